Source: an optimization exercise on an open RTL-to-GDS flow (aim: small area, a short achievable clock period and few clock cycles). Production flows keep margins and buffers that such runs may drop.
Where RTL was checked, it was by simulation tests only, not by an equivalence proof against the original.
Order is by start time. A run may have started before the one above it ended, and the first run may already hold edits.
The series may have gaps, and a smaller design here may also do less where the tests do not look.
The RTL of runs 4 to 8, 10, 12 to 15, 17 and 20 was laid out without a check of its function.

## flow/config.mk

```make
export PLATFORM = sky130hd
export DESIGN_NAME = fifo_queue_with_match_remove
export DESIGN_NICKNAME = fifo_queue_with_match_remove
export VERILOG_FILES = /design/flow/design.v
export SDC_FILE = /design/flow/constraint.sdc
export NUM_CORES = 4
export LEC_CHECK = 0
export CAP_MARGIN = 20
export CORE_MARGIN = 2
export CORE_UTILIZATION = 40
export PLACE_DENSITY = 0.6
export SLEW_MARGIN = 20
```

## flow/constraint.sdc

```tcl
create_clock -name core_clock -period 5.0 [get_ports {i_clk}]
set_input_delay 1.0000 -clock core_clock [delete_from_list [all_inputs] [get_ports {i_clk}]]
set_output_delay 1.0000 -clock core_clock [all_outputs]
set_load 0.01 [all_outputs]
```

## flow/design.v

```verilog
`default_nettype none
package fqmr_pkg;
    localparam int DATA_BITS = 32;
    localparam int MAX_VALUE_BITS = 64;
    localparam int DEF_QUEUE_DEPTH = 16;
    localparam int DEF_VALUE_BITS  = 32;
    typedef enum logic [1:0] {
        FUNC_PUSH   = 2'd0,
        FUNC_POP    = 2'd1,
        FUNC_REMOVE = 2'd2,
        FUNC_LIST   = 2'd3
    } t_func;
    typedef enum logic [1:0] {
        STAT_OK    = 2'd0,
        STAT_FULL  = 2'd1,
        STAT_EMPTY = 2'd2
    } t_status;
    typedef struct packed {
        logic we;
        logic re;
    } t_mem_ctl;
    typedef struct packed {
        t_status               status;
        logic                  removed;
        logic [DATA_BITS-1:0]  entry_value;
        logic                  entry_valid;
        logic [DATA_BITS-1:0]  front_value;
        logic                  queue_empty;
        logic                  last;
    } t_result;
endpackage
`default_nettype wire
`default_nettype none
module fqmr_store #(
    parameter int QUEUE_DEPTH = fqmr_pkg::DEF_QUEUE_DEPTH,
    parameter int VALUE_BITS  = fqmr_pkg::DEF_VALUE_BITS
) (
    input  wire                              i_clk,
    input  fqmr_pkg::t_mem_ctl               i_ctl,
    input  wire  [$clog2(QUEUE_DEPTH)-1:0]   i_waddr,
    input  wire  [VALUE_BITS-1:0]            i_wdata,
    input  wire  [$clog2(QUEUE_DEPTH)-1:0]   i_raddr,
    output logic [VALUE_BITS-1:0]            o_rdata
);
    logic [VALUE_BITS-1:0] r_mem [QUEUE_DEPTH];
    logic [VALUE_BITS-1:0] r_rdata;
    always_ff @(posedge i_clk) begin
        if (i_ctl.we) begin
            r_mem[i_waddr] <= i_wdata;
        end
        if (i_ctl.re) begin
            r_rdata <= r_mem[i_raddr];
        end
    end
    assign o_rdata = r_rdata;
endmodule
`default_nettype wire
`default_nettype none
module fqmr_seq #(
    parameter int QUEUE_DEPTH = fqmr_pkg::DEF_QUEUE_DEPTH,
    parameter int VALUE_BITS  = fqmr_pkg::DEF_VALUE_BITS
) (
    input  wire                                i_clk,
    input  wire                                i_rst_n,
    input  wire                                i_valid,
    output logic                               o_ready,
    input  fqmr_pkg::t_func                    i_func,
    input  wire  [fqmr_pkg::DATA_BITS-1:0]     i_data,
    output logic                               o_res_valid,
    output fqmr_pkg::t_result                  o_res,
    input  wire                                i_res_ready,
    output fqmr_pkg::t_mem_ctl                 o_mem_ctl,
    output logic [$clog2(QUEUE_DEPTH)-1:0]     o_waddr,
    output logic [VALUE_BITS-1:0]              o_wdata,
    output logic [$clog2(QUEUE_DEPTH)-1:0]     o_raddr,
    input  wire  [VALUE_BITS-1:0]              i_rdata
);
    localparam int AW = $clog2(QUEUE_DEPTH);
    localparam int CW = $clog2(QUEUE_DEPTH + 1);
    typedef enum logic [7:0] {
        S_IDLE = 8'b0000_0001,
        S_RD   = 8'b0000_0010,
        S_CMP  = 8'b0000_0100,
        S_SHR  = 8'b0000_1000,
        S_SHW  = 8'b0001_0000,
        S_EMIT = 8'b0010_0000,
        S_LRD  = 8'b0100_0000,
        S_LEM  = 8'b1000_0000
    } t_state;
    t_state                r_state, n_state;
    logic [CW-1:0]         r_count, n_count;
    logic [CW-1:0]         r_idx, n_idx;
    logic [VALUE_BITS-1:0] r_key, n_key;
    logic [VALUE_BITS-1:0] r_front, n_front;
    logic [VALUE_BITS-1:0] r_eval, n_eval;
    logic                  r_evalid, n_evalid;
    logic                  r_removed, n_removed;
    fqmr_pkg::t_status               r_status, n_status;
    logic [fqmr_pkg::MAX_VALUE_BITS-1:0] in_wide;
    logic [VALUE_BITS-1:0]     v_in;
    logic [fqmr_pkg::MAX_VALUE_BITS-1:0] front_wide, eval_wide, rdata_wide;
    logic [CW-1:0]             idx_inc, idx_dec;
    logic                      key_hit;
    logic                      list_last;
    logic                      full_push;
    logic                      idx_held;
    assign in_wide    = fqmr_pkg::MAX_VALUE_BITS'(i_data);
    assign v_in       = in_wide[VALUE_BITS-1:0];
    assign front_wide = fqmr_pkg::MAX_VALUE_BITS'(r_front);
    assign eval_wide  = fqmr_pkg::MAX_VALUE_BITS'(r_eval);
    assign rdata_wide = fqmr_pkg::MAX_VALUE_BITS'(i_rdata);
    assign idx_inc    = CW'(r_idx + CW'(1));
    assign idx_dec    = CW'(r_idx - CW'(1));
    assign key_hit    = (i_rdata == r_key);
    assign list_last  = (idx_inc == r_count);
    assign full_push  = i_valid && o_ready && (i_func == fqmr_pkg::FUNC_PUSH) &&
                        (r_count == CW'(QUEUE_DEPTH));
    assign idx_held   = (r_idx != '0) && (r_idx < r_count);
    always_comb begin
        n_state   = r_state;
        n_count   = r_count;
        n_idx     = r_idx;
        n_key     = r_key;
        n_front   = r_front;
        n_eval    = r_eval;
        n_evalid  = r_evalid;
        n_removed = r_removed;
        n_status  = r_status;
        o_ready     = 1'b0;
        o_mem_ctl   = '0;
        o_waddr     = idx_dec[AW-1:0];
        o_wdata     = i_rdata;
        o_raddr     = r_idx[AW-1:0];
        o_res_valid = 1'b0;
        o_res.status      = r_status;
        o_res.removed     = r_removed;
        o_res.entry_value = eval_wide[fqmr_pkg::DATA_BITS-1:0];
        o_res.entry_valid = r_evalid;
        o_res.front_value = (r_count == '0) ? '0 : front_wide[fqmr_pkg::DATA_BITS-1:0];
        o_res.queue_empty = (r_count == '0);
        o_res.last        = 1'b1;
        unique case (r_state)
            S_IDLE: begin
                o_ready = 1'b1;
                if (i_valid) begin
                    n_removed = 1'b0;
                    n_eval    = '0;
                    n_evalid  = 1'b0;
                    n_status  = fqmr_pkg::STAT_OK;
                    n_key     = v_in;
                    n_idx     = '0;
                    n_state   = S_EMIT;
                    unique case (i_func)
                        fqmr_pkg::FUNC_PUSH: begin
                            if (r_count == CW'(QUEUE_DEPTH)) begin
                                n_status = fqmr_pkg::STAT_FULL;
                            end else begin
                                o_mem_ctl.we = 1'b1;
                                o_waddr      = r_count[AW-1:0];
                                o_wdata      = v_in;
                                if (r_count == '0) begin
                                    n_front = v_in;
                                end
                                n_count = CW'(r_count + CW'(1));
                            end
                        end
                        fqmr_pkg::FUNC_POP: begin
                            if (r_count == '0) begin
                                n_status = fqmr_pkg::STAT_EMPTY;
                            end else begin
                                n_eval   = r_front;
                                n_evalid = 1'b1;
                                n_idx    = CW'(1);
                                n_state  = S_SHR;
                            end
                        end
                        fqmr_pkg::FUNC_REMOVE: begin
                            if (r_count != '0) begin
                                n_state = S_RD;
                            end
                        end
                        fqmr_pkg::FUNC_LIST: begin
                            if (r_count != '0) begin
                                n_state = S_LRD;
                            end
                        end
                        default: begin
                            n_state = S_EMIT;
                        end
                    endcase
                end
            end
            S_RD: begin
                o_mem_ctl.re = 1'b1;
                n_state      = S_CMP;
            end
            S_CMP: begin
                n_idx = idx_inc;
                if (key_hit) begin
                    n_removed = 1'b1;
                    n_state   = S_SHR;
                end else if (idx_inc == r_count) begin
                    n_state = S_EMIT;
                end else begin
                    n_state = S_RD;
                end
            end
            S_SHR: begin
                if (r_idx >= r_count) begin
                    n_count = CW'(r_count - CW'(1));
                    n_state = S_EMIT;
                end else begin
                    o_mem_ctl.re = 1'b1;
                    n_state      = S_SHW;
                end
            end
            S_SHW: begin
                o_mem_ctl.we = 1'b1;
                if (idx_dec == '0) begin
                    n_front = i_rdata;
                end
                n_idx   = idx_inc;
                n_state = S_SHR;
            end
            S_EMIT: begin
                o_res_valid = 1'b1;
                if (i_res_ready) begin
                    n_state = S_IDLE;
                end
            end
            S_LRD: begin
                o_mem_ctl.re = 1'b1;
                n_state      = S_LEM;
            end
            S_LEM: begin
                o_res_valid       = 1'b1;
                o_res.status      = fqmr_pkg::STAT_OK;
                o_res.removed     = 1'b0;
                o_res.entry_value = rdata_wide[fqmr_pkg::DATA_BITS-1:0];
                o_res.entry_valid = 1'b1;
                o_res.last        = list_last;
                if (i_res_ready) begin
                    if (list_last) begin
                        n_state = S_IDLE;
                    end else begin
                        n_idx   = idx_inc;
                        n_state = S_LRD;
                    end
                end
            end
            default: begin
                n_state = S_IDLE;
            end
        endcase
    end
    always_ff @(posedge i_clk) begin
        if (!i_rst_n) begin
            r_state <= S_IDLE;
            r_count <= '0;
        end else begin
            r_state <= n_state;
            r_count <= n_count;
        end
        r_idx     <= n_idx;
        r_key     <= n_key;
        r_front   <= n_front;
        r_eval    <= n_eval;
        r_evalid  <= n_evalid;
        r_removed <= n_removed;
        r_status  <= n_status;
    end
endmodule
`default_nettype wire
`default_nettype none
module fifo_queue_with_match_remove #(
    parameter int QUEUE_DEPTH = fqmr_pkg::DEF_QUEUE_DEPTH,
    parameter int VALUE_BITS  = fqmr_pkg::DEF_VALUE_BITS
) (
    input  wire         i_clk,
    input  wire         i_rst_n,
    input  wire         i_s_tvalid,
    output logic        o_s_tready,
    input  wire  [31:0] i_s_tdata,    
    input  wire  [1:0]  i_s_tuser,    
    output logic        o_m_tvalid,
    input  wire         i_m_tready,
    output logic [63:0] o_m_tdata,    
    output logic [4:0]  o_m_tuser,    
    output logic        o_m_tlast     
);
    localparam int AW = $clog2(QUEUE_DEPTH);
    fqmr_pkg::t_mem_ctl              mem_ctl;
    logic [AW-1:0]         mem_waddr, mem_raddr;
    logic [VALUE_BITS-1:0] mem_wdata, mem_rdata;
    logic                  res_valid, res_ready;
    fqmr_pkg::t_result               res;
    logic    r_out_valid;
    fqmr_pkg::t_result r_out;
    fqmr_seq #(
        .QUEUE_DEPTH (QUEUE_DEPTH),
        .VALUE_BITS  (VALUE_BITS)
    ) u_seq (
        .i_clk       (i_clk),
        .i_rst_n     (i_rst_n),
        .i_valid     (i_s_tvalid),
        .o_ready     (o_s_tready),
        .i_func      (fqmr_pkg::t_func'(i_s_tuser)),
        .i_data      (i_s_tdata),
        .o_res_valid (res_valid),
        .o_res       (res),
        .i_res_ready (res_ready),
        .o_mem_ctl   (mem_ctl),
        .o_waddr     (mem_waddr),
        .o_wdata     (mem_wdata),
        .o_raddr     (mem_raddr),
        .i_rdata     (mem_rdata)
    );
    fqmr_store #(
        .QUEUE_DEPTH (QUEUE_DEPTH),
        .VALUE_BITS  (VALUE_BITS)
    ) u_store (
        .i_clk   (i_clk),
        .i_ctl   (mem_ctl),
        .i_waddr (mem_waddr),
        .i_wdata (mem_wdata),
        .i_raddr (mem_raddr),
        .o_rdata (mem_rdata)
    );
    assign res_ready = !r_out_valid || i_m_tready;
    always_ff @(posedge i_clk) begin
        if (!i_rst_n) begin
            r_out_valid <= 1'b0;
        end else if (res_ready) begin
            r_out_valid <= res_valid;
        end
        if (res_ready && res_valid) begin
            r_out <= res;
        end
    end
    assign o_m_tvalid = r_out_valid;
    assign o_m_tdata  = {r_out.front_value, r_out.entry_value};
    assign o_m_tuser  = {r_out.queue_empty, r_out.entry_valid, r_out.removed, r_out.status};
    assign o_m_tlast  = r_out.last;
endmodule
`default_nettype wire
```

## flow/run.sh

```bash
#!/bin/bash
# synth_recipe.tcl (not shown) runs the flow's synth.tcl, then flattens the netlist and writes it again
# the make line also repeats each setting of config.mk as NAME=value (left out here)
make -C /OpenROAD-flow-scripts/flow DESIGN_CONFIG=/design/flow/config.mk WORK_HOME=/design/flow/orfs CLKGATE_MAP_FILE= SYNTH_SCRIPT=/design/flow/synth_recipe.tcl finish
```

==> results of run 1 <==
-- worst register-to-register path, stage by stage (launching register included) --
cell     delay [ns]
dfxtp_1        0.39
or2_1          0.30
or4_1          0.57
nand3_4        0.28
buf_4          0.37
nand3_1        0.12
o21a_1         0.26
nor2_4         0.12
buf_4          0.55
-- cell families (layout without fill, tap and decap cells) --
family,after synthesis,count (layout),synth area share (%)
adders and majority gates,12,12,0.5398
xor gates and xnor gates,49,49,1.470
other,0,2,0
buffers and inverters,90,295,1.332
DFF,733,733,74.89
and+or+nand+nor,372,372,6.114
muxes,256,256,11.88
AOI/OAI and AO/OA,166,166,3.775
-- through the flow --
| stage | hold WS, ns | setup WS, ns | area, um^2 |
|---|---|---|---|
| after floorplan | 0.4773 | 0.1870 | 29200 |
| after global placement | 0.4871 | 0.9919 | 31710 |
| after detailed placement | 0.5110 | 0.9132 | 31710 |
| after CTS | 0.5264 | 1.557 | 34090 |
| after global routing | 0.5427 | 1.374 | 34110 |
| final | 0.5189 | 1.508 | 34120 |
-- sequential cells by signal, indices dropped and copies added, names as in the netlist --
| signal | count |
|---|---|
| u_store.r_mem | 512 |
| r_out | 70 |
| u_seq.r_eval | 32 |
| u_seq.r_front | 32 |
| u_seq.r_key | 32 |
| u_store.r_rdata | 32 |
| u_seq.r_state | 8 |
| u_seq.r_count | 5 |
| u_seq.r_idx | 5 |
| u_seq.r_status | 2 |
| r_out_valid | 1 |
| u_seq.r_evalid | 1 |
| u_seq.r_removed | 1 |
-- cell usage in the layout (no fill, tap or decap), drive strengths merged, types with 3 or more instances in the layout --
cell,count
a211oi,3
a21boi,4
a21o,4
a21oi,41
a221oi,31
a22oi,31
a31oi,7
and2,39
and3,4
buf,42
bufinv,8
clkbuf,93
clkdlybuf4s50,109
clkinv,29
dfxtp,14
edfxtp,719
ha,11
inv,14
mux2,64
mux2i,126
mux4,66
nand2,171
nand2b,5
nand3,8
nand3b,3
nand4,3
nor2,67
nor2b,39
nor3,9
nor3b,4
nor4,11
o21ai,35
xnor2,11
xor2,38
-- final cells by class --
cell class,count,area (um^2)
Inverter,11,46.29
Fill cell,6092,38470
Sequential cell,733,21870
Antenna cell,2,5.005
Clock buffer,93,1966
Timing Repair Buffer,151,1501
Tap cell,959,1200
Clock inverter,40,407.9
Multi-Input combinational cell,855,7122
-- layer usage --
metal	routed length (um)	vias up
met1	29180	7799
met4	1472	0
met2	31990	451
met3	3959	85
li1	-	6829
met5	0	-
-- worst max-delay path by stage --
stage | endpoint | slack (ns) | depth (start not counted)
2_1_floorplan | r_out[0] | 0.19 | 2
3_3_place_gp | u_store.r_mem[10][18] | 0.99 | 7
3_5_place_dp | u_store.r_mem[3][29] | 0.91 | 7
4_1_cts | u_store.r_mem[10][19] | 1.56 | 7
5_1_grt | u_store.r_mem[3][1] | 1.37 | 8
6_report | u_store.r_mem[10][19] | 1.51 | 7
==> summary.txt, run 1 <==
met2 Use GR=slightly below 30%; syn nets=~1700; antenna violations before repair=4; Slowest-stage cell, CP=nor2_4; Die Area=~75000 um^2; DRT Wirelength=66610 um; R2R setup slack=between 1.5 and 2 ns; CP Cell Sequence=clkdlybuf4s50_1 -> nor2_1 -> and2_1 -> and3_1 -> a31oi_1 -> nor2_4 -> buf_12; cts hold-fix bufs=0; Buf/Inv on CP=2; Slew Limit Fails=0; htree depth=3; Reg clk slew, reported paths=roughly 0.060 ns; GR peak layer=met2; CTS tree=done; Reg2Reg Launch Point=u_seq.r_count[1]; largest cells by area after synthesis=edfxtp_1 74%, mux4_2 5.1%, mux2i_1 4.3%; I/O Pins=110; Crit. End Element=flip-flop; clk sinks=733; Clock Skews=about 0.024 ns; met1 Use GR=24.73%; nets=1877; Critical Path Max Stage Delay=0.73 ns; hold path depth=1; min Tclk post-route=between 3 and 4 ns; Post-synth EDFFs=719; main flop type after synthesis=edfxtp_1; max cap viols=0; RSZ-0062 raised after global routing=no; worst-skew pair later-pin latency=roughly 0.62 ns; post-DR vias/cell=between 5 and 6; layout cell share with drive strength beyond 1=12.69%; drt initial violations=about 1300; Final Cycle Share=a little over two thirds; worst path arrival time=3.79 ns; GRT Total Usage=between 10% and 20%; area leader, netlist=edfxtp_1; Inst Count DP=2708; root buffer cell=clkbuf_16; ys async rst share=0%; R2R Path End=u_store.r_mem[8][1]; Worst Min Path Start=u_seq.r_evalid; largest net degree at the start of global routing=between 80 and 90; # Post-CTS Setup Buffers=0; post-synth top area share=roughly three quarters; final core utilization=47.00%; Remaining DRCs=0; crit path max fanout=18; die height=approximately 270 um; port bufs=roughly 110; Mean Syn Cell Area=17.40 um^2; Detail Route Antenna Nets=0; GR Overflow Total=0; Starting Density=40.23%; Req. time, crit path=approximately 5.3 ns; post-synthesis cell type count=between 60 and 70; first-pass GRT wire length=around 98000 um; Worst setup startpoint=i_s_tuser[0]; drt wl/cell=around 23 um; Crit Path Class=in -> reg; Post-CTS Resized=0; routed via count=~15000; final setup vio count=0; CP Launch Type=input port; area grow syn2layout=16.83%; status=no timing/DRC/antenna violations; Finished Layout Cells=2844; number of core rows=99; Yosys reg bits=approximately 730; Core ar.=72590 um^2; slew margin rel.=28.35%; vias in the first global route=about 15000; Fin. Hold Viols=0; Die W=approximately 270 um; HP Class=reg -> reg; Num CTS Buffers=75; Worst Hold End=r_out[34]; synthesized instance count=between 1500 and 2000; Pre-Repair DR Iteration Count=5; Max Root-Sink Buffers=3; worst-margin pin slew=1.065 ns; count leader, synth=edfxtp_1; post-synthesis sequential area ratio=between 70% and 80%; grt met3 use=under 10%; f_max=about 290 MHz; kind of cell adding the most delay to the critical path=simple AND/OR/NAND/NOR gates; Worst Reg-to-Reg Cells=8; setup TNS=0 ns; DP Wirelength=roughly 40000 um; top post-synthesis cells by count=719 x edfxtp_1, 171 x nand2_1, 126 x mux2i_1; Yosys warning total=3; Mapped Area=~29000 um^2; Placer Congestion=between 0.8 and 0.9
Testbench counts, summed over its fixed seeds: cycles 38,937.
Power of run 1 is not shown: the default activity estimate is doubtful for this run.
==> run 2, diff against run 1 <==
==> flow/design.v (replaced) <==
`default_nettype none
package fqmr_pkg;
    localparam int DEF_QUEUE_DEPTH = 16;
    localparam int DEF_VALUE_BITS  = 32;
    localparam logic [1:0] FUNC_PUSH   = 2'd0;
    localparam logic [1:0] FUNC_POP    = 2'd1;
    localparam logic [1:0] FUNC_REMOVE = 2'd2;
    localparam logic [1:0] FUNC_LIST   = 2'd3;
    localparam logic [1:0] STAT_OK    = 2'd0;
    localparam logic [1:0] STAT_FULL  = 2'd1;
    localparam logic [1:0] STAT_EMPTY = 2'd2;
endpackage
`default_nettype wire
`default_nettype none
module fqmr_store #(
    parameter int QUEUE_DEPTH = fqmr_pkg::DEF_QUEUE_DEPTH,
    parameter int VALUE_BITS  = fqmr_pkg::DEF_VALUE_BITS
) (
    input  wire                               i_clk,
    input  wire  [QUEUE_DEPTH-1:0]            i_sh,
    input  wire  [QUEUE_DEPTH-1:0]            i_ld,
    input  wire  [VALUE_BITS-1:0]             i_wdata,
    output logic [QUEUE_DEPTH*VALUE_BITS-1:0] o_q
);
    logic [VALUE_BITS-1:0] r_q [QUEUE_DEPTH];
    always_ff @(posedge i_clk) begin
        for (int i = 0; i < QUEUE_DEPTH; i++) begin
            if (i_ld[i]) begin
                r_q[i] <= i_wdata;
            end else if (i_sh[i] && i < QUEUE_DEPTH - 1) begin
                r_q[i] <= r_q[(i + 1) % QUEUE_DEPTH];
            end
        end
    end
    always_comb begin
        for (int i = 0; i < QUEUE_DEPTH; i++) begin
            o_q[i*VALUE_BITS +: VALUE_BITS] = r_q[i];
        end
    end
endmodule
`default_nettype wire
`default_nettype none
module fqmr_seq #(
    parameter int QUEUE_DEPTH = fqmr_pkg::DEF_QUEUE_DEPTH,
    parameter int VALUE_BITS  = fqmr_pkg::DEF_VALUE_BITS
) (
    input  wire  [VALUE_BITS-1:0]             i_key,
    input  wire  [QUEUE_DEPTH*VALUE_BITS-1:0] i_q,
    input  wire  [VALUE_BITS-1:0]             i_wdata,
    output logic [QUEUE_DEPTH-1:0]            o_eq,
    output logic                              o_eq_wdata
);
    always_comb begin
        for (int i = 0; i < QUEUE_DEPTH; i++) begin
            o_eq[i] = (i_q[i*VALUE_BITS +: VALUE_BITS] == i_key);
        end
        o_eq_wdata = (i_wdata == i_key);
    end
endmodule
`default_nettype wire
`default_nettype none
module fifo_queue_with_match_remove #(
    parameter int QUEUE_DEPTH = fqmr_pkg::DEF_QUEUE_DEPTH,
    parameter int VALUE_BITS  = fqmr_pkg::DEF_VALUE_BITS
) (
    input  wire         i_clk,
    input  wire         i_rst_n,
    input  wire         i_s_tvalid,
    output logic        o_s_tready,
    input  wire  [31:0] i_s_tdata,    
    input  wire  [1:0]  i_s_tuser,    
    output logic        o_m_tvalid,
    input  wire         i_m_tready,
    output logic [63:0] o_m_tdata,    
    output logic [4:0]  o_m_tuser,    
    output logic        o_m_tlast     
);
    localparam int N = QUEUE_DEPTH;
    localparam int W = VALUE_BITS;
    logic         r_sk_v;
    logic [1:0]   r_sk_f;
    logic [W-1:0] r_sk_d;
    logic         r_v;
    logic         r_push, r_pop, r_rem, r_list;
    logic [W-1:0] r_d;
    logic [N-1:0] r_e;      
    logic         r_lk;     
    logic [N-3:0] r_w;      
    logic [N-1:0] r_len;
    logic [N*W-1:0] q;
    logic [W-1:0]   q0, q1;
    logic [N-1:0]   sh, ld;
    logic [W-1:0]   wdata;
    logic [N-1:0]   eq;
    logic           eq_wd;
    logic           c_v;
    logic [1:0]     c_f;
    logic [W-1:0]   c_d;
    logic           exec, last, done, load, rot;
    logic [N-1:0]   h, pre;
    logic           hit, h0;
    logic [N-1:0]   e_nxt;
    assign q0 = q[0 +: W];
    assign q1 = q[W +: W];
    assign c_v = r_sk_v | i_s_tvalid;
    assign c_f = r_sk_v ? r_sk_f : i_s_tuser;
    assign c_d = r_sk_v ? r_sk_d : i_s_tdata;
    assign o_s_tready = !r_sk_v;
    assign exec = r_v && i_m_tready;
    assign last = !r_list || !r_len[0] || (r_lk ? !r_w[0] : !r_len[1]);
    assign done = exec && last;
    assign load = c_v && (!r_v || done);
    assign rot  = r_list && r_lk;
    assign h = r_e & r_len;
    always_comb begin
        pre[0] = h[0];
        for (int i = 1; i < N; i++) begin
            pre[i] = pre[i-1] | h[i];
        end
    end
    assign hit = pre[N-1];
    assign h0  = h[0];
    always_comb begin
        for (int i = 0; i < N; i++) begin
            sh[i] = exec && (r_pop || (r_rem && pre[i]) ||
                             (rot && i >= 1 && i < N - 1 && r_len[(i + 1) % N]));
            ld[i] = exec && ((r_push && !r_len[i] && (i == 0 || r_len[(i + N - 1) % N])) ||
                             (rot && i >= 1 && r_len[i] && (i == N - 1 || !r_len[(i + 1) % N])));
        end
    end
    assign wdata = rot ? q1 : r_d;
    fqmr_store #(
        .QUEUE_DEPTH (N),
        .VALUE_BITS  (W)
    ) u_store (
        .i_clk   (i_clk),
        .i_sh    (sh),
        .i_ld    (ld),
        .i_wdata (wdata),
        .o_q     (q)
    );
    fqmr_seq #(
        .QUEUE_DEPTH (N),
        .VALUE_BITS  (W)
    ) u_cmp (
        .i_key      (c_d),
        .i_q        (q),
        .i_wdata    (r_d),
        .o_eq       (eq),
        .o_eq_wdata (eq_wd)
    );
    always_comb begin
        for (int i = 0; i < N; i++) begin
            if (ld[i]) begin
                e_nxt[i] = rot ? eq[1] : eq_wd;
            end else if (sh[i]) begin
                e_nxt[i] = (i < N - 1) ? eq[(i + 1) % N] : 1'b0;
            end else begin
                e_nxt[i] = eq[i];
            end
        end
    end
    always_ff @(posedge i_clk) begin
        if (!i_rst_n) begin
            r_sk_v <= 1'b0;
            r_v    <= 1'b0;
            r_len  <= '0;
            r_lk   <= 1'b0;
        end else begin
            if (r_sk_v) begin
                if (load) r_sk_v <= 1'b0;
            end else if (i_s_tvalid && !load) begin
                r_sk_v <= 1'b1;
            end
            if (load) begin
                r_v  <= 1'b1;
                r_lk <= 1'b0;
            end else if (done) begin
                r_v <= 1'b0;
            end else if (exec && r_list) begin
                r_lk <= 1'b1;
            end
            if (exec) begin
                if (r_push) begin
                    r_len <= {r_len[N-2:0], 1'b1};
                end else if (r_pop || (r_rem && hit)) begin
                    r_len <= {1'b0, r_len[N-1:1]};
                end
            end
        end
        if (!r_sk_v) begin
            r_sk_f <= i_s_tuser;
            r_sk_d <= i_s_tdata;
        end
        if (load) begin
            r_push <= (c_f == fqmr_pkg::FUNC_PUSH);
            r_pop  <= (c_f == fqmr_pkg::FUNC_POP);
            r_rem  <= (c_f == fqmr_pkg::FUNC_REMOVE);
            r_list <= (c_f == fqmr_pkg::FUNC_LIST);
            r_d    <= c_d;
            r_e    <= e_nxt;
        end
        if (exec && r_list) begin
            r_w <= r_lk ? {1'b0, r_w[N-3:1]} : r_len[N-1:2];
        end
    end
    logic fq0, fq1, fd, e0, e1;
    assign fq0 = r_len[0] && (r_push || (r_rem && !h0) || r_list);
    assign fq1 = r_len[1] && (r_pop || (r_rem && h0));
    assign fd  = r_push && !r_len[0];
    assign e0  = r_len[0] && (r_pop || (r_list && !r_lk));
    assign e1  = rot;
    assign o_m_tvalid        = r_v;
    assign o_m_tdata[63:32]  = ({W{fq0}} & q0) | ({W{fq1}} & q1) | ({W{fd}} & r_d);
    assign o_m_tdata[31:0]   = ({W{e0}} & q0) | ({W{e1}} & q1);
    assign o_m_tuser[0]      = r_push && r_len[N-1];
    assign o_m_tuser[1]      = r_pop && !r_len[0];
    assign o_m_tuser[2]      = r_rem && hit;
    assign o_m_tuser[3]      = (r_pop || r_list) && r_len[0];
    assign o_m_tuser[4]      = !r_push && ((r_pop || (r_rem && h0)) ? !r_len[1] : !r_len[0]);
    assign o_m_tlast         = last;
endmodule
`default_nettype wire
==> run 2 against run 1 <==
Final cell count grew 50%; area after synthesis grew 13%; critical endpoint is now o_m_tuser[2]; count of clock-buffer cells in the layout down 2; register-to-register slack worse by 0.54 ns; via count rose by 54%; synthesized cell count rose by 85%; flip-flop and latch count shrank 102; still clean; non-clock buffer count up 76.
==> summary.txt, run 2 <==
setup TNS=0 ns; post-synth top area share=roughly 52%; Slew Limit Fails=0; CTS tree=done; worst-margin pin slew=1.060 ns; f_max=approximately 220 MHz; Mapped Area=~33000 um^2; hold path depth=2; diodes inserted=0; R2R setup slack=roughly 1.1 ns; synthesized instance count=3103; worst-skew pair later-pin latency=a little over 0.6 ns; status=no timing/DRC/antenna violations; Detail Route Antenna Nets=0; post-synthesis cell type count=between 40 and 50; Pre-Repair DR Iteration Count=9; Req. time, crit path=about 4 ns; syn nets=3141; post-DR vias/cell=~5.5; area grow syn2layout=15.39%; Worst Min Path Start=r_sk_f[1]; Yosys reg bits=between 600 and 700; htree depth=3; Post-CTS Resized=0; count leader, synth=edfxtp_1; Post-synth EDFFs=578; Placer Congestion=0.9521; DRT Wirelength=97500 um; number of flip-flops under the largest register name=a little over 500; placed cell area=approximately 36000 um^2; RSZ-0062 raised after global routing=no; min Tclk post-route=4.480 ns; post-synthesis sequential area ratio=a little under three fifths; Regs by FF count=u_store.r_q (512), r_d (32), r_sk_d (32); most common cell after layout, fill and taps aside=edfxtp_1; clk sinks=roughly 630; Reg2Reg Launch Point=r_sk_v; Worst Hold End=r_sk_f[1]; DP Wirelength=~74000 um; crit path max fanout=7; first-pass GRT wire length=approximately 140000 um; top post-synthesis cells by count=578 x edfxtp_1, 514 x xnor2_1, 493 x nor2_1; worst path arrival time=3.48 ns; drt initial violations=between 2000 and 2500; Worst Reg-to-Reg Cells=9; GRT Total Usage=between 20% and 30%; root buffer cell=clkbuf_16; drt wl/cell=22.87 um; final setup vio count=0; number of core rows=between 100 and 150; Starting Density=40.36%; nets=between 3000 and 4000; final core utilization=46.58%; Final Cycle Share=about nine tenths; Crit Path Class=reg -> out; Die Area=85040 um^2; Num CTS Buffers=72; R2R Path End=r_e[5]; Die W=291.6 um; Remaining DRCs=0; Yosys warning total=4; largest net degree at the start of global routing=just under 70; ys async rst share=0%; design area=~38000 um^2; Reg clk slew, reported paths=about 0.060 ns; antenna violations before repair=1; port bufs=109; Mean Syn Cell Area=approximately 11 um^2; vias in the first global route=approximately 22000; I/O Pins=110; Core ar.=81980 um^2; commonest non-fill, non-tap cells in the layout=578 x edfxtp_1, 514 x xnor2_1, 481 x nor2_1, 435 x a21oi_1, 130 x nor4_1; Most flops, register=u_store.r_q; largest cells by area after synthesis=edfxtp_1 52%, xnor2_1 14%, a21oi_1 6.7%; CP Launch Type=flip-flop; # Post-CTS Setup Buffers=0; Fin. Hold Viols=0; cts hold-fix bufs=0; Max Root-Sink Buffers=3; GR Overflow Total=0; Clock Skews=around 0.024 ns; layout cell share with drive strength beyond 1=under 10%; slew margin rel.=29.17%; HP Class=reg -> reg; max cap viols=0; area leader, netlist=edfxtp_1; die height=between 200 and 300 um; routed via count=about 23000; Crit. End Element=output pin; main flop type after synthesis=edfxtp_1
-- run 2: cell families after synthesis --
logic type | Yosys count | share of synthesized area (%)
AND/OR/NAND/NOR | 822 | 10.97
AO/OA/AOI/OAI | 640 | 11.14
flip-flops | 631 | 55.66
XOR/XNOR | 544 | 14.40
buffers and inverters | 366 | 4.753
multiplexers | 100 | 3.078
-- run 2: worst max path at each step --
stage / end / slack [ns] / cells past startpoint / start
3_5_place_dp: r_e[5] / 0.87 / 9 / i_s_tdata[19]
3_3_place_gp: r_e[5] / 0.88 / 9 / i_s_tdata[19]
6_report: o_m_tuser[2] / 0.52 / 5 / r_e[0]
4_1_cts: o_m_tuser[2] / 0.58 / 5 / r_e[0]
5_1_grt: o_m_tuser[2] / 0.46 / 5 / r_e[0]
2_1_floorplan: u_store.r_q[0][0] / 0.52 / 5 / i_m_tready
-- run 2: metrics by stage --
stage,hold WS [ns],instances,setup slack [ns]
6_report,0.5336,4263,0.5197
4_1_cts,0.5378,4263,0.5751
3_5_place_dp,0.5227,4136,0.8658
2_1_floorplan,0.4863,3103,0.5232
5_1_grt,0.5589,4263,0.4621
3_3_place_gp,0.5129,4136,0.8798
-- run 2: area by class of cell --
cell class                      count  area (um^2)
Inverter                          102        382.9
Multi-Input combinational cell   2106        13850
Clock inverter                     36        207.7
Fill cell                        7635        43800
Clock buffer                       91         1979
Sequential cell                   631        18420
Tap cell                         1070         1339
Timing Repair Buffer              227         2002
-- run 2: worst max-delay path, stage by stage (launching register included) --
cell	delay (ns)
edfxtp_1	0.52
a222oi_1	0.89
and4_1	0.54
nand4_2	0.18
and2_1	0.23
clkdlybuf4s50_1	0.48
-- run 2: routing by layer --
| metal | wire length, um | global-route usage (%) |
|---|---|---|
| met5 | 0 | 0 |
| met4 | 5509 | 11.72 |
| met3 | 4823 | 2.786 |
| met2 | 47170 | 38.66 |
| met1 | 40000 | 28.26 |
Testbench counts for the RTL of run 2, summed over its fixed seeds: cycles 5,439.
Power of run 2 is not shown: the default activity estimate is doubtful for this run.
==> run 3, diff against run 2 <==
--- a/flow/design.v
+++ b/flow/design.v
@@ -24,12 +24,14 @@
 );
     logic [VALUE_BITS-1:0] r_q [QUEUE_DEPTH];
+    logic [QUEUE_DEPTH-1:0] hold;
+    assign hold = ~(i_ld | i_sh);
     always_ff @(posedge i_clk) begin
-        for (int i = 0; i < QUEUE_DEPTH; i++) begin
-            if (i_ld[i]) begin
-                r_q[i] <= i_wdata;
-            end else if (i_sh[i] && i < QUEUE_DEPTH - 1) begin
-                r_q[i] <= r_q[(i + 1) % QUEUE_DEPTH];
-            end
-        end
+        for (int i = 0; i < QUEUE_DEPTH - 1; i++) begin
+            r_q[i] <= ({VALUE_BITS{i_ld[i]}} & i_wdata) |
+                      ({VALUE_BITS{i_sh[i]}} & r_q[i + 1]) |
+                      ({VALUE_BITS{hold[i]}} & r_q[i]);
+        end
+        r_q[QUEUE_DEPTH-1] <= ({VALUE_BITS{i_ld[QUEUE_DEPTH-1]}} & i_wdata) |
+                              ({VALUE_BITS{!i_ld[QUEUE_DEPTH-1]}} & r_q[QUEUE_DEPTH-1]);
     end
     always_comb begin
@@ -79,4 +81,5 @@
     localparam int W = VALUE_BITS;
     logic         r_sk_v;
+    logic         r_rdy;    
     logic [1:0]   r_sk_f;
     logic [W-1:0] r_sk_d;
@@ -106,6 +109,12 @@
     assign c_f = r_sk_v ? r_sk_f : i_s_tuser;
     assign c_d = r_sk_v ? r_sk_d : i_s_tdata;
-    assign o_s_tready = !r_sk_v;
-    assign exec = r_v && i_m_tready;
+    assign o_s_tready = r_rdy;
+    logic          r_o_v;
+    logic [63:0]   r_o_data;
+    logic [4:0]    r_o_user;
+    logic          r_o_last;
+    logic          ofree;
+    assign ofree = !r_o_v || i_m_tready;
+    assign exec = r_v && ofree;
     assign last = !r_list || !r_len[0] || (r_lk ? !r_w[0] : !r_len[1]);
     assign done = exec && last;
@@ -164,12 +173,21 @@
         if (!i_rst_n) begin
             r_sk_v <= 1'b0;
+            r_rdy  <= 1'b1;
             r_v    <= 1'b0;
+            r_o_v  <= 1'b0;
             r_len  <= '0;
             r_lk   <= 1'b0;
         end else begin
             if (r_sk_v) begin
-                if (load) r_sk_v <= 1'b0;
+                if (load) begin
+                    r_sk_v <= 1'b0;
+                    r_rdy  <= 1'b1;
+                end
             end else if (i_s_tvalid && !load) begin
                 r_sk_v <= 1'b1;
+                r_rdy  <= 1'b0;
+            end
+            if (ofree) begin
+                r_o_v <= r_v;
             end
             if (load) begin
@@ -201,4 +219,9 @@
             r_e    <= e_nxt;
         end
+        if (ofree) begin
+            r_o_data <= res_data;
+            r_o_user <= res_user;
+            r_o_last <= last;
+        end
         if (exec && r_list) begin
             r_w <= r_lk ? {1'b0, r_w[N-3:1]} : r_len[N-1:2];
@@ -206,4 +229,6 @@
     end
     logic fq0, fq1, fd, e0, e1;
+    logic [63:0] res_data;
+    logic [4:0]  res_user;
     assign fq0 = r_len[0] && (r_push || (r_rem && !h0) || r_list);
     assign fq1 = r_len[1] && (r_pop || (r_rem && h0));
@@ -211,13 +236,15 @@
     assign e0  = r_len[0] && (r_pop || (r_list && !r_lk));
     assign e1  = rot;
-    assign o_m_tvalid        = r_v;
-    assign o_m_tdata[63:32]  = ({W{fq0}} & q0) | ({W{fq1}} & q1) | ({W{fd}} & r_d);
-    assign o_m_tdata[31:0]   = ({W{e0}} & q0) | ({W{e1}} & q1);
-    assign o_m_tuser[0]      = r_push && r_len[N-1];
-    assign o_m_tuser[1]      = r_pop && !r_len[0];
-    assign o_m_tuser[2]      = r_rem && hit;
-    assign o_m_tuser[3]      = (r_pop || r_list) && r_len[0];
-    assign o_m_tuser[4]      = !r_push && ((r_pop || (r_rem && h0)) ? !r_len[1] : !r_len[0]);
-    assign o_m_tlast         = last;
+    assign res_data[63:32] = ({W{fq0}} & q0) | ({W{fq1}} & q1) | ({W{fd}} & r_d);
+    assign res_data[31:0]  = ({W{e0}} & q0) | ({W{e1}} & q1);
+    assign res_user[0]     = r_push && r_len[N-1];
+    assign res_user[1]     = r_pop && !r_len[0];
+    assign res_user[2]     = r_rem && hit;
+    assign res_user[3]     = (r_pop || r_list) && r_len[0];
+    assign res_user[4]     = !r_push && ((r_pop || (r_rem && h0)) ? !r_len[1] : !r_len[0]);
+    assign o_m_tvalid = r_o_v;
+    assign o_m_tdata  = r_o_data;
+    assign o_m_tuser  = r_o_user;
+    assign o_m_tlast  = r_o_last;
 endmodule
 `default_nettype wire
--- a/flow/config.mk
+++ b/flow/config.mk
@@ -6,7 +6,9 @@
 export NUM_CORES = 4
 export LEC_CHECK = 0
+export ABC_CLOCK_PERIOD_IN_PS = 2500
 export CAP_MARGIN = 20
 export CORE_MARGIN = 2
 export CORE_UTILIZATION = 40
 export PLACE_DENSITY = 0.6
+export SETUP_SLACK_MARGIN = 2.5
 export SLEW_MARGIN = 20
==> run 3 against run 2 <==
Final cell count is 8.1% higher; still clean on timing, DRC and antenna; clock skew rose by 0.0033 ns; area after synthesis shrank 0.40%; critical endpoint is now u_store.r_q[9][3]; register-to-register slack improved by 1.1 ns; first-iteration DRC count is 100% higher; sequential share of layout area decreased by 11 points.
==> summary.txt, run 3 <==
status=no timing/DRC/antenna violations; synthesized instance count=approximately 3200; Worst Hold End=u_store.r_q[14][20]; hold path depth=1; Post-synth EDFFs=approximately 170; Crit Path Class=reg -> reg; commonest non-fill, non-tap cells in the layout=524 x dfxtp_1, 506 x nor2_1, 483 x xnor2_1, 481 x a221o_1, 217 x buf_4; Mean Syn Cell Area=~10 um^2; root buffer cell=clkbuf_16; htree depth=3; Pre-Repair DR Iteration Count=8; complex-gate fraction of the synthesized area=between 15 and 20%; die height=a little under 300 um; Crit. End Element=flip-flop; I/O Pins=110; max cap viols=0; simple-gate share of the synthesized area=around 11%; nets=3512; DRT Wirelength=between 100000 and 150000 um; post-synth top area share=between 30% and 40%; Regs by FF count=u_store.r_q (480), r_o_data (64); slew margin rel.=between 30% and 40%; xor-xnor portion of the synthesized cell area=14.46%; layout cell share with drive strength beyond 1=a little over a fifth; count leader, synth=dfxtp_1; Slew Limit Fails=0; DP Wirelength=~82000 um; Final Cycle Share=around 56%; most common cell after layout, fill and taps aside=dfxtp_1; post-DR vias/cell=6.207; Worst setup startpoint=r_e[0]; min Tclk post-route=roughly 2.8 ns; RSZ-0062 raised after global routing=yes; final setup vio count=0; Num CTS Buffers=76; drt wl/cell=approximately 28 um; antenna violations before repair=0; Reg2Reg Launch Point=r_e[0]; Max Root-Sink Buffers=3; R2R setup slack=roughly 2.2 ns; clk sinks=between 700 and 800; Fin. Hold Viols=0; worst-margin pin slew=about 0.98 ns; Placer Congestion=around 0.9; Yosys warning total=4; Core ar.=81850 um^2; HP Class=reg -> reg; top post-synthesis cells by count=535 x dfxtp_1, 533 x nor2_1, 513 x xnor2_1; Yosys reg bits=approximately 700; Remaining DRCs=0; adder-cell area share of the yosys netlist=0%; GRT Total Usage=between 20% and 30%; CTS tree=done; post-synthesis sequential area ratio=around 48%; area leader, netlist=dfxtp_1; number of core rows=approximately 110; Reg area=between 15000 and 20000 um^2; Die Area=between 80000 and 90000 um^2; Reg clk slew, reported paths=roughly 0.06 ns; Clock Skews=0.02686 ns; Detail Route Antenna Nets=0; routed via count=roughly 29000; f_max=roughly 360 MHz; cts hold-fix bufs=0; worst-skew pair later-pin latency=between 0.6 and 0.7 ns; largest family of logic cells by synthesized area=compound AO/OA/AOI/OAI gates; ys async rst share=0%; first-pass GRT wire length=roughly 180000 um; largest cells by area after synthesis=dfxtp_1 32%, edfxtp_1 15%, a221o_1 15%; Mapped Area=32960 um^2; syn nets=3240; Most flops, register=u_store.r_q; worst path arrival time=3.34 ns; Req. time, crit path=around 5.6 ns; port bufs=approximately 110; Worst Reg-to-Reg Cells=11; number of flip-flops under the largest register name=480; area grow syn2layout=30.28%; R2R Path End=u_store.r_q[9][3]; largest net degree at the start of global routing=65; post-synthesis cell type count=53; setup TNS=0 ns; fill cell count=7031; GR Overflow Total=0; mux share of post-synthesis cell area=approximately 3.3%; main flop type after synthesis=dfxtp_1; Die W=between 200 and 300 um; Multi-input gate area=around 17000 um^2; drt initial violations=4499; vias in the first global route=around 26000; CP Launch Type=flip-flop; Starting Density=40.27%; crit path max fanout=8
==> run 3: repair_timing <==
item | 4_1_cts | 5_1_grt
gates resized for setup | 375 | 99
gates cloned | 22 | 14
setup buffers | 146 | 49
pin swaps | 91 | 48
hold endpoints to repair | 0 | 0
endpoints found under the setup margin | 707 | 540
==> run 3: per-layer routing <==
layer | track usage, % | vias to the layer above | share of wire, %
met5 | 0 | - | 0.056
met4 | 7.330 | 2 | 2.4
met3 | 6.444 | 216 | 12
met2 | 42.65 | 1815 | 44
met1 | 40.57 | 14206 | 42
li1 | - | 12358 | -
==> run 3: worst max-delay path: stages (launching register included) <==
cell	delay [ns]
edfxtp_1	0.47
a222oi_1	0.35
buf_4	0.20
nand4_1	0.22
a21o_1	0.30
a221oi_2	0.27
nor2_2	0.09
buf_12	0.14
a21oi_4	0.17
buf_6	0.19
buf_12	0.15
a221o_1	0.16
==> run 3: stage by stage <==
step / std cells / utilization, % / area, um^2 / setup WS [ns] / hold slack [ns]
2_1_floorplan: 3202 / - / 33070 / 1.934 / 0.4863
3_3_place_gp: 4234 / 43.72 / 35780 / 0.8100 / 0.4988
3_5_place_dp: 4235 / 43.73 / 35800 / 0.8039 / 0.5136
4_1_cts: 4543 / 50.96 / 41710 / 2.322 / 0.5300
5_1_grt: 4606 / 52.46 / 42930 / 2.161 / 0.5384
6_report: 4607 / 52.46 / 42940 / 2.225 / 0.5307
==> run 3: worst max path at each step <==
stage | end | slack, ns | cells past startpoint
floorplan | r_d[0] | 1.93 | 3
global placement | r_e[14] | 0.81 | 9
detailed placement | r_e[14] | 0.80 | 9
CTS | u_store.r_q[9][3] | 2.32 | 11
global route | u_store.r_q[9][3] | 2.16 | 11
finish | u_store.r_q[9][3] | 2.22 | 11
==> run 3: final cells by class <==
type                       instances  share of cell area (%)
multi-input combinational       2108                   40.25
sequential                       703                   36.75
timing repair buffer             483                   13.10
clock buffer                     111                   5.213
tap                             1070                   3.118
inverter                         102                  0.8917
clock inverter                    29                  0.6790
antenna                            1                0.005828
==> run 3: cell families (layout without fill, tap and decap cells) <==
group                     count (synthesis)  in the layout
AOI/OAI and AO/OA                       645            646
DFF                                     703            703
and+or+nand+nor                         811            814
xor gates and xnor gates                544            544
other                                     0              1
muxes                                   104            104
buffers and inverters                   395            725
Testbench counts for the RTL of run 3, summed over its fixed seeds: cycles 5,447.
Power of run 3 is not shown: the default activity estimate is doubtful for this run.
==> run 4, diff against run 3 <==
--- a/flow/design.v
+++ b/flow/design.v
@@ -49,7 +49,5 @@
     input  wire  [VALUE_BITS-1:0]             i_key,
     input  wire  [QUEUE_DEPTH*VALUE_BITS-1:0] i_q,
-    input  wire  [VALUE_BITS-1:0]             i_wdata,
-    output logic [QUEUE_DEPTH-1:0]            o_eq,
-    output logic                              o_eq_wdata
+    output logic [QUEUE_DEPTH-1:0]            o_eq
 );
     always_comb begin
@@ -57,5 +55,4 @@
             o_eq[i] = (i_q[i*VALUE_BITS +: VALUE_BITS] == i_key);
         end
-        o_eq_wdata = (i_wdata == i_key);
     end
 endmodule
@@ -86,39 +83,38 @@
     logic         r_v;
     logic         r_push, r_pop, r_rem, r_list;
-    logic [W-1:0] r_d;
+    logic         r_full;   
     logic [N-1:0] r_e;      
     logic         r_lk;     
     logic [N-3:0] r_w;      
+    logic         r_o_v;
+    logic [63:0]  r_o_data;
+    logic [4:0]   r_o_user;
+    logic         r_o_last;
     logic [N-1:0] r_len;
     logic [N*W-1:0] q;
     logic [W-1:0]   q0, q1;
-    logic [N-1:0]   sh, ld;
+    logic [N-1:0]   sh, ld, ld_rot;
     logic [W-1:0]   wdata;
     logic [N-1:0]   eq;
-    logic           eq_wd;
-    logic           c_v;
+    logic           c_v, c_push;
     logic [1:0]     c_f;
     logic [W-1:0]   c_d;
-    logic           exec, last, done, load, rot;
-    logic [N-1:0]   h, pre;
+    logic           ofree, exec, last, done, load, rot, shrink, wpush;
+    logic [N-1:0]   h, pre, len_eff;
     logic           hit, h0;
     logic [N-1:0]   e_nxt;
     assign q0 = q[0 +: W];
     assign q1 = q[W +: W];
-    assign c_v = r_sk_v | i_s_tvalid;
-    assign c_f = r_sk_v ? r_sk_f : i_s_tuser;
-    assign c_d = r_sk_v ? r_sk_d : i_s_tdata;
+    assign c_v    = r_sk_v | i_s_tvalid;
+    assign c_f    = r_sk_v ? r_sk_f : i_s_tuser;
+    assign c_d    = r_sk_v ? r_sk_d : i_s_tdata;
+    assign c_push = (c_f == fqmr_pkg::FUNC_PUSH);
     assign o_s_tready = r_rdy;
-    logic          r_o_v;
-    logic [63:0]   r_o_data;
-    logic [4:0]    r_o_user;
-    logic          r_o_last;
-    logic          ofree;
     assign ofree = !r_o_v || i_m_tready;
-    assign exec = r_v && ofree;
-    assign last = !r_list || !r_len[0] || (r_lk ? !r_w[0] : !r_len[1]);
-    assign done = exec && last;
-    assign load = c_v && (!r_v || done);
-    assign rot  = r_list && r_lk;
+    assign exec  = r_v && ofree;
+    assign rot   = r_v && r_list && r_lk;
+    assign last  = !r_list || !r_len[0] || (r_lk ? !r_w[0] : !r_len[1]);
+    assign done  = exec && last;
+    assign load  = c_v && (!r_v || done) && !(rot && c_push);
     assign h = r_e & r_len;
     always_comb begin
@@ -130,13 +126,17 @@
     assign hit = pre[N-1];
     assign h0  = h[0];
+    assign shrink  = exec && (r_pop || (r_rem && hit));
+    assign len_eff = shrink ? {1'b0, r_len[N-1:1]} : r_len;
+    assign wpush   = load && c_push && !len_eff[N-1];
     always_comb begin
         for (int i = 0; i < N; i++) begin
-            sh[i] = exec && (r_pop || (r_rem && pre[i]) ||
-                             (rot && i >= 1 && i < N - 1 && r_len[(i + 1) % N]));
-            ld[i] = exec && ((r_push && !r_len[i] && (i == 0 || r_len[(i + N - 1) % N])) ||
-                             (rot && i >= 1 && r_len[i] && (i == N - 1 || !r_len[(i + 1) % N])));
-        end
-    end
-    assign wdata = rot ? q1 : r_d;
+            sh[i]     = exec && (i < N - 1) && r_len[(i + 1) % N] &&
+                        (r_pop || (r_rem && pre[i]) || (rot && i >= 1));
+            ld_rot[i] = exec && rot && (i >= 1) && r_len[i] && (i == N - 1 || !r_len[(i + 1) % N]);
+            ld[i]     = ld_rot[i] ||
+                        (wpush && !len_eff[i] && (i == 0 || len_eff[(i + N - 1) % N]));
+        end
+    end
+    assign wdata = rot ? q1 : c_d;
     fqmr_store #(
         .QUEUE_DEPTH (N),
@@ -153,16 +153,14 @@
         .VALUE_BITS  (W)
     ) u_cmp (
-        .i_key      (c_d),
-        .i_q        (q),
-        .i_wdata    (r_d),
-        .o_eq       (eq),
-        .o_eq_wdata (eq_wd)
+        .i_key (c_d),
+        .i_q   (q),
+        .o_eq  (eq)
     );
     always_comb begin
         for (int i = 0; i < N; i++) begin
-            if (ld[i]) begin
-                e_nxt[i] = rot ? eq[1] : eq_wd;
+            if (ld_rot[i]) begin
+                e_nxt[i] = eq[1];
             end else if (sh[i]) begin
-                e_nxt[i] = (i < N - 1) ? eq[(i + 1) % N] : 1'b0;
+                e_nxt[i] = eq[(i + 1) % N];
             end else begin
                 e_nxt[i] = eq[i];
@@ -170,4 +168,18 @@
         end
     end
+    logic        fq0, fq1, e0, e1;
+    logic [63:0] res_data;
+    logic [4:0]  res_user;
+    assign fq0 = r_len[0] && (r_push || (r_rem && !h0) || r_list);
+    assign fq1 = r_len[1] && (r_pop || (r_rem && h0));
+    assign e0  = r_len[0] && (r_pop || (r_list && !r_lk));
+    assign e1  = rot;
+    assign res_data[63:32] = ({W{fq0}} & q0) | ({W{fq1}} & q1);
+    assign res_data[31:0]  = ({W{e0}} & q0) | ({W{e1}} & q1);
+    assign res_user[0]     = r_push && r_full;
+    assign res_user[1]     = r_pop && !r_len[0];
+    assign res_user[2]     = r_rem && hit;
+    assign res_user[3]     = (r_pop || r_list) && r_len[0];
+    assign res_user[4]     = !r_push && ((r_pop || (r_rem && h0)) ? !r_len[1] : !r_len[0]);
     always_ff @(posedge i_clk) begin
         if (!i_rst_n) begin
@@ -199,11 +211,5 @@
                 r_lk <= 1'b1;
             end
-            if (exec) begin
-                if (r_push) begin
-                    r_len <= {r_len[N-2:0], 1'b1};
-                end else if (r_pop || (r_rem && hit)) begin
-                    r_len <= {1'b0, r_len[N-1:1]};
-                end
-            end
+            r_len <= wpush ? {len_eff[N-2:0], 1'b1} : len_eff;
         end
         if (!r_sk_v) begin
@@ -212,9 +218,9 @@
         end
         if (load) begin
-            r_push <= (c_f == fqmr_pkg::FUNC_PUSH);
+            r_push <= c_push;
             r_pop  <= (c_f == fqmr_pkg::FUNC_POP);
             r_rem  <= (c_f == fqmr_pkg::FUNC_REMOVE);
             r_list <= (c_f == fqmr_pkg::FUNC_LIST);
-            r_d    <= c_d;
+            r_full <= len_eff[N-1];
             r_e    <= e_nxt;
         end
@@ -228,19 +234,4 @@
         end
     end
-    logic fq0, fq1, fd, e0, e1;
-    logic [63:0] res_data;
-    logic [4:0]  res_user;
-    assign fq0 = r_len[0] && (r_push || (r_rem && !h0) || r_list);
-    assign fq1 = r_len[1] && (r_pop || (r_rem && h0));
-    assign fd  = r_push && !r_len[0];
-    assign e0  = r_len[0] && (r_pop || (r_list && !r_lk));
-    assign e1  = rot;
-    assign res_data[63:32] = ({W{fq0}} & q0) | ({W{fq1}} & q1) | ({W{fd}} & r_d);
-    assign res_data[31:0]  = ({W{e0}} & q0) | ({W{e1}} & q1);
-    assign res_user[0]     = r_push && r_len[N-1];
-    assign res_user[1]     = r_pop && !r_len[0];
-    assign res_user[2]     = r_rem && hit;
-    assign res_user[3]     = (r_pop || r_list) && r_len[0];
-    assign res_user[4]     = !r_push && ((r_pop || (r_rem && h0)) ? !r_len[1] : !r_len[0]);
     assign o_m_tvalid = r_o_v;
     assign o_m_tdata  = r_o_data;
--- a/flow/config.mk
+++ b/flow/config.mk
@@ -6,5 +6,4 @@
 export NUM_CORES = 4
 export LEC_CHECK = 0
-export ABC_CLOCK_PERIOD_IN_PS = 2500
 export CAP_MARGIN = 20
 export CORE_MARGIN = 2
==> run 4 against run 3 <==
Flip-flop and latch count down 31; global-route usage increased by 6.1 points; still clean; die area up 0.12%; core utilization grew 2.4 points.
==> summary.txt, run 4 <==
Yosys warning total=4; Remaining DRCs=0; vias in the first global route=about 30000; number of core rows=roughly 110; most used cell, CP=buf_12; synthesized instance count=3200; Yosys reg bits=between 600 and 700; main flop type after synthesis=dfxtp_1; ys async rst share=0%; Req. time, crit path=around 5.5 ns; post-synth top area share=32.46%; min Tclk post-route=~3 ns; Die W=291.2 um; layout cell share with drive strength beyond 1=between 20% and 30%; most common cell after layout, fill and taps aside=dfxtp_1; largest cells by area after synthesis=dfxtp_1 32%, a221o_1 14%, edfxtp_1 12%; port bufs=roughly 110; nets=roughly 3600; Pre-Repair DR Iteration Count=8; Fin. Hold Viols=0; Multi-input gate area=around 19000 um^2; worst-skew pair later-pin latency=~0.65 ns; Critical Path Max Stage Delay=about 0.53 ns; area leader, netlist=dfxtp_1; cts hold-fix bufs=0; Reg area=14850 um^2; htree depth=3; largest net degree at the start of global routing=73; post-synthesis sequential area ratio=about 45%; syn nets=3238; CP Launch Type=input port; first-pass GRT wire length=213500 um; Core ar.=81850 um^2; drt wl/cell=around 32 um; RSZ-0062 raised after global routing=yes; drt initial violations=4100; worst slack, placed=between 0.6 and 0.7 ns; status=no timing/DRC/antenna violations; Most flops, register=u_store.r_q; setup TNS=0 ns; Crit Path Class=in -> reg; DP Wirelength=93920 um; Clock Skews=roughly 0.033 ns; top post-synthesis cells by count=535 x dfxtp_1, 448 x a221o_1, 421 x and2_1; root buffer cell=clkbuf_16; worst-margin pin slew=1.031 ns; Num CTS Buffers=76; Die Area=84810 um^2; worst path arrival time=between 3 and 4 ns; GRT Total Usage=around a third; clk sinks=~670; number of flip-flops under the largest register name=480; Worst Slack Setup Final=2.006 ns; Final Cycle Share=59.88%; Max Root-Sink Buffers=3; HP Class=reg -> reg; antenna violations before repair=2; Reg clk slew, reported paths=around 0.060 ns; commonest non-fill, non-tap cells in the layout=524 x dfxtp_1, 448 x a221o_1, 418 x and2_1, 391 x xor2_1, 187 x buf_4; f_max=~330 MHz; DRT Wirelength=151800 um; post-DR vias/cell=6.500; routed via count=30487; Detail Route Antenna Nets=0; Crit. End Element=flip-flop; Post-synth EDFFs=137; I/O Pins=110; Mapped Area=between 30000 and 40000 um^2; count leader, synth=dfxtp_1; post-synthesis cell type count=61; Regs by FF count=u_store.r_q (480), r_o_data (64), r_sk_d (32); CTS tree=done; final setup vio count=0; crit path max fanout=8; die height=a little under 300 um; Starting Density=between 40% and 50%; Slowest-stage cell, CP=clkdlybuf4s50_1; fill cell count=around 7000; Slew Limit Fails=0; Placer Congestion=between 0.9 and 1; GR Overflow Total=0; Mean Syn Cell Area=~10 um^2; slew margin rel.=a little under a third; area grow syn2layout=36.05%; max cap viols=0; CP Cell Sequence=clkdlybuf4s50_1 -> nor2_1 -> or2_2 -> nor4_4 -> and2_4 -> buf_12 -> buf_16 -> buf_8 -> a221oi_4 -> buf_4 -> buf_12 -> a221o_1
-- run 4: cell types whose count changed in the layout (fill, tap and decap cells not counted), moves of 32 or more --
cell,before,now
a22o_1,34,66
xnor2_1,483,86
a221o_1,481,448
nand2_1,50,100
nor4_2,56,15
xor2_1,23,391
nor2_1,506,82
nor4_1,63,7
o211ai_1,1,78
and2_1,5,418
mux2i_1,48,3
nand4_1,39,121
buf_12,83,121
-- run 4: worst paths after layout --
check                              to                start  slack, ns  cells after the start
hold reg to reg   u_store.r_q[14][24]  u_store.r_q[14][24]       0.49                      1
hold / removal    u_store.r_q[14][24]  u_store.r_q[14][24]       0.49                      1
setup reg to reg   u_store.r_q[12][6]              r_e[10]       2.02                     12
setup / recovery   u_store.r_q[12][6]           i_s_tvalid       2.01                     12
-- run 4: timing repair --
action	4_1_cts	5_1_grt
resized for setup	462	99
setup buffers	194	67
cloned	44	11
pin swaps	99	130
setup endpoints to repair	679	573
-- run 4: logic make-up after synthesis --
family,Yosys count,synth area share [%]
XOR/XNOR,512,13.59
buffers and inverters,351,4.368
flip-flops,672,44.92
multiplexers,47,1.467
AND/OR/NAND/NOR,882,15.31
AO/OA/AOI/OAI,736,20.34
-- run 4: critical path: cells and delay by family --
family          cells  cell delay (ns)
compound gates      2             0.41
simple gates        4             0.88
buf+inv             6             1.21
-- run 4: cell type report --
cell class	count	share of cell area (%)
clock inverter	35	0.5574
tap	1070	2.982
sequential	672	33.07
timing repair inverter	1	0.01393
inverter	75	0.6661
clock buffer	104	4.743
multi-input combinational	2189	42.44
antenna	3	0.01672
timing repair buffer	541	15.51
-- run 4: routing by layer --
metal / GRT usage (%) / vias up / wire [um]
met2: 52.81 / 2073 / 66400
met1: 44.41 / 15236 / 58360
met3: 7.383 / 522 / 16200
met5: 0 / - / 34
li1: - / 12652 / -
met4: 20.64 / 4 / 10820
-- run 4: through the flow --
step,area (um^2),instances,util (%),hold slack [ns]
floorplan,33550,3200,-,0.4548
global placement,36310,4231,44.36,0.4734
detailed placement,36350,4232,44.41,0.4745
CTS,43590,4609,53.26,0.4882
global route,44890,4687,54.84,0.5021
finish,44890,4690,54.85,0.4883
Power of run 4 is not shown: the default activity estimate is doubtful for this run.
==> run 5, diff against run 4 <==
--- a/flow/config.mk
+++ b/flow/config.mk
@@ -9,4 +9,5 @@
 export CORE_MARGIN = 2
 export CORE_UTILIZATION = 40
+export CTS_BUF_LIST = sky130_fd_sc_hd__clkbuf_8
 export PLACE_DENSITY = 0.6
 export SETUP_SLACK_MARGIN = 2.5
==> run 5 against run 4 <==
Still clean on timing, DRC and antenna; maximum frequency decreased by 0.21%; global-route usage down 1.2 points; hold slack improved by 0.0051 ns; non-clock buffer count grew 45; setup slack got worse by 0.0062 ns; sequential share of layout area fell by 0.072 points; via count rose by 1.5%; routed wire length shrank 0.53%; area after synthesis is the same; critical path depth fell by 2; critical endpoint is now u_store.r_q[5][31].
==> summary.txt, run 5 <==
status=no timing/DRC/antenna violations; count leader, synth=dfxtp_1; most used cell, CP=buf_12; Crit. End Element=flip-flop; DP Wirelength=93920 um; R2R setup slack=about 2 ns; Clock Skews=approximately 0.058 ns; Yosys warning total=4; worst path arrival time=between 3 and 4 ns; number of core rows=about 110; final setup vio count=0; drt wl/cell=about 31 um; GR Overflow Total=0; Hold WS=roughly 0.5 ns; largest cells by area after synthesis=dfxtp_1 32%, a221o_1 14%, edfxtp_1 12%; post-synth top area share=about 32%; root buffer cell=clkbuf_8; Max Root-Sink Buffers=3; Crit path depth=10; area grow syn2layout=36.31%; routed via count=a little over 30000; max cap viols=0; worst-skew pair later-pin latency=between 0.7 and 0.8 ns; cts hold-fix bufs=0; first-pass GRT wire length=between 200000 and 250000 um; post-DR vias/cell=roughly 6.4; f_max=333.3 MHz; vias in the first global route=~30000; Crit Path Class=reg -> reg; Pre-Repair DR Iteration Count=6; commonest non-fill, non-tap cells in the layout=525 x dfxtp_1, 448 x a221o_1, 418 x and2_1, 395 x xor2_1, 238 x buf_4; most common cell after layout, fill and taps aside=dfxtp_1; largest net degree at the start of global routing=73; Mapped Area=around 33000 um^2; Yosys reg bits=around 670; Buf/Inv on CP=4; Mean Syn Cell Area=10.31 um^2; Remaining DRCs=0; Critical Path Max Stage Delay=0.53 ns; worst-margin pin slew=around 1.1 ns; post-synthesis sequential area ratio=44.92%; kind of cell adding the most delay to the critical path=compound AO/OA/AOI/OAI gates; synthesized instance count=3200; hold path depth=1; CP Cell Sequence=a222oi_1 -> buf_4 -> nand4_4 -> o311ai_4 -> and2_4 -> buf_12 -> a221oi_4 -> buf_6 -> buf_12 -> a221o_1; Worst Slack Setup Final=~2 ns; antenna violations before repair=1; Reg clk slew, reported paths=around 0.060 ns; clk sinks=672; top post-synthesis cells by count=535 x dfxtp_1, 448 x a221o_1, 421 x and2_1; number of flip-flops under the largest register name=480; Regs by FF count=u_store.r_q (480), r_o_data (64), r_sk_d (32); syn nets=~3200; htree depth=3; DRT Wirelength=151000 um; Most flops, register=u_store.r_q; crit path max fanout=8; post-synthesis cell type count=around 60; I/O Pins=between 100 and 150; drt initial violations=around 4200; Core ar.=81850 um^2; Final Cycle Share=60.00%; Slowest-stage cell, CP=edfxtp_1; Detail Route Antenna Nets=0; ys async rst share=0%; Post-synth EDFFs=137; final core utilization=a little over half; Fin. Hold Viols=0; CP Launch Type=flip-flop; Worst Reg-to-Reg Cells=10; CTS tree=done; Die Area=between 80000 and 90000 um^2; area leader, netlist=dfxtp_1; Placer Congestion=roughly 0.94; slew margin rel.=between 20% and 30%; RSZ-0062 raised after global routing=yes; worst slack, placed=between 0.6 and 0.7 ns; HP Class=reg -> reg; die height=roughly 290 um; Starting Density=around two fifths; main flop type after synthesis=dfxtp_1; port bufs=~110; min Tclk post-route=about 3.0 ns; Die W=~290 um; setup TNS=0 ns; Slew Limit Fails=0; layout cell share with drive strength beyond 1=23.96%; Req. time, crit path=roughly 5.6 ns; GRT Total Usage=33.24%; Num CTS Buffers=117; nets=3681
-- run 5: per-layer routing --
layer / GRT usage [%] / share of wire [%]
met1: 42.70 / 39
met2: 50.61 / 44
met5: 0 / 0
met3: 7.666 / 11
met4: 20.47 / 6.8
-- run 5: path summary, 6_finish.rpt --
kind,start,to
min reg2reg,u_store.r_q[14][24],u_store.r_q[14][24]
max,r_e[10],u_store.r_q[5][31]
max reg2reg,r_e[10],u_store.r_q[5][31]
min,u_store.r_q[14][24],u_store.r_q[14][24]
-- run 5: cell families (layout without fill, tap and decap cells) --
kind of cell,after synthesis,in the layout,share of synthesized area (%)
DFF,672,672,44.92
AOI/OAI and AO/OA,736,743,20.34
muxes,47,47,1.467
buffers and inverters,351,878,4.368
xor gates and xnor gates,512,512,13.59
other,0,1,0
and+or+nand+nor,882,887,15.31
-- run 5: metrics by stage --
| stage | instance area [um^2] | std cells |
|---|---|---|
| global placement | 36310 | 4231 |
| finish | 44980 | 4810 |
| detailed placement | 36350 | 4232 |
| global route | 44980 | 4810 |
| CTS | 42520 | 4625 |
| floorplan | 33550 | 3200 |
-- run 5: worst reg2reg max path, cell delays in order, from the launching register on --
cell and delay (ns):
edfxtp_1 0.53, a222oi_1 0.37, buf_4 0.20, nand4_4 0.13, o311ai_4 0.42, and2_4 0.26, buf_12 0.19, a221oi_4 0.10
buf_6 0.18, buf_12 0.14, a221o_1 0.34
-- run 5: cell type report --
class / instances / area (um^2)
inverters: 75 / 299.0
clock inverters: 68 / 337.8
repair buffers: 586 / 7303
well taps: 1070 / 1339
fillers: 7042 / 36870
diodes: 1 / 2.502
clock buffers: 147 / 2023
flip-flops and latches: 672 / 14840
repair inverters: 2 / 12.51
multi-input cells: 2189 / 18820
-- run 5: timing repair --
action,in CTS,in global routing
pin swaps,102,138
resized for setup,407,129
setup buffers,145,154
endpoints found under the setup margin,683,568
cloned,33,30
Power of run 5 is not shown: the default activity estimate is doubtful for this run.
==> run 6, diff against run 5 <==
--- a/flow/design.v
+++ b/flow/design.v
@@ -81,8 +81,11 @@
     logic [1:0]   r_sk_f;
     logic [W-1:0] r_sk_d;
+    logic         r_h_v;
+    logic [1:0]   r_h_f;
+    logic [W-1:0] r_h_d;
     logic         r_v;
     logic         r_push, r_pop, r_rem, r_list;
     logic         r_full;   
-    logic [N-1:0] r_e;      
+    logic [N-1:0] r_pm;     
     logic         r_lk;     
     logic [N-3:0] r_w;      
@@ -97,17 +100,13 @@
     logic [W-1:0]   wdata;
     logic [N-1:0]   eq;
-    logic           c_v, c_push;
-    logic [1:0]     c_f;
-    logic [W-1:0]   c_d;
+    logic           c_push, acc, h_free;
     logic           ofree, exec, last, done, load, rot, shrink, wpush;
-    logic [N-1:0]   h, pre, len_eff;
+    logic [N-1:0]   len_eff;
     logic           hit, h0;
-    logic [N-1:0]   e_nxt;
+    logic [N-1:0]   e_nxt, m_nxt, pm_nxt;
     assign q0 = q[0 +: W];
     assign q1 = q[W +: W];
-    assign c_v    = r_sk_v | i_s_tvalid;
-    assign c_f    = r_sk_v ? r_sk_f : i_s_tuser;
-    assign c_d    = r_sk_v ? r_sk_d : i_s_tdata;
-    assign c_push = (c_f == fqmr_pkg::FUNC_PUSH);
+    assign c_push = (r_h_f == fqmr_pkg::FUNC_PUSH);
+    assign acc    = r_rdy && i_s_tvalid;
     assign o_s_tready = r_rdy;
     assign ofree = !r_o_v || i_m_tready;
@@ -116,14 +115,8 @@
     assign last  = !r_list || !r_len[0] || (r_lk ? !r_w[0] : !r_len[1]);
     assign done  = exec && last;
-    assign load  = c_v && (!r_v || done) && !(rot && c_push);
-    assign h = r_e & r_len;
-    always_comb begin
-        pre[0] = h[0];
-        for (int i = 1; i < N; i++) begin
-            pre[i] = pre[i-1] | h[i];
-        end
-    end
-    assign hit = pre[N-1];
-    assign h0  = h[0];
+    assign load  = r_h_v && (!r_v || done) && !(rot && c_push);
+    assign h_free = !r_h_v || load;
+    assign hit = r_pm[N-1];
+    assign h0  = r_pm[0];
     assign shrink  = exec && (r_pop || (r_rem && hit));
     assign len_eff = shrink ? {1'b0, r_len[N-1:1]} : r_len;
@@ -132,5 +125,5 @@
         for (int i = 0; i < N; i++) begin
             sh[i]     = exec && (i < N - 1) && r_len[(i + 1) % N] &&
-                        (r_pop || (r_rem && pre[i]) || (rot && i >= 1));
+                        (r_pop || (r_rem && r_pm[i]) || (rot && i >= 1));
             ld_rot[i] = exec && rot && (i >= 1) && r_len[i] && (i == N - 1 || !r_len[(i + 1) % N]);
             ld[i]     = ld_rot[i] ||
@@ -138,5 +131,5 @@
         end
     end
-    assign wdata = rot ? q1 : c_d;
+    assign wdata = rot ? q1 : r_h_d;
     fqmr_store #(
         .QUEUE_DEPTH (N),
@@ -153,5 +146,5 @@
         .VALUE_BITS  (W)
     ) u_cmp (
-        .i_key (c_d),
+        .i_key (r_h_d),
         .i_q   (q),
         .o_eq  (eq)
@@ -166,4 +159,9 @@
                 e_nxt[i] = eq[i];
             end
+        end
+        m_nxt = e_nxt & len_eff;
+        pm_nxt[0] = m_nxt[0];
+        for (int i = 1; i < N; i++) begin
+            pm_nxt[i] = pm_nxt[i-1] | m_nxt[i];
         end
     end
@@ -186,4 +184,5 @@
             r_sk_v <= 1'b0;
             r_rdy  <= 1'b1;
+            r_h_v  <= 1'b0;
             r_v    <= 1'b0;
             r_o_v  <= 1'b0;
@@ -191,10 +190,9 @@
             r_lk   <= 1'b0;
         end else begin
-            if (r_sk_v) begin
-                if (load) begin
-                    r_sk_v <= 1'b0;
-                    r_rdy  <= 1'b1;
-                end
-            end else if (i_s_tvalid && !load) begin
+            if (h_free) begin
+                r_h_v  <= r_sk_v || acc;
+                r_sk_v <= 1'b0;
+                r_rdy  <= 1'b1;
+            end else if (acc) begin
                 r_sk_v <= 1'b1;
                 r_rdy  <= 1'b0;
@@ -213,15 +211,19 @@
             r_len <= wpush ? {len_eff[N-2:0], 1'b1} : len_eff;
         end
-        if (!r_sk_v) begin
+        if (r_rdy) begin
             r_sk_f <= i_s_tuser;
             r_sk_d <= i_s_tdata;
         end
+        if (h_free) begin
+            r_h_f <= r_sk_v ? r_sk_f : i_s_tuser;
+            r_h_d <= r_sk_v ? r_sk_d : i_s_tdata;
+        end
         if (load) begin
             r_push <= c_push;
-            r_pop  <= (c_f == fqmr_pkg::FUNC_POP);
-            r_rem  <= (c_f == fqmr_pkg::FUNC_REMOVE);
-            r_list <= (c_f == fqmr_pkg::FUNC_LIST);
+            r_pop  <= (r_h_f == fqmr_pkg::FUNC_POP);
+            r_rem  <= (r_h_f == fqmr_pkg::FUNC_REMOVE);
+            r_list <= (r_h_f == fqmr_pkg::FUNC_LIST);
             r_full <= len_eff[N-1];
-            r_e    <= e_nxt;
+            r_pm   <= pm_nxt;
         end
         if (ofree) begin
--- a/flow/config.mk
+++ b/flow/config.mk
@@ -9,6 +9,5 @@
 export CORE_MARGIN = 2
 export CORE_UTILIZATION = 40
-export CTS_BUF_LIST = sky130_fd_sc_hd__clkbuf_8
 export PLACE_DENSITY = 0.6
-export SETUP_SLACK_MARGIN = 2.5
+export SETUP_SLACK_MARGIN = 2.6
 export SLEW_MARGIN = 20
==> run 6 against run 5 <==
Count of clock-buffer cells in the layout fell by 31; register-to-register slack got worse by 0.09 ns; cell area rose by 2.4%; flip-flop and latch count rose by 35; sequential share of layout area rose by 2.2 points; clock skew fell by 0.017 ns; first-iteration DRC count rose by 22%; final cell count fell by 3.5%; critical endpoint is now r_pm[14].
==> summary.txt, run 6 <==
DP Wirelength=91160 um; metal3 WL=19840 um; Starting Density=approximately two fifths; met1 wire length=roughly 54000 um; htree depth=3; vias in the first global route=between 20000 and 30000; Req. time, crit path=~5.5 ns; die height=292.4 um; final setup vio count=0; drt initial violations=about 5100; area grow syn2layout=38.45%; Buf/Inv on CP=2; Slowest-stage cell, CP=or3_4; post-synth top area share=30.20%; HP Class=reg -> reg; simple-gate share of the synthesized area=11.53%; top post-synthesis cells by count=511 x nor2_1, 502 x dfxtp_1, 480 x a221o_1; Hold WS=around 0.53 ns; clk sinks=707; CP Cell Sequence=buf_4 -> xor2_1 -> nor4_2 -> nand4_1 -> or3_4 -> a21oi_4 -> a2111oi_4 -> buf_4 -> and4_4 -> nand4b_1; adder-cell area share of the yosys netlist=0%; commonest non-fill, non-tap cells in the layout=494 x dfxtp_1, 480 x a221o_1, 407 x xnor2_1, 389 x nor2_1; port bufs=approximately 110; crit path max fanout=8; Regs by FF count=u_store.r_q (480), r_o_data (64); post-synthesis sequential area ratio=roughly 50%; Crit. End Element=flip-flop; Yosys reg bits=a little over 700; area leader, netlist=dfxtp_1; Die W=~290 um; status=no timing/DRC/antenna violations; synthesized instance count=3108; kind of cell adding the most delay to the critical path=simple AND/OR/NAND/NOR gates; Die Area=about 86000 um^2; GR Overflow Total=0; CTS tree=done; RSZ-0062 raised after global routing=yes; worst path arrival time=roughly 3.6 ns; CP Launch Type=flip-flop; Num CTS Buffers=76; worst-margin pin slew=between 1 and 1.5 ns; placed cell area=~36000 um^2; layout cell share with drive strength beyond 1=27.46%; first-pass GRT wire length=209000 um; Reg clk slew, reported paths=~0.060 ns; main flop type after synthesis=dfxtp_1; max cap viols=0; Worst Min Path Start=u_store.r_q[6][15]; Reg2Reg Launch Point=r_h_d[15]; slew margin rel.=31.25%; Slew Limit Fails=0; Clock Skews=~0.04 ns; number of core rows=105; Fin. Hold Viols=0; most used cell, CP=buf_4; syn nets=3146; top layer in use=met5; largest family of logic cells by synthesized area=compound AO/OA/AOI/OAI gates; complex-gate fraction of the synthesized area=a little under a fifth; Placer Congestion=0.9679; worst-skew pair later-pin latency=between 0.6 and 0.7 ns; Critical Path Max Stage Delay=~0.52 ns; post-synthesis cell type count=78; fill cell count=about 6600; Pre-Repair DR Iteration Count=9; largest net degree at the start of global routing=72; count leader, synth=nor2_1; most common cell after layout, fill and taps aside=dfxtp_1; routed via count=roughly 31000; Crit Path Class=reg -> reg; Finished Layout Cells=about 4600; root buffer cell=clkbuf_16; f_max=about 320 MHz; antenna violations before repair=3; Yosys warning total=4; diodes inserted=0; Post-synth EDFFs=between 200 and 250; setup TNS=0 ns; ys async rst share=0%; Mapped Area=~33000 um^2; Most flops, register=u_store.r_q; largest cells by area after synthesis=dfxtp_1 30%, edfxtp_1 19%, a221o_1 14%; Final Cycle Share=between 60% and 70%; design area=between 40000 and 50000 um^2; I/O Pins=110; Mean Syn Cell Area=between 10 and 15 um^2; number of flip-flops under the largest register name=480; drt wl/cell=roughly 33 um; Max Root-Sink Buffers=3; cts hold-fix bufs=0; xor-xnor portion of the synthesized cell area=13.48%; met2 routed WL=roughly 64000 um; Remaining DRCs=0; Core ar.=between 80000 and 90000 um^2; mux share of post-synthesis cell area=between 2 and 3%; Worst setup startpoint=r_h_d[15]; nets=between 3000 and 4000; min Tclk post-route=around 3.1 ns; Detail Route Antenna Nets=0; post-DR vias/cell=around 6.6; GRT Total Usage=around a third; DRT Wirelength=approximately 150000 um; Inst Count DP=around 4100
run 6: cell count changes after synthesis, moves of 35 or more:
cell / change
xor2_1: -320
nand2_1: -51
and2_1: -416
mux2_2: +35
nor2_1: +424
xnor2_1: +320
edfxtp_1: +68
buf_2: +48
clkbuf_1: -61
o211ai_1: -78
run 6: final timing paths:
| path | end | slack (ns) | cells after the start |
|---|---|---|---|
| max reg2reg | r_pm[14] | 1.91 | 10 |
| max | r_pm[14] | 1.91 | 10 |
| min reg2reg | u_store.r_q[5][15] | 0.53 | 1 |
| min | u_store.r_q[5][15] | 0.53 | 1 |
run 6: layout make-up:
type | instances | area [um^2] | share of cell area [%]
clock inverters | 24 | 170.2 | 0.3694
multi-input cells | 2073 | 17830 | 38.71
repair inverters | 1 | 8.758 | 0.01901
well taps | 1070 | 1339 | 2.906
repair buffers | 604 | 7988 | 17.34
clock buffers | 116 | 2303 | 5.000
inverters | 47 | 201.4 | 0.4373
flip-flops and latches | 707 | 16220 | 35.22
run 6: stage by stage:
step / util [%] / worst slack (ns)
6_report: 56.02 / 1.911
5_1_grt: 56.02 / 1.995
4_1_cts: 53.37 / 2.068
3_5_place_dp: 43.58 / 0.4191
3_3_place_gp: 43.57 / 0.4546
2_1_floorplan: - / 1.736
run 6: cells by family (layout without fill, tap and decap cells):
family | count (synthesis) | count (layout)
AOI/OAI and AO/OA | 645 | 647
xor gates and xnor gates | 512 | 512
and+or+nand+nor | 817 | 821
muxes | 93 | 93
DFF | 707 | 707
buffers and inverters | 334 | 792
run 6: timing repair:
| item | 4_1_cts | 5_1_grt |
|---|---|---|
| setup endpoints to repair | 740 | 530 |
| setup buffers | 211 | 82 |
| gates resized for setup | 451 | 316 |
| cloned | 68 | 9 |
| pin swaps | 35 | 47 |
run 6: worst register-to-register path: cells and delay by family, from the launching register on:
| kind | cells | cell delay (ns) |
|---|---|---|
| AND/OR/NAND/NOR | 5 | 1.52 |
| buffers and inverters | 2 | 0.45 |
| XOR/XNOR | 1 | 0.20 |
| flip-flops | 1 | 0.51 |
| AO/OA/AOI/OAI | 2 | 0.25 |
run 6: per-layer routing:
layer / global-route usage, % / vias up
met5: 0 / -
met1: 42.95 / 14901
met4: 25.03 / 2
li1: - / 12446
met2: 48.79 / 2604
met3: 8.582 / 624
Power of run 6 is not shown: the default activity estimate is doubtful for this run.
==> run 7, diff against run 6 <==
--- a/flow/design.v
+++ b/flow/design.v
@@ -87,5 +87,8 @@
     logic         r_push, r_pop, r_rem, r_list;
     logic         r_full;   
-    logic [N-1:0] r_pm;     
+    localparam int G = N / 4;
+    logic [N-1:0] r_m;      
+    logic [G-1:0] r_g;      
+    logic [N-1:0] pm;       
     logic         r_lk;     
     logic [N-3:0] r_w;      
@@ -104,5 +107,6 @@
     logic [N-1:0]   len_eff;
     logic           hit, h0;
-    logic [N-1:0]   e_nxt, m_nxt, pm_nxt;
+    logic [N-1:0]   e_nxt, m_nxt;
+    logic [G-1:0]   g_nxt;
     assign q0 = q[0 +: W];
     assign q1 = q[W +: W];
@@ -117,6 +121,17 @@
     assign load  = r_h_v && (!r_v || done) && !(rot && c_push);
     assign h_free = !r_h_v || load;
-    assign hit = r_pm[N-1];
-    assign h0  = r_pm[0];
+    always_comb begin
+        for (int i = 0; i < N; i++) begin
+            pm[i] = 1'b0;
+            for (int k = 0; k < i / 4; k++) begin
+                pm[i] = pm[i] | r_g[k];
+            end
+            for (int j = (i / 4) * 4; j <= i; j++) begin
+                pm[i] = pm[i] | r_m[j];
+            end
+        end
+    end
+    assign hit = |r_g;
+    assign h0  = r_m[0];
     assign shrink  = exec && (r_pop || (r_rem && hit));
     assign len_eff = shrink ? {1'b0, r_len[N-1:1]} : r_len;
@@ -125,5 +140,5 @@
         for (int i = 0; i < N; i++) begin
             sh[i]     = exec && (i < N - 1) && r_len[(i + 1) % N] &&
-                        (r_pop || (r_rem && r_pm[i]) || (rot && i >= 1));
+                        (r_pop || (r_rem && pm[i]) || (rot && i >= 1));
             ld_rot[i] = exec && rot && (i >= 1) && r_len[i] && (i == N - 1 || !r_len[(i + 1) % N]);
             ld[i]     = ld_rot[i] ||
@@ -161,7 +176,6 @@
         end
         m_nxt = e_nxt & len_eff;
-        pm_nxt[0] = m_nxt[0];
-        for (int i = 1; i < N; i++) begin
-            pm_nxt[i] = pm_nxt[i-1] | m_nxt[i];
+        for (int k = 0; k < G; k++) begin
+            g_nxt[k] = |m_nxt[4*k +: 4];
         end
     end
@@ -225,5 +239,6 @@
             r_list <= (r_h_f == fqmr_pkg::FUNC_LIST);
             r_full <= len_eff[N-1];
-            r_pm   <= pm_nxt;
+            r_m    <= m_nxt;
+            r_g    <= g_nxt;
         end
         if (ofree) begin
==> run 7 against run 6 <==
Still clean on timing, DRC and antenna; non-clock buffer count down 34; hold slack better by 0.0039 ns; setup slack better by 0.25 ns; area after synthesis down 1.0%; sequential share of layout area up 0.14 points; flip-flop and latch count up 3; clock skew down 0.024 ns; register-to-register slack better by 0.25 ns; core utilization up 0.32 points; routed wire length down 1.2%; global-route usage down 0.21 points.
==> summary.txt, run 7 <==
main flop type after synthesis=dfxtp_1; Slowest-stage cell, CP=o41a_1; min Tclk post-route=about 2.8 ns; HP Class=reg -> reg; Yosys warning total=4; post-DR vias/cell=around 6.7; Worst Reg-to-Reg Cells=13; Crit path depth=13; Most flops, register=u_store.r_q; Starting Density=40.24%; Worst setup startpoint=r_g[1]; worst-skew pair later-pin latency=roughly 0.64 ns; top post-synthesis cells by count=502 x dfxtp_1, 361 x nor2_1, 320 x a221o_1, 320 x xor2_1, 208 x edfxtp_1; most used cell, CP=buf_6; most common cell after layout, fill and taps aside=dfxtp_1; area grow syn2layout=39.98%; Remaining DRCs=0; Mapped Area=~33000 um^2; diodes inserted=0; syn nets=approximately 3200; antenna violations before repair=3; GRT Total Usage=33.36%; first-pass GRT wire length=between 200000 and 250000 um; Num CTS Buffers=76; Placer Congestion=~0.95; crit path max fanout=8; port bufs=109; area leader, netlist=dfxtp_1; root buffer cell=clkbuf_16; CP Cell Sequence=o41a_1 -> o211ai_4 -> buf_12 -> buf_6 -> buf_4 -> buf_6 -> nand3b_1 -> a21oi_4 -> a211oi_4 -> buf_6 -> buf_16 -> a22oi_2 -> o21ai_1; number of core rows=around 110; Clock Skews=between 0.015 and 0.02 ns; Regs by FF count=u_store.r_q (480), r_o_data (64); Detail Route Antenna Nets=0; Reg clk slew, reported paths=around 0.06 ns; Core ar.=81850 um^2; number of flip-flops under the largest register name=480; largest cells by area after synthesis=dfxtp_1 31%, edfxtp_1 19%, a221o_1 9.7%; synthesized instance count=approximately 3100; CP Launch Type=flip-flop; Slew Limit Fails=0; Pre-Repair DR Iteration Count=8; htree depth=3; Die Area=between 80000 and 90000 um^2; kind of cell adding the most delay to the critical path=compound AO/OA/AOI/OAI gates; slew margin rel.=approximately 38%; commonest non-fill, non-tap cells in the layout=497 x dfxtp_1, 320 x a221o_1, 318 x xor2_1, 217 x nor2_1, 208 x edfxtp_1; Crit Path Class=reg -> reg; Buf/Inv on CP=6; R2R Path End=u_store.r_q[2][12]; die height=291.0 um; Crit. End Element=flip-flop; Mean Syn Cell Area=about 11 um^2; routed via count=around 31000; Fin. Hold Viols=0; drt wl/cell=around 33 um; final setup vio count=0; Final Cycle Share=56.81%; post-synthesis cell type count=66; R2R setup slack=~2.2 ns; RSZ-0062 raised after global routing=yes; f_max=approximately 350 MHz; Critical Path Max Stage Delay=between 0.5 and 0.6 ns; Post-synth EDFFs=208; layout cell share with drive strength beyond 1=a little under a third; clk sinks=between 700 and 800; Reg2Reg Launch Point=r_g[1]; Max Root-Sink Buffers=3; GR Overflow Total=0; status=no timing/DRC/antenna violations; largest net degree at the start of global routing=39; CTS tree=done; DRT Wirelength=around 150000 um; vias in the first global route=between 20000 and 30000; post-synthesis sequential area ratio=roughly 49%; Hold WS=between 0.5 and 0.6 ns; max cap viols=0; DP Wirelength=85500 um; I/O Pins=110; post-synth top area share=a little under a third; worst-margin pin slew=around 0.91 ns; count leader, synth=dfxtp_1; Yosys reg bits=a little over 700; cts hold-fix bufs=0; worst path arrival time=between 3 and 4 ns; crit path to=u_store.r_q[2][12]; ys async rst share=0%; nets=3528; drt initial violations=4584; Die W=~290 um; setup TNS=0 ns; Req. time, crit path=5.50 ns
-- run 7: cell types whose count changed in the layout (fill, tap and decap cells not counted), sizes merged, moves of 6 or more --
cell	change
xnor2	-224
xor2	+224
o21ai	+169
a221o	-159
a22oi	+157
nor2	-152
nand4	-41
nor4	+41
buf	-38
nor3	+10
nor3b	-10
a21boi	-9
inv	-9
nand2	+6
-- run 7: stage by stage --
stage / setup slack (ns) / util [%] / cells / cell area [um^2]
4_1_cts: 2.219 / 53.50 / 4506 / 43790
3_5_place_dp: 0.8031 / 43.66 / 4139 / 35730
3_3_place_gp: 0.8689 / 43.57 / 4136 / 35660
6_report: 2.159 / 56.33 / 4617 / 46110
5_1_grt: 2.108 / 56.33 / 4617 / 46110
2_1_floorplan: 1.852 / - / 3129 / 33410
-- run 7: worst min-delay path by stage --
stage	startpoint	endpoint	slack, ns	cells after the start
3_5_place_dp	r_h_v	r_rdy	0.49	1
6_report	flip-flop	u_store.r_q[14][27]	0.53	1
3_3_place_gp	r_h_v	r_rdy	0.47	1
4_1_cts	r_h_v	r_rdy	0.51	1
5_1_grt	flip-flop	u_store.r_q[14][31]	0.55	1
2_1_floorplan	r_h_v	r_rdy	0.44	1
-- run 7: logic make-up (layout without fill, tap and decap cells) --
kind of cell | count (synthesis) | in the layout | synth area share, %
flops | 710 | 710 | 49.48
compound gates | 802 | 802 | 19.71
xor+xnor | 512 | 512 | 13.61
mux | 94 | 94 | 3.077
buf+inv | 329 | 746 | 4.372
simple gates | 682 | 683 | 9.748
-- run 7: timing repair --
item / CTS / global route
pin swaps: 66 / 69
resized for setup: 679 / 279
endpoints found under the setup margin: 648 / 542
setup buffers: 163 / 100
gates cloned: 69 / 10
-- run 7: per-layer routing --
layer	GRT usage (%)	wire length, um
met5	0	353
met4	21.72	13210
met3	12.09	20010
met2	48.77	62160
met1	41.41	54480
-- run 7: layout make-up --
type                            instances  area (um^2)
Clock buffer                          111         2197
Fill cell                            6487        35740
Sequential cell                       710        16300
Tap cell                             1070         1339
Timing Repair Buffer                  570         7574
Clock inverter                         24        225.2
Multi-Input combinational cell       2091        18280
Inverter                               38        158.9
Timing Repair inverter                  3        26.28
Power of run 7 is not shown: the default activity estimate is doubtful for this run.
==> run 8, diff against run 7 <==
==> flow/flow/run.sh (new file) <==
#!/bin/bash
# Standard layout (the standard flow's own synthesis and ORFS steps), with two changes to how
# the layout is made: the port buffers are buf_4 cells instead of the delay
# buffers buffer_ports picks by default, and the resizer may swap a cell for one
# with a different footprint. Each tool's full output goes to a log file here.
set -euo pipefail
bash standard.sh MATCH_CELL_FOOTPRINT=0 \
    "BUFFER_PORTS_ARGS=-buffer_cell sky130_fd_sc_hd__buf_4" \
    finish > standard_flow.log 2>&1
==> flow/standard.sh (new file) <==
#!/bin/bash
# synth_recipe.tcl (not shown) runs the flow's synth.tcl, then flattens the netlist and writes it again
# the make line also repeats each setting of config.mk as NAME=value (left out here)
make -C /OpenROAD-flow-scripts/flow DESIGN_CONFIG=/design/flow/config.mk WORK_HOME=/design/flow/orfs CLKGATE_MAP_FILE= SYNTH_SCRIPT=/design/flow/synth_recipe.tcl "${@:-finish}"
--- a/flow/config.mk
+++ b/flow/config.mk
@@ -10,4 +10,4 @@
 export CORE_UTILIZATION = 40
 export PLACE_DENSITY = 0.6
-export SETUP_SLACK_MARGIN = 2.6
+export SETUP_SLACK_MARGIN = 2.8
 export SLEW_MARGIN = 20
removed: flow/run.sh
==> run 8 against run 7 <==
Hold slack worse by 0.015 ns; sequential share of layout area up 1.2 points; register-to-register slack worse by 0.09 ns; via count down 3.2%; clock skew up 0.00081 ns; highest routed layer is now met4.
==> summary.txt, run 8 <==
diodes inserted=0; synthesized instance count=approximately 3100; GRT Total Usage=around a third; Core ar.=between 80000 and 90000 um^2; Detail Route Antenna Nets=0; post-DR vias/cell=around 6.6; Placer Congestion=~0.94; largest net degree at the start of global routing=40; area grow syn2layout=35.30%; htree depth=3; setup TNS=0 ns; Worst Reg-to-Reg Cells=10; Reg clk slew, reported paths=about 0.060 ns; drt wl/cell=31.48 um; Req. time, crit path=5.35 ns; Max Root-Sink Buffers=3; worst path arrival time=approximately 3.3 ns; Starting Density=40.24%; root buffer cell=clkbuf_16; largest cells by area after synthesis=dfxtp_1 31%, edfxtp_1 19%, a221o_1 9.7%; Num CTS Buffers=78; final core utilization=a little over half; final setup vio count=0; status=no timing/DRC/antenna violations; post-synth top area share=30.51%; worst-skew pair later-pin latency=around 0.65 ns; vias in the first global route=roughly 28000; Post-synth EDFFs=~210; top post-synthesis cells by count=502 x dfxtp_1, 361 x nor2_1, 320 x a221o_1, 320 x xor2_1, 208 x edfxtp_1; design area=roughly 45000 um^2; Worst setup startpoint=r_g[0]; post-synthesis sequential area ratio=slightly below 50%; Die W=291.0 um; routed via count=around 30000; CP Launch Type=flip-flop; cts hold-fix bufs=0; Slew Limit Fails=0; first-pass GRT wire length=approximately 200000 um; Die Area=approximately 85000 um^2; post-synthesis cell type count=66; Yosys reg bits=710; most common cell after layout, fill and taps aside=dfxtp_1; main flop type after synthesis=dfxtp_1; clk sinks=710; DRT Wirelength=around 140000 um; crit path max fanout=8; Regs by FF count=u_store.r_q (480), r_o_data (64); ys async rst share=0%; placed cell area=about 35000 um^2; Crit. End Element=flip-flop; CTS tree=done; Reg area=about 16000 um^2; syn nets=~3200; Final Cycle Share=between 50 and 60%; layout cell share with drive strength beyond 1=32.64%; number of core rows=105; Mapped Area=32940 um^2; Multi-input gate area=between 15000 and 20000 um^2; Most flops, register=u_store.r_q; HP Class=reg -> reg; fill cell count=about 6800; Mean Syn Cell Area=approximately 11 um^2; slew margin rel.=between 50 and 60%; count leader, synth=dfxtp_1; die height=between 200 and 300 um; Remaining DRCs=0; drt initial violations=between 4000 and 5000; commonest non-fill, non-tap cells in the layout=499 x dfxtp_1, 320 x a221o_1, 317 x xor2_1, 244 x buf_4, 243 x nor2_1; port bufs=between 100 and 150; DP Wirelength=83540 um; Reg2Reg Launch Point=r_g[0]; Pre-Repair DR Iteration Count=6; f_max=341.4 MHz; nets=approximately 3500; worst-margin pin slew=0.7425 ns; number of flip-flops under the largest register name=480; Yosys warning total=4; I/O Pins=110; antenna violations before repair=1; R2R setup slack=slightly above 2 ns; Fin. Hold Viols=0; min Tclk post-route=about 2.9 ns; Clock Skews=about 0.018 ns; Crit Path Class=reg -> reg; RSZ-0062 raised after global routing=yes; GR Overflow Total=0; area leader, netlist=dfxtp_1; max cap viols=0
## run 8: worst min-delay path by stage
stage | start | to | slack, ns | cells after the start
floorplan | r_h_v | r_rdy | 0.44 | 1
global placement | r_h_v | r_rdy | 0.47 | 1
detailed placement | r_h_v | r_rdy | 0.48 | 1
CTS | i_s_tdata[0] | r_sk_d[0] | 0.52 | 1
global route | i_s_tdata[0] | r_sk_d[0] | 0.53 | 1
finish | r_v | r_v | 0.52 | 2
## run 8: final cells by class
cell class | instances | share of cell area [%]
repair buffers | 483 | 13.04
well taps | 1070 | 3.004
clock inverters | 27 | 0.6345
flip-flops and latches | 710 | 36.59
inverters | 38 | 0.3790
multi-input cells | 2099 | 41.19
clock buffers | 115 | 5.104
repair inverters | 2 | 0.05054
## run 8: repair_timing
action,CTS,global route
pin swaps,80,96
cloned,43,17
setup buffers,153,53
setup endpoints to repair,650,586
gates resized for setup,456,396
## run 8: metrics by stage
stage / setup WS, ns / hold WS, ns / cells
floorplan: 1.860 / 0.4396 / 3129
global placement: 0.7496 / 0.4741 / 4135
detailed placement: 0.7334 / 0.4817 / 4136
CTS: 2.090 / 0.5156 / 4474
global route: 2.070 / 0.5276 / 4544
finish: 2.071 / 0.5192 / 4544
## run 8: cells by family after synthesis
group	after synthesis	share of synthesized area (%)
AO/OA/AOI/OAI	802	19.71
XOR/XNOR	512	13.61
buffers and inverters	329	4.372
flip-flops	710	49.48
multiplexers	94	3.077
AND/OR/NAND/NOR	682	9.748
## run 8: critical path, stage by stage (launching register included)
cell       delay, ns
edfxtp_1        0.50
o41a_1          0.34
o211ai_4        0.15
buf_6           0.14
buf_6           0.11
buf_6           0.10
a221o_4         0.51
buf_6           0.16
nor2_4          0.21
o2bb2ai_4       0.20
clkbuf_16       0.21
## run 8: routing by layer
metal	share of wire, %	track usage (%)	up-vias	wire length (um)
met3	12	10.40	627	17370
li1	-	-	12275	-
met2	43	47.00	2206	61340
met4	7.8	19.98	0	11160
met1	37	39.73	14732	53180
met5	0	0	-	0
Power of run 8 is not shown: the default activity estimate is doubtful for this run.
==> run 9, diff against run 8 <==
==> flow/design.v: back to that of run 3 <==
==> flow/run.sh (new file) <==
#!/bin/bash
# synth_recipe.tcl (not shown) runs the flow's synth.tcl, then flattens the netlist and writes it again
# the make line also repeats each setting of config.mk as NAME=value (left out here)
make -C /OpenROAD-flow-scripts/flow DESIGN_CONFIG=/design/flow/config.mk WORK_HOME=/design/flow/orfs CLKGATE_MAP_FILE= SYNTH_SCRIPT=/design/flow/synth_recipe.tcl finish
--- a/flow/config.mk
+++ b/flow/config.mk
@@ -10,4 +10,4 @@
 export CORE_UTILIZATION = 40
 export PLACE_DENSITY = 0.6
-export SETUP_SLACK_MARGIN = 2.8
+export SETUP_SLACK_MARGIN = 2.5
 export SLEW_MARGIN = 20
removed: flow/flow/run.sh
removed: flow/standard.sh
==> run 9 against run 8 <==
Register-to-register slack improved by 0.15 ns; via count fell by 4.2%; non-clock buffer count stayed put; hold slack gained 0.012 ns; area after synthesis about the same; flip-flop and latch count down 7; core utilization shrank 2.0 points; maximum frequency grew 5.5%; setup slack better by 0.15 ns; global-route usage decreased by 3.4 points; final cell count grew 1.4%; clock skew up 0.0092 ns.
==> summary.txt, run 9 <==
status=no timing/DRC/antenna violations; GRT Total Usage=about 28%; DRT Wirelength=127800 um; GR Overflow Total=0; number of flip-flops under the largest register name=480; area leader, netlist=dfxtp_1; kind of cell adding the most delay to the critical path=compound AO/OA/AOI/OAI gates; number of core rows=around 110; post-synthesis cell type count=53; Req. time, crit path=~5.6 ns; routed via count=roughly 29000; main flop type after synthesis=dfxtp_1; Post-synth EDFFs=between 150 and 200; post-DR vias/cell=just over 6; Final Cycle Share=roughly 56%; HP Class=reg -> reg; clk sinks=~700; nets=approximately 3500; most used cell, CP=buf_12; drt wl/cell=27.73 um; Buf/Inv on CP=4; final setup vio count=0; synthesized instance count=between 3000 and 4000; Clock Skews=0.02686 ns; Most flops, register=u_store.r_q; Reg area=15780 um^2; DP Wirelength=around 80000 um; fill cell count=~7000; Die Area=~85000 um^2; setup TNS=0 ns; max cap viols=0; f_max=360.3 MHz; Core ar.=approximately 82000 um^2; CP Cell Sequence=a222oi_1 -> buf_4 -> nand4_1 -> a21o_1 -> a221oi_2 -> nor2_2 -> buf_12 -> a21oi_4 -> buf_6 -> buf_12 -> a221o_1; ys async rst share=0%; Remaining DRCs=0; Crit Path Class=reg -> reg; min Tclk post-route=about 2.8 ns; CTS tree=done; first-pass GRT wire length=182100 um; Mapped Area=about 33000 um^2; most common cell after layout, fill and taps aside=dfxtp_1; top post-synthesis cells by count=535 x dfxtp_1, 533 x nor2_1, 513 x xnor2_1; RSZ-0062 raised after global routing=yes; antenna violations before repair=0; Pre-Repair DR Iteration Count=8; Max Root-Sink Buffers=3; Crit. End Element=flip-flop; crit path max fanout=8; Mean Syn Cell Area=10.29 um^2; commonest non-fill, non-tap cells in the layout=524 x dfxtp_1, 506 x nor2_1, 483 x xnor2_1, 481 x a221o_1, 217 x buf_4; worst path arrival time=approximately 3.3 ns; vias in the first global route=around 26000; Critical Path Max Stage Delay=0.47 ns; drt initial violations=4499; die height=around 290 um; layout cell share with drive strength beyond 1=20.84%; area grow syn2layout=30.28%; CP Launch Type=flip-flop; I/O Pins=110; Starting Density=between 40% and 50%; largest net degree at the start of global routing=65; largest cells by area after synthesis=dfxtp_1 32%, edfxtp_1 15%, a221o_1 15%; Fin. Hold Viols=0; Die W=just under 300 um; Reg clk slew, reported paths=roughly 0.06 ns; Detail Route Antenna Nets=0; post-synth top area share=32.50%; root buffer cell=clkbuf_16; Yosys reg bits=703; count leader, synth=dfxtp_1; htree depth=3; worst slack, placed=between 0.8 and 0.9 ns; Placer Congestion=slightly above 0.9; Worst Slack Setup Final=~2.2 ns; Multi-input gate area=~17000 um^2; Yosys warning total=4; syn nets=roughly 3200; Regs by FF count=u_store.r_q (480), r_o_data (64); worst-margin pin slew=0.9849 ns; post-synthesis sequential area ratio=47.81%; cts hold-fix bufs=0; Slew Limit Fails=0; Num CTS Buffers=between 70 and 80; worst-skew pair later-pin latency=~0.64 ns; port bufs=between 100 and 150; slew margin rel.=34.34%; Slowest-stage cell, CP=edfxtp_1
[run 9: changes by cell type after synthesis, moves of 35 or more]
cell	before	now
a221o_1	320	481
a22oi_1	161	5
edfxtp_1	208	168
inv_1	36	102
mux2_2	49	14
mux2i_1	42	88
nor2_1	361	533
nor4_1	92	129
o21ai_1	159	5
xnor2_1	192	513
xor2_1	320	31
[run 9: path summary, 6_finish.rpt]
check | start | cells past startpoint | slack [ns] | endpoint
setup / recovery | r_e[0] | 11 | 2.22 | u_store.r_q[9][3]
hold / removal | flip-flop | 1 | 0.53 | u_store.r_q[14][20]
setup reg to reg | r_e[0] | 11 | 2.22 | u_store.r_q[9][3]
hold reg to reg | flip-flop | 1 | 0.53 | u_store.r_q[14][20]
[run 9: cell families (layout without fill, tap and decap cells)]
logic type | after synthesis | in the layout | synth area share [%]
multiplexers | 104 | 104 | 3.288
flip-flops | 703 | 703 | 47.81
other | 0 | 1 | 0
AO/OA/AOI/OAI | 645 | 646 | 18.56
XOR/XNOR | 544 | 544 | 14.46
AND/OR/NAND/NOR | 811 | 814 | 10.87
buffers and inverters | 395 | 725 | 5.015
[run 9: per-layer routing]
metal | up-vias | GRT usage [%] | share of wire (%)
li1 | 12358 | - | -
met1 | 14206 | 40.57 | 42
met2 | 1815 | 42.65 | 44
met3 | 216 | 6.444 | 12
met4 | 2 | 7.330 | 2.4
met5 | - | 0 | 0.056
[run 9: area by class of cell]
cell class / instances / share of cell area, %
flip-flops and latches: 703 / 36.75
clock inverters: 29 / 0.6790
repair buffers: 483 / 13.10
multi-input cells: 2108 / 40.25
clock buffers: 111 / 5.213
well taps: 1070 / 3.118
diodes: 1 / 0.005828
inverters: 102 / 0.8917
[run 9: repair_timing]
action	CTS	global route
cloned	22	14
pin swaps	91	48
endpoints found under the setup margin	707	540
resized for setup	375	99
setup buffers	146	49
[run 9: metrics by stage]
stage                     hold WS, ns  util [%]  std cells  instance area (um^2)
final                          0.5307     52.46       4607                 42940
after detailed placement       0.5136     43.73       4235                 35800
after global placement         0.4988     43.72       4234                 35780
after global routing           0.5384     52.46       4606                 42930
after CTS                      0.5300     50.96       4543                 41710
after floorplan                0.4863         -       3202                 33070
Testbench counts for the RTL of run 9, summed over its fixed seeds: cycles 5,447.
Power of run 9 is not shown: the default activity estimate is doubtful for this run.
==> run 10, diff against run 9 <==
--- a/flow/design.v
+++ b/flow/design.v
@@ -80,14 +80,16 @@
     localparam int N = QUEUE_DEPTH;
     localparam int W = VALUE_BITS;
-    logic         r_sk_v;
-    logic         r_rdy;    
-    logic [1:0]   r_sk_f;
-    logic [W-1:0] r_sk_d;
     logic         r_v;
     logic         r_push, r_pop, r_rem, r_list;
     logic [W-1:0] r_d;
-    logic [N-1:0] r_e;      
+    localparam int G = N / 4;
+    logic [N-1:0] r_m;      
+    logic [G-1:0] r_g;      
     logic         r_lk;     
     logic [N-3:0] r_w;      
+    logic         r_o_v;
+    logic [W-1:0] r_o_entry;
+    logic [4:0]   r_o_user;
+    logic         r_o_last;
     logic [N-1:0] r_len;
     logic [N*W-1:0] q;
@@ -97,37 +99,31 @@
     logic [N-1:0]   eq;
     logic           eq_wd;
-    logic           c_v;
-    logic [1:0]     c_f;
-    logic [W-1:0]   c_d;
-    logic           exec, last, done, load, rot;
-    logic [N-1:0]   h, pre;
+    logic           ofree, exec, last, done, load, rot;
+    logic [N-1:0]   pre, len_nxt;
     logic           hit, h0;
-    logic [N-1:0]   e_nxt;
+    logic [N-1:0]   e_nxt, m_nxt;
+    logic [G-1:0]   g_nxt;
     assign q0 = q[0 +: W];
     assign q1 = q[W +: W];
-    assign c_v = r_sk_v | i_s_tvalid;
-    assign c_f = r_sk_v ? r_sk_f : i_s_tuser;
-    assign c_d = r_sk_v ? r_sk_d : i_s_tdata;
-    assign o_s_tready = r_rdy;
-    logic          r_o_v;
-    logic [63:0]   r_o_data;
-    logic [4:0]    r_o_user;
-    logic          r_o_last;
-    logic          ofree;
     assign ofree = !r_o_v || i_m_tready;
-    assign exec = r_v && ofree;
-    assign last = !r_list || !r_len[0] || (r_lk ? !r_w[0] : !r_len[1]);
-    assign done = exec && last;
-    assign load = c_v && (!r_v || done);
-    assign rot  = r_list && r_lk;
-    assign h = r_e & r_len;
-    always_comb begin
-        pre[0] = h[0];
-        for (int i = 1; i < N; i++) begin
-            pre[i] = pre[i-1] | h[i];
-        end
-    end
-    assign hit = pre[N-1];
-    assign h0  = h[0];
+    assign exec  = r_v && ofree;
+    assign last  = !r_list || !r_len[0] || (r_lk ? !r_w[0] : !r_len[1]);
+    assign done  = exec && last;
+    assign rot   = r_list && r_lk;
+    assign o_s_tready = !r_v || (ofree && last);
+    assign load       = i_s_tvalid && o_s_tready;
+    always_comb begin
+        for (int i = 0; i < N; i++) begin
+            pre[i] = 1'b0;
+            for (int k = 0; k < i / 4; k++) begin
+                pre[i] = pre[i] | r_g[k];
+            end
+            for (int j = (i / 4) * 4; j <= i; j++) begin
+                pre[i] = pre[i] | r_m[j];
+            end
+        end
+    end
+    assign hit = |r_g;
+    assign h0  = r_m[0];
     always_comb begin
         for (int i = 0; i < N; i++) begin
@@ -153,5 +149,5 @@
         .VALUE_BITS  (W)
     ) u_cmp (
-        .i_key      (c_d),
+        .i_key      (i_s_tdata),
         .i_q        (q),
         .i_wdata    (r_d),
@@ -169,23 +165,37 @@
             end
         end
-    end
+        m_nxt = e_nxt & len_nxt;
+        for (int k = 0; k < G; k++) begin
+            g_nxt[k] = |m_nxt[4*k +: 4];
+        end
+    end
+    always_comb begin
+        len_nxt = r_len;
+        if (exec) begin
+            if (r_push) begin
+                len_nxt = {r_len[N-2:0], 1'b1};
+            end else if (r_pop || (r_rem && hit)) begin
+                len_nxt = {1'b0, r_len[N-1:1]};
+            end
+        end
+    end
+    logic         e0, e1;
+    logic [W-1:0] res_entry;
+    logic [4:0]   res_user;
+    assign e0 = r_len[0] && (r_pop || (r_list && !r_lk));
+    assign e1 = rot;
+    assign res_entry   = ({W{e0}} & q0) | ({W{e1}} & q1);
+    assign res_user[0] = r_push && r_len[N-1];
+    assign res_user[1] = r_pop && !r_len[0];
+    assign res_user[2] = r_rem && hit;
+    assign res_user[3] = (r_pop || r_list) && r_len[0];
+    assign res_user[4] = !r_push && ((r_pop || (r_rem && h0)) ? !r_len[1] : !r_len[0]);
     always_ff @(posedge i_clk) begin
         if (!i_rst_n) begin
-            r_sk_v <= 1'b0;
-            r_rdy  <= 1'b1;
-            r_v    <= 1'b0;
-            r_o_v  <= 1'b0;
-            r_len  <= '0;
-            r_lk   <= 1'b0;
+            r_v   <= 1'b0;
+            r_o_v <= 1'b0;
+            r_len <= '0;
+            r_lk  <= 1'b0;
         end else begin
-            if (r_sk_v) begin
-                if (load) begin
-                    r_sk_v <= 1'b0;
-                    r_rdy  <= 1'b1;
-                end
-            end else if (i_s_tvalid && !load) begin
-                r_sk_v <= 1'b1;
-                r_rdy  <= 1'b0;
-            end
             if (ofree) begin
                 r_o_v <= r_v;
@@ -199,28 +209,19 @@
                 r_lk <= 1'b1;
             end
-            if (exec) begin
-                if (r_push) begin
-                    r_len <= {r_len[N-2:0], 1'b1};
-                end else if (r_pop || (r_rem && hit)) begin
-                    r_len <= {1'b0, r_len[N-1:1]};
-                end
-            end
-        end
-        if (!r_sk_v) begin
-            r_sk_f <= i_s_tuser;
-            r_sk_d <= i_s_tdata;
+            r_len <= len_nxt;
         end
         if (load) begin
-            r_push <= (c_f == fqmr_pkg::FUNC_PUSH);
-            r_pop  <= (c_f == fqmr_pkg::FUNC_POP);
-            r_rem  <= (c_f == fqmr_pkg::FUNC_REMOVE);
-            r_list <= (c_f == fqmr_pkg::FUNC_LIST);
-            r_d    <= c_d;
-            r_e    <= e_nxt;
+            r_push <= (i_s_tuser == fqmr_pkg::FUNC_PUSH);
+            r_pop  <= (i_s_tuser == fqmr_pkg::FUNC_POP);
+            r_rem  <= (i_s_tuser == fqmr_pkg::FUNC_REMOVE);
+            r_list <= (i_s_tuser == fqmr_pkg::FUNC_LIST);
+            r_d    <= i_s_tdata;
+            r_m    <= m_nxt;
+            r_g    <= g_nxt;
         end
         if (ofree) begin
-            r_o_data <= res_data;
-            r_o_user <= res_user;
-            r_o_last <= last;
+            r_o_entry <= res_entry;
+            r_o_user  <= res_user;
+            r_o_last  <= last;
         end
         if (exec && r_list) begin
@@ -228,21 +229,6 @@
         end
     end
-    logic fq0, fq1, fd, e0, e1;
-    logic [63:0] res_data;
-    logic [4:0]  res_user;
-    assign fq0 = r_len[0] && (r_push || (r_rem && !h0) || r_list);
-    assign fq1 = r_len[1] && (r_pop || (r_rem && h0));
-    assign fd  = r_push && !r_len[0];
-    assign e0  = r_len[0] && (r_pop || (r_list && !r_lk));
-    assign e1  = rot;
-    assign res_data[63:32] = ({W{fq0}} & q0) | ({W{fq1}} & q1) | ({W{fd}} & r_d);
-    assign res_data[31:0]  = ({W{e0}} & q0) | ({W{e1}} & q1);
-    assign res_user[0]     = r_push && r_len[N-1];
-    assign res_user[1]     = r_pop && !r_len[0];
-    assign res_user[2]     = r_rem && hit;
-    assign res_user[3]     = (r_pop || r_list) && r_len[0];
-    assign res_user[4]     = !r_push && ((r_pop || (r_rem && h0)) ? !r_len[1] : !r_len[0]);
     assign o_m_tvalid = r_o_v;
-    assign o_m_tdata  = r_o_data;
+    assign o_m_tdata  = {q0 & {W{!r_o_user[4]}}, r_o_entry};
     assign o_m_tuser  = r_o_user;
     assign o_m_tlast  = r_o_last;
==> flow/flow/run.sh (new file) <==
#!/bin/bash
# Standard layout (the standard flow's own synthesis and ORFS steps), with two changes to how
# the layout is made: the port buffers are buf_4 cells instead of the delay
# buffers buffer_ports picks by default, and the resizer may swap a cell for one
# with a different footprint. Each tool's full output goes to a log file here.
set -euo pipefail
bash standard.sh MATCH_CELL_FOOTPRINT=0 \
    "BUFFER_PORTS_ARGS=-buffer_cell sky130_fd_sc_hd__buf_4" \
    finish > standard_flow.log 2>&1
==> flow/standard.sh (new file) <==
#!/bin/bash
# synth_recipe.tcl (not shown) runs the flow's synth.tcl, then flattens the netlist and writes it again
# the make line also repeats each setting of config.mk as NAME=value (left out here)
make -C /OpenROAD-flow-scripts/flow DESIGN_CONFIG=/design/flow/config.mk WORK_HOME=/design/flow/orfs CLKGATE_MAP_FILE= SYNTH_SCRIPT=/design/flow/synth_recipe.tcl "${@:-finish}"
removed: flow/run.sh
==> run 10 against run 9 <==
Routed wire length up 2.6%; maximum frequency up 3.9%; sequential share of layout area up 0.35 points; critical path type unchanged; still clean on timing, DRC and antenna; register-to-register slack better by 0.11 ns.
==> summary.txt, run 10 <==
status=no timing/DRC/antenna violations; Clock Skews=roughly 0.014 ns; Detail Route Antenna Nets=0; post-synth top area share=approximately a third; number of core rows=between 100 and 150; top post-synthesis cells by count=518 x nor2_1, 499 x dfxtp_1, 481 x a221o_1; port bufs=about 110; HP Class=reg -> reg; most common cell after layout, fill and taps aside=nor2_1; Pre-Repair DR Iteration Count=6; f_max=around 370 MHz; Most flops, register=u_store.r_q; CP Launch Type=flip-flop; layout cell share with drive strength beyond 1=a little over a fifth; DRT Wirelength=~130000 um; Fin. Hold Viols=0; R2R setup slack=roughly 2.3 ns; Core ar.=~76000 um^2; post-DR vias/cell=~6.5; RSZ-0062 raised after global routing=yes; drt initial violations=approximately 4300; area leader, netlist=dfxtp_1; worst slack, placed=between 1 and 1.5 ns; max cap viols=0; Slew Limit Fails=0; Worst Reg-to-Reg Cells=7; root buffer cell=clkbuf_16; Max Root-Sink Buffers=3; largest cells by area after synthesis=dfxtp_1 33%, a221o_1 16%, edfxtp_1 14%; Yosys reg bits=approximately 640; GRT Total Usage=31.16%; worst path arrival time=3.04 ns; Reg2Reg Launch Point=r_g[1]; min Tclk post-route=2.670 ns; Reg clk slew, reported paths=roughly 0.060 ns; Die W=about 280 um; Starting Density=40.41%; setup TNS=0 ns; Die Area=a little under 80000 um^2; routed via count=~28000; count leader, synth=nor2_1; main flop type after synthesis=dfxtp_1; crit path to=r_g[2]; die height=approximately 280 um; first-pass GRT wire length=180500 um; Final Cycle Share=between 50 and 60%; commonest non-fill, non-tap cells in the layout=506 x nor2_1, 485 x dfxtp_1, 481 x a221o_1, 276 x xor2_1, 256 x xnor2_1; Worst Slack Setup Final=about 2.3 ns; post-synthesis cell type count=just over 60; drt wl/cell=a little over 30 um; clk sinks=between 600 and 700; nets=roughly 3200; post-synthesis sequential area ratio=~46%; crit path max fanout=6; synthesized instance count=3045; Req. time, crit path=approximately 5.4 ns; fill cell count=between 6000 and 7000; worst-skew pair later-pin latency=0.63 ns; Num CTS Buffers=70; Placer Congestion=~0.95; vias in the first global route=25591; Crit. End Element=flip-flop; cts hold-fix bufs=0; ys async rst share=0%; Mapped Area=roughly 31000 um^2; number of flip-flops under the largest register name=480; Inst Count DP=3966; Mean Syn Cell Area=between 10 and 15 um^2; Remaining DRCs=0; worst-margin pin slew=1.156 ns; largest net degree at the start of global routing=58; CTS tree=done; Post-synth EDFFs=140; Worst setup startpoint=r_g[1]; I/O Pins=110; final setup vio count=0; Finished Layout Cells=between 4000 and 5000; antenna violations before repair=1; Regs by FF count=u_store.r_q (480), r_d (32), r_o_entry (32); GR Overflow Total=0; area grow syn2layout=24.83%; R2R Path End=r_g[2]; Hold WS=a little over 0.5 ns; Crit Path Class=reg -> reg; syn nets=3083; slew margin rel.=between 20% and 30%; htree depth=3; Yosys warning total=4; DP Wirelength=approximately 80000 um
-- run 10: critical path, stage by stage, from the launching register on --
cell and delay [ns]:
edfxtp_1 0.47, o41a_1 0.44, or3_4 0.39, and2_4 0.22
o221ai_4 0.19, o21ba_1 0.19, o221a_4 0.12, a2111o_1 0.39
-- run 10: layout make-up --
| type | count | area, um^2 | area share (%) |
|---|---|---|---|
| Multi-Input combinational cell | 2086 | 16640 | 43.45 |
| Sequential cell | 639 | 14210 | 37.10 |
| Timing Repair Buffer | 334 | 3592 | 9.377 |
| Clock buffer | 97 | 2047 | 5.344 |
| Tap cell | 1030 | 1289 | 3.364 |
| Clock inverter | 28 | 292.8 | 0.7643 |
| Inverter | 49 | 210.2 | 0.5487 |
| Timing Repair inverter | 2 | 17.52 | 0.04573 |
| Antenna cell | 1 | 2.502 | 0.006533 |
-- run 10: cells by family after synthesis --
logic type                Yosys count  synth area share, %
and+or+nand+nor                   837                12.39
AOI/OAI and AO/OA                 640                19.47
muxes                              54                1.831
xor gates and xnor gates          544                15.53
DFF                               639                46.25
buffers and inverters             331                4.538
-- run 10: worst min-delay path by stage --
stage	endpoint	depth (start not counted)	slack [ns]
after floorplan	u_store.r_q[7][31]	1	0.50
after global placement	u_store.r_q[14][2]	1	0.50
after detailed placement	u_store.r_q[14][2]	1	0.51
after CTS	u_store.r_q[14][2]	1	0.52
after global routing	u_store.r_q[14][25]	1	0.54
final	u_store.r_q[14][25]	1	0.52
-- run 10: metrics by stage --
step,instance area (um^2),util [%]
after global routing,38300,50.43
after detailed placement,32870,43.27
after global placement,32870,43.27
after floorplan,31890,-
final,38310,50.44
after CTS,36600,48.18
-- run 10: layer usage --
| layer | track usage [%] | wire length (um) |
|---|---|---|
| met4 | 18.28 | 9686 |
| met3 | 6.293 | 14380 |
| met2 | 48.44 | 57830 |
| met1 | 40.08 | 49190 |
| met5 | 0 | 0 |
-- run 10: timing repair --
item | CTS | global route
cloned | 16 | 9
setup buffers | 53 | 95
endpoints found under the setup margin | 544 | 340
resized for setup | 141 | 152
pin swaps | 15 | 35
Power of run 10 is not shown: the default activity estimate is doubtful for this run.
==> run 11, diff against run 10 <==
--- a/flow/design.v
+++ b/flow/design.v
@@ -83,7 +83,5 @@
     logic         r_push, r_pop, r_rem, r_list;
     logic [W-1:0] r_d;
-    localparam int G = N / 4;
-    logic [N-1:0] r_m;      
-    logic [G-1:0] r_g;      
+    logic [N-1:0] r_e;      
     logic         r_lk;     
     logic [N-3:0] r_w;      
@@ -100,8 +98,7 @@
     logic           eq_wd;
     logic           ofree, exec, last, done, load, rot;
-    logic [N-1:0]   pre, len_nxt;
+    logic [N-1:0]   h, pre;
     logic           hit, h0;
-    logic [N-1:0]   e_nxt, m_nxt;
-    logic [G-1:0]   g_nxt;
+    logic [N-1:0]   e_nxt;
     assign q0 = q[0 +: W];
     assign q1 = q[W +: W];
@@ -113,17 +110,13 @@
     assign o_s_tready = !r_v || (ofree && last);
     assign load       = i_s_tvalid && o_s_tready;
-    always_comb begin
-        for (int i = 0; i < N; i++) begin
-            pre[i] = 1'b0;
-            for (int k = 0; k < i / 4; k++) begin
-                pre[i] = pre[i] | r_g[k];
-            end
-            for (int j = (i / 4) * 4; j <= i; j++) begin
-                pre[i] = pre[i] | r_m[j];
-            end
-        end
-    end
-    assign hit = |r_g;
-    assign h0  = r_m[0];
+    assign h = r_e & r_len;
+    always_comb begin
+        pre[0] = h[0];
+        for (int i = 1; i < N; i++) begin
+            pre[i] = pre[i-1] | h[i];
+        end
+    end
+    assign hit = pre[N-1];
+    assign h0  = h[0];
     always_comb begin
         for (int i = 0; i < N; i++) begin
@@ -165,18 +158,4 @@
             end
         end
-        m_nxt = e_nxt & len_nxt;
-        for (int k = 0; k < G; k++) begin
-            g_nxt[k] = |m_nxt[4*k +: 4];
-        end
-    end
-    always_comb begin
-        len_nxt = r_len;
-        if (exec) begin
-            if (r_push) begin
-                len_nxt = {r_len[N-2:0], 1'b1};
-            end else if (r_pop || (r_rem && hit)) begin
-                len_nxt = {1'b0, r_len[N-1:1]};
-            end
-        end
     end
     logic         e0, e1;
@@ -209,5 +188,11 @@
                 r_lk <= 1'b1;
             end
-            r_len <= len_nxt;
+            if (exec) begin
+                if (r_push) begin
+                    r_len <= {r_len[N-2:0], 1'b1};
+                end else if (r_pop || (r_rem && hit)) begin
+                    r_len <= {1'b0, r_len[N-1:1]};
+                end
+            end
         end
         if (load) begin
@@ -217,6 +202,5 @@
             r_list <= (i_s_tuser == fqmr_pkg::FUNC_LIST);
             r_d    <= i_s_tdata;
-            r_m    <= m_nxt;
-            r_g    <= g_nxt;
+            r_e    <= e_nxt;
         end
         if (ofree) begin
==> run 11 against run 10 <==
Global-route usage down 0.066 points; critical path depth down 3; register-to-register slack better by 0.14 ns; final cell count down 3.4%; first-iteration DRC count down 14%; sequential share of layout area up 1.6 points; setup slack better by 0.066 ns; hold slack worse by 0.031 ns; routed wire length down 3.8%; non-clock buffer count down 99; via count down 4.0%; critical endpoint is now o_s_tready; largest cell class unchanged.
==> summary.txt, run 11 <==
Remaining DRCs=0; post-synth top area share=32.74%; met2 Use GR=between 40% and 50%; Num CTS Buffers=70; Most flops, register=u_store.r_q; Yosys reg bits=around 640; area leader, netlist=dfxtp_1; Crit Path Class=reg -> out; CTS tree=done; DP Wirelength=79060 um; ys async rst share=0%; CP Cell Sequence=mux2i_4 -> nor2_4 -> o21ai_2 -> buf_4; nets=approximately 3100; Die W=between 200 and 300 um; setup TNS=0 ns; f_max=384.0 MHz; Yosys warning total=4; Buf/Inv on CP=1; fill cell count=6769; GRT Total Usage=a little under a third; Core ar.=75700 um^2; clk sinks=635; commonest non-fill, non-tap cells in the layout=500 x xor2_1, 486 x dfxtp_1, 473 x nor2_1, 448 x a221o_1, 154 x buf_4; Regs by FF count=u_store.r_q (480), r_d (32), r_o_entry (32); Pre-Repair DR Iteration Count=8; vias in the first global route=between 20000 and 30000; Critical Path Max Stage Delay=0.38 ns; largest cells by area after synthesis=dfxtp_1 33%, a221o_1 15%, xor2_1 14%; RSZ-0062 raised after global routing=yes; final setup vio count=0; worst-skew pair later-pin latency=approximately 0.64 ns; post-synthesis cell type count=50; Final Cycle Share=between 50% and 60%; Reg clk slew, reported paths=~0.060 ns; area grow syn2layout=19.33%; post-synthesis sequential area ratio=between 40% and 50%; Crit. End Element=output pin; slew margin rel.=a little over two fifths; Multi-input gate area=about 16000 um^2; HP Class=reg -> reg; CP Launch Type=flip-flop; Clock Skews=~0.037 ns; status=no timing/DRC/antenna violations; min Tclk post-route=~2.6 ns; Die Area=around 78000 um^2; GR peak layer=met2; Max Root-Sink Buffers=3; routed via count=around 27000; post-DR vias/cell=6.488; first-pass GRT wire length=roughly 180000 um; die height=around 280 um; grt met3 use=under 10%; number of flip-flops under the largest register name=480; worst-margin pin slew=between 0.8 and 0.9 ns; Reg area=about 14000 um^2; GR Overflow Total=0; drt wl/cell=about 31 um; synthesized instance count=a little over 3000; max cap viols=0; most common cell after layout, fill and taps aside=xor2_1; Starting Density=roughly 40%; count leader, synth=xor2_1; Mean Syn Cell Area=10.03 um^2; cts hold-fix bufs=0; Fin. Hold Viols=0; top post-synthesis cells by count=500 x xor2_1, 499 x dfxtp_1, 482 x nor2_1; kind of cell adding the most delay to the critical path=flip-flops; Slowest-stage cell, CP=dfxtp_4; syn nets=slightly above 3000; Req. time, crit path=about 4.0 ns; Slew Limit Fails=0; root buffer cell=clkbuf_16; number of core rows=approximately 100; Placer Congestion=roughly 0.93; DRT Wirelength=approximately 130000 um; I/O Pins=110; Post-synth EDFFs=roughly 140; layout cell share with drive strength beyond 1=between 10% and 20%; main flop type after synthesis=dfxtp_1; crit path max fanout=4; Mapped Area=about 31000 um^2; Detail Route Antenna Nets=0; port bufs=between 100 and 150; drt initial violations=around 3700; worst path arrival time=1.60 ns; largest net degree at the start of global routing=54; antenna violations before repair=1; htree depth=3; met1 Use GR=approximately two fifths
## run 11: cell types whose count changed in the layout (fill, tap and decap cells not counted), sizes merged, moves of 22 or more
cell	before	now
nand4	81	43
a22oi	4	36
a221o	481	448
mux2i	37	59
xnor2	257	44
nor2	518	482
nor4	88	127
xor2	287	500
buf	323	230
o21ai	12	40
nand2	53	78
## run 11: routing by layer
layer  up-vias  part of all wire, %
met2      1858                   44
met4         2                  6.1
met3       435                   11
li1      11358                    -
met1     13072                   39
met5         -                0.012
## run 11: path summary, 6_finish.rpt
path / startpoint / endpoint / slack, ns / depth (start not counted)
setup / recovery: r_lk / o_s_tready / 2.40 / 4
hold / removal: u_store.r_q[14][1] / u_store.r_q[14][1] / 0.49 / 2
setup reg to reg: r_list / r_e[14] / 2.47 / 7
hold reg to reg: u_store.r_q[14][1] / u_store.r_q[14][1] / 0.49 / 2
## run 11: logic make-up after synthesis
family / count (synthesis) / share of synthesized area (%)
buffers and inverters: 325 / 4.294
AND/OR/NAND/NOR: 823 / 12.23
flip-flops: 635 / 46.13
AO/OA/AOI/OAI: 643 / 19.32
XOR/XNOR: 544 / 15.62
multiplexers: 72 / 2.416
## run 11: final cells by class
class / instances / share of cell area [%]
Multi-Input combinational cell: 2101 / 44.41
Sequential cell: 635 / 38.73
Timing Repair Buffer: 235 / 6.685
Clock buffer: 114 / 5.884
Tap cell: 978 / 3.361
Clock inverter: 15 / 0.4811
Inverter: 39 / 0.4227
Timing Repair inverter: 1 / 0.02062
Antenna cell: 1 / 0.006874
## run 11: worst reg2reg max path: stages (launching register included)
cell and delay, ns:
edfxtp_1 0.47, nand2_2 0.45, o22ai_2 0.23, buf_4 0.45, o31ai_4 0.12, buf_4 0.28
a32oi_1 0.21, o21ai_1 0.08
## run 11: metrics by stage
stage / util (%) / setup slack (ns) / hold WS, ns / cells / area [um^2]
floorplan: - / 1.855 / 0.4546 / 3042 / 31140
global placement: 42.66 / 1.346 / 0.4691 / 3906 / 32290
detailed placement: 42.66 / 1.276 / 0.4761 / 3906 / 32290
CTS: 47.19 / 2.339 / 0.4841 / 4095 / 35720
global route: 48.09 / 2.332 / 0.5083 / 4118 / 36400
finish: 48.10 / 2.396 / 0.4877 / 4119 / 36410
## run 11: timing repair
action | CTS | global route
resized for setup | 108 | 72
setup buffers | 40 | 20
hold endpoints to repair | 0 | 0
pin swaps | 5 | 2
gates cloned | 20 | 3
setup endpoints to repair | 667 | 439
Testbench counts for the RTL of run 11, summed over its fixed seeds: cycles 5,447.
Power of run 11 is not shown: the default activity estimate is doubtful for this run.
==> run 12, diff against run 11 <==
--- a/flow/design.v
+++ b/flow/design.v
@@ -20,18 +20,17 @@
     input  wire  [QUEUE_DEPTH-1:0]            i_sh,
     input  wire  [QUEUE_DEPTH-1:0]            i_ld,
+    input  wire  [QUEUE_DEPTH-1:0]            i_hold,
     input  wire  [VALUE_BITS-1:0]             i_wdata,
     output logic [QUEUE_DEPTH*VALUE_BITS-1:0] o_q
 );
     logic [VALUE_BITS-1:0] r_q [QUEUE_DEPTH];
-    logic [QUEUE_DEPTH-1:0] hold;
-    assign hold = ~(i_ld | i_sh);
     always_ff @(posedge i_clk) begin
         for (int i = 0; i < QUEUE_DEPTH - 1; i++) begin
             r_q[i] <= ({VALUE_BITS{i_ld[i]}} & i_wdata) |
                       ({VALUE_BITS{i_sh[i]}} & r_q[i + 1]) |
-                      ({VALUE_BITS{hold[i]}} & r_q[i]);
+                      ({VALUE_BITS{i_hold[i]}} & r_q[i]);
         end
         r_q[QUEUE_DEPTH-1] <= ({VALUE_BITS{i_ld[QUEUE_DEPTH-1]}} & i_wdata) |
-                              ({VALUE_BITS{!i_ld[QUEUE_DEPTH-1]}} & r_q[QUEUE_DEPTH-1]);
+                              ({VALUE_BITS{i_hold[QUEUE_DEPTH-1]}} & r_q[QUEUE_DEPTH-1]);
     end
     always_comb begin
@@ -85,4 +84,5 @@
     logic [N-1:0] r_e;      
     logic         r_lk;     
+    logic         r_last;   
     logic [N-3:0] r_w;      
     logic         r_o_v;
@@ -93,10 +93,10 @@
     logic [N*W-1:0] q;
     logic [W-1:0]   q0, q1;
-    logic [N-1:0]   sh, ld;
+    logic [N-1:0]   sh, ld, hold, sh_q;
     logic [W-1:0]   wdata;
     logic [N-1:0]   eq;
     logic           eq_wd;
     logic           ofree, exec, last, done, load, rot;
-    logic [N-1:0]   h, pre;
+    logic [N-1:0]   h, pre, len_nxt;
     logic           hit, h0;
     logic [N-1:0]   e_nxt;
@@ -104,6 +104,6 @@
     assign q1 = q[W +: W];
     assign ofree = !r_o_v || i_m_tready;
-    assign exec  = r_v && ofree;
-    assign last  = !r_list || !r_len[0] || (r_lk ? !r_w[0] : !r_len[1]);
+    assign exec  = r_v && ofree && i_rst_n;
+    assign last  = r_last;
     assign done  = exec && last;
     assign rot   = r_list && r_lk;
@@ -128,4 +128,10 @@
     end
     assign wdata = rot ? q1 : r_d;
+    always_comb begin
+        sh_q = sh;
+        sh_q[0] = sh[0] && r_len[1];
+        hold = ~(ld | sh);
+        hold[0] = !(ld[0] || sh[0]) && i_rst_n;
+    end
     fqmr_store #(
         .QUEUE_DEPTH (N),
@@ -133,6 +139,7 @@
     ) u_store (
         .i_clk   (i_clk),
-        .i_sh    (sh),
+        .i_sh    (sh_q),
         .i_ld    (ld),
+        .i_hold  (hold),
         .i_wdata (wdata),
         .o_q     (q)
@@ -156,4 +163,14 @@
             end else begin
                 e_nxt[i] = eq[i];
+            end
+        end
+    end
+    always_comb begin
+        len_nxt = r_len;
+        if (exec) begin
+            if (r_push) begin
+                len_nxt = {r_len[N-2:0], 1'b1};
+            end else if (r_pop || (r_rem && hit)) begin
+                len_nxt = {1'b0, r_len[N-1:1]};
             end
         end
@@ -188,11 +205,5 @@
                 r_lk <= 1'b1;
             end
-            if (exec) begin
-                if (r_push) begin
-                    r_len <= {r_len[N-2:0], 1'b1};
-                end else if (r_pop || (r_rem && hit)) begin
-                    r_len <= {1'b0, r_len[N-1:1]};
-                end
-            end
+            r_len <= len_nxt;
         end
         if (load) begin
@@ -203,4 +214,7 @@
             r_d    <= i_s_tdata;
             r_e    <= e_nxt;
+            r_last <= (i_s_tuser != fqmr_pkg::FUNC_LIST) || !len_nxt[0] || !len_nxt[1];
+        end else if (exec && r_list) begin
+            r_last <= !(r_lk ? r_w[1] : r_len[2]);
         end
         if (ofree) begin
@@ -214,5 +228,5 @@
     end
     assign o_m_tvalid = r_o_v;
-    assign o_m_tdata  = {q0 & {W{!r_o_user[4]}}, r_o_entry};
+    assign o_m_tdata  = {q0, r_o_entry};
     assign o_m_tuser  = r_o_user;
     assign o_m_tlast  = r_o_last;
--- a/flow/config.mk
+++ b/flow/config.mk
@@ -8,6 +8,6 @@
 export CAP_MARGIN = 20
 export CORE_MARGIN = 2
-export CORE_UTILIZATION = 40
-export PLACE_DENSITY = 0.6
-export SETUP_SLACK_MARGIN = 2.5
+export CORE_UTILIZATION = 55
+export PLACE_DENSITY = 0.7
+export SETUP_SLACK_MARGIN = 2.6
 export SLEW_MARGIN = 20
==> run 12 against run 11 <==
Final cell count is 5.3% lower; cell area is 1.2% higher; maximum frequency is 1.2% lower; core utilization is 19 points higher; synthesized cell count is 0.30% higher; global-route usage is 14 points higher; setup slack worse by 0.031 ns; clock skew is 0.020 ns lower; largest cell class unchanged.
==> summary.txt, run 12 <==
max cap viols=0; count leader, synth=dfxtp_1; Reg clk slew, reported paths=approximately 0.060 ns; placed cell area=around 32000 um^2; first-pass GRT wire length=approximately 180000 um; Yosys reg bits=between 600 and 700; Yosys warning total=4; routed via count=about 29000; CTS tree=done; main flop type after synthesis=dfxtp_1; Worst Slack Setup Final=between 2 and 2.5 ns; Worst Reg-to-Reg Cells=6; post-synthesis cell type count=53; Slowest-stage cell, CP=and2_2; htree depth=3; Detail Route Antenna Nets=0; Fin. Hold Viols=0; Most flops, register=u_store.r_q; GR Overflow Total=0; area grow syn2layout=21.24%; number of core rows=86; root buffer cell=clkbuf_16; Pre-Repair DR Iteration Count=8; worst path arrival time=about 3.1 ns; slew margin rel.=40.87%; Req. time, crit path=5.49 ns; largest cells by area after synthesis=dfxtp_1 35%, xor2_1 15%, a221o_1 15%; Core ar.=~55000 um^2; Placer Congestion=between 0.9 and 1; Die W=between 200 and 250 um; most common cell after layout, fill and taps aside=xor2_1; Multi-input gate area=between 15000 and 20000 um^2; post-synth top area share=34.97%; ys async rst share=0%; vias in the first global route=around 26000; fill cell count=just over 4000; die height=approximately 240 um; Num CTS Buffers=70; Die Area=57170 um^2; Worst Min Path Start=u_store.r_q[15][11]; synthesized instance count=3051; GRT Total Usage=44.84%; Crit Path Class=in -> reg; worst-margin pin slew=0.8821 ns; final setup vio count=0; Slew Limit Fails=0; R2R setup slack=2.43 ns; drt initial violations=roughly 5600; top post-synthesis cells by count=531 x dfxtp_1, 529 x xor2_1, 477 x nor2_1; clk sinks=635; Reg2Reg Launch Point=r_list; commonest non-fill, non-tap cells in the layout=529 x xor2_1, 523 x dfxtp_1, 462 x nor2_1, 448 x a221o_1, 189 x buf_4; worst-skew pair later-pin latency=approximately 0.62 ns; Reg area=~14000 um^2; design area=around 37000 um^2; RSZ-0062 raised after global routing=yes; Worst Hold End=u_store.r_q[15][11]; largest net degree at the start of global routing=67; post-synthesis sequential area ratio=45.24%; Starting Density=between 50% and 60%; CP Launch Type=input port; status=no timing/DRC/antenna violations; CP Cell Sequence=buf_4 -> and2_2 -> nand2_8 -> buf_4 -> o21ai_4 -> buf_12 -> a21oi_4 -> buf_12 -> clkbuf_16 -> a221o_1; drt wl/cell=roughly 35 um; I/O Pins=between 100 and 150; DRT Wirelength=roughly 140000 um; Clock Skews=about 0.017 ns; Mapped Area=between 30000 and 40000 um^2; Max Root-Sink Buffers=3; R2R Path End=u_store.r_q[13][27]; Regs by FF count=u_store.r_q (512), r_d (32), r_o_entry (32); Mean Syn Cell Area=roughly 10 um^2; setup TNS=0 ns; HP Class=reg -> reg; hold path depth=2; worst slack, placed=roughly 1.2 ns; number of flip-flops under the largest register name=512; crit path max fanout=16; DP Wirelength=around 82000 um; layout cell share with drive strength beyond 1=18.08%; nets=approximately 3200; antenna violations before repair=2; f_max=379.5 MHz; port bufs=approximately 110; Post-synth EDFFs=between 100 and 150; Final Cycle Share=about 53%; min Tclk post-route=about 2.6 ns; syn nets=between 3000 and 4000; Remaining DRCs=0; area leader, netlist=dfxtp_1; post-DR vias/cell=7.388; Critical Path Max Stage Delay=around 0.33 ns; Crit. End Element=flip-flop
==> run 12: worst max-delay path: cells and delay by family <==
family,cells,cell delay (ns)
AO/OA/AOI/OAI,3,0.61
buffers and inverters,5,0.96
AND/OR/NAND/NOR,2,0.52
==> run 12: worst max-delay path by stage <==
stage | slack, ns | to | startpoint | cells after the start
2_1_floorplan | 2.22 | r_last | i_m_tready | 7
3_3_place_gp | 1.21 | u_store.r_q[12][21] | i_rst_n | 8
3_5_place_dp | 1.16 | u_store.r_q[13][25] | i_rst_n | 9
4_1_cts | 2.41 | o_s_tready | i_m_tready | 6
5_1_grt | 2.38 | u_store.r_q[13][27] | i_rst_n | 10
6_report | 2.36 | u_store.r_q[13][27] | i_rst_n | 10
==> run 12: timing repair <==
action | in CTS | in global routing
resized for setup | 130 | 120
gates cloned | 17 | 26
endpoints found under the setup margin | 586 | 503
hold buffers | 0 | 0
setup buffers | 66 | 29
pin swaps | 10 | 63
==> run 12: through the flow <==
step	util, %	instances	hold WS (ns)
finish	67.16	3902	0.5069
global route	67.15	3901	0.5311
CTS	64.86	3846	0.5077
detailed placement	57.98	3640	0.4995
global placement	57.67	3634	0.4889
floorplan	-	3051	0.4687
==> run 12: cell families after synthesis <==
group | after synthesis | share of synthesized area (%)
compound gates | 691 | 20.16
buf+inv | 332 | 5.055
flops | 635 | 45.24
xor+xnor | 544 | 15.67
simple gates | 776 | 11.41
mux | 73 | 2.453
==> run 12: metal layers <==
layer | global-route usage [%] | vias to the layer above | routed length (um)
met5 | 0 | - | 9
met4 | 25.38 | 2 | 10480
met3 | 18.20 | 649 | 24390
met2 | 59.20 | 2871 | 52070
met1 | 61.26 | 13832 | 49710
li1 | - | 11474 | -
==> run 12: final cells by class <==
class,count,share of cell area [%]
Multi-Input combinational cell,2092,43.30
Sequential cell,635,37.34
Timing Repair Buffer,336,10.81
Clock buffer,107,5.741
Tap cell,704,2.390
Clock inverter,16,0.2818
Inverter,10,0.1188
Timing Repair inverter,1,0.01358
Antenna cell,1,0.006790
Power of run 12 is not shown: the default activity estimate is doubtful for this run.
==> run 13, diff against run 12 <==
--- a/flow/config.mk
+++ b/flow/config.mk
@@ -8,6 +8,6 @@
 export CAP_MARGIN = 20
 export CORE_MARGIN = 2
-export CORE_UTILIZATION = 55
-export PLACE_DENSITY = 0.7
+export CORE_UTILIZATION = 40
+export PLACE_DENSITY = 0.6
 export SETUP_SLACK_MARGIN = 2.6
 export SLEW_MARGIN = 20
==> run 13 against run 12 <==
Still clean on timing, DRC and antenna; global-route usage down 17 points; cell area up 1.0%; maximum frequency up 1.1%; die area up 37%; routed wire length down 12%; critical path depth up 1; final cell count up 6.7%; core utilization down 18 points; non-clock buffer count down 12.
==> summary.txt, run 13 <==
cts hold-fix bufs=0; Most flops, register=u_store.r_q; DP Wirelength=roughly 76000 um; Num CTS Buffers=between 60 and 70; Final Cycle Share=~52%; CP Cell Sequence=a222oi_1 -> buf_4 -> nand4_4 -> buf_8 -> o21ai_4 -> buf_6 -> clkinv_4 -> o21ai_4 -> buf_12 -> o31ai_4 -> o32a_1; first-pass GRT wire length=~160000 um; top post-synthesis cells by count=531 x dfxtp_1, 529 x xor2_1, 477 x nor2_1; worst path arrival time=between 2 and 3 ns; CTS tree=done; Clock Skews=0.02747 ns; setup TNS=0 ns; worst-margin pin slew=slightly above 0.7 ns; layout cell share with drive strength beyond 1=between 15 and 20%; crit path max fanout=7; syn nets=roughly 3000; post-synthesis cell type count=53; most used cell, CP=o21ai_4; Fin. Hold Viols=0; Slowest-stage cell, CP=a222oi_1; placed cell area=roughly 32000 um^2; number of core rows=101; vias in the first global route=approximately 24000; Reg clk slew, reported paths=0.06 ns; count leader, synth=dfxtp_1; Critical Path Max Stage Delay=between 0.4 and 0.5 ns; ys async rst share=0%; Die Area=between 70000 and 80000 um^2; HP Class=reg -> reg; Starting Density=between 40% and 50%; Die W=approximately 280 um; port bufs=roughly 110; CP Launch Type=flip-flop; status=no timing/DRC/antenna violations; drt wl/cell=just under 30 um; main flop type after synthesis=dfxtp_1; Remaining DRCs=0; synthesized instance count=around 3000; htree depth=3; Crit. End Element=flip-flop; final setup vio count=0; Post-synth EDFFs=104; Req. time, crit path=5.36 ns; worst-skew pair later-pin latency=a little over 0.6 ns; min Tclk post-route=between 2 and 3 ns; Placer Congestion=just over 0.9; Core ar.=roughly 76000 um^2; routed via count=between 20000 and 30000; DRT Wirelength=120900 um; GRT Total Usage=27.35%; root buffer cell=clkbuf_16; commonest non-fill, non-tap cells in the layout=526 x xor2_1, 524 x dfxtp_1, 466 x nor2_1, 448 x a221o_1, 170 x buf_4; Max Root-Sink Buffers=3; nets=3170; antenna violations before repair=0; Pre-Repair DR Iteration Count=6; Regs by FF count=u_store.r_q (512), r_d (32), r_o_entry (32); fill cell count=~6600; RSZ-0062 raised after global routing=yes; Detail Route Antenna Nets=0; diodes inserted=0; most common cell after layout, fill and taps aside=xor2_1; clk sinks=between 600 and 700; f_max=between 300 and 400 MHz; Slew Limit Fails=0; slew margin rel.=a little over half; drt initial violations=~4300; area grow syn2layout=22.52%; Mapped Area=between 30000 and 40000 um^2; post-synthesis sequential area ratio=45.24%; I/O Pins=110; GR Overflow Total=0; design area=37240 um^2; Mean Syn Cell Area=9.963 um^2; Yosys warning total=4; Yosys reg bits=about 640; post-synth top area share=approximately a third; largest cells by area after synthesis=dfxtp_1 35%, xor2_1 15%, a221o_1 15%; die height=279.7 um; max cap viols=0; area leader, netlist=dfxtp_1; number of flip-flops under the largest register name=512; largest net degree at the start of global routing=67; post-DR vias/cell=approximately 6.5; Crit Path Class=reg -> reg
==> run 13: cell counts after synthesis <==
No cell type changed its count.
==> run 13: timing repair <==
action                     CTS  global route
gates cloned                11            46
gates resized for setup    104           187
pin swaps                   13            70
setup buffers               35            52
setup endpoints to repair  598           527
==> run 13: worst max-delay path: cells and delay by family (launching register included) <==
kind | cells | cell delay (ns)
AO/OA/AOI/OAI | 5 | 1.16
buffers and inverters | 5 | 0.70
flip-flops | 1 | 0.40
AND/OR/NAND/NOR | 1 | 0.10
==> run 13: per-stage QoR <==
step | hold slack (ns) | util, % | instances | setup slack [ns]
2_1_floorplan | 0.4687 | - | 3051 | 2.221
3_3_place_gp | 0.4894 | 41.97 | 3895 | 1.286
3_5_place_dp | 0.5006 | 41.97 | 3895 | 1.230
4_1_cts | 0.5089 | 46.18 | 4064 | 2.403
5_1_grt | 0.5232 | 49.28 | 4162 | 2.271
6_report | 0.4961 | 49.28 | 4162 | 2.393
==> run 13: cell families (layout without fill, tap and decap cells) <==
| group | Yosys count | in the layout | share of synthesized area (%) |
|---|---|---|---|
| mux | 73 | 73 | 2.453 |
| flops | 635 | 635 | 45.24 |
| simple gates | 776 | 781 | 11.41 |
| buf+inv | 332 | 457 | 5.055 |
| compound gates | 691 | 694 | 20.16 |
| xor+xnor | 544 | 544 | 15.67 |
==> run 13: worst paths after layout <==
| path | start | endpoint | slack [ns] | cells past startpoint |
|---|---|---|---|---|
| setup / recovery | r_e[6] | r_last | 2.39 | 11 |
| hold reg to reg | u_store.r_q[15][22] | u_store.r_q[15][22] | 0.50 | 2 |
| hold / removal | u_store.r_q[15][22] | u_store.r_q[15][22] | 0.50 | 2 |
| setup reg to reg | r_e[6] | r_last | 2.39 | 11 |
==> run 13: area by class of cell <==
type	instances	area [um^2]	area share (%)
inverter	10	48.80	0.1310
clock buffer	103	2019	5.422
multi-input combinational	2092	16060	43.12
timing repair buffer	324	3973	10.67
clock inverter	20	151.4	0.4065
sequential	635	13770	36.97
tap	978	1224	3.286
==> run 13: metal layers <==
layer / GRT usage, % / part of all wire [%]
met1: 40.22 / 43
met5: 0 / 0
met2: 39.46 / 41
met3: 6.314 / 14
met4: 8.241 / 2.7
Power of run 13 is not shown: the default activity estimate is doubtful for this run.
==> run 14, diff against run 13 <==
--- a/flow/config.mk
+++ b/flow/config.mk
@@ -10,4 +10,4 @@
 export CORE_UTILIZATION = 40
 export PLACE_DENSITY = 0.6
-export SETUP_SLACK_MARGIN = 2.6
+export SETUP_SLACK_MARGIN = 2.3
 export SLEW_MARGIN = 20
==> run 14 against run 13 <==
Still clean on timing, DRC and antenna; area after synthesis unchanged; final cell count decreased by 2.6%; hold slack improved by 0.0075 ns; clock skew decreased by 0.0012 ns; critical path type is now in -> reg; critical endpoint is now r_e[13]; largest cell class unchanged.
==> summary.txt, run 14 <==
Final Cycle Share=54.98%; DRT Wirelength=109800 um; top post-synthesis cells by count=531 x dfxtp_1, 529 x xor2_1, 477 x nor2_1; vias in the first global route=23820; area grow syn2layout=14.00%; Die W=279.7 um; layout cell share with drive strength beyond 1=between 10% and 20%; Crit. End Element=flip-flop; first-pass GRT wire length=162400 um; Req. time, crit path=about 5.4 ns; largest net degree at the start of global routing=between 60 and 70; Pre-Repair DR Iteration Count=8; number of flip-flops under the largest register name=512; syn nets=3089; Starting Density=approximately 40%; number of core rows=101; commonest non-fill, non-tap cells in the layout=530 x dfxtp_1, 529 x xor2_1, 470 x nor2_1, 448 x a221o_1, 183 x buf_4; Crit Path Class=in -> reg; synthesized instance count=just over 3000; area leader, netlist=dfxtp_1; Num CTS Buffers=69; f_max=363.8 MHz; Core ar.=roughly 76000 um^2; post-synthesis sequential area ratio=45.24%; GR Overflow Total=0; Detail Route Antenna Nets=0; Remaining DRCs=0; post-synthesis cell type count=53; drt wl/cell=between 20 and 30 um; I/O Pins=110; Die Area=78220 um^2; CTS tree=done; post-synth top area share=a little over a third; min Tclk post-route=between 2 and 3 ns; final setup vio count=0; Yosys reg bits=between 600 and 700; htree depth=3; slew margin rel.=31.75%; crit path max fanout=18; Max Root-Sink Buffers=3; antenna violations before repair=0; clk sinks=635; nets=3061; max cap viols=0; HP Class=reg -> reg; Mapped Area=a little over 30000 um^2; Most flops, register=u_store.r_q; worst path arrival time=around 3.2 ns; most common cell after layout, fill and taps aside=dfxtp_1; status=no timing/DRC/antenna violations; die height=approximately 280 um; port bufs=between 100 and 150; Slew Limit Fails=0; worst-skew pair later-pin latency=0.62 ns; CP Launch Type=input port; worst-margin pin slew=around 1.0 ns; Mean Syn Cell Area=9.963 um^2; ys async rst share=0%; routed via count=approximately 26000; Regs by FF count=u_store.r_q (512), r_d (32), r_o_entry (32); drt initial violations=about 3700; post-DR vias/cell=6.357; root buffer cell=clkbuf_16; Fin. Hold Viols=0; Yosys warning total=4; Placer Congestion=approximately 0.90; Clock Skews=between 0.02 and 0.03 ns; RSZ-0062 raised after global routing=yes; setup TNS=0 ns; cts hold-fix bufs=0; Reg clk slew, reported paths=0.06 ns; GRT Total Usage=between 20% and 30%; final core utilization=between 40% and 50%; DP Wirelength=about 76000 um; Post-synth EDFFs=between 100 and 150; largest cells by area after synthesis=dfxtp_1 35%, xor2_1 15%, a221o_1 15%; count leader, synth=dfxtp_1; main flop type after synthesis=dfxtp_1
==> run 14: cell counts after synthesis <==
Identical to the previous run, type by type.
==> run 14: per-stage QoR <==
step | area (um^2) | worst slack [ns] | cells | hold WS, ns
2_1_floorplan | 30580 | 2.221 | 3051 | 0.4687
3_3_place_gp | 31700 | 1.273 | 3897 | 0.4891
4_1_cts | 34280 | 2.264 | 4034 | 0.5067
6_report | 34650 | 2.251 | 4054 | 0.5036
5_1_grt | 34650 | 2.220 | 4053 | 0.5247
3_5_place_dp | 31700 | 1.165 | 3897 | 0.4986
==> run 14: what timing repair did <==
item	CTS	global route
pin swaps	3	8
gates resized for setup	35	37
setup buffers	8	17
gates cloned	6	1
setup endpoints to repair	556	369
endpoints found under the hold margin	0	0
==> run 14: cell type report <==
type | instances | area, um^2
repair buffers | 218 | 1899
fillers | 6995 | 40920
clock inverters | 26 | 327.8
multi-input cells | 2089 | 15470
diodes | 1 | 2.502
flip-flops and latches | 635 | 13750
well taps | 978 | 1224
clock buffers | 97 | 1934
inverters | 10 | 41.29
==> run 14: cell families (layout without fill, tap and decap cells) <==
family                 Yosys count  in the layout  synth area share, %
multiplexers                    73             73                2.453
other                            0              1                    0
flip-flops                     635            635                45.24
AND/OR/NAND/NOR                776            777                11.41
buffers and inverters          332            351                5.055
AO/OA/AOI/OAI                  691            695                20.16
XOR/XNOR                       544            544                15.67
==> run 14: routing by layer <==
layer	vias to the layer above	track usage, %	routed length [um]
met4	0	5.567	1779
met1	12947	39.85	48730
met3	151	6.455	11840
li1	11211	-	-
met2	1464	40.02	47470
met5	-	0	0
==> run 14: critical path: stages <==
cell and delay, ns:
buf_4 0.37, xor2_1 0.22, nor4_2 0.53, nand4_1 0.37, nor2_1 0.32, mux2i_1 0.13
mux2i_1 0.20
==> run 14: path summary, 6_finish.rpt <==
check	startpoint	slack, ns	to	depth (start not counted)
setup / recovery	i_s_tdata[30]	2.25	r_e[13]	7
hold / removal	u_store.r_q[15][8]	0.50	u_store.r_q[15][8]	2
setup reg to reg	r_e[0]	2.33	u_store.r_q[12][3]	9
hold reg to reg	u_store.r_q[15][8]	0.50	u_store.r_q[15][8]	2
Power of run 14 is not shown: the default activity estimate is doubtful for this run.
==> run 15, diff against run 14 <==
--- a/flow/config.mk
+++ b/flow/config.mk
@@ -9,5 +9,7 @@
 export CORE_MARGIN = 2
 export CORE_UTILIZATION = 40
+export CTS_CLUSTER_DIAMETER = 100
+export CTS_CLUSTER_SIZE = 30
 export PLACE_DENSITY = 0.6
-export SETUP_SLACK_MARGIN = 2.3
+export SETUP_SLACK_MARGIN = 2.5
 export SLEW_MARGIN = 20
==> run 15 against run 14 <==
Global-route usage grew 1.4 points; count of clock-buffer cells in the layout is 63 lower; register-to-register slack improved by 0.16 ns; critical path depth decreased by 1; hold slack better by 0.010 ns; synthesized cell count stayed put; cell area is 0.25% lower; die area is the same; largest cell class unchanged.
==> summary.txt, run 15 <==
status=no timing/DRC/antenna violations; area leader, netlist=dfxtp_1; cts hold-fix bufs=0; Post-synth EDFFs=roughly 100; layout cell share with drive strength beyond 1=14.28%; Final Cycle Share=around 52%; Regs by FF count=u_store.r_q (512), r_d (32), r_o_entry (32); vias in the first global route=~24000; setup TNS=0 ns; Yosys reg bits=roughly 640; largest net degree at the start of global routing=55; Die W=about 280 um; Starting Density=about 40%; number of flip-flops under the largest register name=roughly 510; routed via count=approximately 26000; area grow syn2layout=13.71%; Mapped Area=approximately 30000 um^2; Inst Count DP=3893; worst-margin pin slew=between 1 and 1.5 ns; Most flops, register=u_store.r_q; port bufs=109; die height=roughly 280 um; CTS tree=done; post-DR vias/cell=around 6.6; Reg clk slew, reported paths=roughly 0.11 ns; Die Area=slightly below 80000 um^2; Placer Congestion=between 0.8 and 0.9; Worst Min Path Start=u_store.r_q[15][10]; worst-skew pair later-pin latency=0.64 ns; post-synth top area share=approximately a third; Crit. End Element=output pin; DRT Wirelength=around 120000 um; most common cell after layout, fill and taps aside=xor2_1; post-synthesis sequential area ratio=45.24%; Fin. Hold Viols=0; Remaining DRCs=0; nets=slightly above 3000; antenna violations before repair=1; GR Overflow Total=0; count leader, synth=dfxtp_1; Clock Skews=around 0.022 ns; Yosys warning total=4; Slew Limit Fails=0; Req. time, crit path=about 4.0 ns; f_max=385.9 MHz; drt initial violations=4172; main flop type after synthesis=dfxtp_1; worst path arrival time=~1.6 ns; final setup vio count=0; Pre-Repair DR Iteration Count=7; max cap viols=0; RSZ-0062 raised after global routing=yes; Detail Route Antenna Nets=0; root buffer cell=clkbuf_16; Crit Path Class=in -> out; commonest non-fill, non-tap cells in the layout=529 x xor2_1, 528 x dfxtp_1, 463 x nor2_1, 448 x a221o_1, 182 x buf_4; first-pass GRT wire length=between 150000 and 200000 um; drt wl/cell=between 20 and 30 um; ys async rst share=0%; slew margin rel.=a little under a third; htree depth=1; diodes inserted=0; DP Wirelength=about 80000 um; Num CTS Buffers=26; Max Root-Sink Buffers=3; Mean Syn Cell Area=9.963 um^2; CP Launch Type=input port; synthesized instance count=between 3000 and 4000; Reg2Reg Launch Point=r_list; HP Class=reg -> reg; syn nets=just over 3000; post-synthesis cell type count=53; Finished Layout Cells=4025; largest cells by area after synthesis=dfxtp_1 35%, xor2_1 15%, a221o_1 15%; min Tclk post-route=~2.6 ns; Core ar.=roughly 76000 um^2; number of core rows=around 100; top post-synthesis cells by count=531 x dfxtp_1, 529 x xor2_1, 477 x nor2_1; clk sinks=about 640; crit path max fanout=2; Worst setup startpoint=i_m_tready; I/O Pins=110; GRT Total Usage=28.49%
## run 15: cell counts after synthesis
Identical to the previous run, type by type.
## run 15: final cells by class
class                      instances  area, um^2
multi-input combinational       2091       15890
tap                              978        1224
timing repair buffer             268        2845
sequential                       635       13760
clock inverter                     9       91.34
clock buffer                      34       711.9
fill                            6976       41000
inverter                          10       41.29
## run 15: critical path, stage by stage
cell and delay [ns]:
buf_6 0.09, nand2b_4 0.15, buf_16 0.13, nand2_4 0.05, nand2_4 0.05, buf_6 0.12
## run 15: per-layer routing
metal / up-vias / GRT usage [%] / part of all wire, %
met5: - / 0 / 0.0084
met4: 2 / 8.090 / 3.1
met3: 234 / 7.306 / 13
met2: 1773 / 41.93 / 42
met1: 13270 / 40.97 / 42
li1: 11164 / - / -
## run 15: path summary, 6_finish.rpt
path	end	cells past startpoint	slack, ns
min reg2reg	u_store.r_q[15][10]	2	0.51
max	o_s_tready	6	2.41
max reg2reg	u_store.r_q[8][10]	6	2.49
min	u_store.r_q[15][10]	2	0.51
## run 15: logic make-up (layout without fill, tap and decap cells)
group                  after synthesis  after routing  share of synthesized area (%)
buffers and inverters              332            321                          5.055
AND/OR/NAND/NOR                    776            778                          11.41
multiplexers                        73             73                          2.453
flip-flops                         635            635                          45.24
XOR/XNOR                           544            544                          15.67
AO/OA/AOI/OAI                      691            696                          20.16
## run 15: through the flow
stage / cell area, um^2 / util [%] / hold WS (ns) / setup WS, ns
floorplan: 30720 / - / 0.4687 / 2.221
global placement: 31810 / 42.09 / 0.4882 / 1.367
detailed placement: 31840 / 42.13 / 0.4966 / 1.331
CTS: 33590 / 44.45 / 0.5151 / 2.405
global route: 34570 / 45.74 / 0.5399 / 2.382
finish: 34570 / 45.74 / 0.5140 / 2.409
## run 15: what timing repair did
item | CTS | global route
cloned | 8 | 16
pin swaps | 8 | 28
setup buffers | 48 | 17
gates resized for setup | 77 | 101
endpoints found under the setup margin | 545 | 511
Power of run 15 is not shown: the default activity estimate is doubtful for this run.
==> run 16, diff against run 15 <==
--- a/flow/design.v
+++ b/flow/design.v
@@ -81,9 +81,8 @@
     logic         r_v;
     logic         r_push, r_pop, r_rem, r_list;
-    logic [W-1:0] r_d;
+    logic [W-1:0] r_d;      
     logic [N-1:0] r_e;      
     logic         r_lk;     
     logic         r_last;   
-    logic [N-3:0] r_w;      
     logic         r_o_v;
     logic [W-1:0] r_o_entry;
@@ -212,9 +211,8 @@
             r_rem  <= (i_s_tuser == fqmr_pkg::FUNC_REMOVE);
             r_list <= (i_s_tuser == fqmr_pkg::FUNC_LIST);
-            r_d    <= i_s_tdata;
             r_e    <= e_nxt;
             r_last <= (i_s_tuser != fqmr_pkg::FUNC_LIST) || !len_nxt[0] || !len_nxt[1];
         end else if (exec && r_list) begin
-            r_last <= !(r_lk ? r_w[1] : r_len[2]);
+            r_last <= !(r_lk ? r_d[1] : r_len[2]);
         end
         if (ofree) begin
@@ -223,6 +221,8 @@
             r_o_last  <= last;
         end
-        if (exec && r_list) begin
-            r_w <= r_lk ? {1'b0, r_w[N-3:1]} : r_len[N-1:2];
+        if (load) begin
+            r_d <= i_s_tdata;
+        end else if (exec && r_list) begin
+            r_d[N-3:0] <= r_lk ? {1'b0, r_d[N-3:1]} : r_len[N-1:2];
         end
     end
--- a/flow/config.mk
+++ b/flow/config.mk
@@ -9,6 +9,4 @@
 export CORE_MARGIN = 2
 export CORE_UTILIZATION = 40
-export CTS_CLUSTER_DIAMETER = 100
-export CTS_CLUSTER_SIZE = 30
 export PLACE_DENSITY = 0.6
 export SETUP_SLACK_MARGIN = 2.5
==> run 16 against run 15 <==
Global-route usage rose by 2.2 points; via count rose by 3.9%; setup slack improved by 0.036 ns; critical endpoint is now u_store.r_q[8][1]; hold slack got worse by 0.021 ns; still clean on timing, DRC and antenna; area after synthesis fell by 1.4%.
==> summary.txt, run 16 <==
area leader, netlist=dfxtp_1; CP Cell Sequence=a222oi_1 -> buf_4 -> buf_6 -> nand4_1 -> buf_4 -> o21ai_4 -> a21oi_4 -> buf_12 -> a21oi_4 -> buf_12 -> buf_12 -> a221o_1; Buf/Inv on CP=6; Reg clk slew, reported paths=0.06 ns; slew margin rel.=~26%; kind of cell adding the most delay to the critical path=buffers and inverters; DP Wirelength=76570 um; Num CTS Buffers=68; Yosys reg bits=slightly above 600; antenna violations before repair=2; Crit Path Class=reg -> reg; number of core rows=100; HP Class=reg -> reg; fill cell count=between 6000 and 7000; root buffer cell=clkbuf_16; I/O Pins=110; drt initial violations=around 4500; Worst Min Path Start=u_store.r_q[15][29]; main flop type after synthesis=dfxtp_1; post-synth top area share=35.48%; nets=approximately 3200; clk sinks=622; Worst Hold End=u_store.r_q[15][29]; DRT Wirelength=127600 um; Reg2Reg Launch Point=r_e[0]; Core ar.=about 74000 um^2; worst path arrival time=3.09 ns; worst-skew pair later-pin latency=0.61 ns; Remaining DRCs=0; Fin. Hold Viols=0; Slew Limit Fails=0; syn nets=3112; Clock Skews=between 0.02 and 0.025 ns; cts hold-fix bufs=0; Max Root-Sink Buffers=3; number of flip-flops under the largest register name=between 500 and 600; routed via count=about 27000; top post-synthesis cells by count=531 x dfxtp_1, 513 x nor2_1, 497 x xor2_1; Worst Reg-to-Reg Cells=12; Crit. End Element=flip-flop; ys async rst share=0%; min Tclk post-route=roughly 2.6 ns; worst-margin pin slew=1.092 ns; post-synthesis sequential area ratio=between 40 and 50%; commonest non-fill, non-tap cells in the layout=523 x dfxtp_1, 505 x nor2_1, 497 x xor2_1, 480 x a221o_1, 156 x buf_4; drt wl/cell=between 30 and 40 um; setup TNS=0 ns; vias in the first global route=around 25000; Final Cycle Share=between 50 and 60%; Critical Path Max Stage Delay=between 0.4 and 0.5 ns; area grow syn2layout=21.22%; Die W=~280 um; GR Overflow Total=0; f_max=391.4 MHz; post-synthesis cell type count=between 50 and 60; max cap viols=0; GRT Total Usage=30.67%; largest net degree at the start of global routing=48; Mean Syn Cell Area=slightly below 10 um^2; CTS tree=done; diodes inserted=0; first-pass GRT wire length=175700 um; layout cell share with drive strength beyond 1=between 10% and 20%; final setup vio count=0; Starting Density=40.31%; Regs by FF count=u_store.r_q (512), r_d (32), r_o_entry (32); most common cell after layout, fill and taps aside=dfxtp_1; count leader, synth=dfxtp_1; Mapped Area=29960 um^2; port bufs=~110; Die Area=between 70000 and 80000 um^2; R2R setup slack=2.44 ns; Detail Route Antenna Nets=0; hold path depth=2; largest cells by area after synthesis=dfxtp_1 35%, a221o_1 16%, xor2_1 15%; most used cell, CP=buf_12; Yosys warning total=4; Pre-Repair DR Iteration Count=6; CP Launch Type=flip-flop; Slowest-stage cell, CP=edfxtp_1; crit path max fanout=8; Post-synth EDFFs=slightly above 90; Most flops, register=u_store.r_q; RSZ-0062 raised after global routing=yes; die height=between 200 and 300 um; R2R Path End=u_store.r_q[8][1]; htree depth=3; status=no timing/DRC/antenna violations; post-DR vias/cell=between 6 and 7; Req. time, crit path=between 5 and 6 ns; synthesized instance count=between 3000 and 4000; Placer Congestion=around 0.93
-- run 16: repair_timing --
item,in CTS,in global routing
setup buffers,34,46
endpoints found under the setup margin,579,490
pin swaps,8,36
cloned,11,31
resized for setup,58,109
-- run 16: final cells by class --
| class | count | area [um^2] | area share, % |
|---|---|---|---|
| inverters | 10 | 40.04 | 0.1102 |
| multi-input cells | 2132 | 16070 | 44.25 |
| clock buffers | 100 | 2027 | 5.581 |
| flip-flops and latches | 622 | 13380 | 36.83 |
| repair buffers | 284 | 3467 | 9.546 |
| well taps | 969 | 1212 | 3.338 |
| clock inverters | 19 | 126.4 | 0.3479 |
-- run 16: cell families after synthesis --
family          share of synthesized area [%]
compound gates                          20.23
xor+xnor                                15.90
buf+inv                                 4.723
flops                                   44.60
mux                                     2.276
simple gates                            12.27
-- run 16: worst register-to-register path, stage by stage, from the launching register on --
cell and delay (ns):
edfxtp_1 0.44, a222oi_1 0.37, buf_4 0.20, buf_6 0.11, nand4_1 0.15, buf_4 0.21, o21ai_4 0.15, a21oi_4 0.11
buf_12 0.17, a21oi_4 0.14, buf_12 0.15, buf_12 0.13, a221o_1 0.16
-- run 16: stage by stage --
step,utilization (%),hold slack [ns],setup WS [ns],instances,instance area (um^2)
after floorplan,-,0.4506,2.214,3074,30300
after global placement,42.54,0.4738,1.201,3889,31610
after detailed placement,42.74,0.4853,1.087,3895,31770
after CTS,46.59,0.4935,2.397,4059,34620
after global routing,48.87,0.5037,2.323,4136,36320
final,48.87,0.4929,2.445,4136,36320
-- run 16: how the worst max path moves through the flow --
stage / from / end / slack [ns] / cells past startpoint
2_1_floorplan: i_m_tready / r_e[1] / 2.21 / 10
3_3_place_gp: i_m_tready / u_store.r_q[12][0] / 1.20 / 8
3_5_place_dp: i_m_tready / u_store.r_q[12][8] / 1.09 / 8
4_1_cts: r_e[0] / u_store.r_q[7][12] / 2.40 / 10
5_1_grt: r_e[0] / u_store.r_q[8][1] / 2.32 / 12
6_report: r_e[0] / u_store.r_q[8][1] / 2.44 / 12
-- run 16: metal layers --
metal  track usage, %  vias up  share of wire (%)
met5                0        -              0.022
met3            7.740      436                 13
met1            42.30    13414                 40
li1                 -    11420                  -
met2            42.51     2200                 40
met4            19.27        4                7.3
Testbench counts for the RTL of run 16, summed over its fixed seeds: cycles 5,447.
Power of run 16 is not shown: the default activity estimate is doubtful for this run.
==> run 17, diff against run 16 <==
--- a/flow/design.v
+++ b/flow/design.v
@@ -85,4 +85,6 @@
     logic         r_lk;     
     logic         r_last;   
+    logic         r_rdy0, r_rdy1;
+    logic         v_nxt, ov_nxt, last_nxt;
     logic         r_o_v;
     logic [W-1:0] r_o_entry;
@@ -107,5 +109,5 @@
     assign done  = exec && last;
     assign rot   = r_list && r_lk;
-    assign o_s_tready = !r_v || (ofree && last);
+    assign o_s_tready = r_rdy0 || (r_rdy1 && i_m_tready);
     assign load       = i_s_tvalid && o_s_tready;
     assign h = r_e & r_len;
@@ -186,19 +188,30 @@
     assign res_user[3] = (r_pop || r_list) && r_len[0];
     assign res_user[4] = !r_push && ((r_pop || (r_rem && h0)) ? !r_len[1] : !r_len[0]);
+    always_comb begin
+        v_nxt    = load || (r_v && !done);
+        ov_nxt   = ofree ? r_v : r_o_v;
+        last_nxt = r_last;
+        if (load) begin
+            last_nxt = (i_s_tuser != fqmr_pkg::FUNC_LIST) || !len_nxt[0] || !len_nxt[1];
+        end else if (exec && r_list) begin
+            last_nxt = !(r_lk ? r_d[1] : r_len[2]);
+        end
+        if (!i_rst_n) begin
+            v_nxt  = 1'b0;
+            ov_nxt = 1'b0;
+        end
+    end
     always_ff @(posedge i_clk) begin
+        r_v    <= v_nxt;
+        r_o_v  <= ov_nxt;
+        r_last <= last_nxt;
+        r_rdy0 <= !v_nxt || (last_nxt && !ov_nxt);
+        r_rdy1 <= last_nxt;
         if (!i_rst_n) begin
-            r_v   <= 1'b0;
-            r_o_v <= 1'b0;
             r_len <= '0;
             r_lk  <= 1'b0;
         end else begin
-            if (ofree) begin
-                r_o_v <= r_v;
-            end
             if (load) begin
-                r_v  <= 1'b1;
                 r_lk <= 1'b0;
-            end else if (done) begin
-                r_v <= 1'b0;
             end else if (exec && r_list) begin
                 r_lk <= 1'b1;
@@ -212,7 +225,4 @@
             r_list <= (i_s_tuser == fqmr_pkg::FUNC_LIST);
             r_e    <= e_nxt;
-            r_last <= (i_s_tuser != fqmr_pkg::FUNC_LIST) || !len_nxt[0] || !len_nxt[1];
-        end else if (exec && r_list) begin
-            r_last <= !(r_lk ? r_d[1] : r_len[2]);
         end
         if (ofree) begin
--- a/flow/config.mk
+++ b/flow/config.mk
@@ -9,4 +9,6 @@
 export CORE_MARGIN = 2
 export CORE_UTILIZATION = 40
+export CTS_CLUSTER_DIAMETER = 100
+export CTS_CLUSTER_SIZE = 20
 export PLACE_DENSITY = 0.6
 export SETUP_SLACK_MARGIN = 2.5
==> run 17 against run 16 <==
Still clean; routed wire length is 1.9% higher; area after synthesis is 0.14% higher; highest routed layer is now met4; maximum frequency is 4.2% lower; via count is 0.54% lower; flip-flop and latch count is 1 higher; critical endpoint is now u_store.r_q[12][5].
==> summary.txt, run 17 <==
f_max=between 300 and 400 MHz; Crit. End Element=flip-flop; Pre-Repair DR Iteration Count=6; Die W=between 200 and 300 um; GRT Total Usage=a little under a third; Placer Congestion=about 0.95; Fin. Hold Viols=0; antenna violations before repair=4; Yosys warning total=4; Reg clk slew, reported paths=approximately 0.09 ns; root buffer cell=clkbuf_16; top post-synthesis cells by count=533 x dfxtp_1, 529 x xor2_1, 496 x nor2_1; Post-synth EDFFs=90; worst-margin pin slew=between 0.9 and 1 ns; CTS tree=done; number of flip-flops under the largest register name=slightly above 500; Detail Route Antenna Nets=0; final setup vio count=0; vias in the first global route=25267; Worst setup startpoint=r_e[0]; min Tclk post-route=2.667 ns; post-synthesis cell type count=between 40 and 50; largest net degree at the start of global routing=between 40 and 50; largest cells by area after synthesis=dfxtp_1 36%, xor2_1 15%, a221o_1 15%; area grow syn2layout=17.67%; worst path arrival time=around 3.2 ns; max cap viols=0; Remaining DRCs=0; Max Root-Sink Buffers=3; Core ar.=about 74000 um^2; status=no timing/DRC/antenna violations; Mean Syn Cell Area=9.707 um^2; commonest non-fill, non-tap cells in the layout=529 x xor2_1, 527 x dfxtp_1, 483 x nor2_1, 450 x a221o_1, 194 x buf_4; first-pass GRT wire length=approximately 180000 um; Mapped Area=approximately 30000 um^2; nets=about 3200; post-synthesis sequential area ratio=about 45%; number of core rows=100; Slew Limit Fails=0; htree depth=2; syn nets=around 3100; HP Class=reg -> reg; main flop type after synthesis=dfxtp_1; most common cell after layout, fill and taps aside=xor2_1; DP Wirelength=around 82000 um; routed via count=about 27000; count leader, synth=dfxtp_1; R2R Path End=u_store.r_q[12][5]; Clock Skews=between 0.03 and 0.04 ns; die height=about 280 um; layout cell share with drive strength beyond 1=16.59%; Req. time, crit path=between 5 and 6 ns; R2R setup slack=around 2.3 ns; Num CTS Buffers=37; Reg2Reg Launch Point=r_e[0]; Hold WS=slightly below 0.5 ns; Die Area=just under 80000 um^2; Starting Density=between 40 and 50%; final core utilization=47.51%; area leader, netlist=dfxtp_1; Crit Path Class=reg -> reg; drt wl/cell=31.71 um; worst-skew pair later-pin latency=0.61 ns; synthesized instance count=slightly above 3000; port bufs=between 100 and 150; Worst Min Path Start=u_store.r_q[15][21]; drt initial violations=about 4300; Worst Reg-to-Reg Cells=11; ys async rst share=0%; clk sinks=between 600 and 700; GR Overflow Total=0; crit path max fanout=15; DRT Wirelength=about 130000 um; hold path depth=2; crit path to=u_store.r_q[12][5]; RSZ-0062 raised after global routing=yes; post-synth top area share=~36%; CP Launch Type=flip-flop; Most flops, register=u_store.r_q; cts hold-fix bufs=0; Regs by FF count=u_store.r_q (512), r_d (32), r_o_entry (32); setup TNS=0 ns; Yosys reg bits=623; post-DR vias/cell=6.663; I/O Pins=between 100 and 150; Final Cycle Share=53.33%; slew margin rel.=between 30% and 40%
[run 17: worst min-delay path by stage]
stage                               end  slack, ns
finish              u_store.r_q[15][21]       0.50
global route        u_store.r_q[15][29]       0.52
CTS                 u_store.r_q[15][21]       0.50
detailed placement  u_store.r_q[15][21]       0.49
global placement    u_store.r_q[15][24]       0.48
floorplan                      r_o_last       0.45
[run 17: routing by layer]
| metal | up-vias | part of all wire [%] | GRT usage [%] | wire (um) |
|---|---|---|---|---|
| met2 | 2045 | 43 | 47.35 | 55950 |
| met1 | 13405 | 38 | 40.48 | 49140 |
| met5 | - | 0 | 0 | 0 |
| met3 | 497 | 12 | 8.018 | 15800 |
| li1 | 11379 | - | - | - |
| met4 | 0 | 7.0 | 18.16 | 9149 |
[run 17: critical path, stage by stage, from the launching register on]
cell      delay, ns
edfxtp_1       0.43
a222oi_1       0.40
buf_4          0.23
nand4_4        0.18
buf_6          0.19
o21ai_4        0.15
buf_4          0.15
buf_12         0.10
a21oi_4        0.06
buf_12         0.14
buf_6          0.15
a221o_1        0.37
[run 17: layout make-up]
| class | instances | area, um^2 |
|---|---|---|
| fill | 6786 | 39010 |
| multi-input combinational | 2144 | 16360 |
| sequential | 623 | 13380 |
| timing repair buffer | 303 | 3313 |
| tap | 969 | 1212 |
| clock buffer | 50 | 974.7 |
| clock inverter | 3 | 37.54 |
| inverter | 5 | 21.27 |
| antenna | 4 | 10.01 |
[run 17: repair_timing]
item | in CTS | in global routing
cloned | 14 | 23
pin swaps | 11 | 76
endpoints found under the setup margin | 561 | 444
gates resized for setup | 81 | 180
setup buffers | 46 | 19
[run 17: cell families after synthesis]
logic type	count (synthesis)	share of synthesized area [%]
buffers and inverters	332	4.633
DFF	623	44.57
AOI/OAI and AO/OA	670	19.77
muxes	72	2.402
xor gates and xnor gates	544	15.88
and+or+nand+nor	850	12.74
[run 17: metrics by stage]
stage,setup slack [ns],std cells,area (um^2)
finish,2.333,4101,35310
global route,2.259,4097,35300
CTS,2.353,4055,34070
detailed placement,1.172,3942,31940
global placement,1.246,3941,31910
floorplan,2.287,3091,30620
Power of run 17 is not shown: the default activity estimate is doubtful for this run.
==> run 18, diff against run 17 <==
--- a/flow/design.v
+++ b/flow/design.v
@@ -85,6 +85,4 @@
     logic         r_lk;     
     logic         r_last;   
-    logic         r_rdy0, r_rdy1;
-    logic         v_nxt, ov_nxt, last_nxt;
     logic         r_o_v;
     logic [W-1:0] r_o_entry;
@@ -109,5 +107,5 @@
     assign done  = exec && last;
     assign rot   = r_list && r_lk;
-    assign o_s_tready = r_rdy0 || (r_rdy1 && i_m_tready);
+    assign o_s_tready = !r_v || (ofree && last);
     assign load       = i_s_tvalid && o_s_tready;
     assign h = r_e & r_len;
@@ -188,30 +186,19 @@
     assign res_user[3] = (r_pop || r_list) && r_len[0];
     assign res_user[4] = !r_push && ((r_pop || (r_rem && h0)) ? !r_len[1] : !r_len[0]);
-    always_comb begin
-        v_nxt    = load || (r_v && !done);
-        ov_nxt   = ofree ? r_v : r_o_v;
-        last_nxt = r_last;
-        if (load) begin
-            last_nxt = (i_s_tuser != fqmr_pkg::FUNC_LIST) || !len_nxt[0] || !len_nxt[1];
-        end else if (exec && r_list) begin
-            last_nxt = !(r_lk ? r_d[1] : r_len[2]);
-        end
+    always_ff @(posedge i_clk) begin
         if (!i_rst_n) begin
-            v_nxt  = 1'b0;
-            ov_nxt = 1'b0;
-        end
-    end
-    always_ff @(posedge i_clk) begin
-        r_v    <= v_nxt;
-        r_o_v  <= ov_nxt;
-        r_last <= last_nxt;
-        r_rdy0 <= !v_nxt || (last_nxt && !ov_nxt);
-        r_rdy1 <= last_nxt;
-        if (!i_rst_n) begin
+            r_v   <= 1'b0;
+            r_o_v <= 1'b0;
             r_len <= '0;
             r_lk  <= 1'b0;
         end else begin
+            if (ofree) begin
+                r_o_v <= r_v;
+            end
             if (load) begin
+                r_v  <= 1'b1;
                 r_lk <= 1'b0;
+            end else if (done) begin
+                r_v <= 1'b0;
             end else if (exec && r_list) begin
                 r_lk <= 1'b1;
@@ -225,4 +212,7 @@
             r_list <= (i_s_tuser == fqmr_pkg::FUNC_LIST);
             r_e    <= e_nxt;
+            r_last <= (i_s_tuser != fqmr_pkg::FUNC_LIST) || !len_nxt[0] || !len_nxt[1];
+        end else if (exec && r_list) begin
+            r_last <= !(r_lk ? r_d[1] : r_len[2]);
         end
         if (ofree) begin
--- a/flow/config.mk
+++ b/flow/config.mk
@@ -9,6 +9,6 @@
 export CORE_MARGIN = 2
 export CORE_UTILIZATION = 40
-export CTS_CLUSTER_DIAMETER = 100
-export CTS_CLUSTER_SIZE = 20
+export CTS_CLUSTER_DIAMETER = 80
+export CTS_CLUSTER_SIZE = 25
 export PLACE_DENSITY = 0.6
 export SETUP_SLACK_MARGIN = 2.5
==> run 18 against run 17 <==
Still clean; flip-flop and latch count decreased by 1; cell area decreased by 0.71%; setup slack improved by 0.086 ns; die area decreased by 0.14%; register-to-register slack improved by 0.09 ns; critical path depth decreased by 4; global-route usage decreased by 0.56 points; routed wire length decreased by 2.8%; critical path type unchanged; highest routed layer is now met5.
==> summary.txt, run 18 <==
Die W=~280 um; kind of cell adding the most delay to the critical path=simple AND/OR/NAND/NOR gates; syn nets=slightly above 3000; Remaining DRCs=0; Req. time, crit path=around 5.5 ns; Crit. End Element=flip-flop; Reg2Reg Launch Point=r_e[0]; port bufs=109; Worst Reg-to-Reg Cells=7; layout cell share with drive strength beyond 1=approximately 14%; Most flops, register=u_store.r_q; Placer Congestion=around 0.93; DRT Wirelength=around 130000 um; root buffer cell=clkbuf_16; Num CTS Buffers=34; GR peak layer=met1; final core utilization=between 40% and 50%; Yosys warning total=4; Max Root-Sink Buffers=3; Worst Hold End=u_store.r_q[15][29]; met1 Use GR=a little over two fifths; Buf/Inv on CP=1; Regs by FF count=u_store.r_q (512), r_d (32), r_o_entry (32); post-DR vias/cell=between 6 and 7; number of core rows=100; Slowest-stage cell, CP=edfxtp_1; synthesized instance count=3074; R2R Path End=u_store.r_q[14][18]; clk sinks=~620; RSZ-0062 raised after global routing=yes; count leader, synth=dfxtp_1; hold path depth=2; grt met3 use=around 7.5%; nets=~3100; CP Launch Type=flip-flop; met2 Use GR=between 40% and 50%; ys async rst share=0%; Starting Density=around two fifths; max cap viols=0; cts hold-fix bufs=0; largest net degree at the start of global routing=48; commonest non-fill, non-tap cells in the layout=523 x dfxtp_1, 505 x nor2_1, 497 x xor2_1, 480 x a221o_1, 149 x buf_4; I/O Pins=110; first-pass GRT wire length=between 150000 and 200000 um; vias in the first global route=24888; number of flip-flops under the largest register name=between 500 and 600; drt initial violations=between 4000 and 5000; DP Wirelength=about 77000 um; routed via count=~27000; final setup vio count=0; Clock Skews=0.03367 ns; antenna violations before repair=2; post-synth top area share=35.48%; Crit Path Class=reg -> reg; crit path max fanout=8; HP Class=reg -> reg; Yosys reg bits=between 600 and 700; Critical Path Max Stage Delay=~0.46 ns; Post-synth EDFFs=slightly above 90; CP Cell Sequence=a222oi_1 -> buf_4 -> and4_4 -> a31oi_4 -> or3b_4 -> and2_4 -> a221o_1; Mean Syn Cell Area=just under 10 um^2; Final Cycle Share=a little over 50%; area leader, netlist=dfxtp_1; status=no timing/DRC/antenna violations; min Tclk post-route=2.580 ns; main flop type after synthesis=dfxtp_1; Mapped Area=about 30000 um^2; post-synthesis sequential area ratio=roughly 45%; placed cell area=between 30000 and 40000 um^2; Reg clk slew, reported paths=about 0.11 ns; post-synthesis cell type count=55; die height=about 280 um; Die Area=slightly below 80000 um^2; setup TNS=0 ns; worst-margin pin slew=approximately 1.2 ns; worst path arrival time=just over 3 ns; R2R setup slack=2.42 ns; Core ar.=approximately 74000 um^2; drt wl/cell=between 30 and 40 um; GR Overflow Total=0; GRT Total Usage=a little under a third; f_max=between 300 and 400 MHz; Slew Limit Fails=0; Detail Route Antenna Nets=0; worst-skew pair later-pin latency=0.60 ns; most common cell after layout, fill and taps aside=dfxtp_1; fill cell count=between 6000 and 7000; Pre-Repair DR Iteration Count=6; CTS tree=done; design area=about 35000 um^2; top post-synthesis cells by count=531 x dfxtp_1, 513 x nor2_1, 497 x xor2_1; area grow syn2layout=17.01%; Worst Min Path Start=u_store.r_q[15][29]; largest cells by area after synthesis=dfxtp_1 35%, a221o_1 16%, xor2_1 15%; slew margin rel.=18.61%; Fin. Hold Viols=0; htree depth=2
==> run 18: layout make-up <==
type | count | area [um^2] | share of cell area [%]
flip-flops and latches | 622 | 13380 | 38.15
diodes | 1 | 2.502 | 0.007138
clock inverters | 16 | 162.7 | 0.4640
inverters | 10 | 40.04 | 0.1142
clock buffers | 42 | 922.1 | 2.630
multi-input cells | 2132 | 16110 | 45.96
repair buffers | 271 | 3229 | 9.211
well taps | 969 | 1212 | 3.458
==> run 18: layer usage <==
metal | vias up | wire length [um] | share of wire (%)
li1 | 11293 | - | -
met5 | - | 34 | 0.027
met1 | 13306 | 50900 | 40
met4 | 4 | 8594 | 6.8
met3 | 392 | 15560 | 12
met2 | 2078 | 51300 | 41
==> run 18: worst max path at each step <==
stage,cells past startpoint,from,to,slack (ns)
detailed placement,8,i_m_tready,u_store.r_q[12][8],1.09
finish,7,r_e[0],u_store.r_q[14][18],2.42
CTS,5,i_m_tready,o_s_tready,2.48
global placement,8,i_m_tready,u_store.r_q[12][0],1.20
global route,13,r_e[0],u_store.r_q[8][21],2.30
floorplan,10,i_m_tready,r_e[1],2.21
==> run 18: cells by family (layout without fill, tap and decap cells) <==
logic type,Yosys count,after routing,share of synthesized area [%]
AOI/OAI and AO/OA,675,676,20.23
xor gates and xnor gates,544,544,15.90
buffers and inverters,330,339,4.723
DFF,622,622,44.60
muxes,68,68,2.276
other,0,1,0
and+or+nand+nor,835,844,12.27
==> run 18: what timing repair did <==
action | in CTS | in global routing
setup endpoints to repair | 582 | 498
gates cloned | 22 | 19
setup buffers | 49 | 19
gates resized for setup | 82 | 96
pin swaps | 13 | 28
==> run 18: per-stage QoR <==
step,hold WS (ns),instances,setup slack (ns)
floorplan,0.4506,3074,2.214
global placement,0.4738,3889,1.201
detailed placement,0.4853,3895,1.087
CTS,0.4996,4024,2.484
global route,0.5103,4062,2.297
finish,0.4999,4063,2.420
==> run 18: worst min-delay path: cells and delay by family (launching register included) <==
kind,cells,cell delay (ns)
compound gates,1,0.06
simple gates,1,0.05
flops,1,0.35
Testbench counts for the RTL of run 18, summed over its fixed seeds: cycles 5,447.
Power of run 18 is not shown: the default activity estimate is doubtful for this run.
==> run 19, diff against run 18 <==
--- a/flow/config.mk
+++ b/flow/config.mk
@@ -12,4 +12,4 @@
 export CTS_CLUSTER_SIZE = 25
 export PLACE_DENSITY = 0.6
-export SETUP_SLACK_MARGIN = 2.5
+export SETUP_SLACK_MARGIN = 2.65
 export SLEW_MARGIN = 20
==> run 19 against run 18 <==
Hold slack got worse by 0.0090 ns; die area unchanged; sequential share of layout area fell by 2.1 points; final cell count grew 2.2%; critical endpoint is now u_store.r_q[14][10]; register-to-register slack about the same; first-iteration DRC count decreased by 0.33%; via count up 3.1%; flip-flop and latch count unchanged.
==> summary.txt, run 19 <==
drt initial violations=approximately 4200; ys async rst share=0%; Mean Syn Cell Area=9.747 um^2; crit path max fanout=8; Starting Density=40.31%; Slowest-stage cell, CP=a222oi_1; vias in the first global route=~25000; top post-synthesis cells by count=531 x dfxtp_1, 513 x nor2_1, 497 x xor2_1; R2R setup slack=roughly 2.4 ns; DP Wirelength=between 70000 and 80000 um; Slew Limit Fails=0; largest cells by area after synthesis=dfxtp_1 35%, a221o_1 16%, xor2_1 15%; CP Cell Sequence=a222oi_1 -> a21boi_4 -> a31oi_4 -> or3b_4 -> and2_4 -> a221o_1; Yosys warning total=4; setup TNS=0 ns; CTS tree=done; drt wl/cell=about 31 um; Regs by FF count=u_store.r_q (512), r_d (32), r_o_entry (32); htree depth=2; min Tclk post-route=about 2.6 ns; Die W=between 200 and 300 um; Mapped Area=around 30000 um^2; Req. time, crit path=roughly 5.5 ns; layout cell share with drive strength beyond 1=between 10% and 20%; commonest non-fill, non-tap cells in the layout=517 x dfxtp_1, 505 x nor2_1, 497 x xor2_1, 480 x a221o_1, 160 x buf_4; most common cell after layout, fill and taps aside=dfxtp_1; HP Class=reg -> reg; GR Overflow Total=0; Buf/Inv on CP=0; synthesized instance count=between 3000 and 4000; area grow syn2layout=23.82%; largest net degree at the start of global routing=48; Fin. Hold Viols=0; area leader, netlist=dfxtp_1; routed via count=roughly 28000; Detail Route Antenna Nets=0; Clock Skews=slightly above 0.05 ns; Most flops, register=u_store.r_q; slew margin rel.=roughly two fifths; RSZ-0062 raised after global routing=yes; Worst Slack Setup Final=2.427 ns; Placer Congestion=about 0.90; worst-skew pair later-pin latency=between 0.6 and 0.7 ns; count leader, synth=dfxtp_1; die height=around 280 um; number of flip-flops under the largest register name=about 500; Finished Layout Cells=a little over 4000; cts hold-fix bufs=0; Yosys reg bits=622; post-synthesis sequential area ratio=between 40 and 50%; worst path arrival time=around 3 ns; Die Area=77110 um^2; Reg clk slew, reported paths=0.10 ns; max cap viols=0; nets=approximately 3200; final setup vio count=0; Pre-Repair DR Iteration Count=8; kind of cell adding the most delay to the critical path=compound AO/OA/AOI/OAI gates; Crit. End Element=flip-flop; Final Cycle Share=about half; root buffer cell=clkbuf_16; Core ar.=roughly 74000 um^2; I/O Pins=between 100 and 150; post-DR vias/cell=6.719; Max Root-Sink Buffers=3; first-pass GRT wire length=between 150000 and 200000 um; f_max=between 300 and 400 MHz; Crit Path Class=reg -> reg; final core utilization=approximately half; CP Launch Type=flip-flop; post-synth top area share=35.48%; worst slack, placed=about 1.2 ns; main flop type after synthesis=dfxtp_1; syn nets=slightly above 3000; DRT Wirelength=around 130000 um; worst-margin pin slew=approximately 0.88 ns; antenna violations before repair=0; Num CTS Buffers=35; clk sinks=approximately 620; Remaining DRCs=0; Post-synth EDFFs=91; post-synthesis cell type count=55; Critical Path Max Stage Delay=between 0.5 and 0.6 ns; number of core rows=100; GRT Total Usage=between 30% and 40%; Inst Count DP=between 3000 and 4000; status=no timing/DRC/antenna violations; port bufs=109
run 19: worst min-delay path, stage by stage (launching register included):
cell and delay [ns]:
dfxtp_1 0.35, nand2_2 0.06, o21ai_1 0.05
run 19: cell families (layout without fill, tap and decap cells):
group	Yosys count	in the layout	share of synthesized area [%]
DFF	622	622	44.60
xor gates and xnor gates	544	544	15.90
other	0	1	0
muxes	68	68	2.276
AOI/OAI and AO/OA	675	677	20.23
and+or+nand+nor	835	844	12.27
buffers and inverters	330	428	4.723
run 19: path summary, 6_finish.rpt:
kind                             from             endpoint  cells past startpoint
hold / removal    u_store.r_q[15][30]  u_store.r_q[15][30]                      2
hold reg to reg   u_store.r_q[15][30]  u_store.r_q[15][30]                      2
setup / recovery              r_e[10]  u_store.r_q[14][10]                      6
setup reg to reg              r_e[10]  u_store.r_q[14][10]                      6
run 19: repair_timing:
item / CTS / global route
setup buffers: 91 / 48
setup endpoints to repair: 601 / 566
pin swaps: 24 / 84
resized for setup: 142 / 251
gates cloned: 27 / 35
run 19: cell type report:
class	count	area [um^2]
fillers	6512	37220
inverters	10	40.04
multi-input cells	2133	16530
flip-flops and latches	622	13390
clock buffers	43	968.4
diodes	1	2.502
well taps	969	1212
clock inverters	16	162.7
repair buffers	359	4788
run 19: through the flow:
step	hold WS [ns]	instance area (um^2)
finish	0.4908	37100
global route	0.5063	37100
CTS	0.5024	35150
detailed placement	0.4883	31730
global placement	0.4755	31630
floorplan	0.4506	30330
run 19: metal layers:
layer | vias up | part of all wire [%] | global-route usage, % | routed length (um)
met4 | 0 | 6.8 | 17.51 | 8922
met5 | - | 0 | 0 | 0
met2 | 2320 | 41 | 44.19 | 53770
li1 | 11512 | - | - | -
met3 | 433 | 13 | 7.387 | 16940
met1 | 13641 | 39 | 42.69 | 50700
Power of run 19 is not shown: the default activity estimate is doubtful for this run.
==> run 20, diff against run 19 <==
--- a/flow/design.v
+++ b/flow/design.v
@@ -85,4 +85,6 @@
     logic         r_lk;     
     logic         r_last;   
+    logic         r_rdy0, r_rdy1;
+    logic         v_nxt, ov_nxt, last_nxt;
     logic         r_o_v;
     logic [W-1:0] r_o_entry;
@@ -107,5 +109,5 @@
     assign done  = exec && last;
     assign rot   = r_list && r_lk;
-    assign o_s_tready = !r_v || (ofree && last);
+    assign o_s_tready = r_rdy0 || (r_rdy1 && i_m_tready);
     assign load       = i_s_tvalid && o_s_tready;
     assign h = r_e & r_len;
@@ -186,19 +188,30 @@
     assign res_user[3] = (r_pop || r_list) && r_len[0];
     assign res_user[4] = !r_push && ((r_pop || (r_rem && h0)) ? !r_len[1] : !r_len[0]);
+    always_comb begin
+        v_nxt    = load || (r_v && !done);
+        ov_nxt   = ofree ? r_v : r_o_v;
+        last_nxt = r_last;
+        if (load) begin
+            last_nxt = (i_s_tuser != fqmr_pkg::FUNC_LIST) || !len_nxt[0] || !len_nxt[1];
+        end else if (exec && r_list) begin
+            last_nxt = !(r_lk ? r_d[1] : r_len[2]);
+        end
+        if (!i_rst_n) begin
+            v_nxt  = 1'b0;
+            ov_nxt = 1'b0;
+        end
+    end
     always_ff @(posedge i_clk) begin
+        r_v    <= v_nxt;
+        r_o_v  <= ov_nxt;
+        r_last <= last_nxt;
+        r_rdy0 <= !v_nxt || (last_nxt && !ov_nxt);
+        r_rdy1 <= last_nxt;
         if (!i_rst_n) begin
-            r_v   <= 1'b0;
-            r_o_v <= 1'b0;
             r_len <= '0;
             r_lk  <= 1'b0;
         end else begin
-            if (ofree) begin
-                r_o_v <= r_v;
-            end
             if (load) begin
-                r_v  <= 1'b1;
                 r_lk <= 1'b0;
-            end else if (done) begin
-                r_v <= 1'b0;
             end else if (exec && r_list) begin
                 r_lk <= 1'b1;
@@ -212,7 +225,4 @@
             r_list <= (i_s_tuser == fqmr_pkg::FUNC_LIST);
             r_e    <= e_nxt;
-            r_last <= (i_s_tuser != fqmr_pkg::FUNC_LIST) || !len_nxt[0] || !len_nxt[1];
-        end else if (exec && r_list) begin
-            r_last <= !(r_lk ? r_d[1] : r_len[2]);
         end
         if (ofree) begin
--- a/flow/config.mk
+++ b/flow/config.mk
@@ -12,4 +12,4 @@
 export CTS_CLUSTER_SIZE = 25
 export PLACE_DENSITY = 0.6
-export SETUP_SLACK_MARGIN = 2.65
+export SETUP_SLACK_MARGIN = 2.5
 export SLEW_MARGIN = 20
==> run 20 against run 19 <==
Sequential share of layout area up 1.6 points; flip-flop and latch count up 1; critical path depth up 4; first-iteration DRC count up 8.2%; register-to-register slack worse by 0.07 ns; core utilization down 2.2 points; non-clock buffer count down 51; critical endpoint is now r_e[8].
==> summary.txt, run 20 <==
complex-gate fraction of the synthesized area=between 10% and 20%; f_max=between 300 and 400 MHz; Starting Density=roughly two fifths; largest net degree at the start of global routing=45; first-pass GRT wire length=179000 um; clk sinks=roughly 620; R2R setup slack=between 2 and 2.5 ns; post-synth top area share=about 36%; fill cell count=between 6000 and 7000; vias in the first global route=around 25000; CP Launch Type=flip-flop; layout cell share with drive strength beyond 1=~17%; worst-skew pair later-pin latency=0.61 ns; worst path arrival time=2.99 ns; post-synthesis sequential area ratio=between 40% and 50%; port bufs=109; crit path max fanout=5; commonest non-fill, non-tap cells in the layout=529 x xor2_1, 528 x dfxtp_1, 486 x nor2_1, 450 x a221o_1, 190 x buf_4; simple-gate share of the synthesized area=between 10% and 20%; Num CTS Buffers=35; status=no timing/DRC/antenna violations; routed via count=roughly 27000; RSZ-0062 raised after global routing=yes; Slew Limit Fails=0; Yosys warning total=4; number of core rows=100; post-DR vias/cell=roughly 6.6; Placer Congestion=around 0.95; count leader, synth=dfxtp_1; worst-margin pin slew=slightly above 0.9 ns; drt wl/cell=~31 um; Crit. End Element=flip-flop; I/O Pins=110; Regs by FF count=u_store.r_q (512), r_d (32), r_o_entry (32); die height=277.9 um; Clock Skews=~0.024 ns; Mean Syn Cell Area=just under 10 um^2; largest cells by area after synthesis=dfxtp_1 36%, xor2_1 15%, a221o_1 15%; placed cell area=around 32000 um^2; htree depth=2; nets=~3200; Max Root-Sink Buffers=3; R2R Path End=r_e[8]; xor-xnor portion of the synthesized cell area=15.88%; CTS tree=done; root buffer cell=clkbuf_16; Most flops, register=u_store.r_q; DRT Wirelength=approximately 130000 um; area grow syn2layout=18.30%; GR Overflow Total=0; area leader, netlist=dfxtp_1; Core ar.=74320 um^2; cts hold-fix bufs=0; final setup vio count=0; Reg clk slew, reported paths=roughly 0.10 ns; most common cell after layout, fill and taps aside=xor2_1; number of flip-flops under the largest register name=~510; Mapped Area=~30000 um^2; ys async rst share=0%; Worst Reg-to-Reg Cells=10; synthesized instance count=approximately 3000; max cap viols=0; Die Area=77220 um^2; main flop type after synthesis=dfxtp_1; setup TNS=0 ns; antenna violations before repair=2; syn nets=3129; Pre-Repair DR Iteration Count=6; Fin. Hold Viols=0; Reg2Reg Launch Point=r_e[0]; Worst setup startpoint=r_e[0]; Final Cycle Share=52.79%; Crit Path Class=reg -> reg; GRT Total Usage=between 30% and 40%; top post-synthesis cells by count=533 x dfxtp_1, 529 x xor2_1, 496 x nor2_1; design area=around 35000 um^2; Post-synth EDFFs=90; adder-cell area share of the yosys netlist=0%; Detail Route Antenna Nets=0; Req. time, crit path=5.35 ns; Die W=around 280 um; Remaining DRCs=0; crit path to=r_e[8]; post-synthesis cell type count=between 40 and 50; slew margin rel.=a little under 40%; min Tclk post-route=roughly 2.6 ns; HP Class=reg -> reg; drt initial violations=4590; largest family of logic cells by synthesized area=compound AO/OA/AOI/OAI gates; Yosys reg bits=623; DP Wirelength=roughly 82000 um; mux share of post-synthesis cell area=2.402%
run 20: changes by cell type after synthesis, moves of 15 or more:
| cell | change |
|---|---|
| xor2_1 | +32 |
| a22oi_1 | +31 |
| nor2_1 | -17 |
| o21ai_0 | +15 |
| xnor2_1 | -32 |
| a221o_1 | -30 |
run 20: per-stage QoR:
| stage | instances | hold slack [ns] | utilization, % | setup slack, ns |
|---|---|---|---|---|
| 4_1_cts | 4065 | 0.4988 | 46.24 | 2.308 |
| 6_report | 4112 | 0.4900 | 47.76 | 2.361 |
| 5_1_grt | 4110 | 0.5217 | 47.75 | 2.245 |
| 3_5_place_dp | 3942 | 0.4864 | 42.97 | 1.172 |
| 3_3_place_gp | 3941 | 0.4765 | 42.93 | 1.246 |
| 2_1_floorplan | 3091 | 0.4521 | - | 2.287 |
run 20: critical path, stage by stage, from the launching register on:
cell	delay [ns]
edfxtp_1	0.43
a222oi_1	0.39
buf_4	0.23
buf_4	0.12
buf_4	0.10
nand4_1	0.08
a221o_1	0.38
and2_4	0.21
buf_12	0.16
mux2i_1	0.17
mux2i_1	0.10
run 20: worst min path at each step:
stage                             start                  end  depth (start not counted)
global route        u_store.r_q[15][26]  u_store.r_q[15][26]                          2
detailed placement  u_store.r_q[15][21]  u_store.r_q[15][21]                          2
finish              u_store.r_q[15][31]  u_store.r_q[15][31]                          2
floorplan                        r_last             r_o_last                          0
CTS                 u_store.r_q[15][21]  u_store.r_q[15][21]                          2
global placement    u_store.r_q[15][24]  u_store.r_q[15][24]                          2
run 20: kinds of logic after synthesis:
kind of cell	count (synthesis)
simple gates	850
compound gates	670
flops	623
xor+xnor	544
buf+inv	332
mux	72
run 20: timing repair:
action,in CTS,in global routing
hold endpoints to repair,0,0
setup endpoints to repair,561,430
pin swaps,50,62
resized for setup,87,165
setup buffers,46,25
gates cloned,17,19
run 20: metal layers:
layer	GRT usage (%)	part of all wire, %
met1	40.80	38
met2	47.40	43
met3	7.968	12
met4	17.39	6.8
met5	0.6254	0.027
run 20: final cells by class:
cell class,instances,area [um^2],share of cell area [%]
Multi-Input combinational cell,2144,16250,45.79
Sequential cell,623,13380,37.70
Timing Repair Buffer,308,3436,9.680
Tap cell,969,1212,3.416
Clock buffer,44,983.4,2.771
Clock inverter,16,198.9,0.5605
Inverter,5,21.27,0.05992
Antenna cell,3,7.507,0.02115
Power of run 20 is not shown: the default activity estimate is doubtful for this run.
==> run 21, diff against run 20 <==
--- a/flow/design.v
+++ b/flow/design.v
@@ -85,6 +85,4 @@
     logic         r_lk;     
     logic         r_last;   
-    logic         r_rdy0, r_rdy1;
-    logic         v_nxt, ov_nxt, last_nxt;
     logic         r_o_v;
     logic [W-1:0] r_o_entry;
@@ -109,5 +107,5 @@
     assign done  = exec && last;
     assign rot   = r_list && r_lk;
-    assign o_s_tready = r_rdy0 || (r_rdy1 && i_m_tready);
+    assign o_s_tready = !r_v || (ofree && last);
     assign load       = i_s_tvalid && o_s_tready;
     assign h = r_e & r_len;
@@ -188,30 +186,19 @@
     assign res_user[3] = (r_pop || r_list) && r_len[0];
     assign res_user[4] = !r_push && ((r_pop || (r_rem && h0)) ? !r_len[1] : !r_len[0]);
-    always_comb begin
-        v_nxt    = load || (r_v && !done);
-        ov_nxt   = ofree ? r_v : r_o_v;
-        last_nxt = r_last;
-        if (load) begin
-            last_nxt = (i_s_tuser != fqmr_pkg::FUNC_LIST) || !len_nxt[0] || !len_nxt[1];
-        end else if (exec && r_list) begin
-            last_nxt = !(r_lk ? r_d[1] : r_len[2]);
-        end
+    always_ff @(posedge i_clk) begin
         if (!i_rst_n) begin
-            v_nxt  = 1'b0;
-            ov_nxt = 1'b0;
-        end
-    end
-    always_ff @(posedge i_clk) begin
-        r_v    <= v_nxt;
-        r_o_v  <= ov_nxt;
-        r_last <= last_nxt;
-        r_rdy0 <= !v_nxt || (last_nxt && !ov_nxt);
-        r_rdy1 <= last_nxt;
-        if (!i_rst_n) begin
+            r_v   <= 1'b0;
+            r_o_v <= 1'b0;
             r_len <= '0;
             r_lk  <= 1'b0;
         end else begin
+            if (ofree) begin
+                r_o_v <= r_v;
+            end
             if (load) begin
+                r_v  <= 1'b1;
                 r_lk <= 1'b0;
+            end else if (done) begin
+                r_v <= 1'b0;
             end else if (exec && r_list) begin
                 r_lk <= 1'b1;
@@ -225,4 +212,7 @@
             r_list <= (i_s_tuser == fqmr_pkg::FUNC_LIST);
             r_e    <= e_nxt;
+            r_last <= (i_s_tuser != fqmr_pkg::FUNC_LIST) || !len_nxt[0] || !len_nxt[1];
+        end else if (exec && r_list) begin
+            r_last <= !(r_lk ? r_d[1] : r_len[2]);
         end
         if (ofree) begin
--- a/flow/config.mk
+++ b/flow/config.mk
@@ -12,4 +12,4 @@
 export CTS_CLUSTER_SIZE = 25
 export PLACE_DENSITY = 0.6
-export SETUP_SLACK_MARGIN = 2.5
+export SETUP_SLACK_MARGIN = 2.4
 export SLEW_MARGIN = 20
==> run 21 against run 20 <==
Still clean on timing, DRC and antenna; maximum frequency fell by 0.68%; via count is 0.11% lower; final cell count down 0.73%; critical path depth decreased by 2; synthesized cell count fell by 0.55%; critical endpoint is now r_last; largest cell class unchanged.
==> summary.txt, run 21 <==
worst path arrival time=around 3.2 ns; number of flip-flops under the largest register name=roughly 510; Req. time, crit path=5.49 ns; Yosys warning total=4; simple-gate share of the synthesized area=12.27%; mux share of post-synthesis cell area=around 2.3%; post-synthesis sequential area ratio=~45%; routed via count=between 20000 and 30000; largest family of logic cells by synthesized area=compound AO/OA/AOI/OAI gates; Placer Congestion=0.9085; GRT Total Usage=between 30% and 40%; ys async rst share=0%; Num CTS Buffers=36; DP Wirelength=77140 um; area grow syn2layout=17.41%; Starting Density=approximately 40%; largest net degree at the start of global routing=40; nets=roughly 3100; Max Root-Sink Buffers=3; area leader, netlist=dfxtp_1; status=no timing/DRC/antenna violations; port bufs=~110; Final Cycle Share=between 50 and 60%; Detail Route Antenna Nets=0; Multi-input gate area=about 16000 um^2; synthesized instance count=3074; Clock Skews=about 0.043 ns; cts hold-fix bufs=0; number of core rows=100; clk sinks=622; Die W=approximately 280 um; Remaining DRCs=0; root buffer cell=clkbuf_16; Fin. Hold Viols=0; top post-synthesis cells by count=531 x dfxtp_1, 513 x nor2_1, 497 x xor2_1; Crit. End Element=flip-flop; slew margin rel.=just under 50%; Mapped Area=29960 um^2; post-DR vias/cell=about 6.7; Reg area=between 10000 and 15000 um^2; drt wl/cell=30.96 um; xor-xnor portion of the synthesized cell area=roughly 16%; worst-margin pin slew=between 0.7 and 0.8 ns; CP Launch Type=flip-flop; syn nets=between 3000 and 4000; complex-gate fraction of the synthesized area=between 20% and 30%; vias in the first global route=24978; min Tclk post-route=about 2.7 ns; RSZ-0062 raised after global routing=yes; Slew Limit Fails=0; main flop type after synthesis=dfxtp_1; die height=between 200 and 300 um; htree depth=2; f_max=approximately 380 MHz; post-synthesis cell type count=55; layout cell share with drive strength beyond 1=approximately 15%; Reg clk slew, reported paths=approximately 0.09 ns; worst-skew pair later-pin latency=approximately 0.63 ns; HP Class=reg -> reg; DRT Wirelength=roughly 130000 um; largest cells by area after synthesis=dfxtp_1 35%, a221o_1 16%, xor2_1 15%; Crit Path Class=reg -> reg; setup TNS=0 ns; Yosys reg bits=roughly 620; CTS tree=done; max cap viols=0; crit path max fanout=5; fill cell count=just under 7000; count leader, synth=dfxtp_1; first-pass GRT wire length=between 150000 and 200000 um; Regs by FF count=u_store.r_q (512), r_d (32), r_o_entry (32); Mean Syn Cell Area=approximately 10 um^2; Most flops, register=u_store.r_q; Die Area=77110 um^2; GR Overflow Total=0; I/O Pins=110; drt initial violations=between 4000 and 5000; diodes inserted=0; Core ar.=roughly 74000 um^2; most common cell after layout, fill and taps aside=dfxtp_1; Post-synth EDFFs=91; post-synth top area share=roughly 35%; Finished Layout Cells=about 4000; Inst Count DP=3899; adder-cell area share of the yosys netlist=0%; Pre-Repair DR Iteration Count=10; final setup vio count=0; commonest non-fill, non-tap cells in the layout=523 x dfxtp_1, 505 x nor2_1, 497 x xor2_1, 480 x a221o_1, 180 x buf_4; antenna violations before repair=1
## run 21: cell types whose count changed in the layout (fill, tap and decap cells not counted), moves of 17 or more
cell     previous run  this run
a221o_1           450       480
o21ai_1            22         2
nand2_2            26         9
xor2_1            529       497
nor2_1            486       505
buf_6              46        28
a22oi_1            34         4
nand2_1            53        95
xnor2_1            15        47
## run 21: worst max-delay path, cell delays in order (launching register included)
cell and delay (ns):
edfxtp_1 0.47, a222oi_1 0.45, buf_4 0.20, and4_4 0.28, buf_6 0.13, a31oi_2 0.19
o21ba_4 0.28, a311oi_2 0.32, o32a_1 0.20
## run 21: final timing paths
check	startpoint	endpoint	slack [ns]	cells after the start
worst max-delay path	r_e[0]	r_last	2.34	8
worst min-delay path	u_store.r_q[15][31]	u_store.r_q[15][31]	0.50	2
worst min register to register	u_store.r_q[15][31]	u_store.r_q[15][31]	0.50	2
worst max register to register	r_e[0]	r_last	2.34	8
## run 21: kinds of logic (layout without fill, tap and decap cells)
| group | count (synthesis) | count (layout) |
|---|---|---|
| AOI/OAI and AO/OA | 675 | 675 |
| xor gates and xnor gates | 544 | 544 |
| buffers and inverters | 330 | 359 |
| DFF | 622 | 622 |
| muxes | 68 | 68 |
| and+or+nand+nor | 835 | 845 |
## run 21: timing repair
item                                    in CTS  in global routing
setup buffers                               60                 27
resized for setup                           43                 93
cloned                                       9                 23
pin swaps                                    6                 26
endpoints found under the setup margin     567                531
## run 21: layout make-up
type	count	share of cell area, %
Clock buffer	43	2.785
Clock inverter	21	0.7647
Inverter	10	0.1138
Multi-Input combinational cell	2132	45.50
Sequential cell	622	38.02
Tap cell	969	3.447
Timing Repair Buffer	285	9.376
## run 21: metal layers
layer  global-route usage (%)  wire length (um)
met1                    42.70             50800
met2                    43.62             51480
met3                    7.766             16500
met4                    15.65              7577
met5                        0                16
## run 21: metrics by stage
stage | util (%) | hold slack (ns) | area [um^2] | setup WS, ns
global route | 47.33 | 0.5133 | 35180 | 2.252
global placement | 42.58 | 0.4753 | 31650 | 1.129
floorplan | - | 0.4506 | 30270 | 2.214
finish | 47.33 | 0.5032 | 35180 | 2.343
detailed placement | 42.65 | 0.4897 | 31700 | 1.076
CTS | 45.75 | 0.5041 | 34000 | 2.295
Testbench counts for the RTL of run 21, summed over its fixed seeds: cycles 5,447.
Power of run 21 is not shown: the default activity estimate is doubtful for this run.
==> run 22, diff against run 21 <==
--- a/flow/config.mk
+++ b/flow/config.mk
@@ -12,4 +12,5 @@
 export CTS_CLUSTER_SIZE = 25
 export PLACE_DENSITY = 0.6
-export SETUP_SLACK_MARGIN = 2.4
+export SETUP_SLACK_MARGIN = 2.6
 export SLEW_MARGIN = 20
+export TNS_END_PERCENT = 5
==> run 22 against run 21 <==
Count of clock-buffer cells in the layout is 2 lower; maximum frequency increased by 1.2%; non-clock buffer count decreased by 22; global-route usage grew 2.0 points; first-iteration DRC count decreased by 0.19%; setup slack better by 0.033 ns; die area unchanged; cell area fell by 2.8%; hold slack got worse by 0.0044 ns; area after synthesis stayed put; flip-flop and latch count did not move; critical path type unchanged; highest routed layer unchanged.
==> summary.txt, run 22 <==
R2R setup slack=2.38 ns; Regs by FF count=u_store.r_q (512), r_d (32), r_o_entry (32); final setup vio count=0; antenna violations before repair=0; area grow syn2layout=14.08%; Yosys reg bits=a little over 600; area leader, netlist=dfxtp_1; hold path depth=2; Reg area=between 10000 and 15000 um^2; DRT Wirelength=132800 um; count leader, synth=dfxtp_1; drt wl/cell=roughly 33 um; main flop type after synthesis=dfxtp_1; Yosys warning total=4; Worst Reg-to-Reg Cells=7; Worst Hold End=u_store.r_q[15][12]; Die Area=77110 um^2; simple-gate share of the synthesized area=12.27%; status=no timing/DRC/antenna violations; Clock Skews=0.03601 ns; Reg2Reg Launch Point=r_e[0]; Die W=around 280 um; kind of cell adding the most delay to the critical path=simple AND/OR/NAND/NOR gates; complex-gate fraction of the synthesized area=20.23%; Num CTS Buffers=35; GRT Total Usage=between 30% and 40%; Final Cycle Share=a little over half; root buffer cell=clkbuf_16; commonest non-fill, non-tap cells in the layout=527 x dfxtp_1, 504 x nor2_1, 497 x xor2_1, 480 x a221o_1, 189 x buf_4; clk sinks=approximately 620; post-synth top area share=35.48%; Buf/Inv on CP=1; Inst Count DP=about 4000; port bufs=around 110; Req. time, crit path=5.48 ns; Critical Path Max Stage Delay=~0.5 ns; slew margin rel.=56.31%; post-synthesis sequential area ratio=~45%; number of flip-flops under the largest register name=just over 500; Crit Path Class=reg -> reg; Worst Min Path Start=u_store.r_q[15][12]; top post-synthesis cells by count=531 x dfxtp_1, 513 x nor2_1, 497 x xor2_1; CP Cell Sequence=a222oi_1 -> buf_4 -> and4_4 -> a31oi_4 -> or3b_4 -> and2_4 -> a221o_1; min Tclk post-route=approximately 2.6 ns; htree depth=2; synthesized instance count=3074; f_max=approximately 380 MHz; worst-margin pin slew=0.6426 ns; Mapped Area=between 20000 and 30000 um^2; post-DR vias/cell=6.724; Slew Limit Fails=0; routed via count=about 27000; R2R Path End=u_store.r_q[14][24]; post-synthesis cell type count=55; Crit. End Element=flip-flop; Slowest-stage cell, CP=edfxtp_1; die height=277.7 um; xor-xnor portion of the synthesized cell area=15.90%; I/O Pins=110; Placer Congestion=0.9720; adder-cell area share of the yosys netlist=0%; DP Wirelength=about 83000 um; Post-synth EDFFs=91; HP Class=reg -> reg; worst-skew pair later-pin latency=0.61 ns; Mean Syn Cell Area=slightly below 10 um^2; mux share of post-synthesis cell area=2.276%; Finished Layout Cells=just over 4000; drt initial violations=between 4000 and 5000; GR Overflow Total=0; Most flops, register=u_store.r_q; largest family of logic cells by synthesized area=compound AO/OA/AOI/OAI gates; CP Launch Type=flip-flop; fill cell count=about 6900; Reg clk slew, reported paths=0.11 ns; ys async rst share=0%; Max Root-Sink Buffers=3; CTS tree=done; first-pass GRT wire length=between 150000 and 200000 um; RSZ-0062 raised after global routing=yes; largest cells by area after synthesis=dfxtp_1 35%, a221o_1 16%, xor2_1 15%; worst path arrival time=3.11 ns; Starting Density=between 40 and 50%; vias in the first global route=25091; setup TNS=0 ns; Multi-input gate area=between 15000 and 20000 um^2; Core ar.=74320 um^2; Pre-Repair DR Iteration Count=7; layout cell share with drive strength beyond 1=14.14%; crit path max fanout=8; nets=3101; number of core rows=100; largest net degree at the start of global routing=36; Fin. Hold Viols=0; syn nets=about 3100; Detail Route Antenna Nets=0; cts hold-fix bufs=0; Remaining DRCs=0; max cap viols=0; most common cell after layout, fill and taps aside=dfxtp_1
## run 22: cell types whose count changed in the layout (fill, tap and decap cells not counted), sizes merged, moves of 2 or more
cell,delta
buf,-17
clkbuf,-7
diode,+2
bufinv,-3
inv,-5
clkinvlp,+2
## run 22: what timing repair did
item	CTS	global route
endpoints found under the setup margin	585	545
pin swaps	8	24
gates cloned	10	12
gates resized for setup	54	76
setup buffers	16	19
## run 22: layer usage
layer	track usage, %	part of all wire (%)	vias to the layer above	wire length [um]
met1	43.93	39	13381	51450
met5	0	0.025	-	33
met3	11.98	15	426	20340
met2	45.24	40	2193	52770
met4	16.94	6.2	2	8228
li1	-	-	11259	-
## run 22: cells by family (layout without fill, tap and decap cells)
logic type	Yosys count	in the layout
muxes	68	68
AOI/OAI and AO/OA	675	676
other	0	2
and+or+nand+nor	835	843
xor gates and xnor gates	544	544
buffers and inverters	330	330
DFF	622	622
## run 22: cell type report
cell class              instances  area share [%]
diodes                          2         0.01464
clock buffers                  41           2.811
clock inverters                16          0.4686
inverters                      10          0.1208
multi-input cells            2131           46.26
flip-flops and latches        622           39.11
well taps                     969           3.547
repair buffers                263           7.673
## run 22: stage by stage
stage | util, % | setup WS [ns] | instance area [um^2] | hold slack [ns]
floorplan | - | 2.208 | 30080 | 0.4506
global placement | 42.72 | 1.186 | 31750 | 0.4780
detailed placement | 42.73 | 1.139 | 31760 | 0.4882
CTS | 44.87 | 2.408 | 33350 | 0.5027
global route | 45.98 | 2.258 | 34180 | 0.5201
finish | 45.99 | 2.375 | 34180 | 0.4988
## run 22: worst max path at each step
stage | start | to | cells past startpoint
2_1_floorplan | i_m_tready | r_e[1] | 10
3_3_place_gp | i_m_tready | u_store.r_q[12][14] | 8
3_5_place_dp | i_m_tready | u_store.r_q[12][27] | 8
4_1_cts | r_len[6] | u_store.r_q[14][11] | 6
5_1_grt | r_e[0] | u_store.r_q[6][21] | 12
6_report | r_e[0] | u_store.r_q[14][24] | 7
## run 22: tightest hold or removal path: cells and delay by family, from the launching register on
kind	cells	cell delay, ns
DFF	1	0.34
AOI/OAI and AO/OA	1	0.06
and+or+nand+nor	1	0.05
Power of run 22 is not shown: the default activity estimate is doubtful for this run.
==> run 23, diff against run 22 <==
--- a/flow/config.mk
+++ b/flow/config.mk
@@ -12,5 +12,5 @@
 export CTS_CLUSTER_SIZE = 25
 export PLACE_DENSITY = 0.6
-export SETUP_SLACK_MARGIN = 2.6
+export SETUP_SLACK_MARGIN = 2.5
 export SLEW_MARGIN = 20
 export TNS_END_PERCENT = 5
==> run 23 against run 22 <==
Synthesized cell count unchanged; hold slack about the same; via count grew 0.45%; cell area fell by 1.4%.
==> summary.txt, run 23 <==
mux share of post-synthesis cell area=2.276%; slew margin rel.=49.36%; worst-margin pin slew=approximately 0.76 ns; fill cell count=roughly 7000; syn nets=about 3100; f_max=361.6 MHz; Max Root-Sink Buffers=3; max cap viols=0; HP Class=reg -> reg; area leader, netlist=dfxtp_1; Req. time, crit path=~5.4 ns; drt wl/cell=approximately 33 um; Final Cycle Share=55.31%; status=no timing/DRC/antenna violations; Num CTS Buffers=35; Detail Route Antenna Nets=0; number of core rows=100; CP Launch Type=input port; Slew Limit Fails=0; ys async rst share=0%; post-DR vias/cell=6.791; RSZ-0062 raised after global routing=yes; Yosys warning total=4; Pre-Repair DR Iteration Count=6; clk sinks=between 600 and 700; DP Wirelength=between 80000 and 90000 um; Reg clk slew, reported paths=approximately 0.11 ns; Placer Congestion=roughly 0.96; synthesized instance count=3074; Hold WS=0.4985 ns; DRT Wirelength=132200 um; area grow syn2layout=12.52%; largest family of logic cells by synthesized area=compound AO/OA/AOI/OAI gates; Crit Path Class=in -> reg; crit path max fanout=15; largest cells by area after synthesis=dfxtp_1 35%, a221o_1 16%, xor2_1 15%; count leader, synth=dfxtp_1; Core ar.=between 70000 and 80000 um^2; Fin. Hold Viols=0; largest net degree at the start of global routing=41; final setup vio count=0; Die W=~280 um; post-synth top area share=a little over a third; Die Area=around 77000 um^2; min Tclk post-route=around 2.8 ns; placed cell area=31690 um^2; design area=around 34000 um^2; main flop type after synthesis=dfxtp_1; Most flops, register=u_store.r_q; Mapped Area=29960 um^2; Clock Skews=around 0.038 ns; root buffer cell=clkbuf_16; setup TNS=0 ns; Yosys reg bits=about 620; worst path arrival time=3.18 ns; CTS tree=done; number of flip-flops under the largest register name=between 500 and 600; I/O Pins=110; routed via count=between 20000 and 30000; xor-xnor portion of the synthesized cell area=between 15 and 20%; worst-skew pair later-pin latency=0.61 ns; top post-synthesis cells by count=531 x dfxtp_1, 513 x nor2_1, 497 x xor2_1; layout cell share with drive strength beyond 1=13.10%; Crit. End Element=flip-flop; final core utilization=45.36%; Regs by FF count=u_store.r_q (512), r_d (32), r_o_entry (32); antenna violations before repair=2; Remaining DRCs=0; post-synthesis sequential area ratio=44.60%; htree depth=2; nets=3078; post-synthesis cell type count=between 50 and 60; Post-synth EDFFs=a little over 90; vias in the first global route=roughly 25000; Mean Syn Cell Area=slightly below 10 um^2; die height=277.7 um; drt initial violations=4845; complex-gate fraction of the synthesized area=around a fifth; adder-cell area share of the yosys netlist=0%; simple-gate share of the synthesized area=approximately 12%; most common cell after layout, fill and taps aside=dfxtp_1; port bufs=around 110; first-pass GRT wire length=around 180000 um; GR Overflow Total=0; commonest non-fill, non-tap cells in the layout=529 x dfxtp_1, 505 x nor2_1, 497 x xor2_1, 480 x a221o_1, 182 x buf_4; Starting Density=40.31%; GRT Total Usage=about a third
-- run 23: critical path: stages --
cell	delay [ns]
buf_4	0.42
buf_4	0.36
xnor2_1	0.15
nand4_1	0.15
nor3_1	0.33
a22oi_1	0.15
buf_4	0.26
a22oi_1	0.32
-- run 23: timing repair --
| item | in CTS | in global routing |
|---|---|---|
| endpoints found under the setup margin | 588 | 548 |
| pin swaps | 4 | 13 |
| resized for setup | 52 | 57 |
| setup buffers | 8 | 12 |
| hold buffers | 0 | 0 |
| cloned | 7 | 11 |
-- run 23: kinds of logic after synthesis --
group / count (synthesis)
flip-flops: 622
buffers and inverters: 330
AO/OA/AOI/OAI: 675
XOR/XNOR: 544
AND/OR/NAND/NOR: 835
multiplexers: 68
-- run 23: cell type report --
type	count	area [um^2]	area share, %
multi-input combinational	2132	15760	46.74
sequential	622	13370	39.64
timing repair buffer	239	2180	6.465
tap	969	1212	3.596
clock buffer	44	972.2	2.884
clock inverter	14	185.2	0.5492
inverter	10	37.54	0.1113
antenna	2	5.005	0.01484
-- run 23: final timing paths --
kind                             from                   to  slack [ns]  cells past startpoint
setup / recovery        i_s_tdata[24]              r_e[12]        2.23                      8
hold / removal    u_store.r_q[15][28]  u_store.r_q[15][28]        0.50                      2
setup reg to reg               r_e[0]   u_store.r_q[9][10]        2.28                     11
hold reg to reg   u_store.r_q[15][28]  u_store.r_q[15][28]        0.50                      2
-- run 23: through the flow --
stage                     setup slack (ns)  std cells
after CTS                            2.324       4007
after global routing                 2.224       4030
final                                2.234       4032
after detailed placement             1.222       3934
after global placement               1.264       3934
after floorplan                      2.208       3074
-- run 23: metal layers --
| layer | vias up | part of all wire [%] | track usage [%] |
|---|---|---|---|
| li1 | 11233 | - | - |
| met1 | 13394 | 39 | 44.40 |
| met2 | 2301 | 40 | 45.23 |
| met3 | 455 | 15 | 10.81 |
| met4 | 0 | 6.2 | 16.35 |
| met5 | - | 0 | 0 |
Power of run 23 is not shown: the default activity estimate is doubtful for this run.

what the ideal ports hide:
Ports are ideal in the flow. The routed layouts listed here were re-timed in OpenROAD. Step 1 assumes that a clkbuf_16 drives the clock port and a buf_2 every other input. Step 2 also shifts input and output timing later by t, the mid clock arrival at the registers, as if the neighbouring blocks saw the same clock. Three values: no drivers, after step 1, after step 2; two values: the first two.
run | shift t [ns] | slack for setup (ns) | pins driven straight from the clock port
run 1 | 0.669 | 1.508 / 1.538 / 0.870 | 1
run 2 | 0.675 | 0.520 / 0.454 / 0.758 | 1
run 3 | 0.704 | 2.225 / 2.225 / 1.600 | 1
run 4 | 0.705 | 2.006 / 2.016 / 1.346 | 1
run 5 | 0.824 | 2.000 / 2.000 / 1.279 | 1
run 6 | 0.702 | 1.911 / 1.911 / 1.464 | 1
run 7 | 0.702 | 2.159 / 2.159 / 1.643 | 1
run 8 | 0.704 | 2.071 / 2.071 / 1.566 | 1
run 9 | 0.704 | 2.225 / 2.225 / 1.600 | 1
run 10 | 0.685 | 2.330 / 2.264 / 1.579 | 1
run 11 | 0.679 | 2.396 / 2.333 / 1.850 | 1
run 12 | 0.679 | 2.365 / 2.377 / 1.725 | 1
run 13 | 0.667 | 2.393 / 2.371 / 1.857 | 1
run 14 | 0.670 | 2.251 / 2.271 / 1.601 | 1
run 15 | 0.691 | 2.409 / 2.376 / 1.784 | 1
run 16 | 0.665 | 2.445 / 2.433 / 1.837 | 1
run 17 | 0.659 | 2.333 / 2.333 / 1.817 | 1
run 18 | 0.647 | 2.420 / 2.420 / 1.921 | 1
run 19 | 0.655 | 2.427 / 2.427 / 1.936 | 1
run 20 | 0.663 | 2.361 / 2.361 / 1.789 | 1
run 21 | 0.670 | 2.343 / 2.343 / 1.771 | 1
run 22 | 0.650 | 2.375 / 2.375 / 1.765 | 1
run 23 | 0.654 | 2.234 / 2.248 / 1.594 | 1
After both steps setup and hold are still met in every run listed. The setup slack of run 10, which loses most, moves by -0.066 ns with the drivers and by -0.751 ns with both steps.
